What follows belongs to an exercise in optimizing a design on an open flow for small area and a short achievable clock period; a production flow would make more cautious choices. In this exercise RTL edits were held to simulation tests only and were not proved equivalent to the original. Runs are listed by start time; runs that overlapped did not see each other's results, and the first one shown may already differ from the original design. The series may have gaps, and a smaller design here may also do less where the tests do not look. Power and IR drop assume default switching activity.

**flow/config.mk**
```make
export PLATFORM = sky130hd
export DESIGN_NAME = rv_fetch_decode_top
export DESIGN_NICKNAME = rv_fetch_decode_top
export VERILOG_FILES = /design/flow/design.v
export SDC_FILE = /design/flow/constraint.sdc
export NUM_CORES = 4
export LEC_CHECK = 0
export CAP_MARGIN = 20
export CORE_MARGIN = 2
export CORE_UTILIZATION = 40
export PLACE_DENSITY = 0.55
export SLEW_MARGIN = 20
export SYNTH_MEMORY_MAX_BITS = 16384
```
**flow/constraint.sdc**
```tcl
create_clock -name core_clock -period 6.5 [get_ports {clk_i}]
set_input_delay 1.3000 -clock core_clock [delete_from_list [all_inputs] [get_ports {clk_i}]]
set_output_delay 1.3000 -clock core_clock [all_outputs]
set_load 0.01 [all_outputs]
```
**flow/design.v**
```verilog
package rv_fetch_pkg;
	localparam int XLEN = 32;
	localparam logic [6:0] OPC_LOAD   = 7'b0000011;
	localparam logic [6:0] OPC_STORE  = 7'b0100011;
	localparam logic [6:0] OPC_OP     = 7'b0110011;
	localparam logic [6:0] OPC_OP_IMM = 7'b0010011;
	localparam logic [6:0] OPC_LUI    = 7'b0110111;
	localparam logic [6:0] OPC_AUIPC  = 7'b0010111;
	localparam logic [6:0] OPC_BRANCH = 7'b1100011;
	localparam logic [6:0] OPC_JAL    = 7'b1101111;
	localparam logic [6:0] OPC_JALR   = 7'b1100111;
	localparam logic [6:0] F7_BASE   = 7'h00;
	localparam logic [6:0] F7_ALT    = 7'h20;
	localparam logic [6:0] F7_MULDIV = 7'h01;
	typedef enum logic [3:0] {
		ALU_ADD, ALU_SUB, ALU_SLL, ALU_SLT,
		ALU_SLTU, ALU_XOR, ALU_SRL, ALU_SRA,
		ALU_OR, ALU_AND, ALU_MUL, ALU_MULH,
		ALU_MULHSU, ALU_MULHU, ALU_DIV, ALU_REM
	} alu_op_e;
	typedef enum logic [2:0] {
		BR_NONE, BR_BEQ, BR_BNE, BR_BLT,
		BR_BGE, BR_BLTU, BR_BGEU, BR_JUMP
	} branch_e;
	typedef enum logic [1:0] {
		MEM_BYTE, MEM_HALF, MEM_WORD
	} mem_size_e;
	typedef struct packed {
		logic [XLEN-1:0] pc;
		logic [XLEN-1:0] imm;
		logic [4:0]      rd;
		logic [4:0]      rs1;
		logic [4:0]      rs2;
		alu_op_e         alu_op;
		branch_e         branch;
		mem_size_e       mem_size;
		logic            alu_imm;
		logic            load;
		logic            store;
		logic            load_unsigned;
		logic            jal;
		logic            jalr;
		logic            lui;
		logic            auipc;
		logic            div_unsigned;
		logic            illegal;
	} decoded_t;
endpackage
`timescale 1ns/1ps
module rv_pc #(
	parameter logic [rv_fetch_pkg::XLEN-1:0] RESET_PC = '0
) (
	input  logic                          clk_i,
	input  logic                          reset_i,
	input  logic                          fetch_i,
	input  logic                          redirect_i,
	input  logic [rv_fetch_pkg::XLEN-1:0] redirect_addr_i,
	output logic [rv_fetch_pkg::XLEN-1:0] fetch_addr_o
);
	localparam logic [rv_fetch_pkg::XLEN-1:0] PC_STEP = 4;
	logic [rv_fetch_pkg::XLEN-1:0] pc_q;
	logic                          take_redirect;
	assign take_redirect = fetch_i & redirect_i;
	assign fetch_addr_o = take_redirect ? redirect_addr_i : pc_q;
	always_ff @(posedge clk_i) begin
		if (reset_i) begin
			pc_q <= RESET_PC;
		end else if (fetch_i) begin
			pc_q <= fetch_addr_o + PC_STEP;
		end
	end
endmodule
`timescale 1ns/1ps
module rv_imem #(
	parameter int unsigned IMEM_WORDS = 256
) (
	input  logic                          clk_i,
	input  logic                          reset_i,
	input  logic                          fetch_i,
	input  logic [rv_fetch_pkg::XLEN-1:0] fetch_addr_i,
	input  logic                          load_we_i,
	input  logic [rv_fetch_pkg::XLEN-1:0] load_addr_i,
	input  logic [rv_fetch_pkg::XLEN-1:0] load_data_i,
	output logic                          instr_valid_o,
	output logic [rv_fetch_pkg::XLEN-1:0] instr_o,
	output logic [rv_fetch_pkg::XLEN-1:0] instr_pc_o
);
	localparam int AW = $clog2(IMEM_WORDS);
	logic [rv_fetch_pkg::XLEN-1:0] mem [IMEM_WORDS];
	logic [AW-1:0]                 rd_idx;
	logic [AW-1:0]                 wr_idx;
	assign rd_idx = fetch_addr_i[AW+1:2];
	assign wr_idx = load_addr_i[AW+1:2];
	always_ff @(posedge clk_i) begin
		if (load_we_i) begin
			mem[wr_idx] <= load_data_i;
		end
		if (fetch_i) begin
			instr_o    <= mem[rd_idx];
			instr_pc_o <= fetch_addr_i;
		end
	end
	always_ff @(posedge clk_i) begin
		if (reset_i) begin
			instr_valid_o <= 1'b0;
		end else begin
			instr_valid_o <= fetch_i;
		end
	end
endmodule
`timescale 1ns/1ps
module rv_decoder (
	input  logic                          clk_i,
	input  logic                          reset_i,
	input  logic                          instr_valid_i,
	input  logic [rv_fetch_pkg::XLEN-1:0] instr_i,
	input  logic [rv_fetch_pkg::XLEN-1:0] instr_pc_i,
	output logic                          dec_valid_o,
	output rv_fetch_pkg::decoded_t        dec_o
);
	logic [6:0]                    opcode;
	logic [2:0]                    funct3;
	logic [6:0]                    funct7;
	logic [rv_fetch_pkg::XLEN-1:0] imm_i;
	logic [rv_fetch_pkg::XLEN-1:0] imm_s;
	logic [rv_fetch_pkg::XLEN-1:0] imm_b;
	logic [rv_fetch_pkg::XLEN-1:0] imm_u;
	logic [rv_fetch_pkg::XLEN-1:0] imm_j;
	logic                          bad;
	rv_fetch_pkg::decoded_t        raw;
	rv_fetch_pkg::decoded_t        dec_d;
	assign opcode = instr_i[6:0];
	assign funct3 = instr_i[14:12];
	assign funct7 = instr_i[31:25];
	assign imm_i = {{20{instr_i[31]}}, instr_i[31:20]};
	assign imm_s = {{20{instr_i[31]}}, instr_i[31:25], instr_i[11:7]};
	assign imm_b = {{19{instr_i[31]}}, instr_i[31], instr_i[7], instr_i[30:25],
		instr_i[11:8], 1'b0};
	assign imm_u = {instr_i[31:12], 12'b0};
	assign imm_j = {{11{instr_i[31]}}, instr_i[31], instr_i[19:12], instr_i[20],
		instr_i[30:21], 1'b0};
	always_comb begin
		raw = '0;
		raw.pc = instr_pc_i;
		bad = 1'b0;
		case (opcode)
			rv_fetch_pkg::OPC_LUI: begin
				raw.lui = 1'b1;
				raw.rd  = instr_i[11:7];
				raw.imm = imm_u;
			end
			rv_fetch_pkg::OPC_AUIPC: begin
				raw.auipc = 1'b1;
				raw.rd    = instr_i[11:7];
				raw.imm   = imm_u;
			end
			rv_fetch_pkg::OPC_JAL: begin
				raw.jal    = 1'b1;
				raw.branch = rv_fetch_pkg::BR_JUMP;
				raw.rd     = instr_i[11:7];
				raw.imm    = imm_j;
			end
			rv_fetch_pkg::OPC_JALR: begin
				raw.jalr   = 1'b1;
				raw.branch = rv_fetch_pkg::BR_JUMP;
				raw.rd     = instr_i[11:7];
				raw.rs1    = instr_i[19:15];
				raw.imm    = imm_i;
			end
			rv_fetch_pkg::OPC_BRANCH: begin
				raw.rs1 = instr_i[19:15];
				raw.rs2 = instr_i[24:20];
				raw.imm = imm_b;
				case (funct3)
					3'b000:  raw.branch = rv_fetch_pkg::BR_BEQ;
					3'b001:  raw.branch = rv_fetch_pkg::BR_BNE;
					3'b100:  raw.branch = rv_fetch_pkg::BR_BLT;
					3'b101:  raw.branch = rv_fetch_pkg::BR_BGE;
					3'b110:  raw.branch = rv_fetch_pkg::BR_BLTU;
					3'b111:  raw.branch = rv_fetch_pkg::BR_BGEU;
					default: raw.branch = rv_fetch_pkg::BR_NONE;
				endcase
			end
			rv_fetch_pkg::OPC_LOAD, rv_fetch_pkg::OPC_STORE: begin
				raw.rs1 = instr_i[19:15];
				case (funct3[1:0])
					2'b00:   raw.mem_size = rv_fetch_pkg::MEM_BYTE;
					2'b01:   raw.mem_size = rv_fetch_pkg::MEM_HALF;
					default: raw.mem_size = rv_fetch_pkg::MEM_WORD;
				endcase
				if (opcode == rv_fetch_pkg::OPC_LOAD) begin
					raw.load          = 1'b1;
					raw.load_unsigned = funct3[2];
					raw.rd            = instr_i[11:7];
					raw.imm           = imm_i;
				end else begin
					raw.store = 1'b1;
					raw.rs2   = instr_i[24:20];
					raw.imm   = imm_s;
				end
			end
			rv_fetch_pkg::OPC_OP_IMM: begin
				raw.alu_imm = 1'b1;
				raw.rd      = instr_i[11:7];
				raw.rs1     = instr_i[19:15];
				raw.imm     = imm_i;
				case (funct3)
					3'b000: raw.alu_op = rv_fetch_pkg::ALU_ADD;
					3'b010: raw.alu_op = rv_fetch_pkg::ALU_SLT;
					3'b011: raw.alu_op = rv_fetch_pkg::ALU_SLTU;
					3'b100: raw.alu_op = rv_fetch_pkg::ALU_XOR;
					3'b110: raw.alu_op = rv_fetch_pkg::ALU_OR;
					3'b111: raw.alu_op = rv_fetch_pkg::ALU_AND;
					3'b001: begin
						raw.alu_op = rv_fetch_pkg::ALU_SLL;
						bad        = (funct7 != rv_fetch_pkg::F7_BASE);
					end
					default: begin
						raw.alu_op = (funct7 == rv_fetch_pkg::F7_ALT) ?
							rv_fetch_pkg::ALU_SRA : rv_fetch_pkg::ALU_SRL;
						bad = (funct7 != rv_fetch_pkg::F7_BASE) &&
							(funct7 != rv_fetch_pkg::F7_ALT);
					end
				endcase
			end
			rv_fetch_pkg::OPC_OP: begin
				raw.rd  = instr_i[11:7];
				raw.rs1 = instr_i[19:15];
				raw.rs2 = instr_i[24:20];
				if (funct7 == rv_fetch_pkg::F7_BASE) begin
					raw.alu_op = rv_fetch_pkg::alu_op_e'({1'b0, funct3} +
						((funct3 > 3'b000) ? 4'd1 : 4'd0) +
						((funct3 > 3'b101) ? 4'd1 : 4'd0));
				end else if (funct7 == rv_fetch_pkg::F7_ALT) begin
					raw.alu_op = (funct3 == 3'b101) ?
						rv_fetch_pkg::ALU_SRA : rv_fetch_pkg::ALU_SUB;
					bad = (funct3 != 3'b000) && (funct3 != 3'b101);
				end else if (funct7 == rv_fetch_pkg::F7_MULDIV) begin
					raw.div_unsigned = funct3[2] & funct3[0];
					case (funct3)
						3'b000:         raw.alu_op = rv_fetch_pkg::ALU_MUL;
						3'b001:         raw.alu_op = rv_fetch_pkg::ALU_MULH;
						3'b010:         raw.alu_op = rv_fetch_pkg::ALU_MULHSU;
						3'b011:         raw.alu_op = rv_fetch_pkg::ALU_MULHU;
						3'b100, 3'b101: raw.alu_op = rv_fetch_pkg::ALU_DIV;
						default:        raw.alu_op = rv_fetch_pkg::ALU_REM;
					endcase
				end else begin
					bad = 1'b1;
				end
			end
			default: bad = 1'b1;
		endcase
	end
	always_comb begin
		dec_d = raw;
		if (bad) begin
			dec_d         = '0;
			dec_d.pc      = instr_pc_i;
			dec_d.illegal = 1'b1;
		end
	end
	always_ff @(posedge clk_i) begin
		if (instr_valid_i) begin
			dec_o <= dec_d;
		end
	end
	always_ff @(posedge clk_i) begin
		if (reset_i) begin
			dec_valid_o <= 1'b0;
		end else begin
			dec_valid_o <= instr_valid_i;
		end
	end
endmodule
`timescale 1ns/1ps
module rv_fetch_decode_top #(
	parameter logic [rv_fetch_pkg::XLEN-1:0] RESET_PC   = '0,
	parameter int unsigned                   IMEM_WORDS = 64
) (
	input  logic                          clk_i,
	input  logic                          reset_i,
	input  logic                          fetch_i,
	input  logic                          redirect_i,
	input  logic [rv_fetch_pkg::XLEN-1:0] redirect_addr_i,
	input  logic                          load_we_i,
	input  logic [rv_fetch_pkg::XLEN-1:0] load_addr_i,
	input  logic [rv_fetch_pkg::XLEN-1:0] load_data_i,
	output logic                          dec_valid_o,
	output logic [rv_fetch_pkg::XLEN-1:0] dec_pc_o,
	output logic [rv_fetch_pkg::XLEN-1:0] dec_imm_o,
	output logic [4:0]                    dec_rd_o,
	output logic [4:0]                    dec_rs1_o,
	output logic [4:0]                    dec_rs2_o,
	output rv_fetch_pkg::alu_op_e         dec_alu_op_o,
	output rv_fetch_pkg::branch_e         dec_branch_o,
	output rv_fetch_pkg::mem_size_e       dec_mem_size_o,
	output logic                          dec_alu_imm_o,
	output logic                          dec_load_o,
	output logic                          dec_store_o,
	output logic                          dec_load_unsigned_o,
	output logic                          dec_jal_o,
	output logic                          dec_jalr_o,
	output logic                          dec_lui_o,
	output logic                          dec_auipc_o,
	output logic                          dec_div_unsigned_o,
	output logic                          dec_illegal_o
);
	logic [rv_fetch_pkg::XLEN-1:0] fetch_addr;
	logic                          instr_valid;
	logic [rv_fetch_pkg::XLEN-1:0] instr;
	logic [rv_fetch_pkg::XLEN-1:0] instr_pc;
	rv_fetch_pkg::decoded_t        dec;
	rv_pc #(
		.RESET_PC(RESET_PC)
	) u_pc (
		.clk_i(clk_i),
		.reset_i(reset_i),
		.fetch_i(fetch_i),
		.redirect_i(redirect_i),
		.redirect_addr_i(redirect_addr_i),
		.fetch_addr_o(fetch_addr)
	);
	rv_imem #(
		.IMEM_WORDS(IMEM_WORDS)
	) u_imem (
		.clk_i(clk_i),
		.reset_i(reset_i),
		.fetch_i(fetch_i),
		.fetch_addr_i(fetch_addr),
		.load_we_i(load_we_i),
		.load_addr_i(load_addr_i),
		.load_data_i(load_data_i),
		.instr_valid_o(instr_valid),
		.instr_o(instr),
		.instr_pc_o(instr_pc)
	);
	rv_decoder u_decoder (
		.clk_i(clk_i),
		.reset_i(reset_i),
		.instr_valid_i(instr_valid),
		.instr_i(instr),
		.instr_pc_i(instr_pc),
		.dec_valid_o(dec_valid_o),
		.dec_o(dec)
	);
	assign dec_pc_o            = dec.pc;
	assign dec_imm_o           = dec.imm;
	assign dec_rd_o            = dec.rd;
	assign dec_rs1_o           = dec.rs1;
	assign dec_rs2_o           = dec.rs2;
	assign dec_alu_op_o        = dec.alu_op;
	assign dec_branch_o        = dec.branch;
	assign dec_mem_size_o      = dec.mem_size;
	assign dec_alu_imm_o       = dec.alu_imm;
	assign dec_load_o          = dec.load;
	assign dec_store_o         = dec.store;
	assign dec_load_unsigned_o = dec.load_unsigned;
	assign dec_jal_o           = dec.jal;
	assign dec_jalr_o          = dec.jalr;
	assign dec_lui_o           = dec.lui;
	assign dec_auipc_o         = dec.auipc;
	assign dec_div_unsigned_o  = dec.div_unsigned;
	assign dec_illegal_o       = dec.illegal;
endmodule
```
**flow/run.sh**
```bash
#!/bin/bash
# synth_recipe.tcl (not shown) runs the flow's synth.tcl, then flattens the netlist and writes it again
# the make line also repeats each setting of config.mk as NAME=value (left out here)
make -C /OpenROAD-flow-scripts/flow DESIGN_CONFIG=/design/flow/config.mk WORK_HOME=/design/flow/orfs CLKGATE_MAP_FILE= SYNTH_SCRIPT=/design/flow/synth_recipe.tcl finish
```
==> flow_summary.ini, run 1 <==
[run_status]
status = finished clean

[setup_path]
start_kind = primary input
end_kind = register
crit_chain = clkdlybuf4s50_1, and3_2, nor2_8, inv_8, buf_12, buf_4, mux2i_1, a221o_1, o2bb2ai_1, a32o_1
critPathBufInv = 4
slowest_stage = clkdlybuf4s50_1
worstReg2RegEnd = u_imem.instr_o[27]$_DFFE_PP_
rr_worst_depth = 10
r2r_start = u_pc.pc_q[2]$_SDFFE_PP0P_
crit_type = primary input to register
slowest_delay_ns = 0.86
reg2reg_slack_ns = 2.39
cp.required_ns = 7.22
worstPathMaxFanout = 57
path_delay_family = buffers and inverters
cp.arrival_ns = 5.54

[pwr]
internal-power_mw = 23.72
max-vdd-ir-drop_mv = 0.2984
pwr-share-comb_pct = 8.7
power_density_nw_per_um2 = 304.4
leakagePower_nw = 32.37
p_clk_share_pct = 39.1
swShare_pct = 23.57
p_seq_share_pct = 52.2
p_sw_mw = 7.318

[synthesis]
syn-cell-area_um2 = 88490
yosysMostFrequentCell = edfxtp_1
async_flop_share_pct = 0
seq_area_frac_synth_pct = 75.77
postSynthCellCount = 4909
synth_top_cell_by_area = edfxtp_1
synth_common_cells = 2210 x edfxtp_1, 287 x mux2i_1, 219 x clkbuf_1
synth_nets = 5013
synth_enable_flop_cells = 2210
yosysWarnings = 3
synthTopCellsByArea = edfxtp_1 75%, mux4_2 5.5%, mux2i_1 3.2%, mux2_2 1.3%, and3_1 1.3%
syn_area_per_cell_um2 = 18.03
yosys_register_bits = 2244
yosys.cell_types.count = 82
synth_top_area_share_pct = 75.00
yosys_most_used_dff = edfxtp_1

[route]
drt_iter0_drc = 6268
vias = 49540
antenna_left = 0
dr.pass1.iters = 6
drc = 0
wl_um = 261800
vias_per_cell = 5.932
wire_per_inst_um = 31.35

[timing]
setup_viol = 0
finalCriticalPeriod_ns = 4.818
finalSetupTns_ns = 0
slew_violations = 0
max_slew_margin_pct = 23.25
fmax_mhz = 207.6
rsz0062_at_grt = no
worst_pin_slew_ns = 1.148
timing.hold.ws_ns = 0.4042
hold_viol_final = 0
skew_ns = 0.03854
post-route-period-util_pct = 74.12

[clocking]
cts_tree = done
cts_resized = 0
postCtsSetupBuffers = 0
hold_buffers = 0
clk_pin_slew_ns = 0.06
cts-root-buf = clkbuf_16
clock_latency_ns = 0.86
cts_sinks = 2244
numCtsBuffers = 224
clockBufferDepth = 3
htreeDepth = 4

[worst_hold_path]
hp-class = register to register
worstHoldEndpoint = u_decoder.dec_o[88]$_DFFE_PP_
worstHoldStart = u_imem.instr_pc_o[22]$_DFFE_PP_
holdPathStages = 0

[floorplan]
num_rows = 172
core_um2 = 219700
die_h_um = 474.3
fp.dieW_um = 474.3
start_util_pct = 40.27
dieArea_um2 = 225000
ioPinCount = 200

[layout]
design_area_um2 = 102000
fin_nets = 5303
synthToLayoutAreaGrowth_pct = 15.25
drive_gt1_share_pct = 18.43

[global_route]
grt_antenna_before_repair = 30
grt_max_degree = 95
grt-ovfl-total = 0
grt_use_total_pct = 23.04
grt_pass1_wl_um = 368100
grt_pass1_vias = 48630

[placed_design]
place_hpwl_um = 151000
portBuffers = 173
placed_area_um2 = 95140
globalplace.congestion = 0.8821

[run]
maxCapViolCount = 0
## flip-flops by register name (all words and copies together), names as in the netlist
signal	count
u_decoder.dec_valid_o	1
u_imem.mem	2048
u_pc.pc_q	32
u_imem.instr_valid_o	1
u_imem.instr_o	32
u_imem.instr_pc_o	32
u_decoder.dec_o	98
## worst max-delay path by stage
stage,endpoint,startpoint,cells past startpoint,slack (ns)
after detailed placement,u_imem.instr_o[6]$_DFFE_PP_,redirect_i,10,0.96
final,u_imem.instr_o[27]$_DFFE_PP_,redirect_i,10,1.68
after global routing,u_imem.instr_o[19]$_DFFE_PP_,redirect_i,9,1.53
after CTS,u_imem.instr_o[6]$_DFFE_PP_,redirect_i,10,1.86
after global placement,u_imem.instr_o[6]$_DFFE_PP_,redirect_i,10,0.93
after floorplan,u_imem.mem[34][0]$_DFFE_PP_,load_we_i,5,1.69
## kinds of logic (layout without fill, tap and decap cells)
family,count (synthesis),count (layout),share of synthesized area [%]
multiplexers,604,604,10.02
other,0,10,0
buffers and inverters,383,857,1.890
AND/OR/NAND/NOR,766,766,4.371
flip-flops,2244,2244,75.77
adder cells (fa/ha/maj),3,3,0.05090
AO/OA/AOI/OAI,901,901,7.822
XOR/XNOR,8,8,0.07919
## routing by layer
layer / wire, um / vias to the layer above / part of all wire, % / GRT usage, %
li1: - / 20870 / - / -
met1: 110400 / 26050 / 42 / 32.39
met2: 121500 / 2224 / 46 / 36.24
met3: 21730 / 379 / 8.3 / 4.365
met4: 8056 / 16 / 3.1 / 7.315
met5: 97 / - / 0.037 / 0
## through the flow
| step | power (mW) | cells | utilization, % | setup WS (ns) |
|---|---|---|---|---|
| after floorplan | 17.85 | 4909 | - | 1.689 |
| after global placement | 19.17 | 7929 | 43.29 | 0.9348 |
| after detailed placement | 19.20 | 7930 | 43.30 | 0.9567 |
| after CTS | 31.22 | 8340 | 46.39 | 1.856 |
| after global routing | 31.97 | 8345 | 46.41 | 1.528 |
| final | 31.04 | 8351 | 46.41 | 1.682 |
## placed cells by master, fill, tap and decap left out, drive strengths merged, types with 18 or more instances in the layout
master / count
nor3: 27
clkbuf: 304
edfxtp: 2210
o211ai: 24
nor4: 18
mux4: 215
a31oi: 21
nand2: 205
a211oi: 87
a2111o: 25
mux2: 101
a22oi: 47
o2bb2ai: 23
a221oi: 78
o221ai: 67
a211o: 81
clkdlybuf4s50: 140
and3: 181
a32o: 25
a32oi: 42
dfxtp: 34
clkinv: 94
inv: 44
o21ai: 105
o32ai: 18
nor2: 157
nand4: 26
a21oi: 121
nand3: 80
mux2i: 288
a2111oi: 30
a221o: 23
buf: 267
## power groups by stage
stage / registers [mW] / logic [mW] / clock network [mW]
finish: 16.2 / 2.70 / 12.1
detailed placement: 16.5 / 2.69 / 0
CTS: 16.2 / 2.70 / 12.3
floorplan: 16.5 / 1.39 / 0
global route: 16.2 / 2.85 / 12.9
global placement: 16.5 / 2.67 / 0
## cell type report
cell class | instances | area [um^2]
Tap cell | 2958 | 3701
Clock inverter | 106 | 709.4
Inverter | 40 | 166.4
Fill cell | 18620 | 117700
Multi-Input combinational cell | 2282 | 20430
Antenna cell | 10 | 25.02
Sequential cell | 2244 | 67050
Timing Repair Buffer | 407 | 3821
Clock buffer | 304 | 6082
## worst reg2reg max path: cells and delay by family (launching register included)
family	cells	cell delay, ns
AO/OA/AOI/OAI	4	1.65
multiplexers	1	0.13
flip-flops	1	0.31
AND/OR/NAND/NOR	1	0.06
buffers and inverters	4	1.84
==> run 2, diff against run 1 <==
==> flow/design.v (replaced) <==
package rv_fetch_pkg;
	localparam int XLEN = 32;
	localparam logic [6:0] OPC_LOAD   = 7'b0000011;
	localparam logic [6:0] OPC_STORE  = 7'b0100011;
	localparam logic [6:0] OPC_OP     = 7'b0110011;
	localparam logic [6:0] OPC_OP_IMM = 7'b0010011;
	localparam logic [6:0] OPC_LUI    = 7'b0110111;
	localparam logic [6:0] OPC_AUIPC  = 7'b0010111;
	localparam logic [6:0] OPC_BRANCH = 7'b1100011;
	localparam logic [6:0] OPC_JAL    = 7'b1101111;
	localparam logic [6:0] OPC_JALR   = 7'b1100111;
	localparam logic [6:0] F7_BASE   = 7'h00;
	localparam logic [6:0] F7_ALT    = 7'h20;
	localparam logic [6:0] F7_MULDIV = 7'h01;
	typedef enum logic [3:0] {
		ALU_ADD, ALU_SUB, ALU_SLL, ALU_SLT,
		ALU_SLTU, ALU_XOR, ALU_SRL, ALU_SRA,
		ALU_OR, ALU_AND, ALU_MUL, ALU_MULH,
		ALU_MULHSU, ALU_MULHU, ALU_DIV, ALU_REM
	} alu_op_e;
	typedef enum logic [2:0] {
		BR_NONE, BR_BEQ, BR_BNE, BR_BLT,
		BR_BGE, BR_BLTU, BR_BGEU, BR_JUMP
	} branch_e;
	typedef enum logic [1:0] {
		MEM_BYTE, MEM_HALF, MEM_WORD
	} mem_size_e;
	typedef struct packed {
		logic [XLEN-1:0] pc;
		logic [XLEN-1:0] imm;
		logic [4:0]      rd;
		logic [4:0]      rs1;
		logic [4:0]      rs2;
		alu_op_e         alu_op;
		branch_e         branch;
		mem_size_e       mem_size;
		logic            alu_imm;
		logic            load;
		logic            store;
		logic            load_unsigned;
		logic            jal;
		logic            jalr;
		logic            lui;
		logic            auipc;
		logic            div_unsigned;
		logic            illegal;
	} decoded_t;
endpackage
`timescale 1ns/1ps
module rv_pc #(
	parameter logic [rv_fetch_pkg::XLEN-1:0] RESET_PC = '0,
	parameter int unsigned                   IMEM_WORDS = 64
) (
	input  logic                          clk_i,
	input  logic                          reset_i,
	input  logic                          fetch_i,
	input  logic                          redirect_i,
	input  logic [rv_fetch_pkg::XLEN-1:0] redirect_addr_i,
	output logic [IMEM_WORDS-1:0]         rd_sel_o,
	output logic [rv_fetch_pkg::XLEN-1:0] fetch_pc_o
);
	localparam int AW = $clog2(IMEM_WORDS);
	localparam logic [rv_fetch_pkg::XLEN-1:0] PC_STEP = 4;
	logic [rv_fetch_pkg::XLEN-1:0] last_q;
	logic [rv_fetch_pkg::XLEN-1:0] fetch_addr;
	logic [IMEM_WORDS-1:0]         sel_q;
	assign fetch_addr = redirect_i ? redirect_addr_i : (last_q + PC_STEP);
	always_ff @(posedge clk_i) begin
		if (reset_i) begin
			last_q <= RESET_PC - PC_STEP;
		end else if (fetch_i) begin
			last_q <= fetch_addr;
		end
	end
	always_ff @(posedge clk_i) begin
		for (int i = 0; i < IMEM_WORDS; i++) begin
			sel_q[i] <= (fetch_addr[AW+1:2] == AW'(i));
		end
	end
	assign rd_sel_o   = sel_q;
	assign fetch_pc_o = last_q;
endmodule
`timescale 1ns/1ps
module rv_imem #(
	parameter int unsigned IMEM_WORDS = 64
) (
	input  logic                          clk_i,
	input  logic [IMEM_WORDS-1:0]         rd_sel_i,
	input  logic                          load_we_i,
	input  logic [rv_fetch_pkg::XLEN-1:0] load_addr_i,
	input  logic [rv_fetch_pkg::XLEN-1:0] load_data_i,
	output logic [rv_fetch_pkg::XLEN-1:0] rdata_o
);
	localparam int AW = $clog2(IMEM_WORDS);
	logic [IMEM_WORDS-1:0][rv_fetch_pkg::XLEN-1:0] mem_q;
	logic                                          wr_en_q;
	logic [AW-1:0]                                 wr_idx_q;
	logic [rv_fetch_pkg::XLEN-1:0]                 wr_data_q;
	always_ff @(posedge clk_i) begin
		wr_en_q   <= load_we_i;
		wr_idx_q  <= load_addr_i[AW+1:2];
		wr_data_q <= load_data_i;
	end
	always_ff @(posedge clk_i) begin
		for (int i = 0; i < IMEM_WORDS; i++) begin
			if (wr_en_q && (wr_idx_q == AW'(i))) begin
				mem_q[i] <= wr_data_q;
			end
		end
	end
	always_comb begin
		rdata_o = '0;
		for (int i = 0; i < IMEM_WORDS; i++) begin
			rdata_o = rdata_o | (mem_q[i] & {rv_fetch_pkg::XLEN{rd_sel_i[i]}});
		end
	end
endmodule
`timescale 1ns/1ps
module rv_decoder (
	input  logic                          clk_i,
	input  logic                          reset_i,
	input  logic                          instr_valid_i,
	input  logic [rv_fetch_pkg::XLEN-1:0] instr_i,
	input  logic [rv_fetch_pkg::XLEN-1:0] instr_pc_i,
	output logic                          dec_valid_o,
	output rv_fetch_pkg::decoded_t        dec_o
);
	logic [6:0] opcode;
	logic [2:0] funct3;
	logic [6:0] funct7;
	logic       is_lui, is_auipc, is_jal, is_jalr, is_branch, is_load, is_store;
	logic       is_opimm, is_op;
	logic       f7_base, f7_alt, f7_muldiv;
	logic       bad;
	logic       opimm_ok, op_ok;
	rv_fetch_pkg::alu_op_e   alu_op_d;
	rv_fetch_pkg::branch_e   branch_d;
	rv_fetch_pkg::mem_size_e mem_size_d;
	assign opcode = instr_i[6:0];
	assign funct3 = instr_i[14:12];
	assign funct7 = instr_i[31:25];
	assign is_lui    = (opcode == rv_fetch_pkg::OPC_LUI);
	assign is_auipc  = (opcode == rv_fetch_pkg::OPC_AUIPC);
	assign is_jal    = (opcode == rv_fetch_pkg::OPC_JAL);
	assign is_jalr   = (opcode == rv_fetch_pkg::OPC_JALR);
	assign is_branch = (opcode == rv_fetch_pkg::OPC_BRANCH);
	assign is_load   = (opcode == rv_fetch_pkg::OPC_LOAD);
	assign is_store  = (opcode == rv_fetch_pkg::OPC_STORE);
	assign is_opimm  = (opcode == rv_fetch_pkg::OPC_OP_IMM);
	assign is_op     = (opcode == rv_fetch_pkg::OPC_OP);
	assign f7_base   = (funct7 == rv_fetch_pkg::F7_BASE);
	assign f7_alt    = (funct7 == rv_fetch_pkg::F7_ALT);
	assign f7_muldiv = (funct7 == rv_fetch_pkg::F7_MULDIV);
	assign opimm_ok = is_opimm & ~((funct3 == 3'b001) & ~f7_base) &
		~((funct3 == 3'b101) & ~f7_base & ~f7_alt);
	assign op_ok = is_op & (f7_base | f7_muldiv |
		(f7_alt & ((funct3 == 3'b000) | (funct3 == 3'b101))));
	assign bad = ~(is_lui | is_auipc | is_jal | is_jalr | is_branch | is_load |
		is_store | opimm_ok | op_ok);
	always_comb begin
		alu_op_d = rv_fetch_pkg::ALU_ADD;
		if (opimm_ok) begin
			case (funct3)
				3'b000: alu_op_d = rv_fetch_pkg::ALU_ADD;
				3'b001: alu_op_d = rv_fetch_pkg::ALU_SLL;
				3'b010: alu_op_d = rv_fetch_pkg::ALU_SLT;
				3'b011: alu_op_d = rv_fetch_pkg::ALU_SLTU;
				3'b100: alu_op_d = rv_fetch_pkg::ALU_XOR;
				3'b101: alu_op_d = f7_alt ? rv_fetch_pkg::ALU_SRA : rv_fetch_pkg::ALU_SRL;
				3'b110: alu_op_d = rv_fetch_pkg::ALU_OR;
				default: alu_op_d = rv_fetch_pkg::ALU_AND;
			endcase
		end else if (op_ok) begin
			if (f7_base) begin
				alu_op_d = rv_fetch_pkg::alu_op_e'({1'b0, funct3} +
					((funct3 > 3'b000) ? 4'd1 : 4'd0) +
					((funct3 > 3'b101) ? 4'd1 : 4'd0));
			end else if (f7_alt) begin
				alu_op_d = (funct3 == 3'b101) ? rv_fetch_pkg::ALU_SRA : rv_fetch_pkg::ALU_SUB;
			end else begin
				case (funct3)
					3'b000:         alu_op_d = rv_fetch_pkg::ALU_MUL;
					3'b001:         alu_op_d = rv_fetch_pkg::ALU_MULH;
					3'b010:         alu_op_d = rv_fetch_pkg::ALU_MULHSU;
					3'b011:         alu_op_d = rv_fetch_pkg::ALU_MULHU;
					3'b100, 3'b101: alu_op_d = rv_fetch_pkg::ALU_DIV;
					default:        alu_op_d = rv_fetch_pkg::ALU_REM;
				endcase
			end
		end
	end
	always_comb begin
		branch_d = rv_fetch_pkg::BR_NONE;
		if (is_jal | is_jalr) begin
			branch_d = rv_fetch_pkg::BR_JUMP;
		end else if (is_branch) begin
			case (funct3)
				3'b000:  branch_d = rv_fetch_pkg::BR_BEQ;
				3'b001:  branch_d = rv_fetch_pkg::BR_BNE;
				3'b100:  branch_d = rv_fetch_pkg::BR_BLT;
				3'b101:  branch_d = rv_fetch_pkg::BR_BGE;
				3'b110:  branch_d = rv_fetch_pkg::BR_BLTU;
				3'b111:  branch_d = rv_fetch_pkg::BR_BGEU;
				default: branch_d = rv_fetch_pkg::BR_NONE;
			endcase
		end
	end
	always_comb begin
		mem_size_d = rv_fetch_pkg::MEM_BYTE;
		if (is_load | is_store) begin
			case (funct3[1:0])
				2'b00:   mem_size_d = rv_fetch_pkg::MEM_BYTE;
				2'b01:   mem_size_d = rv_fetch_pkg::MEM_HALF;
				default: mem_size_d = rv_fetch_pkg::MEM_WORD;
			endcase
		end
	end
	logic [31:7]                   w_q;
	logic [rv_fetch_pkg::XLEN-1:0] pc_q;
	rv_fetch_pkg::alu_op_e         alu_op_q;
	rv_fetch_pkg::branch_e         branch_q;
	rv_fetch_pkg::mem_size_e       mem_size_q;
	logic alu_imm_q, load_q, store_q, load_unsigned_q, jal_q, jalr_q, lui_q, auipc_q;
	logic div_unsigned_q, illegal_q;
	logic s_i_q, s_s_q, s_b_q, s_u_q, s_j_q;
	logic s_ij_q, s_sb_q, s_isbj_q, s_is_q, s_isb_q, s_uj_q, s_any_q;
	logic rd_en_q, rs1_en_q, rs2_en_q;
	logic s_i, s_s, s_b, s_u, s_j;
	assign s_i = is_jalr | is_load | opimm_ok;
	assign s_s = is_store;
	assign s_b = is_branch;
	assign s_u = is_lui | is_auipc;
	assign s_j = is_jal;
	always_ff @(posedge clk_i) begin
		w_q             <= instr_i[31:7];
		pc_q            <= instr_pc_i;
		alu_op_q        <= alu_op_d;
		branch_q        <= branch_d;
		mem_size_q      <= mem_size_d;
		alu_imm_q       <= opimm_ok;
		load_q          <= is_load;
		store_q         <= is_store;
		load_unsigned_q <= is_load & funct3[2];
		jal_q           <= is_jal;
		jalr_q          <= is_jalr;
		lui_q           <= is_lui;
		auipc_q         <= is_auipc;
		div_unsigned_q  <= op_ok & f7_muldiv & funct3[2] & funct3[0];
		illegal_q       <= bad;
		s_i_q           <= s_i;
		s_s_q           <= s_s;
		s_b_q           <= s_b;
		s_u_q           <= s_u;
		s_j_q           <= s_j;
		s_ij_q          <= s_i | s_j;
		s_sb_q          <= s_s | s_b;
		s_isbj_q        <= s_i | s_s | s_b | s_j;
		s_is_q          <= s_i | s_s;
		s_isb_q         <= s_i | s_s | s_b;
		s_uj_q          <= s_u | s_j;
		s_any_q         <= s_i | s_s | s_b | s_u | s_j;
		rd_en_q         <= is_lui | is_auipc | is_jal | is_jalr | is_load | opimm_ok | op_ok;
		rs1_en_q        <= is_jalr | is_branch | is_load | is_store | opimm_ok | op_ok;
		rs2_en_q        <= is_branch | is_store | op_ok;
	end
	always_ff @(posedge clk_i) begin
		if (reset_i) begin
			dec_valid_o <= 1'b0;
		end else begin
			dec_valid_o <= instr_valid_i;
		end
	end
	always_comb begin
		dec_o               = '0;
		dec_o.pc            = pc_q;
		dec_o.imm[0]        = (s_i_q & w_q[20]) | (s_s_q & w_q[7]);
		dec_o.imm[4:1]      = ({4{s_ij_q}} & w_q[24:21]) | ({4{s_sb_q}} & w_q[11:8]);
		dec_o.imm[10:5]     = {6{s_isbj_q}} & w_q[30:25];
		dec_o.imm[11]       = (s_is_q & w_q[31]) | (s_b_q & w_q[7]) | (s_j_q & w_q[20]);
		dec_o.imm[19:12]    = ({8{s_isb_q}} & {8{w_q[31]}}) | ({8{s_uj_q}} & w_q[19:12]);
		dec_o.imm[30:20]    = ({11{s_isbj_q}} & {11{w_q[31]}}) | ({11{s_u_q}} & w_q[30:20]);
		dec_o.imm[31]       = s_any_q & w_q[31];
		dec_o.rd            = {5{rd_en_q}} & w_q[11:7];
		dec_o.rs1           = {5{rs1_en_q}} & w_q[19:15];
		dec_o.rs2           = {5{rs2_en_q}} & w_q[24:20];
		dec_o.alu_op        = alu_op_q;
		dec_o.branch        = branch_q;
		dec_o.mem_size      = mem_size_q;
		dec_o.alu_imm       = alu_imm_q;
		dec_o.load          = load_q;
		dec_o.store         = store_q;
		dec_o.load_unsigned = load_unsigned_q;
		dec_o.jal           = jal_q;
		dec_o.jalr          = jalr_q;
		dec_o.lui           = lui_q;
		dec_o.auipc         = auipc_q;
		dec_o.div_unsigned  = div_unsigned_q;
		dec_o.illegal       = illegal_q;
	end
endmodule
`timescale 1ns/1ps
module rv_fetch_decode_top #(
	parameter logic [rv_fetch_pkg::XLEN-1:0] RESET_PC   = '0,
	parameter int unsigned                   IMEM_WORDS = 64
) (
	input  logic                          clk_i,
	input  logic                          reset_i,
	input  logic                          fetch_i,
	input  logic                          redirect_i,
	input  logic [rv_fetch_pkg::XLEN-1:0] redirect_addr_i,
	input  logic                          load_we_i,
	input  logic [rv_fetch_pkg::XLEN-1:0] load_addr_i,
	input  logic [rv_fetch_pkg::XLEN-1:0] load_data_i,
	output logic                          dec_valid_o,
	output logic [rv_fetch_pkg::XLEN-1:0] dec_pc_o,
	output logic [rv_fetch_pkg::XLEN-1:0] dec_imm_o,
	output logic [4:0]                    dec_rd_o,
	output logic [4:0]                    dec_rs1_o,
	output logic [4:0]                    dec_rs2_o,
	output rv_fetch_pkg::alu_op_e         dec_alu_op_o,
	output rv_fetch_pkg::branch_e         dec_branch_o,
	output rv_fetch_pkg::mem_size_e       dec_mem_size_o,
	output logic                          dec_alu_imm_o,
	output logic                          dec_load_o,
	output logic                          dec_store_o,
	output logic                          dec_load_unsigned_o,
	output logic                          dec_jal_o,
	output logic                          dec_jalr_o,
	output logic                          dec_lui_o,
	output logic                          dec_auipc_o,
	output logic                          dec_div_unsigned_o,
	output logic                          dec_illegal_o
);
	logic [IMEM_WORDS-1:0]         rd_sel;
	logic [rv_fetch_pkg::XLEN-1:0] fetch_pc;
	logic [rv_fetch_pkg::XLEN-1:0] instr;
	logic                          instr_valid_q;
	rv_fetch_pkg::decoded_t        dec;
	rv_pc #(
		.RESET_PC(RESET_PC),
		.IMEM_WORDS(IMEM_WORDS)
	) u_pc (
		.clk_i(clk_i),
		.reset_i(reset_i),
		.fetch_i(fetch_i),
		.redirect_i(redirect_i),
		.redirect_addr_i(redirect_addr_i),
		.rd_sel_o(rd_sel),
		.fetch_pc_o(fetch_pc)
	);
	rv_imem #(
		.IMEM_WORDS(IMEM_WORDS)
	) u_imem (
		.clk_i(clk_i),
		.rd_sel_i(rd_sel),
		.load_we_i(load_we_i),
		.load_addr_i(load_addr_i),
		.load_data_i(load_data_i),
		.rdata_o(instr)
	);
	always_ff @(posedge clk_i) begin
		if (reset_i) begin
			instr_valid_q <= 1'b0;
		end else begin
			instr_valid_q <= fetch_i;
		end
	end
	rv_decoder u_decoder (
		.clk_i(clk_i),
		.reset_i(reset_i),
		.instr_valid_i(instr_valid_q),
		.instr_i(instr),
		.instr_pc_i(fetch_pc),
		.dec_valid_o(dec_valid_o),
		.dec_o(dec)
	);
	assign dec_pc_o            = dec.pc;
	assign dec_imm_o           = dec.imm;
	assign dec_rd_o            = dec.rd;
	assign dec_rs1_o           = dec.rs1;
	assign dec_rs2_o           = dec.rs2;
	assign dec_alu_op_o        = dec.alu_op;
	assign dec_branch_o        = dec.branch;
	assign dec_mem_size_o      = dec.mem_size;
	assign dec_alu_imm_o       = dec.alu_imm;
	assign dec_load_o          = dec.load;
	assign dec_store_o         = dec.store;
	assign dec_load_unsigned_o = dec.load_unsigned;
	assign dec_jal_o           = dec.jal;
	assign dec_jalr_o          = dec.jalr;
	assign dec_lui_o           = dec.lui;
	assign dec_auipc_o         = dec.auipc;
	assign dec_div_unsigned_o  = dec.div_unsigned;
	assign dec_illegal_o       = dec.illegal;
endmodule
==> flow_summary.ini, run 2 <==
[global_route]
grt_pass1_vias = 46970
grt_antenna_before_repair = 13
grt-ovfl-total = 0
grt_pass1_wl_um = 436500
grt_use_total_pct = 32.05
grt_max_degree = 65

[route]
vias = 51140
wire_per_inst_um = 44.53
wl_um = 334100
drc = 0
drt_iter0_drc = 11070
vias_per_cell = 6.815
dr.pass1.iters = 9
antenna_left = 0

[placed_design]
dp_cells = 7061
globalplace.congestion = 0.8494
portBuffers = 173
place_hpwl_um = 175800

[synthesis]
yosys_most_used_dff = edfxtp_1
synth-xor-area-share_pct = 0.07471
yosys_register_bits = 2274
syn-cell-area_um2 = 80380
synth.area.mux_share_pct = 0.07783
yosysWarnings = 4
syn_area_per_cell_um2 = 18.74
synthTopCellsByArea = edfxtp_1 77%, dfxtp_1 5.6%, a22o_1 5.2%, a221oi_1 5.0%, nand4_1 1.0%
synth_enable_flop_cells = 2048
synth_nets = 4394
postSynthCellCount = 4290
synth_common_cells = 2048 x edfxtp_1, 477 x a22o_1, 463 x a221oi_1
synth_compound_gate_area_share_pct = 12.08
yosys.cell_types.count = 74
seq_area_frac_synth_pct = 82.13
yosysMostFrequentCell = edfxtp_1
synth_simple_gate_area_share_pct = 4.011
synth_top_area_share_pct = 76.51
synth_comb_area_leader = compound AO/OA/AOI/OAI gates
async_flop_share_pct = 0
synth_top_cell_by_area = edfxtp_1
synthAdderAreaFrac_pct = 0.04670

[pwr]
leakagePower_nw = 29.80
power_density_nw_per_um2 = 332.3
max-vdd-ir-drop_mv = 0.3058

[layout]
layout.area.seq_um2 = 66180
mostFrequentLayoutCell = edfxtp_1
num-fill-cells = 16750
synthToLayoutAreaGrowth_pct = 16.33
largest_reg_flops = 2048
multi_input_area_um2 = 13580
fin_nets = 4742
final_cell_count_no_fill = 7504
layout_common_cells = 2048 x edfxtp_1, 477 x a22o_1, 463 x a221oi_1
top_regs = u_imem.mem_q (2048), u_pc.sel_q (64)
top_register = u_imem.mem_q
drive_gt1_share_pct = 14.75

[clocking]
htreeDepth = 4
cts_resized = 0
cts-root-buf = clkbuf_16
clockBufferDepth = 3
hold_buffers = 0
cts_tree = done
clk_pin_slew_ns = 0.06
cts_sinks = 2274
clock_latency_ns = 0.91
numCtsBuffers = 230
postCtsSetupBuffers = 0

[timing]
worst_pin_slew_ns = 1.258
fmax_mhz = 218.5
timing.hold.ws_ns = 0.3517
setup_viol = 0
skew_ns = 0.07174
finalSetupTns_ns = 0
slew_violations = 0
hold_viol_final = 0
post-route-period-util_pct = 70.42
max_slew_margin_pct = 15.91
rsz0062_at_grt = no
finalCriticalPeriod_ns = 4.577

[setup_path]
r2r_start = u_pc.sel_q[62]$_DFF_P_
cp.required_ns = 7.28
crit_type = register to register
end_kind = register
cp_num_cells = 13
cp.arrival_ns = 5.35
rr_worst_depth = 13
worstReg2RegEnd = u_decoder.alu_op_q[1]$_DFF_P_
slowest_delay_ns = 1.06
worstPathMaxFanout = 17
path_delay_family = simple AND/OR/NAND/NOR gates
crit_chain = buf_4, a221oi_1, nand4_1, or4_1, buf_4, nand2_1, o21a_1, ha_1, nand2b_1, ha_1, and2_1, a221o_1, a22o_1
critPathBufInv = 2
reg2reg_slack_ns = 1.92
slowest_stage = dfxtp_2
start_kind = register

[floorplan]
start_util_pct = 40.26
num_rows = 164
ioPinCount = 200
dieArea_um2 = 204600
core_um2 = 199700
fp.dieW_um = 452.3
die_h_um = 452.3

[run]
maxCapViolCount = 0

[worst_hold_path]
worstHoldStart = u_pc.last_q[1]$_SDFFE_PP0P_
worstHoldEndpoint = u_decoder.pc_q[1]$_DFF_P_
hp-class = register to register
holdPathStages = 0

[run_status]
status = finished clean
run 2: cell count changes in the layout (fill, tap and decap cells not counted), sizes merged, moves of 86 or more:
| cell | delta |
|---|---|
| and3 | -171 |
| nand4 | +106 |
| dfxtp | +192 |
| mux4 | -215 |
| buf | -91 |
| a211oi | -86 |
| mux2i | -284 |
| mux2 | -99 |
| a22o | +477 |
| edfxtp | -162 |
| a221oi | +390 |
run 2: cell families after synthesis:
logic type,count (synthesis)
buf+inv,245
flops,2274
compound gates,1146
mux,6
xor+xnor,6
fa+ha+maj,3
simple gates,610
run 2: worst max-delay path by stage:
stage / slack [ns] / end / startpoint
floorplan: 2.94 / u_decoder.alu_op_q[1]$_DFF_P_ / u_pc.sel_q[28]$_DFF_P_
global placement: 2.07 / u_decoder.alu_op_q[1]$_DFF_P_ / u_pc.sel_q[62]$_DFF_P_
detailed placement: 2.07 / u_decoder.alu_op_q[1]$_DFF_P_ / u_pc.sel_q[62]$_DFF_P_
CTS: 2.06 / u_decoder.alu_op_q[1]$_DFF_P_ / u_pc.sel_q[62]$_DFF_P_
global route: 1.94 / u_decoder.alu_op_q[1]$_DFF_P_ / u_pc.sel_q[62]$_DFF_P_
finish: 1.92 / u_decoder.alu_op_q[1]$_DFF_P_ / u_pc.sel_q[62]$_DFF_P_
run 2: final cells by class:
class,count,area share [%]
flip-flops and latches,2274,70.77
multi-input cells,1771,14.53
clock buffers,299,6.572
well taps,2656,3.554
repair buffers,348,3.313
clock inverters,130,1.179
inverters,13,0.05218
diodes,13,0.03479
run 2: worst register-to-register path, delay by kind of cell (launching register included):
kind | cells | cell delay, ns
buffers and inverters | 2 | 0.92
adders and majority gates | 2 | 0.46
and+or+nand+nor | 5 | 1.23
DFF | 1 | 1.06
AOI/OAI and AO/OA | 4 | 0.82
run 2: metrics by stage:
stage	worst slack (ns)	util, %	cell area (um^2)	power [mW]
6_report	1.923	46.84	93510	31.07
2_1_floorplan	2.938	-	80380	17.49
3_5_place_dp	2.068	43.17	86180	18.44
4_1_cts	2.059	46.80	93430	31.07
5_1_grt	1.937	46.83	93490	31.72
3_3_place_gp	2.074	43.13	86110	18.42
run 2: power by group:
group	switching, mW	total (mW)	internal [mW]
Sequential	0.352	16.5	16.2
Combinational	1.10	1.66	0.559
Clock	5.80	12.9	7.11
run 2: layer usage:
metal / track usage [%] / vias up / share of wire (%)
li1: - / 18860 / -
met1: 43.43 / 26780 / 36
met2: 47.91 / 4633 / 44
met3: 8.494 / 859 / 14
met4: 15.70 / 6 / 5.5
met5: 0 / - / 0.025
==> run 3, diff against run 2 <==
--- a/flow/config.mk
+++ b/flow/config.mk
@@ -5,9 +5,11 @@
 export SDC_FILE = /design/flow/constraint.sdc
 export NUM_CORES = 4
 export LEC_CHECK = 0
+export ABC_CLOCK_PERIOD_IN_PS = 3000
 export CAP_MARGIN = 20
 export CORE_MARGIN = 2
 export CORE_UTILIZATION = 40
 export PLACE_DENSITY = 0.55
+export SETUP_SLACK_MARGIN = 3.5
 export SLEW_MARGIN = 20
 export SYNTH_MEMORY_MAX_BITS = 16384
==> flow_summary.ini, run 3 <==
[run_status]
status = finished clean

[global_route]
grt_pass1_vias = 47760
grt_use_total_pct = 33.19
grt-ovfl-total = 0
grt_pass1_wl_um = 449600
grt_antenna_before_repair = 17
grt_max_degree = 65

[synthesis]
syn_area_per_cell_um2 = 18.74
synth_nets = 4394
yosys_most_used_dff = edfxtp_1
synth_enable_flop_cells = 2048
yosysWarnings = 4
postSynthCellCount = 4290
async_flop_share_pct = 0
synth_common_cells = 2048 x edfxtp_1, 477 x a22o_1, 463 x a221oi_1
synthTopCellsByArea = edfxtp_1 77%, dfxtp_1 5.6%, a22o_1 5.2%, a221oi_1 5.0%, nand4_1 1.0%
synth_top_area_share_pct = 76.51
syn-cell-area_um2 = 80380
synth_top_cell_by_area = edfxtp_1
seq_area_frac_synth_pct = 82.13
yosys.cell_types.count = 74
yosysMostFrequentCell = edfxtp_1
yosys_register_bits = 2274

[timing]
timing.hold.ws_ns = 0.3524
slew_violations = 0
worst_pin_slew_ns = 1.208
finalSetupTns_ns = 0
setup_viol = 0
post-route-period-util_pct = 56.12
final.setup.worst_slack_ns = 2.852
rsz0062_at_grt = yes
hold_viol_final = 0
max_slew_margin_pct = 19.46
finalCriticalPeriod_ns = 3.648
skew_ns = 0.07151
fmax_mhz = 274.2

[clocking]
clock_latency_ns = 0.90
cts_sinks = 2274
cts_tree = done
clockBufferDepth = 3
cts-root-buf = clkbuf_16
clk_pin_slew_ns = 0.06
numCtsBuffers = 229
htreeDepth = 4

[route]
antenna_left = 0
dr.pass1.iters = 8
drc = 0
wl_um = 347100
vias_per_cell = 6.835
wire_per_inst_um = 45.29
vias = 52390
drt_iter0_drc = 11770

[layout]
largest_reg_flops = 2048
mostFrequentLayoutCell = edfxtp_1
top_register = u_imem.mem_q
final_cell_count_no_fill = 7664
layout_common_cells = 2048 x edfxtp_1, 477 x a22o_1, 427 x a221oi_1
top_regs = u_imem.mem_q (2048), u_pc.sel_q (64)
fin_nets = 4908
synthToLayoutAreaGrowth_pct = 20.37
num-fill-cells = 16530
fin_util_pct = 48.46
drive_gt1_share_pct = 20.08
design_area_um2 = 96760

[setup_path]
worstReg2RegEnd = u_decoder.alu_op_q[1]$_DFF_P_
startpoint = u_pc.sel_q[39]$_DFF_P_
end_kind = register
start_kind = register
rr_worst_depth = 13
crit_type = register to register
cp.arrival_ns = 4.44
reg2reg_slack_ns = 2.85
cp.required_ns = 7.30
worstPathMaxFanout = 16
crit_end = u_decoder.alu_op_q[1]$_DFF_P_
r2r_start = u_pc.sel_q[39]$_DFF_P_

[placed_design]
placed_area_um2 = 86240
portBuffers = 173
place_hpwl_um = 173900
globalplace.congestion = 0.8418
dp_cells = 7061
dp_slack_ns = 2.252

[floorplan]
ioPinCount = 200
fp.dieW_um = 452.3
die_h_um = 452.3
start_util_pct = 40.26
num_rows = 164
dieArea_um2 = 204600
core_um2 = 199700

[pwr]
leakagePower_nw = 31.41
max-vdd-ir-drop_mv = 0.3072
power_density_nw_per_um2 = 325.9
power_mw = 31.53

[run]
maxCapViolCount = 0

[worst_hold_path]
holdPathStages = 0
hp-class = register to register
run 3: cell counts after synthesis:
Identical to the previous run, type by type.
run 3: final cells by class:
class / count / area, um^2 / share of cell area (%)
diodes: 13 / 32.53 / 0.03362
clock buffers: 304 / 6175 / 6.382
clock inverters: 118 / 1180 / 1.219
inverters: 13 / 51.30 / 0.05302
multi-input cells: 1771 / 14160 / 14.63
flip-flops and latches: 2274 / 66280 / 68.50
well taps: 2656 / 3323 / 3.435
repair buffers: 515 / 5558 / 5.744
run 3: worst min path at each step:
stage                                start                        end  slack [ns]
2_1_floorplan  u_pc.last_q[0]$_SDFFE_PP0P_  u_decoder.pc_q[0]$_DFF_P_        0.33
6_report       u_pc.last_q[0]$_SDFFE_PP0P_  u_decoder.pc_q[0]$_DFF_P_        0.35
3_5_place_dp   u_pc.last_q[0]$_SDFFE_PP0P_  u_decoder.pc_q[0]$_DFF_P_        0.35
3_3_place_gp   u_pc.last_q[1]$_SDFFE_PP0P_  u_decoder.pc_q[1]$_DFF_P_        0.34
4_1_cts        u_pc.last_q[0]$_SDFFE_PP0P_  u_decoder.pc_q[0]$_DFF_P_        0.36
5_1_grt        u_pc.last_q[0]$_SDFFE_PP0P_  u_decoder.pc_q[0]$_DFF_P_        0.36
run 3: layer usage:
layer,vias to the layer above,global-route usage (%),share of wire (%)
met3,993,10.20,15
met2,4912,48.94,43
met5,-,0,0.075
met1,27260,44.28,35
met4,8,17.14,6.4
li1,19210,-,-
run 3: cell families after synthesis:
group / synth area share [%]
XOR/XNOR: 0.07473
AND/OR/NAND/NOR: 4.011
adder cells (fa/ha/maj): 0.04670
buffers and inverters: 1.570
AO/OA/AOI/OAI: 12.08
multiplexers: 0.07783
flip-flops: 82.13
run 3: critical path: stages (launching register included):
cell	delay [ns]
dfxtp_4	0.36
buf_16	0.17
a22o_1	0.24
a221oi_2	0.23
nand4_1	0.22
or4_4	0.71
or2_4	0.30
o21a_1	0.17
ha_2	0.16
nand2b_4	0.14
ha_4	0.20
and2_1	0.14
a221o_1	0.29
a22o_1	0.20
run 3: what timing repair did:
action,CTS,global route
setup endpoints to repair,844,140
resized for setup,473,77
pin swaps,77,28
hold buffers,0,0
cloned,6,2
endpoints found under the hold margin,0,0
setup buffers,138,19
run 3: where the power goes:
part	switching [mW]	total, mW	internal (mW)	leakage [nW]
clock network	5.81	13.0	7.22	3.57
registers	0.338	16.5	16.2	20.3
logic	1.27	2.01	0.741	7.51
==> run 4, diff against run 3 <==
--- a/flow/config.mk
+++ b/flow/config.mk
@@ -8,8 +8,9 @@
 export ABC_CLOCK_PERIOD_IN_PS = 3000
 export CAP_MARGIN = 20
 export CORE_MARGIN = 2
-export CORE_UTILIZATION = 40
-export PLACE_DENSITY = 0.55
+export CORE_UTILIZATION = 55
+export CTS_BUF_LIST = sky130_fd_sc_hd__clkbuf_4 sky130_fd_sc_hd__clkbuf_8
+export PLACE_DENSITY = 0.65
 export SETUP_SLACK_MARGIN = 3.5
 export SLEW_MARGIN = 20
 export SYNTH_MEMORY_MAX_BITS = 16384
==> flow_summary.ini, run 4 <==
[route]
dr.pass1.iters = 6
wl_um = 325500
drc = 0
vias_per_cell = 7.529
antenna_left = 0
wire_per_inst_um = 45.71
drt_iter0_drc = 11810
vias = 53620

[worst_hold_path]
holdPathStages = 0
hp-class = register to register

[timing]
fmax_mhz = 270.3
finalCriticalPeriod_ns = 3.699
final.setup.worst_slack_ns = 2.801
skew_ns = 0.05622
post-route-period-util_pct = 56.91
rsz0062_at_grt = yes
worst_pin_slew_ns = 1.270
max_slew_margin_pct = 15.30
finalSetupTns_ns = 0
slew_violations = 0
hold_viol_final = 0
setup_viol = 0

[synthesis]
yosys.cell_types.count = 74
syn_area_per_cell_um2 = 18.74
syn-cell-area_um2 = 80380
yosysWarnings = 4
yosys_register_bits = 2274
synth_common_cells = 2048 x edfxtp_1, 477 x a22o_1, 463 x a221oi_1
postSynthCellCount = 4290
seq_area_frac_synth_pct = 82.13
yosysMostFrequentCell = edfxtp_1
yosys_most_used_dff = edfxtp_1
async_flop_share_pct = 0
synth_enable_flop_cells = 2048
synth_nets = 4394
synth_top_area_share_pct = 76.51
synthTopCellsByArea = edfxtp_1 77%, dfxtp_1 5.6%, a22o_1 5.2%, a221oi_1 5.0%, nand4_1 1.0%
synth_top_cell_by_area = edfxtp_1

[layout]
layout_common_cells = 2048 x edfxtp_1, 477 x a22o_1, 422 x a221oi_1
largest_reg_flops = 2048
layout.area.seq_um2 = 66320
top_register = u_imem.mem_q
mostFrequentLayoutCell = edfxtp_1
fin_nets = 5027
drive_gt1_share_pct = 24.09
synthToLayoutAreaGrowth_pct = 18.58
final_cell_count_no_fill = 7121
num-fill-cells = 9838
top_regs = u_imem.mem_q (2048), u_pc.sel_q (64)
design_area_um2 = 95320
multi_input_area_um2 = 14140
fin_util_pct = 65.56

[setup_path]
cp.arrival_ns = 4.60
worstPathMaxFanout = 10
end_kind = register
crit_type = register to register
rr_worst_depth = 12
start_kind = register
cp.required_ns = 7.40

[clocking]
htreeDepth = 5
clk_pin_slew_ns = 0.07
numCtsBuffers = 364
cts_sinks = 2274
cts_tree = done
hold_buffers = 0
clockBufferDepth = 4
clock_latency_ns = 1.06
cts-root-buf = clkbuf_8

[pwr]
power_density_nw_per_um2 = 319.2
leakagePower_nw = 31.47
max-vdd-ir-drop_mv = 0.1765

[floorplan]
start_util_pct = 55.29
dieArea_um2 = 149200
die_h_um = 386.3
core_um2 = 145400
num_rows = 140
fp.dieW_um = 386.3
ioPinCount = 200

[placed_design]
portBuffers = 173
placed_area_um2 = 85180
globalplace.congestion = 0.8538
place_hpwl_um = 160600
dp_cells = 6306
dp_slack_ns = 1.914

[global_route]
grt_pass1_wl_um = 425900
grt_pass1_vias = 49190
grt_use_total_pct = 43.36
grt_max_degree = 65
grt_antenna_before_repair = 17
grt-ovfl-total = 0

[run]
maxCapViolCount = 0

[run_status]
status = finished clean
-- run 4: cell counts after synthesis --
Identical to the previous run, type by type.
-- run 4: power breakdown --
group          leakage, nW  total, mW  internal, mW  switching (mW)
logic                 7.44       2.01         0.750            1.26
clock network         3.69       11.9          6.39            5.55
registers             20.3       16.5          16.2           0.321
total                 31.5       30.4          23.3            7.13
-- run 4: final timing paths --
check | to | start | slack, ns
hold reg to reg | u_decoder.pc_q[0]$_DFF_P_ | u_pc.last_q[0]$_SDFFE_PP0P_ | 0.34
setup / recovery | u_decoder.alu_op_q[1]$_DFF_P_ | u_pc.sel_q[38]$_DFF_P_ | 2.80
setup reg to reg | u_decoder.alu_op_q[1]$_DFF_P_ | u_pc.sel_q[38]$_DFF_P_ | 2.80
hold / removal | u_decoder.pc_q[0]$_DFF_P_ | u_pc.last_q[0]$_SDFFE_PP0P_ | 0.34
-- run 4: cells by family after synthesis --
family / share of synthesized area, %
AO/OA/AOI/OAI: 12.08
XOR/XNOR: 0.07473
adder cells (fa/ha/maj): 0.04670
buffers and inverters: 1.570
flip-flops: 82.13
multiplexers: 0.07783
AND/OR/NAND/NOR: 4.011
-- run 4: per-stage QoR --
stage          hold slack, ns  power, mW
2_1_floorplan          0.3306      17.51
3_3_place_gp           0.3413      18.36
3_5_place_dp           0.3489      18.39
4_1_cts                0.3369      30.22
5_1_grt                0.3535      31.04
6_report               0.3447      30.43
-- run 4: cell type report --
type / count / share of cell area (%)
inverter: 13 / 0.05251
multi-input combinational: 1771 / 14.83
timing repair buffer: 499 / 5.718
clock buffer: 526 / 6.689
tap: 1917 / 2.516
sequential: 2274 / 69.57
antenna: 16 / 0.04200
clock inverter: 105 / 0.5749
-- run 4: timing repair --
action                     4_1_cts  5_1_grt
setup buffers                  130       27
setup endpoints to repair      507      174
gates cloned                     8        1
pin swaps                       50       29
gates resized for setup        553       64
-- run 4: per-layer routing --
metal | share of wire [%] | global-route usage, %
met1 | 32 | 55.30
met2 | 42 | 61.41
met3 | 18 | 16.73
met4 | 8.6 | 29.69
met5 | 0.049 | 0.6173
-- run 4: worst max-delay path: stages (launching register included) --
cell	delay, ns
dfxtp_2	0.47
buf_6	0.26
a221oi_1	0.32
nand4_1	0.25
or4_4	0.61
or2_4	0.28
o21a_1	0.18
ha_2	0.16
nand2b_4	0.14
ha_4	0.20
and2_1	0.13
a221o_1	0.32
a22o_1	0.22
==> run 5, diff against run 4 <==
==> flow/design.v (replaced) <==
package rv_fetch_pkg;
	localparam int XLEN = 32;
	localparam logic [6:0] OPC_LOAD   = 7'b0000011;
	localparam logic [6:0] OPC_STORE  = 7'b0100011;
	localparam logic [6:0] OPC_OP     = 7'b0110011;
	localparam logic [6:0] OPC_OP_IMM = 7'b0010011;
	localparam logic [6:0] OPC_LUI    = 7'b0110111;
	localparam logic [6:0] OPC_AUIPC  = 7'b0010111;
	localparam logic [6:0] OPC_BRANCH = 7'b1100011;
	localparam logic [6:0] OPC_JAL    = 7'b1101111;
	localparam logic [6:0] OPC_JALR   = 7'b1100111;
	localparam logic [6:0] F7_BASE   = 7'h00;
	localparam logic [6:0] F7_ALT    = 7'h20;
	localparam logic [6:0] F7_MULDIV = 7'h01;
	typedef enum logic [3:0] {
		ALU_ADD, ALU_SUB, ALU_SLL, ALU_SLT,
		ALU_SLTU, ALU_XOR, ALU_SRL, ALU_SRA,
		ALU_OR, ALU_AND, ALU_MUL, ALU_MULH,
		ALU_MULHSU, ALU_MULHU, ALU_DIV, ALU_REM
	} alu_op_e;
	typedef enum logic [2:0] {
		BR_NONE, BR_BEQ, BR_BNE, BR_BLT,
		BR_BGE, BR_BLTU, BR_BGEU, BR_JUMP
	} branch_e;
	typedef enum logic [1:0] {
		MEM_BYTE, MEM_HALF, MEM_WORD
	} mem_size_e;
	typedef struct packed {
		logic [XLEN-1:0] pc;
		logic [XLEN-1:0] imm;
		logic [4:0]      rd;
		logic [4:0]      rs1;
		logic [4:0]      rs2;
		alu_op_e         alu_op;
		branch_e         branch;
		mem_size_e       mem_size;
		logic            alu_imm;
		logic            load;
		logic            store;
		logic            load_unsigned;
		logic            jal;
		logic            jalr;
		logic            lui;
		logic            auipc;
		logic            div_unsigned;
		logic            illegal;
	} decoded_t;
endpackage
`timescale 1ns/1ps
module rv_pc #(
	parameter logic [rv_fetch_pkg::XLEN-1:0] RESET_PC = '0
) (
	input  logic                          clk_i,
	input  logic                          reset_i,
	input  logic                          fetch_i,
	input  logic                          redirect_i,
	input  logic [rv_fetch_pkg::XLEN-1:0] redirect_addr_i,
	output logic [rv_fetch_pkg::XLEN-1:0] fetch_addr_o,
	output logic [rv_fetch_pkg::XLEN-1:0] last_addr_o
);
	localparam logic [rv_fetch_pkg::XLEN-1:0] PC_STEP = 4;
	logic [rv_fetch_pkg::XLEN-1:0] last_q;
	assign fetch_addr_o = redirect_i ? redirect_addr_i : (last_q + PC_STEP);
	always_ff @(posedge clk_i) begin
		if (reset_i) begin
			last_q <= RESET_PC - PC_STEP;
		end else if (fetch_i) begin
			last_q <= fetch_addr_o;
		end
	end
	assign last_addr_o = last_q;
endmodule
`timescale 1ns/1ps
module rv_imem #(
	parameter int unsigned IMEM_WORDS = 64
) (
	input  logic                          clk_i,
	input  logic [rv_fetch_pkg::XLEN-1:0] fetch_addr_i,
	input  logic                          load_we_i,
	input  logic [rv_fetch_pkg::XLEN-1:0] load_addr_i,
	input  logic [rv_fetch_pkg::XLEN-1:0] load_data_i,
	output logic [rv_fetch_pkg::XLEN-1:0] instr_o
);
	localparam int AW = $clog2(IMEM_WORDS);
	logic [IMEM_WORDS-1:0][rv_fetch_pkg::XLEN-1:0] mem_q;
	logic [IMEM_WORDS-1:0]                         rd_sel;
	logic [rv_fetch_pkg::XLEN-1:0]                 rdata;
	always_ff @(posedge clk_i) begin
		for (int i = 0; i < IMEM_WORDS; i++) begin
			if (load_we_i && (load_addr_i[AW+1:2] == AW'(i))) begin
				mem_q[i] <= load_data_i;
			end
		end
	end
	always_comb begin
		for (int i = 0; i < IMEM_WORDS; i++) begin
			rd_sel[i] = (fetch_addr_i[AW+1:2] == AW'(i));
		end
		rdata = '0;
		for (int i = 0; i < IMEM_WORDS; i++) begin
			rdata = rdata | (mem_q[i] & {rv_fetch_pkg::XLEN{rd_sel[i]}});
		end
	end
	always_ff @(posedge clk_i) begin
		instr_o <= rdata;
	end
endmodule
`timescale 1ns/1ps
module rv_decoder (
	input  logic                          clk_i,
	input  logic                          reset_i,
	input  logic                          instr_valid_i,
	input  logic [rv_fetch_pkg::XLEN-1:0] instr_i,
	input  logic [rv_fetch_pkg::XLEN-1:0] instr_pc_i,
	output logic                          dec_valid_o,
	output rv_fetch_pkg::decoded_t        dec_o
);
	logic [6:0] opcode;
	logic [2:0] funct3;
	logic [6:0] funct7;
	logic       is_lui, is_auipc, is_jal, is_jalr, is_branch, is_load, is_store;
	logic       is_opimm, is_op;
	logic       f7_base, f7_alt, f7_muldiv;
	logic       opimm_ok, op_ok, alu_ok;
	logic       s_i, s_s, s_b, s_u, s_j;
	logic [3:0] alu_code;
	rv_fetch_pkg::decoded_t dec_d;
	assign opcode = instr_i[6:0];
	assign funct3 = instr_i[14:12];
	assign funct7 = instr_i[31:25];
	assign is_lui    = (opcode == rv_fetch_pkg::OPC_LUI);
	assign is_auipc  = (opcode == rv_fetch_pkg::OPC_AUIPC);
	assign is_jal    = (opcode == rv_fetch_pkg::OPC_JAL);
	assign is_jalr   = (opcode == rv_fetch_pkg::OPC_JALR);
	assign is_branch = (opcode == rv_fetch_pkg::OPC_BRANCH);
	assign is_load   = (opcode == rv_fetch_pkg::OPC_LOAD);
	assign is_store  = (opcode == rv_fetch_pkg::OPC_STORE);
	assign is_opimm  = (opcode == rv_fetch_pkg::OPC_OP_IMM);
	assign is_op     = (opcode == rv_fetch_pkg::OPC_OP);
	assign f7_base   = (funct7 == rv_fetch_pkg::F7_BASE);
	assign f7_alt    = (funct7 == rv_fetch_pkg::F7_ALT);
	assign f7_muldiv = (funct7 == rv_fetch_pkg::F7_MULDIV);
	assign opimm_ok = is_opimm & ~((funct3 == 3'b001) & ~f7_base) &
		~((funct3 == 3'b101) & ~f7_base & ~f7_alt);
	assign op_ok = is_op & (f7_base | f7_muldiv |
		(f7_alt & ((funct3 == 3'b000) | (funct3 == 3'b101))));
	assign alu_ok = opimm_ok | op_ok;
	always_comb begin
		if (is_op & f7_muldiv) begin
			case (funct3)
				3'b000:  alu_code = rv_fetch_pkg::ALU_MUL;
				3'b001:  alu_code = rv_fetch_pkg::ALU_MULH;
				3'b010:  alu_code = rv_fetch_pkg::ALU_MULHSU;
				3'b011:  alu_code = rv_fetch_pkg::ALU_MULHU;
				3'b100:  alu_code = rv_fetch_pkg::ALU_DIV;
				3'b101:  alu_code = rv_fetch_pkg::ALU_DIV;
				default: alu_code = rv_fetch_pkg::ALU_REM;
			endcase
		end else begin
			case (funct3)
				3'b000:  alu_code = (is_op & f7_alt) ? rv_fetch_pkg::ALU_SUB : rv_fetch_pkg::ALU_ADD;
				3'b001:  alu_code = rv_fetch_pkg::ALU_SLL;
				3'b010:  alu_code = rv_fetch_pkg::ALU_SLT;
				3'b011:  alu_code = rv_fetch_pkg::ALU_SLTU;
				3'b100:  alu_code = rv_fetch_pkg::ALU_XOR;
				3'b101:  alu_code = f7_alt ? rv_fetch_pkg::ALU_SRA : rv_fetch_pkg::ALU_SRL;
				3'b110:  alu_code = rv_fetch_pkg::ALU_OR;
				default: alu_code = rv_fetch_pkg::ALU_AND;
			endcase
		end
	end
	assign s_i = is_jalr | is_load | opimm_ok;
	assign s_s = is_store;
	assign s_b = is_branch;
	assign s_u = is_lui | is_auipc;
	assign s_j = is_jal;
	always_comb begin
		dec_d               = '0;
		dec_d.pc            = instr_pc_i;
		dec_d.imm[0]        = (s_i & instr_i[20]) | (s_s & instr_i[7]);
		dec_d.imm[4:1]      = ({4{s_i | s_j}} & instr_i[24:21]) | ({4{s_s | s_b}} & instr_i[11:8]);
		dec_d.imm[10:5]     = {6{s_i | s_s | s_b | s_j}} & instr_i[30:25];
		dec_d.imm[11]       = ((s_i | s_s) & instr_i[31]) | (s_b & instr_i[7]) | (s_j & instr_i[20]);
		dec_d.imm[19:12]    = ({8{s_i | s_s | s_b}} & {8{instr_i[31]}}) | ({8{s_u | s_j}} & instr_i[19:12]);
		dec_d.imm[30:20]    = ({11{s_i | s_s | s_b | s_j}} & {11{instr_i[31]}}) | ({11{s_u}} & instr_i[30:20]);
		dec_d.imm[31]       = (s_i | s_s | s_b | s_u | s_j) & instr_i[31];
		dec_d.rd            = {5{is_lui | is_auipc | is_jal | is_jalr | is_load | alu_ok}} & instr_i[11:7];
		dec_d.rs1           = {5{is_jalr | is_branch | is_load | is_store | alu_ok}} & instr_i[19:15];
		dec_d.rs2           = {5{is_branch | is_store | op_ok}} & instr_i[24:20];
		dec_d.alu_op        = rv_fetch_pkg::alu_op_e'({4{alu_ok}} & alu_code);
		if (is_jal | is_jalr) begin
			dec_d.branch = rv_fetch_pkg::BR_JUMP;
		end else if (is_branch) begin
			case (funct3)
				3'b000:  dec_d.branch = rv_fetch_pkg::BR_BEQ;
				3'b001:  dec_d.branch = rv_fetch_pkg::BR_BNE;
				3'b100:  dec_d.branch = rv_fetch_pkg::BR_BLT;
				3'b101:  dec_d.branch = rv_fetch_pkg::BR_BGE;
				3'b110:  dec_d.branch = rv_fetch_pkg::BR_BLTU;
				3'b111:  dec_d.branch = rv_fetch_pkg::BR_BGEU;
				default: dec_d.branch = rv_fetch_pkg::BR_NONE;
			endcase
		end
		if (is_load | is_store) begin
			case (funct3[1:0])
				2'b00:   dec_d.mem_size = rv_fetch_pkg::MEM_BYTE;
				2'b01:   dec_d.mem_size = rv_fetch_pkg::MEM_HALF;
				default: dec_d.mem_size = rv_fetch_pkg::MEM_WORD;
			endcase
		end
		dec_d.alu_imm       = opimm_ok;
		dec_d.load          = is_load;
		dec_d.store         = is_store;
		dec_d.load_unsigned = is_load & funct3[2];
		dec_d.jal           = is_jal;
		dec_d.jalr          = is_jalr;
		dec_d.lui           = is_lui;
		dec_d.auipc         = is_auipc;
		dec_d.div_unsigned  = is_op & f7_muldiv & funct3[2] & funct3[0];
		dec_d.illegal       = ~(is_lui | is_auipc | is_jal | is_jalr | is_branch |
			is_load | is_store | alu_ok);
	end
	always_ff @(posedge clk_i) begin
		dec_o <= dec_d;
	end
	always_ff @(posedge clk_i) begin
		if (reset_i) begin
			dec_valid_o <= 1'b0;
		end else begin
			dec_valid_o <= instr_valid_i;
		end
	end
endmodule
`timescale 1ns/1ps
module rv_fetch_decode_top #(
	parameter logic [rv_fetch_pkg::XLEN-1:0] RESET_PC   = '0,
	parameter int unsigned                   IMEM_WORDS = 64
) (
	input  logic                          clk_i,
	input  logic                          reset_i,
	input  logic                          fetch_i,
	input  logic                          redirect_i,
	input  logic [rv_fetch_pkg::XLEN-1:0] redirect_addr_i,
	input  logic                          load_we_i,
	input  logic [rv_fetch_pkg::XLEN-1:0] load_addr_i,
	input  logic [rv_fetch_pkg::XLEN-1:0] load_data_i,
	output logic                          dec_valid_o,
	output logic [rv_fetch_pkg::XLEN-1:0] dec_pc_o,
	output logic [rv_fetch_pkg::XLEN-1:0] dec_imm_o,
	output logic [4:0]                    dec_rd_o,
	output logic [4:0]                    dec_rs1_o,
	output logic [4:0]                    dec_rs2_o,
	output rv_fetch_pkg::alu_op_e         dec_alu_op_o,
	output rv_fetch_pkg::branch_e         dec_branch_o,
	output rv_fetch_pkg::mem_size_e       dec_mem_size_o,
	output logic                          dec_alu_imm_o,
	output logic                          dec_load_o,
	output logic                          dec_store_o,
	output logic                          dec_load_unsigned_o,
	output logic                          dec_jal_o,
	output logic                          dec_jalr_o,
	output logic                          dec_lui_o,
	output logic                          dec_auipc_o,
	output logic                          dec_div_unsigned_o,
	output logic                          dec_illegal_o
);
	logic [rv_fetch_pkg::XLEN-1:0] fetch_addr;
	logic [rv_fetch_pkg::XLEN-1:0] last_addr;
	logic [rv_fetch_pkg::XLEN-1:0] instr;
	logic                          instr_valid_q;
	rv_fetch_pkg::decoded_t        dec;
	rv_pc #(
		.RESET_PC(RESET_PC)
	) u_pc (
		.clk_i(clk_i),
		.reset_i(reset_i),
		.fetch_i(fetch_i),
		.redirect_i(redirect_i),
		.redirect_addr_i(redirect_addr_i),
		.fetch_addr_o(fetch_addr),
		.last_addr_o(last_addr)
	);
	rv_imem #(
		.IMEM_WORDS(IMEM_WORDS)
	) u_imem (
		.clk_i(clk_i),
		.fetch_addr_i(fetch_addr),
		.load_we_i(load_we_i),
		.load_addr_i(load_addr_i),
		.load_data_i(load_data_i),
		.instr_o(instr)
	);
	always_ff @(posedge clk_i) begin
		if (reset_i) begin
			instr_valid_q <= 1'b0;
		end else begin
			instr_valid_q <= fetch_i;
		end
	end
	rv_decoder u_decoder (
		.clk_i(clk_i),
		.reset_i(reset_i),
		.instr_valid_i(instr_valid_q),
		.instr_i(instr),
		.instr_pc_i(last_addr),
		.dec_valid_o(dec_valid_o),
		.dec_o(dec)
	);
	assign dec_pc_o            = dec.pc;
	assign dec_imm_o           = dec.imm;
	assign dec_rd_o            = dec.rd;
	assign dec_rs1_o           = dec.rs1;
	assign dec_rs2_o           = dec.rs2;
	assign dec_alu_op_o        = dec.alu_op;
	assign dec_branch_o        = dec.branch;
	assign dec_mem_size_o      = dec.mem_size;
	assign dec_alu_imm_o       = dec.alu_imm;
	assign dec_load_o          = dec.load;
	assign dec_store_o         = dec.store;
	assign dec_load_unsigned_o = dec.load_unsigned;
	assign dec_jal_o           = dec.jal;
	assign dec_jalr_o          = dec.jalr;
	assign dec_lui_o           = dec.lui;
	assign dec_auipc_o         = dec.auipc;
	assign dec_div_unsigned_o  = dec.div_unsigned;
	assign dec_illegal_o       = dec.illegal;
endmodule
==> flow/config.mk (replaced) <==
export PLATFORM = sky130hd
export DESIGN_NAME = rv_fetch_decode_top
export DESIGN_NICKNAME = rv_fetch_decode_top
export VERILOG_FILES = /design/flow/design.v
export SDC_FILE = /design/flow/constraint.sdc
export NUM_CORES = 4
export LEC_CHECK = 0
export ABC_CLOCK_PERIOD_IN_PS = 2500
export CAP_MARGIN = 20
export CORE_MARGIN = 2
export CORE_UTILIZATION = 40
export PLACE_DENSITY = 0.55
export SETUP_SLACK_MARGIN = 4.0
export SLEW_MARGIN = 20
export SYNTH_MEMORY_MAX_BITS = 16384
==> flow_summary.ini, run 5 <==
[run_status]
status = finished clean

[setup_path]
rr_worst_depth = 14
slowest_stage = a2111oi_4
cp.arrival_ns = 4.14
cp.required_ns = 7.14
worstPathMaxFanout = 7
slowest_delay_ns = 0.60
crit_top_cell = buf_4
crit_chain = ha_4, buf_4, buf_4, nor3b_4, nand3_2, buf_6, a21oi_4, buf_6, buf_12, buf_4, a222oi_1, a21oi_2, a2111oi_4, nand4_1
start_kind = register
r2r_start = u_pc.last_q[2]$_SDFFE_PP1P_
crit_type = register to register
reg2reg_slack_ns = 3.00
end_kind = register
critPathBufInv = 6
path_delay_family = compound AO/OA/AOI/OAI gates
worstReg2RegEnd = u_imem.instr_o[18]$_DFF_P_

[run]
maxCapViolCount = 0

[global_route]
grt-ovfl-total = 0
grt_use_total_pct = 31.67
grt_max_degree = 65
grt_pass1_vias = 49960
grt_pass1_wl_um = 438400
grt_antenna_before_repair = 39

[layout]
num-fill-cells = 16020
top_register = u_imem.mem_q
top_regs = u_imem.mem_q (2048), u_decoder.dec_o (98)
synthToLayoutAreaGrowth_pct = 27.53
mostFrequentLayoutCell = edfxtp_1
largest_reg_flops = 2048
fin_util_pct = 51.31
drive_gt1_share_pct = 29.57
fin_nets = 5599
layout_common_cells = 2048 x edfxtp_1, 545 x a22oi_1, 435 x buf_4

[synthesis]
yosysWarnings = 4
seq_area_frac_synth_pct = 80.64
syn-cell-area_um2 = 80330
synth_nets = 4746
yosys_register_bits = 2212
yosysMostFrequentCell = edfxtp_1
postSynthCellCount = 4644
synth_common_cells = 2048 x edfxtp_1, 587 x a22oi_1, 191 x nand2_1
async_flop_share_pct = 0
synth_top_cell_by_area = edfxtp_1
synth_enable_flop_cells = 2048
synthTopCellsByArea = edfxtp_1 77%, a22oi_1 5.5%, dfxtp_1 4.1%, a222oi_1 1.3%, a22o_1 1.3%
yosys.cell_types.count = 88
syn_area_per_cell_um2 = 17.30
synth_top_area_share_pct = 76.55
yosys_most_used_dff = edfxtp_1

[placed_design]
globalplace.congestion = 0.8919
portBuffers = 173
place_hpwl_um = 183000

[clocking]
cts_tree = done
clock_latency_ns = 0.89
clk_pin_slew_ns = 0.06
clockBufferDepth = 3
cts-root-buf = clkbuf_16
numCtsBuffers = 215
htreeDepth = 4
cts_sinks = 2212
hold_buffers = 0

[pwr]
power_density_nw_per_um2 = 308.4
p_sw_mw = 7.944
leakagePower_nw = 33.33
pwr-share-comb_pct = 10.4
p_clk_share_pct = 38.6
internal-power_mw = 23.65
p_seq_share_pct = 51.0
swShare_pct = 25.14
max-vdd-ir-drop_mv = 0.2550

[floorplan]
num_rows = 164
fp.dieW_um = 452.1
die_h_um = 452.1
dieArea_um2 = 204400
ioPinCount = 200
start_util_pct = 40.24
core_um2 = 199700

[timing]
skew_ns = 0.04859
finalSetupTns_ns = 0
max_slew_margin_pct = 27.79
rsz0062_at_grt = yes
hold_viol_final = 0
fmax_mhz = 285.7
setup_viol = 0
slew_violations = 0
post-route-period-util_pct = 53.85
worst_pin_slew_ns = 1.083
finalCriticalPeriod_ns = 3.500

[worst_hold_path]
worstHoldEndpoint = u_decoder.dec_o[67]$_DFF_P_
worstHoldStart = u_pc.last_q[1]$_SDFFE_PP0P_
holdPathStages = 0
hp-class = register to register

[route]
wl_um = 331200
wire_per_inst_um = 39.68
dr.pass1.iters = 9
vias_per_cell = 6.519
drc = 0
drt_iter0_drc = 10440
vias = 54410
antenna_left = 0
-- run 5: changes by cell type after synthesis, moves of 55 or more --
cell,previous run,this run
a221oi_1,463,68
a21oi_1,39,158
nand2_1,127,191
a22oi_1,90,587
o21ai_0,20,81
a222oi_1,1,107
a22o_1,477,122
dfxtp_1,226,164
nor3_1,4,59
nand4_1,132,62
-- run 5: worst max-delay path by stage --
stage	cells past startpoint	start	to
2_1_floorplan	9	redirect_i	u_imem.instr_o[25]$_DFF_P_
3_3_place_gp	10	redirect_addr_i[4]	u_imem.instr_o[18]$_DFF_P_
3_5_place_dp	10	redirect_addr_i[4]	u_imem.instr_o[18]$_DFF_P_
4_1_cts	13	u_pc.last_q[3]$_SDFFE_PP1P_	u_imem.instr_o[8]$_DFF_P_
5_1_grt	13	u_pc.last_q[2]$_SDFFE_PP1P_	u_imem.instr_o[14]$_DFF_P_
6_report	14	u_pc.last_q[2]$_SDFFE_PP1P_	u_imem.instr_o[18]$_DFF_P_
-- run 5: final cells by class --
cell class / instances / area, um^2 / area share [%]
diodes: 19 / 47.55 / 0.04641
repair inverters: 1 / 7.507 / 0.007328
well taps: 2656 / 3323 / 3.244
multi-input cells: 2152 / 17400 / 16.98
inverters: 13 / 52.55 / 0.05130
clock inverters: 114 / 1101 / 1.075
clock buffers: 277 / 5722 / 5.585
repair buffers: 902 / 9922 / 9.685
flip-flops and latches: 2212 / 64870 / 63.32
-- run 5: logic make-up (layout without fill, tap and decap cells) --
logic type / after synthesis / in the layout / synth area share, %
AOI/OAI and AO/OA: 1367 / 1369 / 12.78
DFF: 2212 / 2212 / 80.64
buffers and inverters: 288 / 1307 / 1.576
muxes: 6 / 6 / 0.08410
and+or+nand+nor: 767 / 773 / 4.858
other: 0 / 19 / 0
adders and majority gates: 1 / 1 / 0.01557
xor gates and xnor gates: 3 / 3 / 0.04206
-- run 5: timing repair --
action | CTS | global route
setup buffers | 371 | 36
pin swaps | 249 | 113
endpoints found under the setup margin | 2208 | 903
hold endpoints to repair | 0 | 0
cloned | 38 | 2
resized for setup | 1001 | 224
-- run 5: layer usage --
layer  global-route usage (%)  part of all wire, %  vias to the layer above
li1                         -                    -                    21120
met4                    18.43                  6.8                       32
met2                    47.48                   44                     4457
met3                    8.862                   14                      895
met1                    41.30                   35                    27910
met5                        0                0.069                        -
-- run 5: through the flow --
stage / power, mW / hold slack, ns / cells / instance area, um^2 / worst slack, ns
2_1_floorplan: 17.22 / 0.3290 / 4644 / 81160 / 2.928
3_3_place_gp: 18.75 / 0.3355 / 7485 / 87700 / 0.9951
3_5_place_dp: 18.77 / 0.3441 / 7489 / 87790 / 0.9921
4_1_cts: 31.37 / 0.3552 / 8289 / 101100 / 3.127
5_1_grt: 32.21 / 0.3571 / 8332 / 102400 / 3.008
6_report: 31.60 / 0.3552 / 8346 / 102400 / 3.000
-- run 5: power groups by stage --
| stage | combinational [mW] | sequential, mW | clock [mW] |
|---|---|---|---|
| floorplan | 1.02 | 16.2 | 0 |
| global placement | 2.38 | 16.4 | 0 |
| detailed placement | 2.40 | 16.4 | 0 |
| CTS | 3.07 | 16.1 | 12.2 |
| global route | 3.31 | 16.1 | 12.8 |
| finish | 3.29 | 16.1 | 12.2 |
-- run 5: worst register-to-register path: stages (launching register included) --
cell and delay, ns:
dfxtp_4 0.38, ha_4 0.18, buf_4 0.14, buf_4 0.12, nor3b_4 0.05, nand3_2 0.10, buf_6 0.15, a21oi_4 0.19
buf_6 0.22, buf_12 0.15, buf_4 0.16, a222oi_1 0.32, a21oi_2 0.13, a2111oi_4 0.60, nand4_1 0.38
==> run 6, diff against run 5 <==
--- a/flow/design.v
+++ b/flow/design.v
@@ -56,10 +56,12 @@
 	input  logic                          redirect_i,
 	input  logic [rv_fetch_pkg::XLEN-1:0] redirect_addr_i,
 	output logic [rv_fetch_pkg::XLEN-1:0] fetch_addr_o,
+	output logic [5:0]                    fetch_idx_o,
 	output logic [rv_fetch_pkg::XLEN-1:0] last_addr_o
 );
 	localparam logic [rv_fetch_pkg::XLEN-1:0] PC_STEP = 4;
 	logic [rv_fetch_pkg::XLEN-1:0] last_q;
+	logic [5:0]                    next_idx_q;
 	assign fetch_addr_o = redirect_i ? redirect_addr_i : (last_q + PC_STEP);
 	always_ff @(posedge clk_i) begin
 		if (reset_i) begin
@@ -68,6 +70,14 @@
 			last_q <= fetch_addr_o;
 		end
 	end
+	always_ff @(posedge clk_i) begin
+		if (reset_i) begin
+			next_idx_q <= RESET_PC[7:2];
+		end else if (fetch_i) begin
+			next_idx_q <= fetch_addr_o[7:2] + 6'd1;
+		end
+	end
+	assign fetch_idx_o = redirect_i ? redirect_addr_i[7:2] : next_idx_q;
 	assign last_addr_o = last_q;
 endmodule
 `timescale 1ns/1ps
@@ -75,7 +85,7 @@
 	parameter int unsigned IMEM_WORDS = 64
 ) (
 	input  logic                          clk_i,
-	input  logic [rv_fetch_pkg::XLEN-1:0] fetch_addr_i,
+	input  logic [$clog2(IMEM_WORDS)-1:0] fetch_idx_i,
 	input  logic                          load_we_i,
 	input  logic [rv_fetch_pkg::XLEN-1:0] load_addr_i,
 	input  logic [rv_fetch_pkg::XLEN-1:0] load_data_i,
@@ -94,17 +104,47 @@
 	end
 	always_comb begin
 		for (int i = 0; i < IMEM_WORDS; i++) begin
-			rd_sel[i] = (fetch_addr_i[AW+1:2] == AW'(i));
+			rd_sel[i] = (fetch_idx_i == AW'(i));
 		end
-		rdata = '0;
-		for (int i = 0; i < IMEM_WORDS; i++) begin
-			rdata = rdata | (mem_q[i] & {rv_fetch_pkg::XLEN{rd_sel[i]}});
+	end
+	for (genvar b = 0; b < rv_fetch_pkg::XLEN; b++) begin : g_bit
+		logic [IMEM_WORDS/8-1:0]  grp;
+		logic [IMEM_WORDS/16-1:0] pair_n;
+		for (genvar g = 0; g < IMEM_WORDS/8; g++) begin : g_grp
+			logic [7:0] d;
+			for (genvar k = 0; k < 8; k++) begin : g_d
+				assign d[k] = mem_q[8*g+k][b];
+			end
+			rv_rd_or8 u_grp (.sel_i(rd_sel[8*g+7:8*g]), .data_i(d), .y_o(grp[g]));
 		end
+		for (genvar g = 0; g < IMEM_WORDS/16; g++) begin : g_pair
+			rv_rd_nor2 u_nor (.a_i(grp[2*g+1:2*g]), .y_no(pair_n[g]));
+		end
+		rv_rd_nand4 u_out (.a_i(pair_n), .y_o(rdata[b]));
 	end
 	always_ff @(posedge clk_i) begin
 		instr_o <= rdata;
 	end
 endmodule
+module rv_rd_or8 (
+	input  logic [7:0] sel_i,
+	input  logic [7:0] data_i,
+	output logic       y_o
+);
+	assign y_o = |(sel_i & data_i);
+endmodule
+module rv_rd_nor2 (
+	input  logic [1:0] a_i,
+	output logic       y_no
+);
+	assign y_no = ~|a_i;
+endmodule
+module rv_rd_nand4 (
+	input  logic [3:0] a_i,
+	output logic       y_o
+);
+	assign y_o = ~&a_i;
+endmodule
 `timescale 1ns/1ps
 module rv_decoder (
 	input  logic                          clk_i,
@@ -266,6 +306,7 @@
 );
 	logic [rv_fetch_pkg::XLEN-1:0] fetch_addr;
 	logic [rv_fetch_pkg::XLEN-1:0] last_addr;
+	logic [5:0]                    fetch_idx;
 	logic [rv_fetch_pkg::XLEN-1:0] instr;
 	logic                          instr_valid_q;
 	rv_fetch_pkg::decoded_t        dec;
@@ -278,13 +319,14 @@
 		.redirect_i(redirect_i),
 		.redirect_addr_i(redirect_addr_i),
 		.fetch_addr_o(fetch_addr),
+		.fetch_idx_o(fetch_idx),
 		.last_addr_o(last_addr)
 	);
 	rv_imem #(
 		.IMEM_WORDS(IMEM_WORDS)
 	) u_imem (
 		.clk_i(clk_i),
-		.fetch_addr_i(fetch_addr),
+		.fetch_idx_i(fetch_idx),
 		.load_we_i(load_we_i),
 		.load_addr_i(load_addr_i),
 		.load_data_i(load_data_i),
==> flow/config.mk (replaced) <==
export PLATFORM = sky130hd
export DESIGN_NAME = rv_fetch_decode_top
export DESIGN_NICKNAME = rv_fetch_decode_top
export VERILOG_FILES = /design/flow/design.v
export SDC_FILE = /design/flow/constraint.sdc
export NUM_CORES = 4
export LEC_CHECK = 0
export ABC_CLOCK_PERIOD_IN_PS = 2800
export CAP_MARGIN = 20
export CORE_MARGIN = 2
export CORE_UTILIZATION = 55
export PLACE_DENSITY = 0.65
export SETUP_SLACK_MARGIN = 3.7
export SLEW_MARGIN = 20
export SYNTH_HIERARCHICAL = 1
export SYNTH_MEMORY_MAX_BITS = 16384
==> flow_summary.ini, run 6 <==
[run_status]
status = finished clean

[floorplan]
dieArea_um2 = 146100
num_rows = 138
fp.dieW_um = 382.2
core_um2 = 141800
ioPinCount = 200
start_util_pct = 55.51
die_h_um = 382.2

[setup_path]
crit_chain = buf_16, and2_4, a21o_4, buf_6, nand4bb_4, buf_4, buf_4, nor2_4, buf_12, a22oi_1, nand4_1, nor2_1, nand4_1
worstPathMaxFanout = 15
end_kind = register
reg2reg_slack_ns = 3.34
r2r_start = u_pc.next_idx_q[2]$_SDFFE_PP0P_
critPathBufInv = 5
start_kind = primary input
rr_worst_depth = 11
worstReg2RegEnd = u_imem.instr_o[8]$_DFF_P_
cp.required_ns = 7.09
path_delay_family = simple AND/OR/NAND/NOR gates
crit_type = primary input to register
cp.arrival_ns = 3.90
slowest_delay_ns = 0.41
slowest_stage = nor2_1

[layout]
mostFrequentLayoutCell = edfxtp_1
synthToLayoutAreaGrowth_pct = 25.26
multi_input_area_um2 = 16600
layout_common_cells = 2048 x edfxtp_1, 930 x a22oi_1, 300 x nand4_1
top_regs = u_imem.mem_q (2048), u_decoder.dec_o (98)
num-fill-cells = 8781
layout.area.seq_um2 = 64910
top_register = u_imem.mem_q
fin_util_pct = 69.53
drive_gt1_share_pct = 24.48
largest_reg_flops = 2048
fin_nets = 5313
design_area_um2 = 98560

[timing]
skew_ns = 0.02246
worst_pin_slew_ns = 1.092
max_slew_margin_pct = 27.10
finalSetupTns_ns = 0
finalCriticalPeriod_ns = 3.308
slew_violations = 0
setup_viol = 0
hold_viol_final = 0
rsz0062_at_grt = yes
fmax_mhz = 302.3
post-route-period-util_pct = 50.89

[global_route]
met2_usage_pct = 51.63
grt_use_total_pct = 33.77
grt_pass1_wl_um = 344900
gr-usage-met1_pct = 46.24
grt-ovfl-total = 0
top_usage_layer = met2
grt_pass1_vias = 45680
grtUsageMet3_pct = 7.986
grt_max_degree = 73
grt_antenna_before_repair = 12

[placed_design]
globalplace.congestion = 0.9207
portBuffers = 173
place_hpwl_um = 125800
placed_area_um2 = 84870

[worst_hold_path]
worstHoldStart = u_pc.last_q[1]$_SDFFE_PP0P_
hp-class = register to register
holdPathStages = 0
worstHoldEndpoint = u_decoder.dec_o[67]$_DFF_P_

[pwr]
power_mw = 30.15
pwr-share-comb_pct = 6.7
swShare_pct = 22.32
p_clk_share_pct = 40.2
leakagePower_nw = 31.24
internal-power_mw = 23.42
max-vdd-ir-drop_mv = 0.2223
p_sw_mw = 6.727
p_seq_share_pct = 53.1
power_density_nw_per_um2 = 305.8

[synthesis]
postSynthCellCount = 4315
syn_area_per_cell_um2 = 18.24
synth_nets = 4418
yosysWarnings = 10
syn-cell-area_um2 = 78690

[route]
drc = 0
vias_per_cell = 6.809
drt_iter0_drc = 7447
dr.pass1.iters = 6
wire_per_inst_um = 34.72
wl_um = 252700
antenna_left = 0
vias = 49560

[clocking]
cts_tree = done
clk_pin_slew_ns = 0.06
numCtsBuffers = 207
clockBufferDepth = 3
cts-root-buf = clkbuf_16
clock_latency_ns = 0.85
cts_sinks = 2218
htreeDepth = 4

[run]
maxCapViolCount = 0
==> run 6: changes by cell type in the layout (fill, tap and decap cells not counted), sizes merged, moves of 35 or more <==
cell,previous run,this run
nor3,63,17
a221oi,68,2
nand4,62,301
a22oi,587,1025
nand3,71,20
a22o,122,4
a222oi,107,0
nand2,191,47
nor2,166,357
and3,45,10
a21oi,159,10
a31oi,54,7
buf,853,544
dlygate4sd2,0,82
==> run 6: power groups by stage <==
stage	Combinational [mW]	Sequential [mW]	Clock (mW)
finish	2.01	16.0	12.1
global route	2.04	16.0	12.7
CTS	1.87	16.0	12.1
detailed placement	1.50	16.3	0
global placement	1.48	16.3	0
floorplan	0.678	16.2	0
==> run 6: metrics by stage <==
stage	cells	worst slack [ns]	hold WS, ns
final	7278	3.192	0.3662
after global routing	7274	3.278	0.3729
after CTS	7219	3.561	0.3669
after detailed placement	6468	1.276	0.3585
after global placement	6455	1.320	0.3577
after floorplan	4315	2.701	0.3258
==> run 6: worst max-delay path by stage <==
stage,slack [ns],startpoint,depth (start not counted),end
finish,3.19,redirect_i,13,u_imem.instr_o[8]$_DFF_P_
global route,3.28,redirect_i,11,u_imem.instr_o[8]$_DFF_P_
CTS,3.56,redirect_i,13,u_imem.instr_o[23]$_DFF_P_
detailed placement,1.28,redirect_addr_i[2],9,u_imem.instr_o[24]$_DFF_P_
global placement,1.32,redirect_addr_i[2],9,u_imem.instr_o[24]$_DFF_P_
floorplan,2.70,redirect_i,12,u_imem.instr_o[10]$_DFF_P_
==> run 6: what timing repair did <==
item | in CTS | in global routing
resized for setup | 586 | 90
hold buffers | 0 | 0
setup buffers | 285 | 51
pin swaps | 274 | 139
setup endpoints to repair | 1982 | 85
gates cloned | 83 | 4
==> run 6: final cells by class <==
type	instances	share of cell area [%]
antenna	4	0.01016
clock buffer	270	5.827
clock inverter	113	1.064
inverter	16	0.06601
multi-input combinational	2083	16.85
sequential	2218	65.85
tap	1890	2.399
timing repair buffer	684	7.936
==> run 6: worst reg2reg max path, delay by kind of cell (launching register included) <==
family                 cells  cell delay [ns]
buffers and inverters      4             0.59
AO/OA/AOI/OAI              2             0.59
flip-flops                 1             0.33
AND/OR/NAND/NOR            5             1.39
==> run 6: routing by layer <==
| metal | part of all wire (%) | up-vias |
|---|---|---|
| li1 | - | 20220 |
| met1 | 36 | 25290 |
| met2 | 46 | 3451 |
| met3 | 12 | 579 |
| met4 | 5.4 | 20 |
| met5 | 0.052 | - |
==> run 7, diff against run 6 <==
--- a/flow/config.mk
+++ b/flow/config.mk
@@ -14,3 +14,4 @@
 export SLEW_MARGIN = 20
 export SYNTH_HIERARCHICAL = 1
 export SYNTH_MEMORY_MAX_BITS = 16384
+export TNS_END_PERCENT = 10
==> flow_summary.ini, run 7 <==
[timing]
worst_pin_slew_ns = 1.087
slew_violations = 0
fmax_mhz = 283.9
hold_viol_final = 0
finalCriticalPeriod_ns = 3.522
max_slew_margin_pct = 27.41
post-route-period-util_pct = 54.19
rsz0062_at_grt = yes
setup_viol = 0
skew_ns = 0.02982
finalSetupTns_ns = 0

[synthesis]
postSynthCellCount = 4315
syn-cell-area_um2 = 78690
syn_area_per_cell_um2 = 18.24
yosysWarnings = 10
synth_nets = 4418

[placed_design]
place_hpwl_um = 126500
globalplace.congestion = 0.9149
placed_area_um2 = 84850
portBuffers = 173

[clocking]
htreeDepth = 4
cts_sinks = 2218
clockBufferDepth = 3
cts-root-buf = clkbuf_16
numCtsBuffers = 209
hold_buffers = 0
cts_tree = done
clock_latency_ns = 0.86
clk_pin_slew_ns = 0.06

[pwr]
max-vdd-ir-drop_mv = 0.2298
power_mw = 29.71
power_density_nw_per_um2 = 309.0
leakagePower_nw = 30.16

[floorplan]
ioPinCount = 200
dieArea_um2 = 146100
fp.dieW_um = 382.2
start_util_pct = 55.51
num_rows = 138
core_um2 = 141800
die_h_um = 382.2

[route]
vias = 48090
vias_per_cell = 6.682
wire_per_inst_um = 33.16
antenna_left = 0
wl_um = 238600
dr.pass1.iters = 6
drc = 0
drt_iter0_drc = 7033

[setup_path]
start_kind = primary input
cp.arrival_ns = 4.11
startpoint = redirect_i
crit_type = primary input to register
r2r_start = u_pc.next_idx_q[1]$_SDFFE_PP0P_
end_kind = register
cp.required_ns = 7.09
worstPathMaxFanout = 12
rr_worst_depth = 10

[worst_hold_path]
holdPathStages = 0
hp-class = register to register
worstHoldStart = u_pc.last_q[0]$_SDFFE_PP0P_

[run_status]
status = finished clean

[layout]
drive_gt1_share_pct = 21.43
layout.area.seq_um2 = 64900
synthToLayoutAreaGrowth_pct = 22.19
top_register = u_imem.mem_q
layout_common_cells = 2048 x edfxtp_1, 983 x a22oi_1, 317 x buf_4
fin_nets = 5227
multi_input_area_um2 = 15890
num-fill-cells = 9071
largest_reg_flops = 2048
design_area_um2 = 96150
mostFrequentLayoutCell = edfxtp_1
top_regs = u_imem.mem_q (2048), u_decoder.dec_o (98)
fin_util_pct = 67.83

[global_route]
grt_max_degree = 73
grt_pass1_vias = 45070
grt_pass1_wl_um = 330900
grt-ovfl-total = 0
grt_antenna_before_repair = 10
grt_use_total_pct = 32.09

[run]
maxCapViolCount = 0
-- run 7: worst paths after layout --
kind | endpoint | slack (ns)
worst max-delay path | u_imem.instr_o[23]$_DFF_P_ | 2.98
worst min-delay path | u_decoder.dec_o[66]$_DFF_P_ | 0.36
worst max register to register | u_imem.instr_o[23]$_DFF_P_ | 3.31
worst min register to register | u_decoder.dec_o[66]$_DFF_P_ | 0.36
-- run 7: repair_timing --
action | 4_1_cts | 5_1_grt
pin swaps | 208 | 31
cloned | 59 | 2
setup buffers | 194 | 55
endpoints found under the setup margin | 2179 | 2034
gates resized for setup | 335 | 33
-- run 7: where the power goes --
part / switching (mW) / total [mW] / internal [mW] / leakage (nW)
Clock: 5.12 / 11.8 / 6.70 / 3.21
Combinational: 1.28 / 1.87 / 0.597 / 7.13
Sequential: 0.212 / 16.0 / 15.8 / 19.8
Total: 6.61 / 29.7 / 23.1 / 30.2
-- run 7: final cells by class --
class / instances / share of cell area, %
Clock buffer: 273 / 5.853
Antenna cell: 10 / 0.02603
Tap cell: 1890 / 2.459
Clock inverter: 110 / 1.015
Sequential cell: 2218 / 67.50
Multi-Input combinational cell: 2066 / 16.52
Inverter: 16 / 0.06376
Timing Repair Buffer: 613 / 6.555
-- run 7: metrics by stage --
| stage | setup WS (ns) | hold slack [ns] | std cells |
|---|---|---|---|
| finish | 2.978 | 0.3639 | 7196 |
| global route | 3.197 | 0.3716 | 7187 |
| global placement | 1.223 | 0.3571 | 6483 |
| floorplan | 2.701 | 0.3258 | 4315 |
| detailed placement | 1.171 | 0.3617 | 6492 |
| CTS | 3.029 | 0.3691 | 7128 |
-- run 7: layer usage --
metal | up-vias | wire length [um] | GRT usage (%)
met5 | - | 29 | 0.4299
met4 | 6 | 11350 | 14.48
met3 | 486 | 28960 | 8.061
met2 | 3189 | 109400 | 48.65
met1 | 24420 | 88820 | 44.27
li1 | 19980 | - | -
-- run 7: critical path, stage by stage --
cell	delay [ns]
buf_16	0.10
clkinv_2	0.06
buf_12	0.12
a21o_4	0.26
buf_4	0.20
nand4b_1	0.16
buf_6	0.22
nor2_4	0.13
buf_4	0.24
a22oi_1	0.21
nand4_1	0.28
nor2_1	0.44
nand4_1	0.38
==> run 8, diff against run 7 <==
--- a/flow/design.v
+++ b/flow/design.v
@@ -48,63 +48,64 @@
 endpackage
 `timescale 1ns/1ps
 module rv_pc #(
-	parameter logic [rv_fetch_pkg::XLEN-1:0] RESET_PC = '0
+	parameter logic [rv_fetch_pkg::XLEN-1:0] RESET_PC = '0,
+	parameter int unsigned                   IMEM_WORDS = 64
 ) (
 	input  logic                          clk_i,
 	input  logic                          reset_i,
 	input  logic                          fetch_i,
 	input  logic                          redirect_i,
 	input  logic [rv_fetch_pkg::XLEN-1:0] redirect_addr_i,
-	output logic [rv_fetch_pkg::XLEN-1:0] fetch_addr_o,
-	output logic [5:0]                    fetch_idx_o,
-	output logic [rv_fetch_pkg::XLEN-1:0] last_addr_o
+	output logic [IMEM_WORDS-1:0]         rd_sel_o,
+	output logic [rv_fetch_pkg::XLEN-1:0] fetch_pc_o
 );
+	localparam int AW = $clog2(IMEM_WORDS);
 	localparam logic [rv_fetch_pkg::XLEN-1:0] PC_STEP = 4;
 	logic [rv_fetch_pkg::XLEN-1:0] last_q;
-	logic [5:0]                    next_idx_q;
-	assign fetch_addr_o = redirect_i ? redirect_addr_i : (last_q + PC_STEP);
+	logic [rv_fetch_pkg::XLEN-1:0] fetch_addr;
+	logic [IMEM_WORDS-1:0]         sel_q;
+	assign fetch_addr = redirect_i ? redirect_addr_i : (last_q + PC_STEP);
 	always_ff @(posedge clk_i) begin
 		if (reset_i) begin
 			last_q <= RESET_PC - PC_STEP;
 		end else if (fetch_i) begin
-			last_q <= fetch_addr_o;
+			last_q <= fetch_addr;
 		end
 	end
 	always_ff @(posedge clk_i) begin
-		if (reset_i) begin
-			next_idx_q <= RESET_PC[7:2];
-		end else if (fetch_i) begin
-			next_idx_q <= fetch_addr_o[7:2] + 6'd1;
+		for (int i = 0; i < IMEM_WORDS; i++) begin
+			sel_q[i] <= (fetch_addr[AW+1:2] == AW'(i));
 		end
 	end
-	assign fetch_idx_o = redirect_i ? redirect_addr_i[7:2] : next_idx_q;
-	assign last_addr_o = last_q;
+	assign rd_sel_o   = sel_q;
+	assign fetch_pc_o = last_q;
 endmodule
 `timescale 1ns/1ps
 module rv_imem #(
 	parameter int unsigned IMEM_WORDS = 64
 ) (
 	input  logic                          clk_i,
-	input  logic [$clog2(IMEM_WORDS)-1:0] fetch_idx_i,
+	input  logic [IMEM_WORDS-1:0]         rd_sel_i,
 	input  logic                          load_we_i,
 	input  logic [rv_fetch_pkg::XLEN-1:0] load_addr_i,
 	input  logic [rv_fetch_pkg::XLEN-1:0] load_data_i,
-	output logic [rv_fetch_pkg::XLEN-1:0] instr_o
+	output logic [rv_fetch_pkg::XLEN-1:0] rdata_o
 );
 	localparam int AW = $clog2(IMEM_WORDS);
 	logic [IMEM_WORDS-1:0][rv_fetch_pkg::XLEN-1:0] mem_q;
-	logic [IMEM_WORDS-1:0]                         rd_sel;
-	logic [rv_fetch_pkg::XLEN-1:0]                 rdata;
+	logic                                          wr_en_q;
+	logic [AW-1:0]                                 wr_idx_q;
+	logic [rv_fetch_pkg::XLEN-1:0]                 wr_data_q;
 	always_ff @(posedge clk_i) begin
-		for (int i = 0; i < IMEM_WORDS; i++) begin
-			if (load_we_i && (load_addr_i[AW+1:2] == AW'(i))) begin
-				mem_q[i] <= load_data_i;
-			end
-		end
+		wr_en_q   <= load_we_i;
+		wr_idx_q  <= load_addr_i[AW+1:2];
+		wr_data_q <= load_data_i;
 	end
-	always_comb begin
+	always_ff @(posedge clk_i) begin
 		for (int i = 0; i < IMEM_WORDS; i++) begin
-			rd_sel[i] = (fetch_idx_i == AW'(i));
+			if (wr_en_q && (wr_idx_q == AW'(i))) begin
+				mem_q[i] <= wr_data_q;
+			end
 		end
 	end
 	for (genvar b = 0; b < rv_fetch_pkg::XLEN; b++) begin : g_bit
@@ -115,15 +116,12 @@
 			for (genvar k = 0; k < 8; k++) begin : g_d
 				assign d[k] = mem_q[8*g+k][b];
 			end
-			rv_rd_or8 u_grp (.sel_i(rd_sel[8*g+7:8*g]), .data_i(d), .y_o(grp[g]));
+			rv_rd_or8 u_grp (.sel_i(rd_sel_i[8*g+7:8*g]), .data_i(d), .y_o(grp[g]));
 		end
 		for (genvar g = 0; g < IMEM_WORDS/16; g++) begin : g_pair
 			rv_rd_nor2 u_nor (.a_i(grp[2*g+1:2*g]), .y_no(pair_n[g]));
 		end
-		rv_rd_nand4 u_out (.a_i(pair_n), .y_o(rdata[b]));
-	end
-	always_ff @(posedge clk_i) begin
-		instr_o <= rdata;
+		rv_rd_nand4 u_out (.a_i(pair_n), .y_o(rdata_o[b]));
 	end
 endmodule
 module rv_rd_or8 (
@@ -304,33 +302,32 @@
 	output logic                          dec_div_unsigned_o,
 	output logic                          dec_illegal_o
 );
-	logic [rv_fetch_pkg::XLEN-1:0] fetch_addr;
-	logic [rv_fetch_pkg::XLEN-1:0] last_addr;
-	logic [5:0]                    fetch_idx;
+	logic [IMEM_WORDS-1:0]         rd_sel;
+	logic [rv_fetch_pkg::XLEN-1:0] fetch_pc;
 	logic [rv_fetch_pkg::XLEN-1:0] instr;
 	logic                          instr_valid_q;
 	rv_fetch_pkg::decoded_t        dec;
 	rv_pc #(
-		.RESET_PC(RESET_PC)
+		.RESET_PC(RESET_PC),
+		.IMEM_WORDS(IMEM_WORDS)
 	) u_pc (
 		.clk_i(clk_i),
 		.reset_i(reset_i),
 		.fetch_i(fetch_i),
 		.redirect_i(redirect_i),
 		.redirect_addr_i(redirect_addr_i),
-		.fetch_addr_o(fetch_addr),
-		.fetch_idx_o(fetch_idx),
-		.last_addr_o(last_addr)
+		.rd_sel_o(rd_sel),
+		.fetch_pc_o(fetch_pc)
 	);
 	rv_imem #(
 		.IMEM_WORDS(IMEM_WORDS)
 	) u_imem (
 		.clk_i(clk_i),
-		.fetch_idx_i(fetch_idx),
+		.rd_sel_i(rd_sel),
 		.load_we_i(load_we_i),
 		.load_addr_i(load_addr_i),
 		.load_data_i(load_data_i),
-		.instr_o(instr)
+		.rdata_o(instr)
 	);
 	always_ff @(posedge clk_i) begin
 		if (reset_i) begin
@@ -344,7 +341,7 @@
 		.reset_i(reset_i),
 		.instr_valid_i(instr_valid_q),
 		.instr_i(instr),
-		.instr_pc_i(last_addr),
+		.instr_pc_i(fetch_pc),
 		.dec_valid_o(dec_valid_o),
 		.dec_o(dec)
 	);
--- a/flow/config.mk
+++ b/flow/config.mk
@@ -14,4 +14,3 @@
 export SLEW_MARGIN = 20
 export SYNTH_HIERARCHICAL = 1
 export SYNTH_MEMORY_MAX_BITS = 16384
-export TNS_END_PERCENT = 10
==> flow_summary.ini, run 8 <==
[worst_hold_path]
worstHoldEndpoint = u_decoder.dec_o[67]$_DFF_P_
worstHoldStart = u_pc.last_q[1]$_SDFFE_PP0P_
hp-class = register to register
holdPathStages = 0

[floorplan]
num_rows = 139
dieArea_um2 = 147900
core_um2 = 143700
die_h_um = 384.5
fp.dieW_um = 384.5
ioPinCount = 200
start_util_pct = 55.44

[global_route]
grt_max_degree = 65
grt_pass1_wl_um = 319200
grt_antenna_before_repair = 5
grt_use_total_pct = 30.60
grt-ovfl-total = 0
grt_pass1_vias = 43970

[setup_path]
worstReg2RegEnd = u_decoder.dec_o[47]$_DFF_P_
start_kind = register
slowest_stage = or4_4
r2r_start = u_pc.sel_q[10]$_DFF_P_
reg2reg_slack_ns = 3.22
end_kind = register
slowest_delay_ns = 0.64
worstPathMaxFanout = 16
critPathBufInv = 4
rr_worst_depth = 12
crit_type = register to register
crit_chain = buf_12, a22oi_2, nand4_1, nor2_4, nand4_1, or4_4, o41ai_4, buf_6, buf_4, a211oi_4, buf_6, o21ai_2
path_delay_family = simple AND/OR/NAND/NOR gates
cp.required_ns = 7.28
cp.arrival_ns = 4.06

[clocking]
clk_pin_slew_ns = 0.06
cts-root-buf = clkbuf_16
hold_buffers = 0
numCtsBuffers = 217
clock_latency_ns = 0.87
clockBufferDepth = 3
cts_tree = done
cts_sinks = 2283
htreeDepth = 4

[synthesis]
yosys_register_bits = 2283
yosysMostFrequentCell = edfxtp_1
synth_nets = 4442
yosysWarnings = 10
yosys_most_used_dff = edfxtp_1
async_flop_share_pct = 0
synth_common_cells = 2048 x edfxtp_1, 1028 x a22oi_1, 300 x nand4_1
syn_area_per_cell_um2 = 18.35
synth_top_cell_by_area = edfxtp_1
seq_area_frac_synth_pct = 83.12
synth_enable_flop_cells = 2048
yosys.cell_types.count = 82
syn-cell-area_um2 = 79650
synthTopCellsByArea = edfxtp_1 77%, a22oi_1 9.7%, dfxtp_1 5.9%, nand4_1 2.4%, nor2_1 1.3%
synth_top_area_share_pct = 77.21
postSynthCellCount = 4340

[route]
wire_per_inst_um = 32.41
drt_iter0_drc = 6671
drc = 0
vias_per_cell = 6.627
wl_um = 230800
antenna_left = 0
dr.pass1.iters = 17
vias = 47190

[timing]
finalSetupTns_ns = 0
fmax_mhz = 304.6
rsz0062_at_grt = yes
worst_pin_slew_ns = 1.048
setup_viol = 0
post-route-period-util_pct = 50.51
slew_violations = 0
max_slew_margin_pct = 30.03
skew_ns = 0.04689
hold_viol_final = 0
finalCriticalPeriod_ns = 3.283

[layout]
final_cell_count_no_fill = 7121
synthToLayoutAreaGrowth_pct = 20.81
mostFrequentLayoutCell = edfxtp_1
fin_nets = 5130
top_register = u_imem.mem_q
drive_gt1_share_pct = 19.50
num-fill-cells = 9486
top_regs = u_imem.mem_q (2048), u_decoder.dec_o (98), u_pc.sel_q (64)
largest_reg_flops = 2048
layout_common_cells = 2048 x edfxtp_1, 994 x a22oi_1, 300 x nand4_1

[run]
maxCapViolCount = 0

[pwr]
leakagePower_nw = 30.39
power_density_nw_per_um2 = 326.3
power_mw = 31.39
max-vdd-ir-drop_mv = 0.2928

[placed_design]
place_hpwl_um = 128300
portBuffers = 173
dp_cells = 6525
globalplace.congestion = 0.8869

[run_status]
status = finished clean
run 8: worst register-to-register path, cell delays in order, from the launching register on:
cell      delay [ns]
dfxtp_4         0.38
buf_12          0.16
a22oi_2         0.20
nand4_1         0.30
nor2_4          0.34
nand4_1         0.21
or4_4           0.64
o41ai_4         0.34
buf_6           0.17
buf_4           0.12
a211oi_4        0.06
buf_6           0.17
o21ai_2         0.14
run 8: modules after synthesis, one instance, submodules excluded, a selection:
module               times used  cells inside
rv_rd_nand4                  32             1
rv_rd_nor2                  128             1
rv_fetch_decode_top           1             2
rv_decoder                    1           268
rv_rd_or8                   256             5
run 8: kinds of logic (layout without fill, tap and decap cells):
logic type                 count (synthesis)  after routing  synth area share, %
AOI/OAI and AO/OA                       1187           1188                11.00
xor gates and xnor gates                   3              3              0.03300
adders and majority gates                  1              1              0.01571
buffers and inverters                     71            932               0.3990
DFF                                     2283           2283                83.12
muxes                                      2              3              0.02514
other                                      0              3                    0
and+or+nand+nor                          793            805                5.402
run 8: worst max-delay path by stage:
stage | slack (ns) | to | startpoint | cells after the start
6_report | 3.22 | u_decoder.dec_o[47]$_DFF_P_ | u_pc.sel_q[10]$_DFF_P_ | 12
5_1_grt | 3.20 | u_decoder.dec_o[52]$_DFF_P_ | u_pc.sel_q[49]$_DFF_P_ | 12
4_1_cts | 3.32 | u_decoder.dec_o[46]$_DFF_P_ | u_pc.sel_q[13]$_DFF_P_ | 11
3_5_place_dp | 2.03 | u_decoder.dec_o[45]$_DFF_P_ | u_pc.sel_q[8]$_DFF_P_ | 9
3_3_place_gp | 2.08 | u_decoder.dec_o[45]$_DFF_P_ | u_pc.sel_q[8]$_DFF_P_ | 9
2_1_floorplan | 3.67 | u_imem.mem_q[1152]$_DFFE_PP_ | u_imem.wr_idx_q[3]$_DFF_P_ | 3
run 8: through the flow:
step / hold WS (ns) / cell area [um^2] / worst slack, ns / utilization [%]
floorplan: 0.3300 / 79660 / 3.671 / -
global placement: 0.3417 / 85170 / 2.079 / 59.28
detailed placement: 0.3585 / 85570 / 2.030 / 59.57
CTS: 0.3607 / 95220 / 3.318 / 66.29
global route: 0.3756 / 96210 / 3.202 / 66.98
finish: 0.3583 / 96220 / 3.217 / 66.98
run 8: routing by layer:
layer,GRT usage [%],share of wire [%],vias up
met5,0.4548,0.018,-
met4,10.87,4.0,6
met3,7.218,12,423
met2,45.82,45,2661
met1,44.33,39,24260
li1,-,-,19840
run 8: timing repair:
action,CTS,global route
gates cloned,25,3
endpoints found under the hold margin,0,0
gates resized for setup,461,115
setup endpoints to repair,748,693
setup buffers,107,46
pin swaps,94,77
run 8: cell type report:
| type | instances | area, um^2 | share of cell area [%] |
|---|---|---|---|
| multi-input combinational | 2000 | 14760 | 15.33 |
| antenna | 3 | 7.507 | 0.007802 |
| sequential | 2283 | 66370 | 68.98 |
| clock buffer | 289 | 5971 | 6.205 |
| inverter | 13 | 52.55 | 0.05461 |
| timing repair buffer | 512 | 5439 | 5.653 |
| timing repair inverter | 1 | 5.005 | 0.005201 |
| clock inverter | 117 | 1236 | 1.285 |
| tap | 1903 | 2381 | 2.475 |
run 8: where the power goes:
| group | total (mW) | internal (mW) | switching (mW) |
|---|---|---|---|
| combinational | 2.42 | 0.781 | 1.64 |
| sequential | 16.3 | 16.1 | 0.134 |
| clock | 12.7 | 7.33 | 5.36 |
==> run 9, diff against run 8 <==
--- a/flow/config.mk
+++ b/flow/config.mk
@@ -9,6 +9,8 @@
 export CAP_MARGIN = 20
 export CORE_MARGIN = 2
 export CORE_UTILIZATION = 55
+export CTS_CLUSTER_DIAMETER = 100
+export CTS_CLUSTER_SIZE = 30
 export PLACE_DENSITY = 0.65
 export SETUP_SLACK_MARGIN = 3.7
 export SLEW_MARGIN = 20
==> flow_summary.ini, run 9 <==
[placed_design]
dp_slack_ns = 2.030
placed_area_um2 = 85570
globalplace.congestion = 0.8869
portBuffers = 173
place_hpwl_um = 128300

[clocking]
htreeDepth = 3
clock_latency_ns = 0.75
clk_pin_slew_ns = 0.11
cts_sinks = 2283
cts_tree = done
numCtsBuffers = 86
clockBufferDepth = 3
cts-root-buf = clkbuf_16

[synthesis]
synth_nets = 4442
yosysWarnings = 10
yosys.cell_types.count = 82
synthTopCellsByArea = edfxtp_1 77%, a22oi_1 9.7%, dfxtp_1 5.9%, nand4_1 2.4%, nor2_1 1.3%
synth_common_cells = 2048 x edfxtp_1, 1028 x a22oi_1, 300 x nand4_1
syn-cell-area_um2 = 79650
syn_area_per_cell_um2 = 18.35
async_flop_share_pct = 0
synth_enable_flop_cells = 2048
yosys_most_used_dff = edfxtp_1
synth_top_area_share_pct = 77.21
yosysMostFrequentCell = edfxtp_1
synth_top_cell_by_area = edfxtp_1
yosys_register_bits = 2283
postSynthCellCount = 4340
seq_area_frac_synth_pct = 83.12

[setup_path]
end_kind = register
cp.arrival_ns = 4.01
r2r_start = u_pc.sel_q[10]$_DFF_P_
reg2reg_slack_ns = 3.10
worstPathMaxFanout = 12
cp.required_ns = 7.11
crit_type = register to register
startpoint = u_pc.sel_q[10]$_DFF_P_
start_kind = register

[timing]
rsz0062_at_grt = yes
fmax_mhz = 293.9
max_slew_margin_pct = 33.87
worst_pin_slew_ns = 0.9909
hold_viol_final = 0
post-route-period-util_pct = 52.34
finalCriticalPeriod_ns = 3.402
skew_ns = 0.04758
final.setup.worst_slack_ns = 3.098
setup_viol = 0
finalSetupTns_ns = 0
slew_violations = 0

[route]
drt_iter0_drc = 6778
vias = 46240
drc = 0
wire_per_inst_um = 33.08
met2_length_um = 103600
dr.pass1.iters = 17
wl_um = 227000
wl_met3_um = 24940
antenna_left = 0
vias_per_cell = 6.740
highest_layer = met5
drt-met1-wl_um = 89680

[global_route]
grt_pass1_vias = 42410
grt-ovfl-total = 0
grt_antenna_before_repair = 4
grt_max_degree = 65
grt_pass1_wl_um = 312800
grt_use_total_pct = 29.95

[pwr]
swShare_pct = 23.41
leakagePower_nw = 28.02
power_mw = 25.54
p_sw_mw = 5.980
internal-power_mw = 19.56
max-vdd-ir-drop_mv = 0.3072
power_density_nw_per_um2 = 279.5
pwr-share-comb_pct = 9.3
p_seq_share_pct = 63.6
p_clk_share_pct = 27.1

[layout]
top_register = u_imem.mem_q
synthToLayoutAreaGrowth_pct = 14.72
mostFrequentLayoutCell = edfxtp_1
largest_reg_flops = 2048
fin_util_pct = 63.61
drive_gt1_share_pct = 15.06
top_regs = u_imem.mem_q (2048), u_decoder.dec_o (98), u_pc.sel_q (64)
layout_common_cells = 2048 x edfxtp_1, 996 x a22oi_1, 300 x nand4_1
design_area_um2 = 91370
fin_nets = 4982

[floorplan]
dieArea_um2 = 147900
num_rows = 139
start_util_pct = 55.44
fp.dieW_um = 384.5
core_um2 = 143700
ioPinCount = 200
die_h_um = 384.5

[run_status]
status = finished clean

[worst_hold_path]
worstHoldStart = u_pc.last_q[1]$_SDFFE_PP0P_
hp-class = register to register

[run]
maxCapViolCount = 0
==> run 9: worst paths after layout <==
check,end,depth (start not counted)
worst max-delay path,u_decoder.dec_o[45]$_DFF_P_,9
worst min-delay path,u_decoder.dec_o[67]$_DFF_P_,0
worst max register to register,u_decoder.dec_o[45]$_DFF_P_,9
worst min register to register,u_decoder.dec_o[67]$_DFF_P_,0
==> run 9: what timing repair did <==
action | in CTS | in global routing
setup buffers | 101 | 33
resized for setup | 437 | 78
endpoints found under the setup margin | 748 | 641
pin swaps | 92 | 65
hold buffers | 0 | 0
cloned | 24 | 5
==> run 9: power groups by stage <==
stage	logic (mW)	registers, mW	clock network (mW)
2_1_floorplan	0.712	16.7	0
3_3_place_gp	1.75	16.6	0
3_5_place_dp	1.79	16.6	0
4_1_cts	2.19	16.2	6.97
5_1_grt	2.43	16.3	7.44
6_report	2.38	16.3	6.91
==> run 9: through the flow <==
step	hold WS, ns	instances
2_1_floorplan	0.3300	4340
3_5_place_dp	0.3585	6525
6_report	0.3703	6861
5_1_grt	0.3827	6857
4_1_cts	0.3748	6812
3_3_place_gp	0.3417	6508
==> run 9: final cells by class <==
class	instances	area (um^2)
Timing Repair Buffer	494	5325
Antenna cell	4	10.01
Timing Repair inverter	1	5.005
Sequential cell	2283	66370
Inverter	13	52.55
Clock buffer	157	2504
Tap cell	1903	2381
Fill cell	10060	52280
Clock inverter	5	62.56
Multi-Input combinational cell	2001	14660
==> run 9: metal layers <==
layer | track usage [%] | vias up
li1 | - | 19380
met1 | 44.31 | 23970
met2 | 45.03 | 2597
met3 | 5.606 | 293
met4 | 10.52 | 2
met5 | 0.1949 | -
==> run 9: critical path, cell delays in order, from the launching register on <==
cell,delay (ns)
dfxtp_4,0.37
buf_12,0.15
a22oi_2,0.19
nand4_1,0.31
nor2_4,0.34
nand4_1,0.20
or4_4,0.65
o41ai_4,0.45
a311oi_2,0.16
o21ai_2,0.40
==> run 9: Yosys stat by module (local to each module, per instance), excerpt <==
module	flip-flops and latches	times used	cell area, um^2	cells
rv_fetch_decode_top	1	1	33.78	2
rv_decoder	99	1	3034	268
rv_rd_nor2	0	128	3.754	1
rv_rd_or8	0	256	36.28	5
rv_rd_nand4	0	32	6.256	1
==> run 9: cells by family after synthesis <==
| logic type | after synthesis | share of synthesized area (%) |
|---|---|---|
| AOI/OAI and AO/OA | 1187 | 11.00 |
| xor gates and xnor gates | 3 | 0.03300 |
| adders and majority gates | 1 | 0.01571 |
| buffers and inverters | 71 | 0.3990 |
| DFF | 2283 | 83.12 |
| muxes | 2 | 0.02514 |
| and+or+nand+nor | 793 | 5.402 |
==> run 10, diff against run 9 <==
--- a/flow/design.v
+++ b/flow/design.v
@@ -144,6 +144,47 @@
 	assign y_o = ~&a_i;
 endmodule
 `timescale 1ns/1ps
+module rv_dec_class (
+	input  logic [6:0] opcode_i,
+	output logic       lui_o,
+	output logic       auipc_o,
+	output logic       jal_o,
+	output logic       jalr_o,
+	output logic       branch_o,
+	output logic       load_o,
+	output logic       store_o,
+	output logic       opimm_o,
+	output logic       op_o
+);
+	assign lui_o    = (opcode_i == rv_fetch_pkg::OPC_LUI);
+	assign auipc_o  = (opcode_i == rv_fetch_pkg::OPC_AUIPC);
+	assign jal_o    = (opcode_i == rv_fetch_pkg::OPC_JAL);
+	assign jalr_o   = (opcode_i == rv_fetch_pkg::OPC_JALR);
+	assign branch_o = (opcode_i == rv_fetch_pkg::OPC_BRANCH);
+	assign load_o   = (opcode_i == rv_fetch_pkg::OPC_LOAD);
+	assign store_o  = (opcode_i == rv_fetch_pkg::OPC_STORE);
+	assign opimm_o  = (opcode_i == rv_fetch_pkg::OPC_OP_IMM);
+	assign op_o     = (opcode_i == rv_fetch_pkg::OPC_OP);
+endmodule
+module rv_dec_funct (
+	input  logic [2:0] funct3_i,
+	input  logic [6:0] funct7_i,
+	output logic       opimm_bad_o,
+	output logic       op_bad_o,
+	output logic       f7_alt_o,
+	output logic       f7_muldiv_o
+);
+	logic base, alt, muldiv;
+	assign base   = (funct7_i == rv_fetch_pkg::F7_BASE);
+	assign alt    = (funct7_i == rv_fetch_pkg::F7_ALT);
+	assign muldiv = (funct7_i == rv_fetch_pkg::F7_MULDIV);
+	assign opimm_bad_o = ((funct3_i == 3'b001) & ~base) |
+		((funct3_i == 3'b101) & ~base & ~alt);
+	assign op_bad_o = ~(base | muldiv |
+		(alt & ((funct3_i == 3'b000) | (funct3_i == 3'b101))));
+	assign f7_alt_o    = alt;
+	assign f7_muldiv_o = muldiv;
+endmodule
 module rv_decoder (
 	input  logic                          clk_i,
 	input  logic                          reset_i,
@@ -153,36 +194,33 @@
 	output logic                          dec_valid_o,
 	output rv_fetch_pkg::decoded_t        dec_o
 );
-	logic [6:0] opcode;
 	logic [2:0] funct3;
-	logic [6:0] funct7;
 	logic       is_lui, is_auipc, is_jal, is_jalr, is_branch, is_load, is_store;
 	logic       is_opimm, is_op;
-	logic       f7_base, f7_alt, f7_muldiv;
-	logic       opimm_ok, op_ok, alu_ok;
+	logic       opimm_bad, op_bad, f7_alt, f7_muldiv;
+	logic       kill_imm, kill_any, known;
 	logic       s_i, s_s, s_b, s_u, s_j;
 	logic [3:0] alu_code;
 	rv_fetch_pkg::decoded_t dec_d;
-	assign opcode = instr_i[6:0];
 	assign funct3 = instr_i[14:12];
-	assign funct7 = instr_i[31:25];
-	assign is_lui    = (opcode == rv_fetch_pkg::OPC_LUI);
-	assign is_auipc  = (opcode == rv_fetch_pkg::OPC_AUIPC);
-	assign is_jal    = (opcode == rv_fetch_pkg::OPC_JAL);
-	assign is_jalr   = (opcode == rv_fetch_pkg::OPC_JALR);
-	assign is_branch = (opcode == rv_fetch_pkg::OPC_BRANCH);
-	assign is_load   = (opcode == rv_fetch_pkg::OPC_LOAD);
-	assign is_store  = (opcode == rv_fetch_pkg::OPC_STORE);
-	assign is_opimm  = (opcode == rv_fetch_pkg::OPC_OP_IMM);
-	assign is_op     = (opcode == rv_fetch_pkg::OPC_OP);
-	assign f7_base   = (funct7 == rv_fetch_pkg::F7_BASE);
-	assign f7_alt    = (funct7 == rv_fetch_pkg::F7_ALT);
-	assign f7_muldiv = (funct7 == rv_fetch_pkg::F7_MULDIV);
-	assign opimm_ok = is_opimm & ~((funct3 == 3'b001) & ~f7_base) &
-		~((funct3 == 3'b101) & ~f7_base & ~f7_alt);
-	assign op_ok = is_op & (f7_base | f7_muldiv |
-		(f7_alt & ((funct3 == 3'b000) | (funct3 == 3'b101))));
-	assign alu_ok = opimm_ok | op_ok;
+	rv_dec_class u_class (
+		.opcode_i(instr_i[6:0]),
+		.lui_o(is_lui), .auipc_o(is_auipc), .jal_o(is_jal), .jalr_o(is_jalr),
+		.branch_o(is_branch), .load_o(is_load), .store_o(is_store),
+		.opimm_o(is_opimm), .op_o(is_op)
+	);
+	rv_dec_funct u_funct (
+		.funct3_i(funct3),
+		.funct7_i(instr_i[31:25]),
+		.opimm_bad_o(opimm_bad),
+		.op_bad_o(op_bad),
+		.f7_alt_o(f7_alt),
+		.f7_muldiv_o(f7_muldiv)
+	);
+	assign kill_imm = is_opimm & opimm_bad;
+	assign kill_any = kill_imm | (is_op & op_bad);
+	assign known    = is_lui | is_auipc | is_jal | is_jalr | is_branch | is_load |
+		is_store | is_opimm | is_op;
 	always_comb begin
 		if (is_op & f7_muldiv) begin
 			case (funct3)
@@ -207,7 +245,7 @@
 			endcase
 		end
 	end
-	assign s_i = is_jalr | is_load | opimm_ok;
+	assign s_i = is_jalr | is_load | is_opimm;
 	assign s_s = is_store;
 	assign s_b = is_branch;
 	assign s_u = is_lui | is_auipc;
@@ -222,10 +260,11 @@
 		dec_d.imm[19:12]    = ({8{s_i | s_s | s_b}} & {8{instr_i[31]}}) | ({8{s_u | s_j}} & instr_i[19:12]);
 		dec_d.imm[30:20]    = ({11{s_i | s_s | s_b | s_j}} & {11{instr_i[31]}}) | ({11{s_u}} & instr_i[30:20]);
 		dec_d.imm[31]       = (s_i | s_s | s_b | s_u | s_j) & instr_i[31];
-		dec_d.rd            = {5{is_lui | is_auipc | is_jal | is_jalr | is_load | alu_ok}} & instr_i[11:7];
-		dec_d.rs1           = {5{is_jalr | is_branch | is_load | is_store | alu_ok}} & instr_i[19:15];
-		dec_d.rs2           = {5{is_branch | is_store | op_ok}} & instr_i[24:20];
-		dec_d.alu_op        = rv_fetch_pkg::alu_op_e'({4{alu_ok}} & alu_code);
+		dec_d.imm           = dec_d.imm & {32{~kill_imm}};
+		dec_d.rd            = {5{(is_lui | is_auipc | is_jal | is_jalr | is_load | is_opimm | is_op) & ~kill_any}} & instr_i[11:7];
+		dec_d.rs1           = {5{(is_jalr | is_branch | is_load | is_store | is_opimm | is_op) & ~kill_any}} & instr_i[19:15];
+		dec_d.rs2           = {5{(is_branch | is_store | is_op) & ~kill_any}} & instr_i[24:20];
+		dec_d.alu_op        = rv_fetch_pkg::alu_op_e'({4{(is_opimm | is_op) & ~kill_any}} & alu_code);
 		if (is_jal | is_jalr) begin
 			dec_d.branch = rv_fetch_pkg::BR_JUMP;
 		end else if (is_branch) begin
@@ -246,7 +285,7 @@
 				default: dec_d.mem_size = rv_fetch_pkg::MEM_WORD;
 			endcase
 		end
-		dec_d.alu_imm       = opimm_ok;
+		dec_d.alu_imm       = is_opimm & ~opimm_bad;
 		dec_d.load          = is_load;
 		dec_d.store         = is_store;
 		dec_d.load_unsigned = is_load & funct3[2];
@@ -255,8 +294,7 @@
 		dec_d.lui           = is_lui;
 		dec_d.auipc         = is_auipc;
 		dec_d.div_unsigned  = is_op & f7_muldiv & funct3[2] & funct3[0];
-		dec_d.illegal       = ~(is_lui | is_auipc | is_jal | is_jalr | is_branch |
-			is_load | is_store | alu_ok);
+		dec_d.illegal       = ~known | kill_any;
 	end
 	always_ff @(posedge clk_i) begin
 		dec_o <= dec_d;
--- a/flow/config.mk
+++ b/flow/config.mk
@@ -9,8 +9,8 @@
 export CAP_MARGIN = 20
 export CORE_MARGIN = 2
 export CORE_UTILIZATION = 55
-export CTS_CLUSTER_DIAMETER = 100
-export CTS_CLUSTER_SIZE = 30
+export CTS_CLUSTER_DIAMETER = 80
+export CTS_CLUSTER_SIZE = 20
 export PLACE_DENSITY = 0.65
 export SETUP_SLACK_MARGIN = 3.7
 export SLEW_MARGIN = 20
==> flow_summary.ini, run 10 <==
[setup_path]
worstPathMaxFanout = 32
start_kind = register
slowest_delay_ns = 0.35
path_delay_family = simple AND/OR/NAND/NOR gates
critPathBufInv = 2
end_kind = register
cp.arrival_ns = 4.01
slowest_stage = dfxtp_1
crit_chain = buf_12, a22oi_2, nand4_1, nor2_4, nand4_1, nor3_2, nand2_2, o311a_4, a22oi_2, buf_6, o21ai_2, a311oi_1
cp.required_ns = 7.20
crit_type = register to register

[clocking]
cts_tree = done
clockBufferDepth = 3
htreeDepth = 4
numCtsBuffers = 132
clock_latency_ns = 0.81
cts_sinks = 2283
cts-root-buf = clkbuf_16
hold_buffers = 0
clk_pin_slew_ns = 0.09

[floorplan]
start_util_pct = 55.41
num_rows = 139
die_h_um = 384.4
ioPinCount = 200
core_um2 = 143700
fp.dieW_um = 384.4
dieArea_um2 = 147800

[synthesis]
synth_common_cells = 2048 x edfxtp_1, 1030 x a22oi_1, 300 x nand4_1
yosysMostFrequentCell = edfxtp_1
yosys_register_bits = 2283
postSynthCellCount = 4332
yosys.cell_types.count = 81
synth_nets = 4434
async_flop_share_pct = 0
synth_top_area_share_pct = 77.26
yosysWarnings = 10
yosys_most_used_dff = edfxtp_1
synth_enable_flop_cells = 2048
seq_area_frac_synth_pct = 83.17
synthTopCellsByArea = edfxtp_1 77%, a22oi_1 9.7%, dfxtp_1 5.9%, nand4_1 2.4%, nor2_1 1.3%
synth_top_cell_by_area = edfxtp_1
syn-cell-area_um2 = 79600
syn_area_per_cell_um2 = 18.38

[placed_design]
dp_slack_ns = 1.826
place_hpwl_um = 123800
globalplace.congestion = 0.8908
portBuffers = 173

[timing]
setup_viol = 0
skew_ns = 0.03981
rsz0062_at_grt = yes
worst_pin_slew_ns = 1.172
finalCriticalPeriod_ns = 3.308
final.setup.worst_slack_ns = 3.192
post-route-period-util_pct = 50.89
fmax_mhz = 302.3
timing.hold.ws_ns = 0.3634
finalSetupTns_ns = 0
max_slew_margin_pct = 21.70
slew_violations = 0
hold_viol_final = 0

[pwr]
power_density_nw_per_um2 = 292.7
max-vdd-ir-drop_mv = 0.3299
leakagePower_nw = 28.68

[route]
drc = 0
wl_um = 226300
dr.pass1.iters = 17
antenna_left = 0
vias_per_cell = 6.676
vias = 46270
wire_per_inst_um = 32.65
drt_iter0_drc = 6821

[global_route]
grt-ovfl-total = 0
grtUsageMet3_pct = 6.436
grt_use_total_pct = 29.75
grt_pass1_vias = 42730
grt_pass1_wl_um = 310600
top_usage_layer = met2
grt_max_degree = 65
met2_usage_pct = 44.25
grt_antenna_before_repair = 6
gr-usage-met1_pct = 43.90

[run_status]
status = finished clean

[layout]
layout_common_cells = 2048 x edfxtp_1, 981 x a22oi_1, 300 x nand4_1
fin_util_pct = 64.56
multi_input_area_um2 = 14670
mostFrequentLayoutCell = edfxtp_1
layout.area.seq_um2 = 66320
num-fill-cells = 9854
synthToLayoutAreaGrowth_pct = 16.51
largest_reg_flops = 2048
drive_gt1_share_pct = 16.27
top_register = u_imem.mem_q
top_regs = u_imem.mem_q (2048), u_decoder.dec_o (98), u_pc.sel_q (64)
fin_nets = 5022

[run]
maxCapViolCount = 0

[worst_hold_path]
hp-class = register to register
[run 10: worst register-to-register path, stage by stage (launching register included)]
cell      delay (ns)
dfxtp_1         0.35
buf_12          0.19
a22oi_2         0.18
nand4_1         0.33
nor2_4          0.35
nand4_1         0.25
nor3_2          0.34
nand2_2         0.13
o311a_4         0.35
a22oi_2         0.29
buf_6           0.17
o21ai_2         0.07
a311oi_1        0.21
[run 10: worst paths after layout]
path | start | endpoint | slack (ns) | cells after the start
setup / recovery | u_pc.sel_q[55]$_DFF_P_ | u_decoder.dec_o[17]$_DFF_P_ | 3.19 | 12
hold / removal | u_pc.last_q[1]$_SDFFE_PP0P_ | u_decoder.dec_o[67]$_DFF_P_ | 0.36 | 0
setup reg to reg | u_pc.sel_q[55]$_DFF_P_ | u_decoder.dec_o[17]$_DFF_P_ | 3.19 | 12
hold reg to reg | u_pc.last_q[1]$_SDFFE_PP0P_ | u_decoder.dec_o[67]$_DFF_P_ | 0.36 | 0
[run 10: what timing repair did]
item / in CTS / in global routing
pin swaps: 89 / 68
endpoints found under the hold margin: 0 / 0
cloned: 16 / 8
setup buffers: 85 / 60
resized for setup: 365 / 137
setup endpoints to repair: 681 / 451
[run 10: Yosys stat by module (local to each module, per instance), a selection]
module	times used	cells	area, um^2
rv_dec_class	1	15	107.6
rv_dec_funct	1	11	73.82
rv_decoder	1	234	2809
rv_fetch_decode_top	1	2	33.78
rv_rd_nand4	32	1	6.256
rv_rd_nor2	128	1	3.754
rv_rd_or8	256	5	36.28
[run 10: layout make-up]
cell class | instances | area share [%]
Tap cell | 1903 | 2.567
Inverter | 9 | 0.03642
Clock buffer | 220 | 4.020
Antenna cell | 8 | 0.02158
Timing Repair Buffer | 499 | 5.820
Multi-Input combinational cell | 1995 | 15.82
Clock inverter | 14 | 0.2051
Sequential cell | 2283 | 71.51
[run 10: power breakdown]
part | internal [mW] | total [mW] | switching [mW]
clock network | 4.05 | 8.62 | 4.57
logic | 0.755 | 2.26 | 1.51
registers | 16.1 | 16.3 | 0.133
total | 20.9 | 27.2 | 6.21
[run 10: cell families after synthesis]
family,count (synthesis),synth area share [%]
xor+xnor,5,0.05502
flops,2283,83.17
fa+ha+maj,1,0.01572
compound gates,1171,10.90
buf+inv,65,0.3819
mux,4,0.05187
simple gates,803,5.427
[run 10: routing by layer]
layer / up-vias / part of all wire (%)
li1: 19480 / -
met1: 23810 / 40
met2: 2605 / 45
met3: 370 / 11
met4: 6 / 4.1
met5: - / 0.034
[run 10: through the flow]
| stage | power, mW | cells | cell area [um^2] |
|---|---|---|---|
| after floorplan | 17.37 | 4332 | 79630 |
| after global placement | 18.31 | 6498 | 85100 |
| after detailed placement | 18.35 | 6516 | 85580 |
| after CTS | 26.99 | 6851 | 91270 |
| after global routing | 27.80 | 6924 | 92730 |
| final | 27.15 | 6931 | 92750 |
==> run 11, diff against run 10 <==
--- a/flow/design.v
+++ b/flow/design.v
@@ -12,6 +12,22 @@
 	localparam logic [6:0] F7_BASE   = 7'h00;
 	localparam logic [6:0] F7_ALT    = 7'h20;
 	localparam logic [6:0] F7_MULDIV = 7'h01;
+	localparam int SW = XLEN - 3;
+	typedef enum logic [3:0] {
+		CL_ILLEGAL   = 4'b0000,
+		CL_LUI       = 4'b0001,
+		CL_JAL       = 4'b0010,
+		CL_AUIPC     = 4'b0011,
+		CL_STORE     = 4'b0100,
+		CL_BRANCH    = 4'b0101,
+		CL_LOAD      = 4'b0110,
+		CL_JALR      = 4'b0111,
+		CL_OPIMM     = 4'b1000,    
+		CL_OPIMM_ALT = 4'b1001,    
+		CL_OP        = 4'b1100,    
+		CL_OP_ALT    = 4'b1101,    
+		CL_OP_MULDIV = 4'b1110     
+	} class_e;
 	typedef enum logic [3:0] {
 		ALU_ADD, ALU_SUB, ALU_SLL, ALU_SLT,
 		ALU_SLTU, ALU_XOR, ALU_SRL, ALU_SRA,
@@ -81,6 +97,56 @@
 	assign fetch_pc_o = last_q;
 endmodule
 `timescale 1ns/1ps
+module rv_predecode (
+	input  logic [rv_fetch_pkg::XLEN-1:0] word_i,
+	output logic [rv_fetch_pkg::SW-1:0]   stored_o
+);
+	logic [6:0] opcode;
+	logic [2:0] funct3;
+	logic [6:0] funct7;
+	logic       f7_base, f7_alt, f7_muldiv;
+	rv_fetch_pkg::class_e cls;
+	assign opcode    = word_i[6:0];
+	assign funct3    = word_i[14:12];
+	assign funct7    = word_i[31:25];
+	assign f7_base   = (funct7 == rv_fetch_pkg::F7_BASE);
+	assign f7_alt    = (funct7 == rv_fetch_pkg::F7_ALT);
+	assign f7_muldiv = (funct7 == rv_fetch_pkg::F7_MULDIV);
+	always_comb begin
+		case (opcode)
+			rv_fetch_pkg::OPC_LUI:    cls = rv_fetch_pkg::CL_LUI;
+			rv_fetch_pkg::OPC_AUIPC:  cls = rv_fetch_pkg::CL_AUIPC;
+			rv_fetch_pkg::OPC_JAL:    cls = rv_fetch_pkg::CL_JAL;
+			rv_fetch_pkg::OPC_JALR:   cls = rv_fetch_pkg::CL_JALR;
+			rv_fetch_pkg::OPC_BRANCH: cls = rv_fetch_pkg::CL_BRANCH;
+			rv_fetch_pkg::OPC_LOAD:   cls = rv_fetch_pkg::CL_LOAD;
+			rv_fetch_pkg::OPC_STORE:  cls = rv_fetch_pkg::CL_STORE;
+			rv_fetch_pkg::OPC_OP_IMM: begin
+				if (funct3 == 3'b001) begin
+					cls = f7_base ? rv_fetch_pkg::CL_OPIMM : rv_fetch_pkg::CL_ILLEGAL;
+				end else if (funct3 == 3'b101) begin
+					cls = f7_base ? rv_fetch_pkg::CL_OPIMM :
+						(f7_alt ? rv_fetch_pkg::CL_OPIMM_ALT : rv_fetch_pkg::CL_ILLEGAL);
+				end else begin
+					cls = rv_fetch_pkg::CL_OPIMM;
+				end
+			end
+			rv_fetch_pkg::OPC_OP: begin
+				if (f7_base) begin
+					cls = rv_fetch_pkg::CL_OP;
+				end else if (f7_muldiv) begin
+					cls = rv_fetch_pkg::CL_OP_MULDIV;
+				end else if (f7_alt && ((funct3 == 3'b000) || (funct3 == 3'b101))) begin
+					cls = rv_fetch_pkg::CL_OP_ALT;
+				end else begin
+					cls = rv_fetch_pkg::CL_ILLEGAL;
+				end
+			end
+			default: cls = rv_fetch_pkg::CL_ILLEGAL;
+		endcase
+	end
+	assign stored_o = {word_i[31:7], cls};
+endmodule
 module rv_imem #(
 	parameter int unsigned IMEM_WORDS = 64
 ) (
@@ -89,17 +155,23 @@
 	input  logic                          load_we_i,
 	input  logic [rv_fetch_pkg::XLEN-1:0] load_addr_i,
 	input  logic [rv_fetch_pkg::XLEN-1:0] load_data_i,
-	output logic [rv_fetch_pkg::XLEN-1:0] rdata_o
+	output logic [rv_fetch_pkg::SW-1:0]   rdata_o
 );
 	localparam int AW = $clog2(IMEM_WORDS);
-	logic [IMEM_WORDS-1:0][rv_fetch_pkg::XLEN-1:0] mem_q;
-	logic                                          wr_en_q;
-	logic [AW-1:0]                                 wr_idx_q;
-	logic [rv_fetch_pkg::XLEN-1:0]                 wr_data_q;
+	localparam int SW = rv_fetch_pkg::SW;
+	logic [IMEM_WORDS-1:0][SW-1:0] mem_q;
+	logic                          wr_en_q;
+	logic [AW-1:0]                 wr_idx_q;
+	logic [SW-1:0]                 wr_data_q;
+	logic [SW-1:0]                 load_stored;
+	rv_predecode u_predecode (
+		.word_i(load_data_i),
+		.stored_o(load_stored)
+	);
 	always_ff @(posedge clk_i) begin
 		wr_en_q   <= load_we_i;
 		wr_idx_q  <= load_addr_i[AW+1:2];
-		wr_data_q <= load_data_i;
+		wr_data_q <= load_stored;
 	end
 	always_ff @(posedge clk_i) begin
 		for (int i = 0; i < IMEM_WORDS; i++) begin
@@ -108,7 +180,7 @@
 			end
 		end
 	end
-	for (genvar b = 0; b < rv_fetch_pkg::XLEN; b++) begin : g_bit
+	for (genvar b = 0; b < SW; b++) begin : g_bit
 		logic [IMEM_WORDS/8-1:0]  grp;
 		logic [IMEM_WORDS/16-1:0] pair_n;
 		for (genvar g = 0; g < IMEM_WORDS/8; g++) begin : g_grp
@@ -144,85 +216,41 @@
 	assign y_o = ~&a_i;
 endmodule
 `timescale 1ns/1ps
-module rv_dec_class (
-	input  logic [6:0] opcode_i,
-	output logic       lui_o,
-	output logic       auipc_o,
-	output logic       jal_o,
-	output logic       jalr_o,
-	output logic       branch_o,
-	output logic       load_o,
-	output logic       store_o,
-	output logic       opimm_o,
-	output logic       op_o
-);
-	assign lui_o    = (opcode_i == rv_fetch_pkg::OPC_LUI);
-	assign auipc_o  = (opcode_i == rv_fetch_pkg::OPC_AUIPC);
-	assign jal_o    = (opcode_i == rv_fetch_pkg::OPC_JAL);
-	assign jalr_o   = (opcode_i == rv_fetch_pkg::OPC_JALR);
-	assign branch_o = (opcode_i == rv_fetch_pkg::OPC_BRANCH);
-	assign load_o   = (opcode_i == rv_fetch_pkg::OPC_LOAD);
-	assign store_o  = (opcode_i == rv_fetch_pkg::OPC_STORE);
-	assign opimm_o  = (opcode_i == rv_fetch_pkg::OPC_OP_IMM);
-	assign op_o     = (opcode_i == rv_fetch_pkg::OPC_OP);
-endmodule
-module rv_dec_funct (
-	input  logic [2:0] funct3_i,
-	input  logic [6:0] funct7_i,
-	output logic       opimm_bad_o,
-	output logic       op_bad_o,
-	output logic       f7_alt_o,
-	output logic       f7_muldiv_o
-);
-	logic base, alt, muldiv;
-	assign base   = (funct7_i == rv_fetch_pkg::F7_BASE);
-	assign alt    = (funct7_i == rv_fetch_pkg::F7_ALT);
-	assign muldiv = (funct7_i == rv_fetch_pkg::F7_MULDIV);
-	assign opimm_bad_o = ((funct3_i == 3'b001) & ~base) |
-		((funct3_i == 3'b101) & ~base & ~alt);
-	assign op_bad_o = ~(base | muldiv |
-		(alt & ((funct3_i == 3'b000) | (funct3_i == 3'b101))));
-	assign f7_alt_o    = alt;
-	assign f7_muldiv_o = muldiv;
-endmodule
 module rv_decoder (
 	input  logic                          clk_i,
 	input  logic                          reset_i,
 	input  logic                          instr_valid_i,
-	input  logic [rv_fetch_pkg::XLEN-1:0] instr_i,
+	input  logic [rv_fetch_pkg::SW-1:0]   instr_i,
 	input  logic [rv_fetch_pkg::XLEN-1:0] instr_pc_i,
 	output logic                          dec_valid_o,
 	output rv_fetch_pkg::decoded_t        dec_o
 );
-	logic [2:0] funct3;
-	logic       is_lui, is_auipc, is_jal, is_jalr, is_branch, is_load, is_store;
-	logic       is_opimm, is_op;
-	logic       opimm_bad, op_bad, f7_alt, f7_muldiv;
-	logic       kill_imm, kill_any, known;
-	logic       s_i, s_s, s_b, s_u, s_j;
-	logic [3:0] alu_code;
+	logic [31:0] w;
+	logic [3:0]  c;
+	logic [2:0]  funct3;
+	logic        alu, nal;
+	logic        is_lui, is_auipc, is_jal, is_jalr, is_branch, is_load, is_store;
+	logic        is_opimm, alt, muldiv;
+	logic        s_i, s_s, s_b, s_u, s_j;
+	logic [3:0]  alu_code;
 	rv_fetch_pkg::decoded_t dec_d;
-	assign funct3 = instr_i[14:12];
-	rv_dec_class u_class (
-		.opcode_i(instr_i[6:0]),
-		.lui_o(is_lui), .auipc_o(is_auipc), .jal_o(is_jal), .jalr_o(is_jalr),
-		.branch_o(is_branch), .load_o(is_load), .store_o(is_store),
-		.opimm_o(is_opimm), .op_o(is_op)
-	);
-	rv_dec_funct u_funct (
-		.funct3_i(funct3),
-		.funct7_i(instr_i[31:25]),
-		.opimm_bad_o(opimm_bad),
-		.op_bad_o(op_bad),
-		.f7_alt_o(f7_alt),
-		.f7_muldiv_o(f7_muldiv)
-	);
-	assign kill_imm = is_opimm & opimm_bad;
-	assign kill_any = kill_imm | (is_op & op_bad);
-	assign known    = is_lui | is_auipc | is_jal | is_jalr | is_branch | is_load |
-		is_store | is_opimm | is_op;
+	assign w      = {instr_i[rv_fetch_pkg::SW-1:4], 7'b0};
+	assign c      = instr_i[3:0];
+	assign funct3 = w[14:12];
+	assign alu       = c[3];
+	assign nal       = ~c[3];
+	assign is_lui    = nal & ~c[2] & ~c[1] &  c[0];
+	assign is_jal    = nal & ~c[2] &  c[1] & ~c[0];
+	assign is_auipc  = nal & ~c[2] &  c[1] &  c[0];
+	assign is_store  = nal &  c[2] & ~c[1] & ~c[0];
+	assign is_branch = nal &  c[2] & ~c[1] &  c[0];
+	assign is_load   = nal &  c[2] &  c[1] & ~c[0];
+	assign is_jalr   = nal &  c[2] &  c[1] &  c[0];
+	assign is_opimm  = alu & ~c[2];
+	assign alt       = alu &  c[0];
+	assign muldiv    = alu &  c[1];
 	always_comb begin
-		if (is_op & f7_muldiv) begin
+		if (muldiv) begin
 			case (funct3)
 				3'b000:  alu_code = rv_fetch_pkg::ALU_MUL;
 				3'b001:  alu_code = rv_fetch_pkg::ALU_MULH;
@@ -234,37 +262,36 @@
 			endcase
 		end else begin
 			case (funct3)
-				3'b000:  alu_code = (is_op & f7_alt) ? rv_fetch_pkg::ALU_SUB : rv_fetch_pkg::ALU_ADD;
+				3'b000:  alu_code = alt ? rv_fetch_pkg::ALU_SUB : rv_fetch_pkg::ALU_ADD;
 				3'b001:  alu_code = rv_fetch_pkg::ALU_SLL;
 				3'b010:  alu_code = rv_fetch_pkg::ALU_SLT;
 				3'b011:  alu_code = rv_fetch_pkg::ALU_SLTU;
 				3'b100:  alu_code = rv_fetch_pkg::ALU_XOR;
-				3'b101:  alu_code = f7_alt ? rv_fetch_pkg::ALU_SRA : rv_fetch_pkg::ALU_SRL;
+				3'b101:  alu_code = alt ? rv_fetch_pkg::ALU_SRA : rv_fetch_pkg::ALU_SRL;
 				3'b110:  alu_code = rv_fetch_pkg::ALU_OR;
 				default: alu_code = rv_fetch_pkg::ALU_AND;
 			endcase
 		end
 	end
-	assign s_i = is_jalr | is_load | is_opimm;
+	assign s_i = (nal & c[2] & c[1]) | is_opimm;    
 	assign s_s = is_store;
 	assign s_b = is_branch;
-	assign s_u = is_lui | is_auipc;
+	assign s_u = nal & ~c[2] & c[0];                
 	assign s_j = is_jal;
 	always_comb begin
 		dec_d               = '0;
 		dec_d.pc            = instr_pc_i;
-		dec_d.imm[0]        = (s_i & instr_i[20]) | (s_s & instr_i[7]);
-		dec_d.imm[4:1]      = ({4{s_i | s_j}} & instr_i[24:21]) | ({4{s_s | s_b}} & instr_i[11:8]);
-		dec_d.imm[10:5]     = {6{s_i | s_s | s_b | s_j}} & instr_i[30:25];
-		dec_d.imm[11]       = ((s_i | s_s) & instr_i[31]) | (s_b & instr_i[7]) | (s_j & instr_i[20]);
-		dec_d.imm[19:12]    = ({8{s_i | s_s | s_b}} & {8{instr_i[31]}}) | ({8{s_u | s_j}} & instr_i[19:12]);
-		dec_d.imm[30:20]    = ({11{s_i | s_s | s_b | s_j}} & {11{instr_i[31]}}) | ({11{s_u}} & instr_i[30:20]);
-		dec_d.imm[31]       = (s_i | s_s | s_b | s_u | s_j) & instr_i[31];
-		dec_d.imm           = dec_d.imm & {32{~kill_imm}};
-		dec_d.rd            = {5{(is_lui | is_auipc | is_jal | is_jalr | is_load | is_opimm | is_op) & ~kill_any}} & instr_i[11:7];
-		dec_d.rs1           = {5{(is_jalr | is_branch | is_load | is_store | is_opimm | is_op) & ~kill_any}} & instr_i[19:15];
-		dec_d.rs2           = {5{(is_branch | is_store | is_op) & ~kill_any}} & instr_i[24:20];
-		dec_d.alu_op        = rv_fetch_pkg::alu_op_e'({4{(is_opimm | is_op) & ~kill_any}} & alu_code);
+		dec_d.imm[0]        = (s_i & w[20]) | (s_s & w[7]);
+		dec_d.imm[4:1]      = ({4{s_i | s_j}} & w[24:21]) | ({4{s_s | s_b}} & w[11:8]);
+		dec_d.imm[10:5]     = {6{s_i | s_s | s_b | s_j}} & w[30:25];
+		dec_d.imm[11]       = ((s_i | s_s) & w[31]) | (s_b & w[7]) | (s_j & w[20]);
+		dec_d.imm[19:12]    = ({8{s_i | s_s | s_b}} & {8{w[31]}}) | ({8{s_u | s_j}} & w[19:12]);
+		dec_d.imm[30:20]    = ({11{s_i | s_s | s_b | s_j}} & {11{w[31]}}) | ({11{s_u}} & w[30:20]);
+		dec_d.imm[31]       = (s_i | s_s | s_b | s_u | s_j) & w[31];
+		dec_d.rd            = {5{alu | (nal & ~c[2] & (c[1] | c[0])) | (nal & c[2] & c[1])}} & w[11:7];
+		dec_d.rs1           = {5{alu | (nal & c[2])}} & w[19:15];
+		dec_d.rs2           = {5{(alu & c[2]) | (nal & c[2] & ~c[1])}} & w[24:20];
+		dec_d.alu_op        = rv_fetch_pkg::alu_op_e'({4{alu}} & alu_code);
 		if (is_jal | is_jalr) begin
 			dec_d.branch = rv_fetch_pkg::BR_JUMP;
 		end else if (is_branch) begin
@@ -285,7 +312,7 @@
 				default: dec_d.mem_size = rv_fetch_pkg::MEM_WORD;
 			endcase
 		end
-		dec_d.alu_imm       = is_opimm & ~opimm_bad;
+		dec_d.alu_imm       = is_opimm;
 		dec_d.load          = is_load;
 		dec_d.store         = is_store;
 		dec_d.load_unsigned = is_load & funct3[2];
@@ -293,8 +320,8 @@
 		dec_d.jalr          = is_jalr;
 		dec_d.lui           = is_lui;
 		dec_d.auipc         = is_auipc;
-		dec_d.div_unsigned  = is_op & f7_muldiv & funct3[2] & funct3[0];
-		dec_d.illegal       = ~known | kill_any;
+		dec_d.div_unsigned  = muldiv & funct3[2] & funct3[0];
+		dec_d.illegal       = (c == rv_fetch_pkg::CL_ILLEGAL);
 	end
 	always_ff @(posedge clk_i) begin
 		dec_o <= dec_d;
@@ -342,7 +369,7 @@
 );
 	logic [IMEM_WORDS-1:0]         rd_sel;
 	logic [rv_fetch_pkg::XLEN-1:0] fetch_pc;
-	logic [rv_fetch_pkg::XLEN-1:0] instr;
+	logic [rv_fetch_pkg::SW-1:0]   instr;
 	logic                          instr_valid_q;
 	rv_fetch_pkg::decoded_t        dec;
 	rv_pc #(
==> flow_summary.ini, run 11 <==
[synthesis]
yosys_register_bits = 2088
synth_top_cell_by_area = edfxtp_1
yosys_most_used_dff = edfxtp_1
synth_top_area_share_pct = 76.13
syn_area_per_cell_um2 = 18.13
synthTopCellsByArea = edfxtp_1 76%, a22oi_1 9.6%, dfxtp_1 6.3%, nand4_1 2.3%, nor2_1 1.3%
seq_area_frac_synth_pct = 82.47
synthAdderAreaFrac_pct = 0.01709
synth_common_cells = 1856 x edfxtp_1, 932 x a22oi_1, 272 x nand4_1
synth.area.mux_share_pct = 0.1333
synth_nets = 4140
async_flop_share_pct = 0
syn-cell-area_um2 = 73210
synth_simple_gate_area_share_pct = 5.621
yosys.cell_types.count = 85
yosysWarnings = 11
yosysMostFrequentCell = edfxtp_1
postSynthCellCount = 4038
synth_comb_area_leader = compound AO/OA/AOI/OAI gates
synth-xor-area-share_pct = 0.07178
synth_compound_gate_area_share_pct = 10.96
synth_enable_flop_cells = 1856

[global_route]
grt-ovfl-total = 0
grt_max_degree = 65
grt_antenna_before_repair = 6
grt_pass1_vias = 38850
grt_pass1_wl_um = 291200
grt_use_total_pct = 30.31

[pwr]
p_clk_share_pct = 30.3
p_seq_share_pct = 59.4
swShare_pct = 24.18
max-vdd-ir-drop_mv = 0.2989
internal-power_mw = 19.14
power_density_nw_per_um2 = 304.9
pwr-share-comb_pct = 10.3
p_sw_mw = 6.103
leakagePower_nw = 24.95

[floorplan]
core_um2 = 131800
ioPinCount = 200
die_h_um = 368.8
dieArea_um2 = 136000
fp.dieW_um = 368.8
num_rows = 133
start_util_pct = 55.55

[route]
wl_um = 211600
vias_per_cell = 6.759
vias = 42710
wire_per_inst_um = 33.48
antenna_left = 0
drc = 0
dr.pass1.iters = 6
drt_iter0_drc = 6465

[clocking]
hold_buffers = 0
cts-root-buf = clkbuf_16
numCtsBuffers = 115
clock_latency_ns = 0.78
cts_tree = done
htreeDepth = 3
clk_pin_slew_ns = 0.09
clockBufferDepth = 3
cts_sinks = 2088

[setup_path]
crit_type = register to register
worstPathMaxFanout = 16
cp.required_ns = 6.88
cp.arrival_ns = 3.61
start_kind = register
end_kind = register

[layout]
top_register = u_imem.mem_q
final_cell_count_no_fill = 6319
fin_nets = 4560
layout.area.seq_um2 = 60450
synthToLayoutAreaGrowth_pct = 13.08
top_regs = u_imem.mem_q (1856), u_decoder.dec_o (98), u_pc.sel_q (64)
largest_reg_flops = 1856
num-fill-cells = 9372
multi_input_area_um2 = 13380
layout_common_cells = 1856 x edfxtp_1, 931 x a22oi_1, 272 x nand4_1
drive_gt1_share_pct = 11.96
mostFrequentLayoutCell = edfxtp_1

[timing]
fmax_mhz = 309.4
skew_ns = 0.03978
finalSetupTns_ns = 0
slew_violations = 0
hold_viol_final = 0
setup_viol = 0
rsz0062_at_grt = yes
worst_pin_slew_ns = 1.269
finalCriticalPeriod_ns = 3.232
max_slew_margin_pct = 15.37
post-route-period-util_pct = 49.72

[placed_design]
globalplace.congestion = 0.8370
portBuffers = 173
place_hpwl_um = 114400
dp_cells = 6003

[worst_hold_path]
hp-class = register to register

[run_status]
status = finished clean

[run]
maxCapViolCount = 0
==> run 11: changes by cell type in the layout (fill, tap and decap cells not counted), moves of 19 or more <==
cell / before / now
a22oi_2: 49 / 1
buf_6: 49 / 3
a22oi_1: 981 / 931
clkbuf_16: 144 / 117
buf_4: 203 / 151
nand4_1: 300 / 272
nor2_2: 19 / 38
buf_12: 39 / 17
edfxtp_1: 2048 / 1856
==> run 11: stage by stage <==
step           hold slack [ns]  worst slack [ns]  total power [mW]  instance area, um^2  utilization [%]
2_1_floorplan           0.3300             3.801             16.43                73210                -
3_3_place_gp            0.3388             2.115             17.75                78090            59.25
3_5_place_dp            0.3391             2.044             17.79                78140            59.29
4_1_cts                 0.3555             3.411             25.19                82100            62.29
5_1_grt                 0.3684             3.276             25.88                82770            62.80
6_report                0.3540             3.268             25.24                82780            62.81
==> run 11: final timing paths <==
path / from / end / slack [ns] / cells past startpoint
setup reg to reg: u_imem.wr_idx_q[2]$_DFF_P_ / u_imem.mem_q[355]$_DFFE_PP_ / 3.27 / 2
hold reg to reg: u_pc.last_q[0]$_SDFFE_PP0P_ / u_decoder.dec_o[66]$_DFF_P_ / 0.35 / 0
hold / removal: u_pc.last_q[0]$_SDFFE_PP0P_ / u_decoder.dec_o[66]$_DFF_P_ / 0.35 / 0
setup / recovery: u_imem.wr_idx_q[2]$_DFF_P_ / u_imem.mem_q[355]$_DFFE_PP_ / 3.27 / 2
==> run 11: cell type report <==
cell class,instances,share of cell area [%]
diodes,6,0.01814
clock buffers,208,3.961
clock inverters,9,0.1451
inverters,14,0.07255
multi-input cells,1886,16.16
flip-flops and latches,2088,73.02
well taps,1755,2.653
repair buffers,351,3.966
repair inverters,2,0.01209
==> run 11: power groups by stage <==
stage / Combinational (mW) / Sequential [mW] / Clock, mW
2_1_floorplan: 0.981 / 15.4 / 0
3_3_place_gp: 2.47 / 15.3 / 0
3_5_place_dp: 2.49 / 15.3 / 0
4_1_cts: 2.52 / 15.0 / 7.69
5_1_grt: 2.70 / 15.0 / 8.16
6_report: 2.60 / 15.0 / 7.65
==> run 11: critical path, stage by stage (launching register included) <==
cell       delay [ns]
dfxtp_1          0.65
nand4bb_2        0.99
nor2_2           1.18
==> run 11: Yosys stat by module (local to each module, per instance), excerpt <==
module | flops+latches | cells | copies in the design | cell area, um^2
rv_rd_nor2 | 0 | 1 | 116 | 3.754
rv_rd_nand4 | 0 | 1 | 29 | 6.256
rv_rd_or8 | 0 | 5 | 232 | 36.28
rv_decoder | 99 | 236 | 1 | 2930
rv_fetch_decode_top | 1 | 2 | 1 | 33.78
rv_predecode | 0 | 60 | 1 | 427.9
==> run 11: timing repair <==
| item | 4_1_cts | 5_1_grt |
|---|---|---|
| setup buffers | 35 | 14 |
| resized for setup | 191 | 48 |
| pin swaps | 41 | 26 |
| endpoints found under the setup margin | 1417 | 792 |
| cloned | 22 | 13 |
==> run 11: cells by family after synthesis <==
kind of cell,Yosys count
buffers and inverters,97
and+or+nand+nor,755
AOI/OAI and AO/OA,1083
DFF,2088
xor gates and xnor gates,6
adders and majority gates,1
muxes,8
==> run 11: per-layer routing <==
metal,vias up,global-route usage (%),part of all wire [%]
li1,17810,-,-
met1,21960,44.77,39
met2,2621,45.79,46
met3,323,6.509,12
met4,2,8.940,3.3
met5,-,0,0.0033
==> run 12, diff against run 11 <==
--- a/flow/design.v
+++ b/flow/design.v
@@ -160,22 +160,22 @@
 	localparam int AW = $clog2(IMEM_WORDS);
 	localparam int SW = rv_fetch_pkg::SW;
 	logic [IMEM_WORDS-1:0][SW-1:0] mem_q;
-	logic                          wr_en_q;
-	logic [AW-1:0]                 wr_idx_q;
 	logic [SW-1:0]                 wr_data_q;
 	logic [SW-1:0]                 load_stored;
 	rv_predecode u_predecode (
 		.word_i(load_data_i),
 		.stored_o(load_stored)
 	);
+	logic [IMEM_WORDS-1:0] wr_row_q;
 	always_ff @(posedge clk_i) begin
-		wr_en_q   <= load_we_i;
-		wr_idx_q  <= load_addr_i[AW+1:2];
+		for (int i = 0; i < IMEM_WORDS; i++) begin
+			wr_row_q[i] <= load_we_i && (load_addr_i[AW+1:2] == AW'(i));
+		end
 		wr_data_q <= load_stored;
 	end
 	always_ff @(posedge clk_i) begin
 		for (int i = 0; i < IMEM_WORDS; i++) begin
-			if (wr_en_q && (wr_idx_q == AW'(i))) begin
+			if (wr_row_q[i]) begin
 				mem_q[i] <= wr_data_q;
 			end
 		end
==> flow_summary.ini, run 12 <==
[pwr]
p_sw_mw = 6.302
p_clk_share_pct = 29.9
internal-power_mw = 19.77
swShare_pct = 24.17
power_density_nw_per_um2 = 310.9
p_seq_share_pct = 58.8
pwr-share-comb_pct = 11.4
max-vdd-ir-drop_mv = 0.2777
leakagePower_nw = 25.80

[floorplan]
die_h_um = 371.7
core_um2 = 133800
fp.dieW_um = 371.7
dieArea_um2 = 138100
ioPinCount = 200
num_rows = 134
start_util_pct = 55.57

[setup_path]
start_kind = register
crit_type = register to register
cp.required_ns = 7.23
worstPathMaxFanout = 29
end_kind = register
rr_worst_depth = 11
cp.arrival_ns = 3.56

[synthesis]
synth_common_cells = 1856 x edfxtp_1, 932 x a22oi_1, 289 x dfxtp_1
syn_area_per_cell_um2 = 18.16
postSynthCellCount = 4095
yosys.cell_types.count = 85
synth_nets = 4197
yosys_register_bits = 2145
seq_area_frac_synth_pct = 82.74
synth_enable_flop_cells = 1856
yosysMostFrequentCell = edfxtp_1
syn-cell-area_um2 = 74350
yosys_most_used_dff = edfxtp_1
async_flop_share_pct = 0
synthTopCellsByArea = edfxtp_1 75%, a22oi_1 9.4%, dfxtp_1 7.8%, nand4_1 2.3%, nor2_1 1.3%
synth_top_area_share_pct = 74.96
synth_top_cell_by_area = edfxtp_1
yosysWarnings = 11

[timing]
slew_violations = 0
skew_ns = 0.03827
finalCriticalPeriod_ns = 2.834
finalSetupTns_ns = 0
fmax_mhz = 352.9
post-route-period-util_pct = 43.59
max_slew_margin_pct = 22.83
setup_viol = 0
rsz0062_at_grt = yes
hold_viol_final = 0
worst_pin_slew_ns = 1.158

[global_route]
grt_antenna_before_repair = 12
grt_use_total_pct = 29.19
grt-ovfl-total = 0
grt_pass1_vias = 39170
grt_pass1_wl_um = 284400
grt_max_degree = 65

[clocking]
numCtsBuffers = 118
cts_tree = done
clock_latency_ns = 0.78
hold_buffers = 0
clockBufferDepth = 3
htreeDepth = 3
cts-root-buf = clkbuf_16
cts_sinks = 2145
clk_pin_slew_ns = 0.09

[route]
vias = 42600
drc = 0
wl_um = 207000
dr.pass1.iters = 6
vias_per_cell = 6.630
antenna_left = 0
drt_iter0_drc = 6387
wire_per_inst_um = 32.21

[layout]
drive_gt1_share_pct = 11.43
layout_common_cells = 1856 x edfxtp_1, 927 x a22oi_1, 272 x nand4_1
layout.area.seq_um2 = 61620
top_regs = u_imem.mem_q (1856), u_decoder.dec_o (98)
largest_reg_flops = 1856
num-fill-cells = 9514
fin_util_pct = 62.69
multi_input_area_um2 = 12650
fin_nets = 4652
top_register = u_imem.mem_q
mostFrequentLayoutCell = edfxtp_1
synthToLayoutAreaGrowth_pct = 12.80
final_cell_count_no_fill = 6426

[worst_hold_path]
hp-class = register to register
holdPathStages = 0

[placed_design]
portBuffers = 173
dp_cells = 6124
globalplace.congestion = 0.9141
place_hpwl_um = 116500

[run_status]
status = finished clean

[run]
maxCapViolCount = 0
==> run 12: power by group through the flow <==
stage	registers [mW]	clock network, mW	logic, mW
detailed placement	15.6	0	2.56
CTS	15.3	7.85	2.75
global placement	15.6	0	2.54
finish	15.3	7.79	2.97
global route	15.3	8.31	3.07
floorplan	15.8	0	0.964
==> run 12: critical path: stages, from the launching register on <==
cell and delay, ns:
dfxtp_1 0.31, buf_4 0.26, a22oi_1 0.22, nand4_1 0.32
nor2_2 0.31, nand4_1 0.20, buf_4 0.20, buf_8 0.15
and2_4 0.19, a211oi_4 0.30, clkbuf_16 0.21, a21o_1 0.08
==> run 12: routing by layer <==
| layer | part of all wire, % | global-route usage (%) | up-vias |
|---|---|---|---|
| li1 | - | - | 18030 |
| met1 | 39 | 42.39 | 21830 |
| met2 | 46 | 44.89 | 2428 |
| met3 | 11 | 6.574 | 308 |
| met4 | 3.0 | 8.049 | 8 |
| met5 | 0.026 | 0 | - |
==> run 12: timing repair <==
item,in CTS,in global routing
setup endpoints to repair,240,99
resized for setup,183,90
cloned,2,10
pin swaps,27,12
setup buffers,42,20
==> run 12: kinds of logic after synthesis <==
family                   Yosys count  share of synthesized area, %
AND/OR/NAND/NOR                  755                         5.535
XOR/XNOR                           6                       0.07068
AO/OA/AOI/OAI                   1083                         10.79
multiplexers                       8                        0.1313
buffers and inverters             97                        0.7135
adder cells (fa/ha/maj)            1                       0.01683
flip-flops                      2145                         82.74
==> run 12: final cells by class <==
| class | count | share of cell area [%] |
|---|---|---|
| inverters | 14 | 0.07608 |
| diodes | 3 | 0.008951 |
| clock inverters | 9 | 0.1149 |
| clock buffers | 216 | 4.061 |
| repair inverters | 2 | 0.01193 |
| flip-flops and latches | 2145 | 73.46 |
| multi-input cells | 1855 | 15.08 |
| repair buffers | 414 | 4.543 |
| well taps | 1768 | 2.638 |
==> run 12: path summary, 6_finish.rpt <==
path / startpoint / endpoint / slack, ns
worst min register to register: u_pc.last_q[0]$_SDFFE_PP0P_ / u_decoder.dec_o[66]$_DFF_P_ / 0.36
worst max-delay path: u_pc.sel_q[17]$_DFF_P_ / u_decoder.dec_o[55]$_DFF_P_ / 3.67
worst max register to register: u_pc.sel_q[17]$_DFF_P_ / u_decoder.dec_o[55]$_DFF_P_ / 3.67
worst min-delay path: u_pc.last_q[0]$_SDFFE_PP0P_ / u_decoder.dec_o[66]$_DFF_P_ / 0.36
==> run 12: metrics by stage <==
| step | hold WS [ns] | setup slack (ns) | cell area [um^2] | power [mW] |
|---|---|---|---|---|
| floorplan | 0.3300 | 3.866 | 74350 | 16.79 |
| global placement | 0.3387 | 2.295 | 79160 | 18.17 |
| detailed placement | 0.3423 | 2.210 | 79170 | 18.20 |
| CTS | 0.3580 | 3.700 | 83170 | 25.92 |
| global route | 0.3721 | 3.660 | 83860 | 26.73 |
| finish | 0.3557 | 3.666 | 83870 | 26.07 |
==> run 12: modules after synthesis, one instance, submodules excluded, excerpt <==
module	flops+latches	area, um^2	copies in the design	cells
rv_decoder	99	2930	1	236
rv_predecode	0	427.9	1	60
rv_rd_or8	0	36.28	232	5
rv_fetch_decode_top	1	33.78	1	2
rv_rd_nand4	0	6.256	29	1
rv_rd_nor2	0	3.754	116	1
==> run 13, diff against run 12 <==
--- a/flow/config.mk
+++ b/flow/config.mk
@@ -12,7 +12,7 @@
 export CTS_CLUSTER_DIAMETER = 80
 export CTS_CLUSTER_SIZE = 20
 export PLACE_DENSITY = 0.65
-export SETUP_SLACK_MARGIN = 3.7
+export SETUP_SLACK_MARGIN = 3.95
 export SLEW_MARGIN = 20
 export SYNTH_HIERARCHICAL = 1
 export SYNTH_MEMORY_MAX_BITS = 16384
==> flow_summary.ini, run 13 <==
[setup_path]
crit_chain = buf_4, a22oi_1, nand4_1, nor2_1, nand4_1, inv_1, a211oi_4, buf_12, buf_12, a21o_1
worstPathMaxFanout = 18
slowest_delay_ns = 0.76
start_kind = register
critPathBufInv = 4
worstReg2RegEnd = u_decoder.dec_o[56]$_DFF_P_
cp.required_ns = 7.21
r2r_start = u_pc.sel_q[2]$_DFF_P_
slowest_stage = dfxtp_1
startpoint = u_pc.sel_q[2]$_DFF_P_
crit_type = register to register
end_kind = register
cp.arrival_ns = 3.46
rr_worst_depth = 10
path_delay_family = buffers and inverters
reg2reg_slack_ns = 3.76

[layout]
top_regs = u_imem.mem_q (1856), u_decoder.dec_o (98)
layout_common_cells = 1856 x edfxtp_1, 896 x a22oi_1, 272 x nand4_1
layout.area.seq_um2 = 61680
num-fill-cells = 9299
multi_input_area_um2 = 13010
top_register = u_imem.mem_q
largest_reg_flops = 1856
mostFrequentLayoutCell = edfxtp_1
fin_nets = 4696
drive_gt1_share_pct = 16.45
synthToLayoutAreaGrowth_pct = 14.28
fin_util_pct = 63.51

[clocking]
clockBufferDepth = 3
hold_buffers = 0
cts-root-buf = clkbuf_16
clock_latency_ns = 0.77
cts_sinks = 2145
numCtsBuffers = 118
cts_tree = done
htreeDepth = 3
clk_pin_slew_ns = 0.09

[timing]
max_slew_margin_pct = 35.96
finalSetupTns_ns = 0
post-route-period-util_pct = 42.22
fmax_mhz = 364.4
finalCriticalPeriod_ns = 2.744
hold_viol_final = 0
worst_pin_slew_ns = 0.9606
timing.hold.ws_ns = 0.3550
setup_viol = 0
slew_violations = 0
skew_ns = 0.02977
rsz0062_at_grt = yes

[run]
maxCapViolCount = 0

[synthesis]
yosys_register_bits = 2145
synth_top_area_share_pct = 74.96
postSynthCellCount = 4095
synth_enable_flop_cells = 1856
yosysMostFrequentCell = edfxtp_1
yosysWarnings = 11
synth_nets = 4197
synthTopCellsByArea = edfxtp_1 75%, a22oi_1 9.4%, dfxtp_1 7.8%, nand4_1 2.3%, nor2_1 1.3%
seq_area_frac_synth_pct = 82.74
syn_area_per_cell_um2 = 18.16
synth_top_cell_by_area = edfxtp_1
yosys_most_used_dff = edfxtp_1
yosys.cell_types.count = 85
syn-cell-area_um2 = 74350
async_flop_share_pct = 0
synth_common_cells = 1856 x edfxtp_1, 932 x a22oi_1, 289 x dfxtp_1

[placed_design]
place_hpwl_um = 113300
portBuffers = 173
globalplace.congestion = 0.9389

[route]
wl_um = 208400
drc = 0
vias_per_cell = 6.541
wire_per_inst_um = 32.21
vias = 42320
met2_length_um = 98240
drt_iter0_drc = 5672
antenna_left = 0
drt-met1-wl_um = 79630
highest_layer = met5
wl_met3_um = 23620
dr.pass1.iters = 6

[floorplan]
ioPinCount = 200
start_util_pct = 55.57
fp.dieW_um = 371.7
core_um2 = 133800
dieArea_um2 = 138100
num_rows = 134
die_h_um = 371.7

[pwr]
internal-power_mw = 20.02
power_density_nw_per_um2 = 312.2
max-vdd-ir-drop_mv = 0.2137
swShare_pct = 24.54
p_clk_share_pct = 29.3
p_seq_share_pct = 57.8
leakagePower_nw = 26.21
p_sw_mw = 6.510
pwr-share-comb_pct = 12.9

[global_route]
grt_antenna_before_repair = 17
grt_pass1_wl_um = 286500
grt_pass1_vias = 39300
grt_use_total_pct = 29.49
grt-ovfl-total = 0
grt_max_degree = 65

[worst_hold_path]
hp-class = register to register
worstHoldEndpoint = u_decoder.dec_o[67]$_DFF_P_
worstHoldStart = u_pc.last_q[1]$_SDFFE_PP0P_
holdPathStages = 0

[run_status]
status = finished clean
## run 13: cell counts after synthesis
Identical to the previous run, type by type.
## run 13: cell type report
class / count / share of cell area, %
sequential: 2145 / 72.59
multi-input combinational: 1854 / 15.31
timing repair buffer: 460 / 5.330
clock buffer: 216 / 3.996
tap: 1768 / 2.603
clock inverter: 10 / 0.09571
inverter: 14 / 0.06626
timing repair inverter: 1 / 0.005890
antenna: 2 / 0.005890
## run 13: modules after synthesis (local to each module, per instance), a selection
module | flops+latches | copies in the design | cell area, um^2
rv_decoder | 99 | 1 | 2930
rv_predecode | 0 | 1 | 427.9
rv_rd_or8 | 0 | 232 | 36.28
rv_fetch_decode_top | 1 | 1 | 33.78
rv_rd_nand4 | 0 | 29 | 6.256
rv_rd_nor2 | 0 | 116 | 3.754
## run 13: per-layer routing
metal / track usage (%) / vias up
met5: 0 / -
met4: 9.460 / 20
li1: - / 18110
met2: 46.14 / 2385
met1: 40.96 / 21500
met3: 7.513 / 308
## run 13: through the flow
step	power, mW	std cells	instance area (um^2)	setup WS (ns)
finish	26.53	6470	84970	3.756
global route	27.19	6469	84970	3.731
CTS	26.19	6430	84110	3.886
detailed placement	18.16	6127	79180	2.431
global placement	18.13	6127	79180	2.505
floorplan	16.79	4095	74370	3.921
## run 13: worst max-delay path by stage
| stage | endpoint | slack, ns | cells past startpoint |
|---|---|---|---|
| finish | u_decoder.dec_o[56]$_DFF_P_ | 3.76 | 10 |
| global placement | u_pc.sel_q[17]$_DFF_P_ | 2.50 | 6 |
| global route | u_decoder.dec_o[56]$_DFF_P_ | 3.73 | 10 |
| floorplan | u_pc.last_q[12]$_SDFFE_PP1P_ | 3.92 | 5 |
| detailed placement | u_pc.sel_q[33]$_DFF_P_ | 2.43 | 6 |
| CTS | u_decoder.dec_o[36]$_DFF_P_ | 3.89 | 8 |
## run 13: worst reg2reg max path: cells and delay by family (launching register included)
family / cells / cell delay [ns]
buffers and inverters: 4 / 0.92
DFF: 1 / 0.76
AOI/OAI and AO/OA: 3 / 0.56
and+or+nand+nor: 3 / 0.48
## run 13: power groups by stage
stage | combinational, mW | clock [mW] | sequential, mW
floorplan | 0.965 | 0 | 15.8
global placement | 2.51 | 0 | 15.6
detailed placement | 2.53 | 0 | 15.6
CTS | 3.03 | 7.84 | 15.3
global route | 3.52 | 8.33 | 15.4
finish | 3.43 | 7.77 | 15.3
## run 13: what timing repair did
action                     CTS  global route
setup buffers               59            31
cloned                      18             7
setup endpoints to repair  255           122
gates resized for setup    671           134
pin swaps                   45            50
## run 13: kinds of logic (layout without fill, tap and decap cells)
kind of cell             after synthesis  in the layout  synth area share, %
flip-flops                          2145           2145                82.74
AO/OA/AOI/OAI                       1083           1083                10.79
AND/OR/NAND/NOR                      755            755                5.535
buffers and inverters                 97            701               0.7135
multiplexers                           8              9               0.1313
XOR/XNOR                               6              6              0.07068
adder cells (fa/ha/maj)                1              1              0.01683
other                                  0              2                    0
==> run 14, diff against run 13 <==
--- a/flow/design.v
+++ b/flow/design.v
@@ -72,14 +72,16 @@
 	input  logic                          fetch_i,
 	input  logic                          redirect_i,
 	input  logic [rv_fetch_pkg::XLEN-1:0] redirect_addr_i,
-	output logic [IMEM_WORDS-1:0]         rd_sel_o,
+	output logic [IMEM_WORDS-1:0]         rd_sel_lo_o,
+	output logic [IMEM_WORDS-1:0]         rd_sel_hi_o,
 	output logic [rv_fetch_pkg::XLEN-1:0] fetch_pc_o
 );
 	localparam int AW = $clog2(IMEM_WORDS);
 	localparam logic [rv_fetch_pkg::XLEN-1:0] PC_STEP = 4;
 	logic [rv_fetch_pkg::XLEN-1:0] last_q;
 	logic [rv_fetch_pkg::XLEN-1:0] fetch_addr;
-	logic [IMEM_WORDS-1:0]         sel_q;
+	logic [IMEM_WORDS-1:0]         sel_lo_q;
+	logic [IMEM_WORDS-1:0]         sel_hi_q;
 	assign fetch_addr = redirect_i ? redirect_addr_i : (last_q + PC_STEP);
 	always_ff @(posedge clk_i) begin
 		if (reset_i) begin
@@ -90,10 +92,13 @@
 	end
 	always_ff @(posedge clk_i) begin
 		for (int i = 0; i < IMEM_WORDS; i++) begin
-			sel_q[i] <= (fetch_addr[AW+1:2] == AW'(i));
+			sel_lo_q[i] <= (fetch_addr[AW+1:2] == AW'(i));
+			sel_hi_q[i] <= (fetch_addr[AW+1:5] == 3'(i / 8)) &&
+				(fetch_addr[4:2] == 3'(i % 8));
 		end
 	end
-	assign rd_sel_o   = sel_q;
+	assign rd_sel_lo_o = sel_lo_q;
+	assign rd_sel_hi_o = sel_hi_q;
 	assign fetch_pc_o = last_q;
 endmodule
 `timescale 1ns/1ps
@@ -151,7 +156,8 @@
 	parameter int unsigned IMEM_WORDS = 64
 ) (
 	input  logic                          clk_i,
-	input  logic [IMEM_WORDS-1:0]         rd_sel_i,
+	input  logic [IMEM_WORDS-1:0]         rd_sel_lo_i,    
+	input  logic [IMEM_WORDS-1:0]         rd_sel_hi_i,
 	input  logic                          load_we_i,
 	input  logic [rv_fetch_pkg::XLEN-1:0] load_addr_i,
 	input  logic [rv_fetch_pkg::XLEN-1:0] load_data_i,
@@ -188,7 +194,7 @@
 			for (genvar k = 0; k < 8; k++) begin : g_d
 				assign d[k] = mem_q[8*g+k][b];
 			end
-			rv_rd_or8 u_grp (.sel_i(rd_sel_i[8*g+7:8*g]), .data_i(d), .y_o(grp[g]));
+			rv_rd_or8 u_grp (.sel_i((b < SW/2) ? rd_sel_lo_i[8*g+7:8*g] : rd_sel_hi_i[8*g+7:8*g]), .data_i(d), .y_o(grp[g]));
 		end
 		for (genvar g = 0; g < IMEM_WORDS/16; g++) begin : g_pair
 			rv_rd_nor2 u_nor (.a_i(grp[2*g+1:2*g]), .y_no(pair_n[g]));
@@ -367,7 +373,8 @@
 	output logic                          dec_div_unsigned_o,
 	output logic                          dec_illegal_o
 );
-	logic [IMEM_WORDS-1:0]         rd_sel;
+	logic [IMEM_WORDS-1:0]         rd_sel_lo;
+	logic [IMEM_WORDS-1:0]         rd_sel_hi;
 	logic [rv_fetch_pkg::XLEN-1:0] fetch_pc;
 	logic [rv_fetch_pkg::SW-1:0]   instr;
 	logic                          instr_valid_q;
@@ -381,14 +388,16 @@
 		.fetch_i(fetch_i),
 		.redirect_i(redirect_i),
 		.redirect_addr_i(redirect_addr_i),
-		.rd_sel_o(rd_sel),
+		.rd_sel_lo_o(rd_sel_lo),
+		.rd_sel_hi_o(rd_sel_hi),
 		.fetch_pc_o(fetch_pc)
 	);
 	rv_imem #(
 		.IMEM_WORDS(IMEM_WORDS)
 	) u_imem (
 		.clk_i(clk_i),
-		.rd_sel_i(rd_sel),
+		.rd_sel_lo_i(rd_sel_lo),
+		.rd_sel_hi_i(rd_sel_hi),
 		.load_we_i(load_we_i),
 		.load_addr_i(load_addr_i),
 		.load_data_i(load_data_i),
==> flow_summary.ini, run 14 <==
[run_status]
status = finished clean

[layout]
design_area_um2 = 84940
largest_reg_flops = 1856
drive_gt1_share_pct = 14.54
mostFrequentLayoutCell = edfxtp_1
synthToLayoutAreaGrowth_pct = 12.03
fin_nets = 4705
top_regs = u_imem.mem_q (1856), u_decoder.dec_o (98)
top_register = u_imem.mem_q
layout_common_cells = 1856 x edfxtp_1, 922 x a22oi_1, 299 x nor2_1

[synthesis]
syn-cell-area_um2 = 75820
yosysWarnings = 11
yosys.cell_types.count = 86
synthTopCellsByArea = edfxtp_1 74%, dfxtp_1 9.3%, a22oi_1 9.2%, nand4_1 2.3%, nor2_1 1.7%
seq_area_frac_synth_pct = 82.83
syn_area_per_cell_um2 = 17.96
synth_top_cell_by_area = edfxtp_1
yosys_most_used_dff = edfxtp_1
synth_top_area_share_pct = 73.50
synth_common_cells = 1856 x edfxtp_1, 933 x a22oi_1, 353 x dfxtp_1
async_flop_share_pct = 0
postSynthCellCount = 4222
yosys_register_bits = 2209
synth_nets = 4324
synth_enable_flop_cells = 1856
yosysMostFrequentCell = edfxtp_1

[clocking]
cts-root-buf = clkbuf_16
clockBufferDepth = 3
htreeDepth = 3
numCtsBuffers = 121
cts_sinks = 2209
clock_latency_ns = 0.77
clk_pin_slew_ns = 0.08
cts_tree = done
hold_buffers = 0

[global_route]
grt-ovfl-total = 0
grt_pass1_wl_um = 280800
gr-usage-met1_pct = 38.51
top_usage_layer = met2
grt_max_degree = 65
met2_usage_pct = 44.64
grt_use_total_pct = 27.80
grt_antenna_before_repair = 21
grt_pass1_vias = 39930
grtUsageMet3_pct = 5.430

[floorplan]
die_h_um = 375.3
ioPinCount = 200
fp.dieW_um = 375.3
num_rows = 136
start_util_pct = 55.28
core_um2 = 137200
dieArea_um2 = 140800

[placed_design]
placed_area_um2 = 80310
place_hpwl_um = 114500
portBuffers = 173
globalplace.congestion = 0.8248

[run]
maxCapViolCount = 0

[route]
antenna_left = 0
drc = 0
vias = 42210
vias_per_cell = 6.482
wire_per_inst_um = 30.67
wl_um = 199700
dr.pass1.iters = 6
drt_iter0_drc = 5506

[setup_path]
crit_chain = a22oi_2, nand4_1, nor2_4, nand4_1, buf_6, clkbuf_16, mux2_4, a221oi_2, a21oi_1
path_delay_family = simple AND/OR/NAND/NOR gates
crit_top_cell = nand4_1
critPathBufInv = 2
cp.required_ns = 7.14
startpoint = u_pc.sel_lo_q[37]$_DFF_P_
crit_type = register to register
start_kind = register
cp.arrival_ns = 3.22
slowest_stage = dfxtp_4
worstPathMaxFanout = 14
r2r_start = u_pc.sel_lo_q[37]$_DFF_P_
slowest_delay_ns = 0.42
end_kind = register

[timing]
worst_pin_slew_ns = 0.9456
rsz0062_at_grt = yes
finalCriticalPeriod_ns = 2.577
post-route-period-util_pct = 39.65
max_slew_margin_pct = 36.73
hold_viol_final = 0
skew_ns = 0.02724
slew_violations = 0
setup_viol = 0
fmax_mhz = 388.0
finalSetupTns_ns = 0

[pwr]
power_density_nw_per_um2 = 313.5
leakagePower_nw = 26.09
max-vdd-ir-drop_mv = 0.2228

[worst_hold_path]
worstHoldStart = u_pc.last_q[0]$_SDFFE_PP0P_
hp-class = register to register
==> run 14: changes by cell type in the layout (fill, tap and decap cells not counted), sizes merged, moves of 8 or more <==
cell    delta
a21oi     +11
buf      -121
clkbuf     +9
dfxtp     +64
nor2      +77
nor3      +10
nor4      -28
o21ai     -15
or2        +8
==> run 14: kinds of logic after synthesis <==
kind of cell             synth area share (%)
AND/OR/NAND/NOR                         5.644
AO/OA/AOI/OAI                           10.59
buffers and inverters                  0.6914
adder cells (fa/ha/maj)               0.01650
multiplexers                           0.1683
flip-flops                              82.83
XOR/XNOR                              0.06932
==> run 14: what timing repair did <==
action / CTS / global route
setup buffers: 14 / 18
resized for setup: 615 / 129
cloned: 3 / 5
pin swaps: 14 / 22
endpoints found under the setup margin: 303 / 100
hold endpoints to repair: 0 / 0
==> run 14: worst paths after layout <==
| check | slack, ns | cells past startpoint | endpoint |
|---|---|---|---|
| worst max-delay path | 3.92 | 9 | u_decoder.dec_o[37]$_DFF_P_ |
| worst min-delay path | 0.36 | 0 | u_decoder.dec_o[66]$_DFF_P_ |
| worst max register to register | 3.92 | 9 | u_decoder.dec_o[37]$_DFF_P_ |
| worst min register to register | 0.36 | 0 | u_decoder.dec_o[66]$_DFF_P_ |
==> run 14: stage by stage <==
step                      cells  hold WS (ns)  setup slack, ns  total power, mW  utilization [%]
after floorplan            4222        0.3306            3.980            17.19                -
after global placement     6234        0.3383            2.228            18.39            58.56
after detailed placement   6234        0.3384            2.166            18.44            58.56
after CTS                  6483        0.3556            3.938            26.35            61.45
after global routing       6507        0.3685            3.876            27.36            61.93
final                      6512        0.3577            3.923            26.63            61.93
==> run 14: area by class of cell <==
class                           instances  area (um^2)
Clock inverter                          7        86.33
Antenna cell                            6        15.01
Timing Repair Buffer                  336         2875
Inverter                               16        66.31
Timing Repair inverter                  1        5.005
Sequential cell                      2209        63030
Clock buffer                          225         3547
Fill cell                            9832        52210
Tap cell                             1794         2245
Multi-Input combinational cell       1918        13080
==> run 14: per-module statistics from Yosys (local to each module, per instance), excerpt <==
module,cell area (um^2),flip-flops and latches,times used
rv_decoder,2930,99,1
rv_fetch_decode_top,33.78,1,1
rv_predecode,427.9,0,1
rv_rd_nand4,6.256,0,29
rv_rd_nor2,3.754,0,116
rv_rd_or8,36.28,0,232
==> run 14: metal layers <==
layer | vias to the layer above | share of wire, %
met1 | 21600 | 39
met5 | - | 0.063
met2 | 2036 | 48
met3 | 355 | 9.5
met4 | 20 | 3.6
li1 | 18200 | -
==> run 14: report_power, final <==
part	internal [mW]	switching, mW	leakage (nW)
clock network	3.74	4.31	1.73
registers	15.6	0.209	19.1
logic	0.994	1.77	5.24
==> run 15, diff against run 14 <==
--- a/flow/config.mk
+++ b/flow/config.mk
@@ -12,7 +12,7 @@
 export CTS_CLUSTER_DIAMETER = 80
 export CTS_CLUSTER_SIZE = 20
 export PLACE_DENSITY = 0.65
-export SETUP_SLACK_MARGIN = 3.95
+export SETUP_SLACK_MARGIN = 4.2
 export SLEW_MARGIN = 20
 export SYNTH_HIERARCHICAL = 1
 export SYNTH_MEMORY_MAX_BITS = 16384
==> flow_summary.ini, run 15 <==
[floorplan]
ioPinCount = 200
num_rows = 136
start_util_pct = 55.28
fp.dieW_um = 375.3
dieArea_um2 = 140800
die_h_um = 375.3
core_um2 = 137200

[route]
wl_um = 203700
drc = 0
vias = 43000
dr.pass1.iters = 6
antenna_left = 0
wire_per_inst_um = 31.02
vias_per_cell = 6.547
drt_iter0_drc = 6138

[placed_design]
dp_cells = 6231
dp_slack_ns = 2.006
portBuffers = 173
globalplace.congestion = 0.9163
place_hpwl_um = 117200

[pwr]
pwr-share-comb_pct = 12.7
swShare_pct = 24.20
p_sw_mw = 6.632
p_seq_share_pct = 57.9
internal-power_mw = 20.77
max-vdd-ir-drop_mv = 0.2518
p_clk_share_pct = 29.4
power_density_nw_per_um2 = 317.4
leakagePower_nw = 26.70

[setup_path]
end_kind = register
start_kind = register
rr_worst_depth = 10
crit_type = register to register
cp.arrival_ns = 3.40
cp.required_ns = 7.19
worstPathMaxFanout = 11

[synthesis]
synth_top_area_share_pct = 73.50
synth_nets = 4324
synth_top_cell_by_area = edfxtp_1
syn_area_per_cell_um2 = 17.96
postSynthCellCount = 4222
yosysMostFrequentCell = edfxtp_1
synth_enable_flop_cells = 1856
seq_area_frac_synth_pct = 82.83
yosys.cell_types.count = 86
yosys_most_used_dff = edfxtp_1
async_flop_share_pct = 0
syn-cell-area_um2 = 75820
synth_common_cells = 1856 x edfxtp_1, 933 x a22oi_1, 353 x dfxtp_1
synthTopCellsByArea = edfxtp_1 74%, dfxtp_1 9.3%, a22oi_1 9.2%, nand4_1 2.3%, nor2_1 1.7%
yosysWarnings = 11
yosys_register_bits = 2209

[global_route]
grt_pass1_vias = 39920
grt_antenna_before_repair = 10
grt_max_degree = 65
grt_use_total_pct = 28.26
grt-ovfl-total = 0
grt_pass1_wl_um = 285300

[clocking]
cts_sinks = 2209
clockBufferDepth = 3
cts_tree = done
cts-root-buf = clkbuf_16
clk_pin_slew_ns = 0.08
htreeDepth = 3
clock_latency_ns = 0.78
numCtsBuffers = 121

[timing]
hold_viol_final = 0
slew_violations = 0
fmax_mhz = 369.9
finalSetupTns_ns = 0
rsz0062_at_grt = yes
setup_viol = 0
post-route-period-util_pct = 41.59
finalCriticalPeriod_ns = 2.703
max_slew_margin_pct = 36.71
worst_pin_slew_ns = 0.9493
final.setup.worst_slack_ns = 3.797
skew_ns = 0.04047

[layout]
largest_reg_flops = 1856
fin_util_pct = 62.95
synthToLayoutAreaGrowth_pct = 13.86
top_regs = u_imem.mem_q (1856), u_decoder.dec_o (98)
layout_common_cells = 1856 x edfxtp_1, 921 x a22oi_1, 281 x nor2_1
fin_nets = 4766
top_register = u_imem.mem_q
final_cell_count_no_fill = 6569
mostFrequentLayoutCell = edfxtp_1
drive_gt1_share_pct = 17.12

[run_status]
status = finished clean

[run]
maxCapViolCount = 0

[worst_hold_path]
holdPathStages = 0
hp-class = register to register
## run 15: cell counts after synthesis
Identical to the previous run, type by type.
## run 15: modules after synthesis, one instance, submodules excluded, excerpt
module	copies in the design	cell area [um^2]	cells
rv_rd_nor2	116	3.754	1
rv_rd_nand4	29	6.256	1
rv_rd_or8	232	36.28	5
rv_predecode	1	427.9	60
rv_fetch_decode_top	1	33.78	2
rv_decoder	1	2930	236
## run 15: repair_timing
action / CTS / global route
gates resized for setup: 792 / 129
pin swaps: 65 / 51
setup buffers: 74 / 23
hold buffers: 0 / 0
endpoints found under the setup margin: 321 / 282
cloned: 7 / 0
## run 15: area by class of cell
class                           count  area [um^2]
Clock inverter                      6        83.83
Multi-Input combinational cell   1917        13500
Sequential cell                  2209        63040
Antenna cell                        4        10.01
Tap cell                         1794         2245
Timing Repair Buffer              398         3834
Timing Repair inverter              1        5.005
Inverter                           16        77.57
Clock buffer                      224         3531
Fill cell                        9530        50820
## run 15: cells by family after synthesis
logic type	Yosys count	share of synthesized area, %
adders and majority gates	1	0.01650
buffers and inverters	96	0.6914
AOI/OAI and AO/OA	1081	10.59
muxes	11	0.1683
and+or+nand+nor	818	5.644
DFF	2209	82.83
xor gates and xnor gates	6	0.06932
## run 15: worst max-delay path: stages, from the launching register on
cell and delay (ns):
dfxtp_4 0.39, buf_6 0.13, a22oi_1 0.18, nand4_1 0.33
nor2_4 0.39, nand4_1 0.14, buf_4 0.19, buf_4 0.21
nand2b_1 0.20, mux2_4 0.29, o21ai_1 0.16
## run 15: power groups by stage
stage                     sequential [mW]  combinational (mW)  clock, mW
after global routing                 15.9                3.58       8.63
after global placement               16.1                2.28          0
after floorplan                      16.2               0.960          0
final                                15.9                3.49       8.04
after CTS                            15.8                3.03       8.13
after detailed placement             16.1                2.32          0
## run 15: final timing paths
check / startpoint / end / slack (ns)
worst max-delay path: u_pc.sel_lo_q[51]$_DFF_P_ / u_decoder.dec_o[13]$_SDFF_PP1_ / 3.80
worst min register to register: u_pc.last_q[1]$_SDFFE_PP0P_ / u_decoder.dec_o[67]$_DFF_P_ / 0.35
worst min-delay path: u_pc.last_q[1]$_SDFFE_PP0P_ / u_decoder.dec_o[67]$_DFF_P_ / 0.35
worst max register to register: u_pc.sel_lo_q[51]$_DFF_P_ / u_decoder.dec_o[13]$_SDFF_PP1_ / 3.80
## run 15: stage by stage
step	total power, mW	instance area, um^2	hold slack, ns
final	27.40	86330	0.3472
after global placement	18.41	80320	0.3384
after CTS	27.00	85600	0.3607
after floorplan	17.19	75860	0.3306
after detailed placement	18.46	80320	0.3456
after global routing	28.10	86330	0.3707
## run 15: metal layers
| metal | vias to the layer above | track usage [%] | routed length, um |
|---|---|---|---|
| met3 | 308 | 5.549 | 21940 |
| met1 | 22090 | 42.04 | 82850 |
| li1 | 18330 | - | - |
| met2 | 2271 | 42.73 | 92600 |
| met4 | 8 | 8.510 | 6301 |
| met5 | - | 0 | 60 |
==> run 16, diff against run 15 <==
--- a/flow/config.mk
+++ b/flow/config.mk
@@ -8,11 +8,11 @@
 export ABC_CLOCK_PERIOD_IN_PS = 2800
 export CAP_MARGIN = 20
 export CORE_MARGIN = 2
-export CORE_UTILIZATION = 55
+export CORE_UTILIZATION = 62
 export CTS_CLUSTER_DIAMETER = 80
 export CTS_CLUSTER_SIZE = 20
-export PLACE_DENSITY = 0.65
-export SETUP_SLACK_MARGIN = 4.2
+export PLACE_DENSITY = 0.72
+export SETUP_SLACK_MARGIN = 3.95
 export SLEW_MARGIN = 20
 export SYNTH_HIERARCHICAL = 1
 export SYNTH_MEMORY_MAX_BITS = 16384
==> flow_summary.ini, run 16 <==
[timing]
worst_pin_slew_ns = 0.8996
rsz0062_at_grt = yes
finalCriticalPeriod_ns = 2.724
timing.hold.ws_ns = 0.3541
skew_ns = 0.03712
setup_viol = 0
max_slew_margin_pct = 39.84
fmax_mhz = 367.1
slew_violations = 0
post-route-period-util_pct = 41.91
finalSetupTns_ns = 0
hold_viol_final = 0

[synthesis]
yosysMostFrequentCell = edfxtp_1
syn-cell-area_um2 = 75820
seq_area_frac_synth_pct = 82.83
yosys_most_used_dff = edfxtp_1
synth_nets = 4324
yosys.cell_types.count = 86
postSynthCellCount = 4222
synth_common_cells = 1856 x edfxtp_1, 933 x a22oi_1, 353 x dfxtp_1
synth_top_cell_by_area = edfxtp_1
synth_enable_flop_cells = 1856
async_flop_share_pct = 0
synthTopCellsByArea = edfxtp_1 74%, dfxtp_1 9.3%, a22oi_1 9.2%, nand4_1 2.3%, nor2_1 1.7%
yosysWarnings = 11
synth_top_area_share_pct = 73.50
yosys_register_bits = 2209
syn_area_per_cell_um2 = 17.96

[floorplan]
ioPinCount = 200
die_h_um = 353.7
dieArea_um2 = 125100
fp.dieW_um = 353.7
num_rows = 128
core_um2 = 121600
start_util_pct = 62.38

[setup_path]
critPathBufInv = 0
end_kind = register
crit_type = register to register
start_kind = register
crit_end = u_decoder.dec_o[38]$_DFF_P_
cp_num_cells = 7
startpoint = u_pc.sel_lo_q[11]$_DFF_P_
rr_worst_depth = 7
worstPathMaxFanout = 14
path_delay_family = simple AND/OR/NAND/NOR gates
worstReg2RegEnd = u_decoder.dec_o[38]$_DFF_P_
crit_chain = a22oi_1, nand4_1, nor2_1, nand4_1, mux2_2, a221oi_2, a21oi_1
slowest_stage = nor2_1
cp.arrival_ns = 3.35
slowest_delay_ns = 0.52
crit_top_cell = nand4_1
cp.required_ns = 7.13
r2r_start = u_pc.sel_lo_q[11]$_DFF_P_
reg2reg_slack_ns = 3.78

[route]
vias = 42450
wl_um = 193500
dr.pass1.iters = 5
wire_per_inst_um = 30.67
drt_iter0_drc = 6215
drc = 0
antenna_left = 0
vias_per_cell = 6.728

[global_route]
grt_antenna_before_repair = 6
grt_max_degree = 65
grt_pass1_vias = 40240
grt_pass1_wl_um = 275100
grt-ovfl-total = 0
grt_use_total_pct = 30.50

[pwr]
max-vdd-ir-drop_mv = 0.2687
leakagePower_nw = 25.72
power_density_nw_per_um2 = 311.2
power_mw = 26.12

[layout]
mostFrequentLayoutCell = edfxtp_1
largest_reg_flops = 1856
drive_gt1_share_pct = 12.67
layout_common_cells = 1856 x edfxtp_1, 930 x a22oi_1, 298 x nor2_1
final_cell_count_no_fill = 6309
fin_nets = 4675
num-fill-cells = 7666
top_regs = u_imem.mem_q (1856), u_decoder.dec_o (98)
synthToLayoutAreaGrowth_pct = 10.67
top_register = u_imem.mem_q
fin_util_pct = 69.03

[run_status]
status = finished clean

[placed_design]
globalplace.congestion = 0.8755
place_hpwl_um = 112700
portBuffers = 173
dp_cells = 6051

[clocking]
hold_buffers = 0
htreeDepth = 3
clk_pin_slew_ns = 0.08
clockBufferDepth = 3
cts_sinks = 2209
numCtsBuffers = 121
cts-root-buf = clkbuf_16
clock_latency_ns = 0.75
cts_tree = done

[worst_hold_path]
hp-class = register to register

[run]
maxCapViolCount = 0
run 16: layer usage:
metal  wire, um  up-vias  GRT usage, %
li1           -    18140             -
met1      74180    21400         45.26
met2      87830     2597         45.60
met3      24370      299         6.392
met4       7080        8         10.82
met5         46        -             0
run 16: worst min path at each step:
stage	startpoint	end	slack, ns	cells past startpoint
3_5_place_dp	u_pc.last_q[1]$_SDFFE_PP0P_	u_decoder.dec_o[67]$_DFF_P_	0.34	0
3_3_place_gp	u_pc.last_q[1]$_SDFFE_PP0P_	u_decoder.dec_o[67]$_DFF_P_	0.34	0
6_report	u_pc.last_q[1]$_SDFFE_PP0P_	u_decoder.dec_o[67]$_DFF_P_	0.35	0
2_1_floorplan	u_pc.last_q[0]$_SDFFE_PP0P_	u_decoder.dec_o[66]$_DFF_P_	0.33	0
4_1_cts	u_pc.last_q[1]$_SDFFE_PP0P_	u_decoder.dec_o[67]$_DFF_P_	0.36	0
5_1_grt	u_pc.last_q[1]$_SDFFE_PP0P_	u_decoder.dec_o[67]$_DFF_P_	0.37	0
run 16: per-stage QoR:
step / setup WS, ns / instance area, um^2
2_1_floorplan: 3.980 / 75820
3_3_place_gp: 2.138 / 79990
3_5_place_dp: 2.064 / 79990
4_1_cts: 3.892 / 83710
5_1_grt: 3.846 / 83900
6_report: 3.776 / 83910
run 16: layout make-up:
cell class | count | area [um^2] | area share, %
antenna | 4 | 10.01 | 0.01193
clock buffer | 225 | 3503 | 4.175
timing repair buffer | 307 | 2342 | 2.791
inverter | 16 | 66.31 | 0.07903
sequential | 2209 | 62960 | 75.03
tap | 1625 | 2033 | 2.423
multi-input combinational | 1917 | 12940 | 15.42
clock inverter | 5 | 55.05 | 0.06561
timing repair inverter | 1 | 5.005 | 0.005964
run 16: Yosys stat by module (local to each module, per instance), a selection:
module | flip-flops and latches | area (um^2)
rv_decoder | 99 | 2930
rv_fetch_decode_top | 1 | 33.78
rv_rd_nand4 | 0 | 6.256
rv_rd_or8 | 0 | 36.28
rv_predecode | 0 | 427.9
rv_rd_nor2 | 0 | 3.754
run 16: timing repair:
item | in CTS | in global routing
endpoints found under the setup margin | 306 | 72
cloned | 2 | 0
setup buffers | 18 | 4
gates resized for setup | 563 | 53
pin swaps | 10 | 3
run 16: report_power, final:
group / leakage [nW] / internal [mW] / switching (mW)
Sequential: 19.1 / 15.6 / 0.206
Combinational: 4.93 / 0.796 / 1.62
Clock: 1.69 / 3.64 / 4.25
run 16: cell families (layout without fill, tap and decap cells):
kind of cell    count (synthesis)  in the layout  synth area share [%]
compound gates               1081           1081                 10.59
xor+xnor                        6              6               0.06932
fa+ha+maj                       1              1               0.01650
buf+inv                        96            554                0.6914
flops                        2209           2209                 82.83
mux                            11             11                0.1683
other cells                     0              4                     0
simple gates                  818            818                 5.644
run 16: worst reg2reg max path, delay by kind of cell (launching register included):
kind	cells	cell delay, ns
mux	1	0.39
compound gates	3	0.57
flops	1	0.45
simple gates	3	1.20
==> run 17, diff against run 16 <==
--- a/flow/config.mk
+++ b/flow/config.mk
@@ -8,10 +8,10 @@
 export ABC_CLOCK_PERIOD_IN_PS = 2800
 export CAP_MARGIN = 20
 export CORE_MARGIN = 2
-export CORE_UTILIZATION = 62
-export CTS_CLUSTER_DIAMETER = 80
-export CTS_CLUSTER_SIZE = 20
-export PLACE_DENSITY = 0.72
+export CORE_UTILIZATION = 55
+export CTS_CLUSTER_DIAMETER = 100
+export CTS_CLUSTER_SIZE = 28
+export PLACE_DENSITY = 0.65
 export SETUP_SLACK_MARGIN = 3.95
 export SLEW_MARGIN = 20
 export SYNTH_HIERARCHICAL = 1
==> flow_summary.ini, run 17 <==
[route]
drc = 0
wl_um = 198700
vias = 41950
drt_iter0_drc = 5204
dr.pass1.iters = 6
antenna_left = 0
vias_per_cell = 6.507
wire_per_inst_um = 30.81

[timing]
setup_viol = 0
finalSetupTns_ns = 0
fmax_mhz = 379.1
finalCriticalPeriod_ns = 2.638
skew_ns = 0.03915
final.setup.worst_slack_ns = 3.862
worst_pin_slew_ns = 0.9320
rsz0062_at_grt = yes
hold_viol_final = 0
slew_violations = 0
max_slew_margin_pct = 37.64
post-route-period-util_pct = 40.59

[placed_design]
dp_slack_ns = 2.166
globalplace.congestion = 0.8248
placed_area_um2 = 80310
place_hpwl_um = 114500
portBuffers = 173

[floorplan]
fp.dieW_um = 375.3
ioPinCount = 200
dieArea_um2 = 140800
core_um2 = 137200
num_rows = 136
start_util_pct = 55.28
die_h_um = 375.3

[global_route]
grt_pass1_vias = 39630
grt_pass1_wl_um = 278800
grt_use_total_pct = 27.56
grt_max_degree = 65
grt_antenna_before_repair = 19
grt-ovfl-total = 0

[synthesis]
synth_top_cell_by_area = edfxtp_1
synthTopCellsByArea = edfxtp_1 74%, dfxtp_1 9.3%, a22oi_1 9.2%, nand4_1 2.3%, nor2_1 1.7%
async_flop_share_pct = 0
synth_common_cells = 1856 x edfxtp_1, 933 x a22oi_1, 353 x dfxtp_1
synth_top_area_share_pct = 73.50
synth_nets = 4324
postSynthCellCount = 4222
yosysWarnings = 11
yosys.cell_types.count = 86
yosys_most_used_dff = edfxtp_1
syn_area_per_cell_um2 = 17.96
yosysMostFrequentCell = edfxtp_1
seq_area_frac_synth_pct = 82.83
syn-cell-area_um2 = 75820
synth_enable_flop_cells = 1856
yosys_register_bits = 2209

[pwr]
power_density_nw_per_um2 = 302.2
max-vdd-ir-drop_mv = 0.2081
leakagePower_nw = 25.54

[setup_path]
end_kind = register
cp.required_ns = 7.14
worstPathMaxFanout = 7
cp.arrival_ns = 3.28
crit_type = register to register
start_kind = register

[layout]
layout.area.seq_um2 = 62990
synthToLayoutAreaGrowth_pct = 10.44
fin_nets = 4674
layout_common_cells = 1856 x edfxtp_1, 925 x a22oi_1, 298 x nor2_1
top_regs = u_imem.mem_q (1856), u_decoder.dec_o (98)
multi_input_area_um2 = 13040
num-fill-cells = 9945
design_area_um2 = 83740
top_register = u_imem.mem_q
drive_gt1_share_pct = 13.45
mostFrequentLayoutCell = edfxtp_1
largest_reg_flops = 1856

[clocking]
cts_tree = done
clk_pin_slew_ns = 0.11
cts-root-buf = clkbuf_16
htreeDepth = 3
numCtsBuffers = 88
hold_buffers = 0
clock_latency_ns = 0.74
clockBufferDepth = 3
cts_sinks = 2209

[run_status]
status = finished clean

[run]
maxCapViolCount = 0

[worst_hold_path]
hp-class = register to register
## run 17: final cells by class
cell class,instances,share of cell area [%]
flip-flops and latches,2209,75.23
multi-input cells,1917,15.57
repair buffers,339,3.314
clock buffers,162,3.063
well taps,1794,2.681
inverters,16,0.07919
clock inverters,3,0.03586
diodes,7,0.02092
repair inverters,1,0.005977
## run 17: cell families after synthesis
family	Yosys count	share of synthesized area [%]
and+or+nand+nor	818	5.644
muxes	11	0.1683
DFF	2209	82.83
buffers and inverters	96	0.6914
adders and majority gates	1	0.01650
AOI/OAI and AO/OA	1081	10.59
xor gates and xnor gates	6	0.06932
## run 17: per-module statistics from Yosys (local to each module, per instance), a selection
| module | cells | cell area (um^2) | copies in the design | flip-flops and latches |
|---|---|---|---|---|
| rv_rd_nand4 | 1 | 6.256 | 29 | 0 |
| rv_rd_nor2 | 1 | 3.754 | 116 | 0 |
| rv_decoder | 236 | 2930 | 1 | 99 |
| rv_predecode | 60 | 427.9 | 1 | 0 |
| rv_fetch_decode_top | 2 | 33.78 | 1 | 1 |
| rv_rd_or8 | 5 | 36.28 | 232 | 0 |
## run 17: report_power, final
part	total (mW)	internal (mW)	leakage, nW	switching, mW
clock network	6.78	2.72	1.23	4.06
registers	15.8	15.6	19.1	0.200
logic	2.72	0.963	5.19	1.75
total	25.3	19.3	25.5	6.01
## run 17: worst paths after layout
check	startpoint	end	slack (ns)	depth (start not counted)
worst min-delay path	u_pc.last_q[0]$_SDFFE_PP0P_	u_decoder.dec_o[66]$_DFF_P_	0.36	0
worst max register to register	u_pc.sel_lo_q[56]$_DFF_P_	u_decoder.dec_o[36]$_DFF_P_	3.86	10
worst max-delay path	u_pc.sel_lo_q[56]$_DFF_P_	u_decoder.dec_o[36]$_DFF_P_	3.86	10
worst min register to register	u_pc.last_q[0]$_SDFFE_PP0P_	u_decoder.dec_o[66]$_DFF_P_	0.36	0
## run 17: through the flow
step	total power, mW	cells	hold slack (ns)	utilization (%)
2_1_floorplan	17.19	4222	0.3306	-
3_3_place_gp	18.39	6234	0.3383	58.56
3_5_place_dp	18.44	6234	0.3384	58.56
4_1_cts	25.02	6415	0.3587	60.59
5_1_grt	26.00	6442	0.3698	61.04
6_report	25.30	6448	0.3571	61.05
## run 17: repair_timing
item / 4_1_cts / 5_1_grt
cloned: 2 / 5
pin swaps: 13 / 21
endpoints found under the hold margin: 0 / 0
setup endpoints to repair: 305 / 172
gates resized for setup: 592 / 96
setup buffers: 14 / 21
## run 17: critical path, cell delays in order, from the launching register on
cell and delay [ns]:
dfxtp_4 0.38, buf_12 0.14, a22oi_2 0.17, nand4_1 0.26, nor2_4 0.33, nand4_1 0.26, buf_12 0.23, buf_12 0.15
mux2_4 0.31, a221oi_2 0.21, a21oi_1 0.06
## run 17: layer usage
layer | GRT usage, % | wire length [um]
met1 | 38.25 | 77870
met2 | 44.79 | 96070
met3 | 4.964 | 18450
met4 | 8.684 | 6149
met5 | 0 | 149

[afterwards: timing with drivers on the ports]
Ports are ideal in the flow. The routed layouts listed here were re-timed in OpenROAD.
Step 1: set_driving_cell puts a clkbuf_16 on clk_i and a buf_2 on each other input, an assumption about the parent block.
Step 2 also shifts input and output timing later by t, the mid clock arrival at the registers, as if the neighbouring blocks saw the same clock.
Three values: ideal ports, drivers, drivers and shift; two values: the first two.
run | shift t [ns] | slack for setup (ns) | clock arrival spread, ns | slew at the worst register clock pin (ns) | cell pins on the clock port's net
run 1 | 0.941 | 1.682 / 1.753 / 0.812 | 0.039 / 0.039 | 0.06 / 0.06 | 1
run 2 | 0.966 | 1.923 / 1.923 / 1.923 | 0.072 / 0.072 | 0.07 / 0.07 | 1
run 3 | 0.960 | 2.852 / 2.852 / 2.824 | 0.081 / 0.081 | 0.07 / 0.07 | 1
run 4 | 1.112 | 2.801 / 2.801 / 2.798 | 0.059 / 0.060 | 0.08 / 0.08 | 1
run 5 | 0.970 | 3.000 / 2.909 / 1.938 | 0.061 / 0.061 | 0.07 / 0.07 | 1
run 6 | 0.920 | 3.192 / 3.117 / 2.197 | 0.034 / 0.034 | 0.07 / 0.07 | 1
run 7 | 0.925 | 2.978 / 2.889 / 1.964 | 0.037 / 0.038 | 0.07 / 0.07 | 1
run 8 | 0.922 | 3.217 / 3.217 / 2.776 | 0.049 / 0.049 | 0.07 / 0.07 | 1
run 9 | 0.813 | 3.098 / 3.098 / 2.927 | 0.060 / 0.060 | 0.12 / 0.12 | 1
run 10 | 0.867 | 3.192 / 3.192 / 2.944 | 0.043 / 0.043 | 0.09 / 0.09 | 1
run 11 | 0.836 | 3.268 / 3.268 / 2.975 | 0.044 / 0.044 | 0.09 / 0.09 | 1
run 12 | 0.842 | 3.666 / 3.666 / 2.932 | 0.041 / 0.040 | 0.09 / 0.09 | 1
run 13 | 0.837 | 3.756 / 3.756 / 3.171 | 0.030 / 0.031 | 0.09 / 0.09 | 1
run 14 | 0.835 | 3.923 / 3.899 / 3.325 | 0.031 / 0.032 | 0.09 / 0.09 | 1
run 15 | 0.843 | 3.797 / 3.722 / 3.330 | 0.041 / 0.041 | 0.09 / 0.09 | 1
run 16 | 0.819 | 3.776 / 3.776 / 3.121 | 0.038 / 0.039 | 0.09 / 0.09 | 1
run 17 | 0.805 | 3.862 / 3.862 / 3.264 | 0.041 / 0.041 | 0.11 / 0.11 | 1
After both steps every run listed still meets setup and hold. For run 5, which loses most, drivers alone change the setup slack by -0.091 ns; drivers and shift together by -1.062 ns.
